This design comes from an exercise in tuning for a short achievable clock period and few clock cycles on the open sky130 flow, not from production work.
At most, simulation tests tie the RTL to the original design; equivalence was not proved.
Order is by start time. A run may have started before the one above it ended, and the first run may already hold edits.
The series may have gaps, and a smaller design here may also do less where the tests do not look.
For run 2, only the layout was checked, not whether the RTL still works.

===== run.sh =====
#!/bin/bash
# synth_recipe.tcl (not shown) runs the flow's synth.tcl, then flattens the netlist and writes it again
# the make line also repeats each setting of config.mk as NAME=value (left out here)
make -C /OpenROAD-flow-scripts/flow DESIGN_CONFIG=/design/flow/config.mk WORK_HOME=/design/flow/orfs CLKGATE_MAP_FILE= SYNTH_SCRIPT=/design/flow/synth_recipe.tcl finish

===== config.mk =====
export PLATFORM = sky130hd
export DESIGN_NAME = infix_expression_evaluator
export DESIGN_NICKNAME = infix_expression_evaluator
export VERILOG_FILES = /design/flow/design.v
export SDC_FILE = /design/flow/constraint.sdc
export NUM_CORES = 4
export LEC_CHECK = 0
export CAP_MARGIN = 20
export CORE_MARGIN = 2
export CORE_UTILIZATION = 40
export SLEW_MARGIN = 20

===== constraint.sdc =====
create_clock -name core_clock -period 9.0 [get_ports {clk}]
set_input_delay 1.8000 -clock core_clock [delete_from_list [all_inputs] [get_ports {clk}]]
set_output_delay 1.8000 -clock core_clock [all_outputs]
set_load 0.01 [all_outputs]

===== design.v =====
`default_nettype none
package iee_pkg;
	typedef enum logic [2:0] {
		OP_OPEN = 3'd0,
		OP_ADD  = 3'd1,
		OP_SUB  = 3'd2,
		OP_MUL  = 3'd3,
		OP_DIV  = 3'd4
	} op_t;
	typedef enum logic [1:0] {
		ST_OK      = 2'd0,
		ST_BADCHAR = 2'd1,
		ST_DIVZERO = 2'd2,
		ST_STACK   = 2'd3
	} status_t;
	typedef enum logic [2:0] {
		SC_DIGIT = 3'd0,
		SC_ADDSUB = 3'd1,
		SC_MULDIV = 3'd2,
		SC_OPEN  = 3'd3,
		SC_CLOSE = 3'd4,
		SC_BAD   = 3'd5
	} sym_class_t;
	localparam logic [7:0] CHAR_ZERO  = 8'd48;
	localparam logic [7:0] CHAR_NINE  = 8'd57;
	localparam logic [7:0] CHAR_PLUS  = 8'd43;
	localparam logic [7:0] CHAR_MINUS = 8'd45;
	localparam logic [7:0] CHAR_STAR  = 8'd42;
	localparam logic [7:0] CHAR_SLASH = 8'd47;
	localparam logic [7:0] CHAR_OPEN  = 8'd40;
	localparam logic [7:0] CHAR_CLOSE = 8'd41;
	typedef struct packed {
		logic load;        
		logic push_digit;  
		logic push_op;     
		logic pop_op;      
		logic red_start;   
		logic red_finish;  
		logic clear;       
	} dp_cmd_t;
	typedef struct packed {
		sym_class_t cls;
		logic       opd_full;
		logic       opd_lt2;
		logic       opd_empty;
		logic       opr_full;
		logic       opr_empty;
		op_t        opr_top;
		logic       arith_done;
		logic       div_zero;
	} dp_sts_t;
endpackage
`default_nettype wire
`default_nettype none
module iee_divider #(
	parameter int W = 32
) (
	input  wire logic         clk,
	input  wire logic         arst_n,
	input  wire logic         start,
	input  wire logic [W-1:0] dividend,
	input  wire logic [W-1:0] divisor,
	output logic              done,
	output logic [W-1:0]      quotient
);
	localparam int CW = $clog2(W + 1);
	logic [W-1:0]  rem_q, quo_q, dvs_q;
	logic [CW-1:0] cnt_q;
	logic          neg_q, busy_q;
	logic [W:0]    trial;
	assign trial = {rem_q, quo_q[W-1]} - {1'b0, dvs_q};
	always_ff @(posedge clk or negedge arst_n) begin
		if (!arst_n) begin
			busy_q <= 1'b0;
			done   <= 1'b0;
			cnt_q  <= '0;
		end else begin
			done <= 1'b0;
			if (start) begin
				busy_q <= 1'b1;
				cnt_q  <= CW'(W);
			end else if (busy_q) begin
				cnt_q <= cnt_q - 1'b1;
				if (cnt_q == CW'(1)) begin
					busy_q <= 1'b0;
					done   <= 1'b1;
				end
			end
		end
	end
	always_ff @(posedge clk) begin
		if (start) begin
			rem_q  <= '0;
			quo_q  <= dividend[W-1] ? W'(-dividend) : dividend;
			dvs_q  <= divisor[W-1] ? W'(-divisor) : divisor;
			neg_q  <= dividend[W-1] ^ divisor[W-1];
		end else if (busy_q) begin
			if (!trial[W]) begin
				rem_q <= trial[W-1:0];
				quo_q <= {quo_q[W-2:0], 1'b1};
			end else begin
				rem_q <= {rem_q[W-2:0], quo_q[W-1]};
				quo_q <= {quo_q[W-2:0], 1'b0};
			end
		end
	end
	assign quotient = neg_q ? W'(-quo_q) : quo_q;
endmodule
`default_nettype wire
`default_nettype none
import iee_pkg::*;
module iee_datapath #(
	parameter int STACK_DEPTH = 16,
	parameter int VALUE_WIDTH = 32
) (
	input  wire logic                   clk,
	input  wire logic                   arst_n,
	input  wire logic [7:0]             symbol,
	input  iee_pkg::dp_cmd_t                     cmd,
	output  iee_pkg::dp_sts_t                     sts,
	output logic [VALUE_WIDTH-1:0]      top_value
);
	localparam int AW = (STACK_DEPTH > 1) ? $clog2(STACK_DEPTH) : 1;
	localparam int CW = $clog2(STACK_DEPTH + 1);
	localparam int W  = VALUE_WIDTH;
	logic [W-1:0]  opd_mem [STACK_DEPTH];
	logic [2:0]    opr_mem [STACK_DEPTH];
	logic [CW-1:0] opd_cnt_q, opr_cnt_q;
	logic [W-1:0]  top_q, next_q;
	iee_pkg::op_t           opr_top_q;
	logic [7:0]    sym_q;
	iee_pkg::sym_class_t    cls;
	iee_pkg::op_t           sym_op;
	logic [W-1:0]  a_q, b_q, res_q;
	iee_pkg::op_t           aop_q;
	logic          arith_q, arith_done_q, div_start_q;
	logic          div_done;
	logic [W-1:0]  div_quo;
	always_comb begin
		sym_op = OP_OPEN;
		if (sym_q >= CHAR_ZERO && sym_q <= CHAR_NINE) cls = SC_DIGIT;
		else if (sym_q == CHAR_PLUS) begin cls = SC_ADDSUB; sym_op = OP_ADD; end
		else if (sym_q == CHAR_MINUS) begin cls = SC_ADDSUB; sym_op = OP_SUB; end
		else if (sym_q == CHAR_STAR) begin cls = SC_MULDIV; sym_op = OP_MUL; end
		else if (sym_q == CHAR_SLASH) begin cls = SC_MULDIV; sym_op = OP_DIV; end
		else if (sym_q == CHAR_OPEN) cls = SC_OPEN;
		else if (sym_q == CHAR_CLOSE) cls = SC_CLOSE;
		else cls = SC_BAD;
	end
	always_ff @(posedge clk) begin
		if (cmd.load) sym_q <= symbol;
	end
	always_ff @(posedge clk or negedge arst_n) begin
		if (!arst_n) begin
			opd_cnt_q <= '0;
			opr_cnt_q <= '0;
		end else if (cmd.clear) begin
			opd_cnt_q <= '0;
			opr_cnt_q <= '0;
		end else begin
			if (cmd.push_digit || cmd.red_finish) opd_cnt_q <= opd_cnt_q + 1'b1;
			else if (cmd.red_start) opd_cnt_q <= opd_cnt_q - CW'(2);
			if (cmd.push_op) opr_cnt_q <= opr_cnt_q + 1'b1;
			else if (cmd.pop_op || cmd.red_start) opr_cnt_q <= opr_cnt_q - 1'b1;
		end
	end
	always_ff @(posedge clk) begin
		if (cmd.push_digit || cmd.red_finish) begin
			if (opd_cnt_q != '0) opd_mem[AW'(opd_cnt_q - 1'b1)] <= top_q;
			next_q <= top_q;
			top_q  <= cmd.red_finish ? res_q : W'({4'd0, sym_q[3:0]} - 8'd0);
		end else if (cmd.red_start) begin
			a_q <= next_q;
			b_q <= top_q;
			aop_q <= opr_top_q;
			if (opd_cnt_q > CW'(2)) top_q <= opd_mem[AW'(opd_cnt_q - CW'(3))];
			if (opd_cnt_q > CW'(3)) next_q <= opd_mem[AW'(opd_cnt_q - CW'(4))];
		end
	end
	always_ff @(posedge clk) begin
		if (cmd.push_op) begin
			if (opr_cnt_q != '0) opr_mem[AW'(opr_cnt_q - 1'b1)] <= opr_top_q;
			opr_top_q <= (cls == SC_OPEN) ? OP_OPEN : sym_op;
		end else if ((cmd.pop_op || cmd.red_start) && opr_cnt_q > CW'(1)) begin
			opr_top_q <= iee_pkg::op_t'(opr_mem[AW'(opr_cnt_q - CW'(2))]);
		end
	end
	always_ff @(posedge clk or negedge arst_n) begin
		if (!arst_n) begin
			arith_q      <= 1'b0;
			arith_done_q <= 1'b0;
			div_start_q  <= 1'b0;
		end else begin
			arith_q      <= cmd.red_start;
			div_start_q  <= 1'b0;
			arith_done_q <= 1'b0;
			if (arith_q) begin
				unique case (aop_q)
					OP_ADD, OP_SUB, OP_MUL: arith_done_q <= 1'b1;
					default: begin
						if (b_q == '0) arith_done_q <= 1'b1;
						else div_start_q <= 1'b1;
					end
				endcase
			end
			if (div_done) arith_done_q <= 1'b1;
		end
	end
	always_ff @(posedge clk) begin
		if (arith_q) begin
			unique case (aop_q)
				OP_ADD: res_q <= a_q + b_q;
				OP_SUB: res_q <= a_q - b_q;
				OP_MUL: res_q <= W'(a_q * b_q);
				default: ;
			endcase
		end
		if (div_done) res_q <= div_quo;
	end
	iee_divider #(.W(W)) u_div (
		.clk(clk), .arst_n(arst_n), .start(div_start_q),
		.dividend(a_q), .divisor(b_q), .done(div_done), .quotient(div_quo)
	);
	always_comb begin
		sts.cls        = cls;
		sts.opd_full   = (opd_cnt_q == CW'(STACK_DEPTH));
		sts.opd_lt2    = (opd_cnt_q < CW'(2));
		sts.opd_empty  = (opd_cnt_q == '0);
		sts.opr_full   = (opr_cnt_q == CW'(STACK_DEPTH));
		sts.opr_empty  = (opr_cnt_q == '0);
		sts.opr_top    = opr_top_q;
		sts.arith_done = arith_done_q;
		sts.div_zero   = (aop_q == OP_DIV) && (b_q == '0);
	end
	assign top_value = top_q;
endmodule
`default_nettype wire
`default_nettype none
import iee_pkg::*;
module iee_ctrl (
	input  wire logic clk,
	input  wire logic arst_n,
	input  wire logic start,
	input  wire logic last,
	input  iee_pkg::dp_sts_t sts,
	output  iee_pkg::dp_cmd_t cmd,
	output logic      busy,
	output logic      emit,
	output  iee_pkg::status_t err
);
	typedef enum logic [5:0] {
		S_IDLE   = 6'b000001,
		S_DECODE = 6'b000010,
		S_REDUCE = 6'b000100,
		S_WAIT   = 6'b001000,
		S_FINAL  = 6'b010000,
		S_EMIT   = 6'b100000
	} state_t;
	state_t  state_q, state_d;
	iee_pkg::status_t err_q, err_d;
	logic    last_q, fin_q, fin_d;
	logic want_red;
	always_comb begin
		want_red = 1'b0;
		if (!sts.opr_empty && sts.opr_top != OP_OPEN) begin
			if (fin_q || sts.cls == SC_ADDSUB || sts.cls == SC_CLOSE) want_red = 1'b1;
			else if (sts.cls == SC_MULDIV &&
				(sts.opr_top == OP_MUL || sts.opr_top == OP_DIV)) want_red = 1'b1;
		end
	end
	always_comb begin
		state_d = state_q;
		err_d   = err_q;
		fin_d   = fin_q;
		cmd     = '0;
		emit    = 1'b0;
		unique case (state_q)
			S_IDLE: begin
				if (start) begin
					cmd.load = 1'b1;
					state_d  = S_DECODE;
				end
			end
			S_DECODE: begin
				if (err_q != ST_OK) state_d = last_q ? S_FINAL : S_IDLE;
				else if (want_red) begin
					if (sts.opd_lt2) begin
						err_d = ST_STACK;
						cmd.pop_op = 1'b1;
						state_d = last_q ? S_FINAL : S_IDLE;
					end else begin
						cmd.red_start = 1'b1;
						state_d = S_WAIT;
					end
				end else begin
					state_d = last_q ? S_FINAL : S_IDLE;
					unique case (sts.cls)
						SC_DIGIT: if (sts.opd_full) err_d = ST_STACK;
							else cmd.push_digit = 1'b1;
						SC_ADDSUB, SC_MULDIV, SC_OPEN: if (sts.opr_full) err_d = ST_STACK;
							else cmd.push_op = 1'b1;
						SC_CLOSE: if (sts.opr_empty) err_d = ST_STACK;
							else cmd.pop_op = 1'b1;
						default: err_d = ST_BADCHAR;
					endcase
				end
			end
			S_WAIT: begin
				if (sts.arith_done) begin
					if (sts.div_zero) err_d = ST_DIVZERO;
					else cmd.red_finish = 1'b1;
					state_d = fin_q ? S_FINAL : S_DECODE;
				end
			end
			S_FINAL: begin
				fin_d = 1'b1;
				if (err_q != ST_OK) state_d = S_EMIT;
				else if (!sts.opr_empty && sts.opr_top == OP_OPEN) cmd.pop_op = 1'b1;
				else if (!sts.opr_empty) begin
					if (sts.opd_lt2) begin
						err_d = ST_STACK;
						cmd.pop_op = 1'b1;
					end else begin
						cmd.red_start = 1'b1;
						state_d = S_WAIT;
					end
				end else begin
					if (sts.opd_empty) err_d = ST_STACK;
					state_d = S_EMIT;
				end
			end
			S_EMIT: begin
				emit      = 1'b1;
				cmd.clear = 1'b1;
				err_d     = ST_OK;
				fin_d     = 1'b0;
				state_d   = S_IDLE;
			end
			default: state_d = S_IDLE;
		endcase
	end
	always_ff @(posedge clk or negedge arst_n) begin
		if (!arst_n) begin
			state_q <= S_IDLE;
			err_q   <= ST_OK;
			fin_q   <= 1'b0;
			last_q  <= 1'b0;
		end else begin
			state_q <= state_d;
			err_q   <= err_d;
			fin_q   <= fin_d;
			if (cmd.load) last_q <= last;
		end
	end
	assign busy = (state_q != S_IDLE);
	assign err  = err_q;
endmodule
`default_nettype wire
`default_nettype none
import iee_pkg::*;
module infix_expression_evaluator #(
	parameter int STACK_DEPTH = 16,
	parameter int VALUE_WIDTH = 32
) (
	input  wire logic        clk,
	input  wire logic        arst_n,
	input  wire logic        start,
	output logic             busy,
	input  wire logic [7:0]  symbol,
	input  wire logic        last,
	output logic             done,
	output logic [31:0]      value,
	output logic [1:0]       status
);
	iee_pkg::dp_cmd_t                cmd;
	iee_pkg::dp_sts_t                sts;
	logic                   emit;
	iee_pkg::status_t                err;
	logic [VALUE_WIDTH-1:0] top;
	logic [63:0]            top_ext;
	iee_ctrl u_ctrl (
		.clk(clk), .arst_n(arst_n), .start(start), .last(last),
		.sts(sts), .cmd(cmd), .busy(busy), .emit(emit), .err(err)
	);
	iee_datapath #(.STACK_DEPTH(STACK_DEPTH), .VALUE_WIDTH(VALUE_WIDTH)) u_dp (
		.clk(clk), .arst_n(arst_n), .symbol(symbol), .cmd(cmd),
		.sts(sts), .top_value(top)
	);
	assign top_ext = 64'(signed'(top));
	always_ff @(posedge clk or negedge arst_n) begin
		if (!arst_n) begin
			done   <= 1'b0;
			value  <= '0;
			status <= '0;
		end else begin
			done <= emit;
			if (emit) begin
				status <= err;
				value  <= (err == ST_OK) ? top_ext[31:0] : 32'd0;
			end
		end
	end
endmodule
`default_nettype wire

==> reports/results.txt, run 1 <==
IO Port Bufs -> 47
Status -> finished clean
Post-synthesis xor/xnor area fraction -> 0.0393
CTS resizes -> 0
Compound-Gate Fraction of Synth Area -> 0.0646
Core Util, Final -> 0.441
Final Hold Viols -> 0
Fillers -> 13700
Worst Skew -> 0.0441 ns
TNS Setup -> 0 ns
Cell Chain, Critical Path -> buf_4 -> and2_1 -> fa_1 -> fa_1 -> fa_1 -> inv_1 -> fa_1 -> inv_1 -> fa_1 -> fa_1 -> fa_1 -> fa_1 -> ha_1 -> o21a_1 -> o21ai_0 -> o21bai_1 -> a21o_1 -> nand3_1 -> a41oi_1 -> o21ai_0 -> mux2i_1 -> nor4_1 -> a221oi_1
Post-synth EDFFs -> 799
Cells after Synth -> 4803
Netlist Area Pre-Place -> 60200 um^2
Routed WL -> 170000 um
Adder-Cell Fraction of Synth Area -> 0.181
Drt wl/cell -> 24.8 um
Initial Utilization -> 0.402
Average size of a mapped cell -> 12.5 um^2
Die height -> 392 um
Largest family of logic cells by synthesized area -> adder cells
R2r endpoint -> u_dp.res_q[30]$_DFFE_PP_
Largest net degree at the start of global routing -> 133
Reg-to-reg setup timing slack -> 1.14 ns
Setup violations, final -> 0
Die X -> 392 um
Worst slew margin -> 0.296
CTS Sinks -> 896
Detailed Route Iter0 Violations -> 3917
Crit share post-route -> 0.873
Worst-path fanout max -> 19
Commonest cells in the netlist -> 799 x edfxtp_1, 512 x nand2_1, 452 x inv_1
Reg-to-Reg Start -> u_dp.b_q[6]$_DFFE_PP_
Post-synthesis mux area share -> 0.124
Crit path required time -> 9.38 ns
Most common cell on crit path -> fa_1
Drc violations -> 0
Max cap viols -> 0
Slowest cell on the critical path -> edfxtp_1
FF-to-FF path depth -> 23
Number of global-route vias before repair -> 39800
Worst path depth -> 23
Clk buf depth -> 3
Most common cell in the netlist -> edfxtp_1
Dominant cell type by area after synthesis -> edfxtp_1
Total iterations of the first detailed-routing run -> 5
Buffers & Inverters on Critical Path -> 3
Clock Latency Late Sink -> 0.70 ns
Max Fclk -> 127 MHz
CTS tree -> done
Proportion of layout cells with a drive suffix above 1 -> 0.127
Clock root buffer -> clkbuf_16
Worst-path clk slew -> 0.06 ns
Total setup buffers inserted after CTS -> 0
Gpl congestion -> 0.943
Cts bufs inserted -> 97
Grt ovf -> 0
Final Slew Violations -> 0
Largest cells by area after synthesis -> edfxtp_1 40%, fa_1 14%, mux4_2 11%
Simple-gate share of the synthesized area -> 0.107
DR vias/cell -> 5.69
Initial antenna violation count -> 10
Layout Nets -> 5386
HPWL after detailed placement -> 117000 um
Post-synthesis sequential area ratio -> 0.436
Seq cells post-synth -> 896
Least-Margin Pin Slew -> 1.04 ns
Post-Syn Nets -> 5439
Launching element type of the critical path -> register
DR vias -> 38900
Critical Path End Type -> register
Yosys warns -> 4
Total die area -> 154000 um^2
GRT Util Overall -> 0.224
Area of the core -> 150000 um^2
Hold Buf Count CTS -> 0
Row cnt -> 142
Ys flop type -> edfxtp_1
H-tree Lvls -> 3
Hold WC Path Type -> reg2reg
Family with the most delay on the worst path -> adder cells
# diodes -> 0
Crit path largest cell delay -> 0.79 ns
First-pass GRT wire length -> 257000 um
Critical Path AT -> 8.24 ns
RSZ-0062 raised after global routing -> false
Capture point of the critical path -> u_dp.res_q[30]$_DFFE_PP_
Fin crit period -> 7.86 ns
Crit Path Class -> reg2reg
DRT antenna net count -> 0
Share of the synthesized area in the top cell type -> 0.399
Async set-or-reset flop fraction in the synthesized netlist -> 0.0725
Synth cell types -> 82
Area grow syn2layout -> 9.75%
Worst Setup SP -> u_dp.b_q[6]$_DFFE_PP_
I/O pins -> 48
[layout make-up]
cell class	count	area (um^2)	share of cell area
sequential	896	26300	0.398
multi-input combinational	3152	31200	0.472
tap	2016	2520	0.0382
timing repair buffer	150	1270	0.0192
clock inverter	53	452	0.00684
clock buffer	126	2650	0.0401
inverter	453	1700	0.0258
[sequential cells by signal (all words and copies together), names as in the netlist, 6 cells and up]
name / cells
u_dp.opd_mem: 512
u_dp.opr_mem: 48
u_dp.a_q: 32
u_dp.b_q: 32
u_dp.next_q: 32
u_dp.res_q: 32
u_dp.top_q: 32
u_dp.u_div.dvs_q: 32
u_dp.u_div.quo_q: 32
u_dp.u_div.rem_q: 32
value: 32
u_dp.sym_q: 8
u_dp.u_div.cnt_q: 6
[logic make-up (layout without fill, tap and decap cells)]
family / count (synthesis) / after routing
xor+xnor: 270 / 270
compound gates: 593 / 593
simple gates: 1298 / 1298
mux: 367 / 367
buf+inv: 755 / 782
fa+ha+maj: 624 / 624
flops: 896 / 896
[per-layer routing]
layer	wire length, um	vias up	GRT usage
li1	-	16900	-
met1	70600	20300	0.306
met2	81200	1479	0.369
met3	12300	252	0.0311
met4	5850	2	0.0766
met5	13	-	0
[worst min path at each step]
stage                              start                endpoint  slack [ns]  depth (start not counted)
2_1_floorplan   u_dp.next_q[0]$_DFFE_PP_   u_dp.a_q[0]$_DFFE_PP_        0.40                          0
3_3_place_gp   u_dp.next_q[24]$_DFFE_PP_  u_dp.a_q[24]$_DFFE_PP_        0.41                          0
3_5_place_dp   u_dp.next_q[24]$_DFFE_PP_  u_dp.a_q[24]$_DFFE_PP_        0.40                          0
4_1_cts        u_dp.next_q[16]$_DFFE_PP_  u_dp.a_q[16]$_DFFE_PP_        0.41                          0
5_1_grt        u_dp.next_q[25]$_DFFE_PP_  u_dp.a_q[25]$_DFFE_PP_        0.42                          0
6_report       u_dp.next_q[16]$_DFFE_PP_  u_dp.a_q[16]$_DFFE_PP_        0.41                          0
[cell usage in the layout, fill, tap and decap left out, types with 18 or more instances in the layout]
| cell type | synthesis | final |
|---|---|---|
| dfxtp_1 | 32 | 32 |
| and3_1 | 29 | 29 |
| xnor2_1 | 140 | 138 |
| a21oi_1 | 160 | 160 |
| nand2_1 | 512 | 511 |
| o31ai_1 | 44 | 43 |
| clkinv_2 | 0 | 19 |
| nor2_1 | 166 | 163 |
| clkdlybuf4s50_1 | 0 | 46 |
| dfrtp_1 | 64 | 58 |
| mux2i_1 | 62 | 62 |
| a21o_1 | 37 | 37 |
| and2_1 | 326 | 312 |
| buf_4 | 0 | 102 |
| nand3_1 | 60 | 60 |
| a31oi_1 | 18 | 18 |
| a22o_1 | 30 | 30 |
| nor3_1 | 31 | 30 |
| xor2_1 | 130 | 129 |
| inv_1 | 452 | 452 |
| mux4_2 | 303 | 303 |
| edfxtp_1 | 799 | 799 |
| fa_1 | 410 | 410 |
| o21ai_0 | 112 | 111 |
| nor2b_1 | 55 | 55 |
| o21a_1 | 22 | 22 |
| clkbuf_1 | 247 | 21 |
| ha_1 | 214 | 212 |
| clkbuf_16 | 0 | 100 |
| or3_1 | 27 | 27 |
| a211oi_1 | 83 | 83 |
[metrics by stage]
stage / instance area [um^2] / hold slack (ns) / setup slack, ns / instances
floorplan: 60200 / 0.400 / 1.18 / 4803
global placement: 62900 / 0.405 / 1.25 / 6667
detailed placement: 62900 / 0.405 / 1.17 / 6667
CTS: 66000 / 0.414 / 1.19 / 6846
global route: 66000 / 0.421 / 0.817 / 6846
finish: 66000 / 0.412 / 1.14 / 6846
Testbench counts, summed over its fixed seeds: cycles 133,568.
Power of run 1 is not shown: the default activity estimate is doubtful for this run.
==> inputs of run 2 (changes only) <==
==> design.v (replaced) <==
`default_nettype none
package iee_pkg;
	localparam logic [1:0] ST_OK      = 2'd0;
	localparam logic [1:0] ST_BADCHAR = 2'd1;
	localparam logic [1:0] ST_DIVZERO = 2'd2;
	localparam logic [1:0] ST_STACK   = 2'd3;
	localparam logic [2:0] OP_OPEN = 3'd0;
	localparam logic [2:0] OP_ADD  = 3'd1;
	localparam logic [2:0] OP_SUB  = 3'd2;
	localparam logic [2:0] OP_MUL  = 3'd3;
	localparam logic [2:0] OP_DIV  = 3'd4;
	localparam logic [3:0] CC_ADD   = 4'd10;
	localparam logic [3:0] CC_SUB   = 4'd11;
	localparam logic [3:0] CC_MUL   = 4'd12;
	localparam logic [3:0] CC_DIV   = 4'd13;
	localparam logic [3:0] CC_OPEN  = 4'd14;
	localparam logic [3:0] CC_CLOSE = 4'd15;
endpackage
`default_nettype wire
`default_nettype none
module iee_divider (
	input  wire logic        clk,
	input  wire logic        arst_n,
	input  wire logic        start,
	input  wire logic        is_div,
	input  wire logic [31:0] a,
	input  wire logic [31:0] b,
	output logic             done,
	output logic             dz,
	output logic [31:0]      res
);
	typedef enum logic [2:0] {
		A_IDLE = 3'd0,
		A_M1   = 3'd1,
		A_ML   = 3'd2,
		A_D1   = 3'd3,
		A_D2   = 3'd4,
		A_DL   = 3'd5,
		A_DF   = 3'd6,
		A_DONE = 3'd7
	} astate_t;
	astate_t     st_q;
	logic        dz_q;
	logic [31:0] x_q, x3_q, m_q, acc_q;
	logic [31:0] rem_q;
	logic [5:0]  cnt_q;
	logic        neg_q;
	logic [32:0] trial;
	assign trial = {rem_q, x_q[31]} - {1'b0, m_q};
	logic [31:0] mstep;
	always_comb begin
		unique case (m_q[1:0])
			2'd0: mstep = '0;
			2'd1: mstep = x_q;
			2'd2: mstep = {x_q[30:0], 1'b0};
			default: mstep = x3_q;
		endcase
	end
	logic [31:0] n1a, n1b, n2a, n2b, n2c;
	logic        z16, z8, z4, z2, z1;
	assign z16 = (x_q[31:16] == '0);
	assign n1a = z16 ? {x_q[15:0], 16'd0} : x_q;
	assign z8  = (n1a[31:24] == '0);
	assign n1b = z8 ? {n1a[23:0], 8'd0} : n1a;
	assign z4  = (x_q[31:28] == '0);
	assign n2a = z4 ? {x_q[27:0], 4'd0} : x_q;
	assign z2  = (n2a[31:30] == '0);
	assign n2b = z2 ? {n2a[29:0], 2'd0} : n2a;
	assign z1  = ~n2b[31];
	assign n2c = z1 ? {n2b[30:0], 1'b0} : n2b;
	always_ff @(posedge clk or negedge arst_n) begin
		if (!arst_n) st_q <= A_IDLE;
		else begin
			unique case (st_q)
				A_IDLE: if (start) st_q <= is_div ? ((b == '0) ? A_DONE : A_D1) : A_M1;
				A_M1:   st_q <= A_ML;
				A_ML:   if (m_q[31:2] == '0) st_q <= A_DONE;
				A_D1:   st_q <= A_D2;
				A_D2:   st_q <= A_DL;
				A_DL:   if (cnt_q <= 6'd1) st_q <= A_DF;
				A_DF:   st_q <= A_DONE;
				default: st_q <= A_IDLE;
			endcase
		end
	end
	always_ff @(posedge clk) begin
		unique case (st_q)
			A_IDLE: if (start) begin
				dz_q  <= is_div && (b == '0);
				acc_q <= '0;
				if (is_div) begin
					x_q   <= a[31] ? 32'(-a) : a;
					m_q   <= b[31] ? 32'(-b) : b;
					neg_q <= a[31] ^ b[31];
				end else begin
					x_q <= b[31] ? 32'(-a) : a;
					m_q <= b[31] ? 32'(-b) : b;
				end
			end
			A_M1: x3_q <= x_q + {x_q[30:0], 1'b0};
			A_ML: begin
				acc_q <= acc_q + mstep;
				x_q   <= {x_q[29:0], 2'b00};
				x3_q  <= {x3_q[29:0], 2'b00};
				m_q   <= {2'b00, m_q[31:2]};
			end
			A_D1: begin
				x_q      <= n1b;
				cnt_q    <= 6'd32 - {1'b0, z16, z8, 3'b000};
			end
			A_D2: begin
				x_q   <= n2c;
				rem_q <= '0;
				cnt_q <= cnt_q - {3'b000, z4, z2, z1};
			end
			A_DL: begin
				if (!trial[32]) begin
					rem_q <= trial[31:0];
					x_q   <= {x_q[30:0], 1'b1};
				end else begin
					rem_q <= {rem_q[30:0], x_q[31]};
					x_q   <= {x_q[30:0], 1'b0};
				end
				cnt_q <= cnt_q - 1'b1;
			end
			A_DF: acc_q <= neg_q ? 32'(-x_q) : x_q;
			default: ;
		endcase
	end
	assign done = (st_q == A_DONE);
	assign dz   = dz_q;
	assign res  = acc_q;
endmodule
`default_nettype wire
`default_nettype none
import iee_pkg::*;
module iee_datapath #(
	parameter int D = 64    
) (
	input  wire logic        clk,
	input  wire logic        arst_n,
	input  wire logic        wr,
	input  wire logic [5:0]  wr_code,
	output logic             full0,
	output logic             full1,
	input  wire logic        take,
	output logic             res_v,
	output logic [31:0]      res_val,
	output logic [1:0]       res_st
);
	logic [D*6-1:0] q_q;
	logic [D:0]     wp_q;       
	logic           pop_head;
	always_ff @(posedge clk or negedge arst_n) begin
		if (!arst_n) wp_q <= (D+1)'(1);
		else if (wr && !pop_head) wp_q <= {wp_q[D-1:0], 1'b0};
		else if (pop_head && !wr) wp_q <= {1'b0, wp_q[D:1]};
	end
	always_ff @(posedge clk) begin
		for (int i = 0; i < D; i++) begin
			if (pop_head) begin
				if (wr && wp_q[i+1]) q_q[i*6 +: 6] <= wr_code;
				else if (i < D-1) q_q[i*6 +: 6] <= q_q[(i+1)*6 +: 6];
			end else if (wr && wp_q[i]) q_q[i*6 +: 6] <= wr_code;
		end
	end
	assign full0 = wp_q[D] | (wr & wp_q[D-1]);
	assign full1 = wp_q[D] | wp_q[D-1] | (wr & wp_q[D-2]);
	logic       h_valid, h_last, h_bad, h_dig, h_as, h_md, h_open, h_close;
	logic [3:0] h_code;
	logic [2:0] h_op;
	assign h_valid = ~wp_q[0];
	assign h_last  = q_q[5];
	assign h_bad   = q_q[4];
	assign h_code  = q_q[3:0];
	assign h_dig   = ~h_bad & (h_code <= 4'd9);
	assign h_as    = ~h_bad & (h_code == CC_ADD || h_code == CC_SUB);
	assign h_md    = ~h_bad & (h_code == CC_MUL || h_code == CC_DIV);
	assign h_open  = ~h_bad & (h_code == CC_OPEN);
	assign h_close = ~h_bad & (h_code == CC_CLOSE);
	always_comb begin
		unique case (h_code)
			CC_ADD:  h_op = OP_ADD;
			CC_SUB:  h_op = OP_SUB;
			CC_MUL:  h_op = OP_MUL;
			CC_DIV:  h_op = OP_DIV;
			default: h_op = OP_OPEN;
		endcase
	end
	logic [16*32-1:0] s_q;
	logic [16*3-1:0]  o_q;
	logic [4:0]       opd_cnt_q, opr_cnt_q;
	logic [1:0]       err_q;
	logic             fin_q, ab_q;
	logic opd_empty, opd_lt2, opd_full, opr_empty, opr_full;
	logic o_open, o_md, o_sub;
	assign opd_empty = (opd_cnt_q == 5'd0);
	assign opd_lt2   = (opd_cnt_q < 5'd2);
	assign opd_full  = opd_cnt_q[4];
	assign opr_empty = (opr_cnt_q == 5'd0);
	assign opr_full  = opr_cnt_q[4];
	assign o_open    = (o_q[2:0] == OP_OPEN);
	assign o_md      = (o_q[2:0] == OP_MUL) || (o_q[2:0] == OP_DIV);
	assign o_sub     = (o_q[2:0] == OP_SUB);
	logic        a_start, a_done, a_dz;
	logic [31:0] a_res;
	iee_divider u_arith (
		.clk(clk), .arst_n(arst_n), .start(a_start), .is_div(o_q[2:0] == OP_DIV),
		.a(s_q[63:32]), .b(s_q[31:0]), .done(a_done), .dz(a_dz), .res(a_res)
	);
	logic       push_dig, push_op, pop_op, red_as, wb, set_fin, emit;
	logic       set_err;
	logic [1:0] err_val;
	logic       need_red;
	logic [1:0] em_st;
	logic       em_zero;
	assign need_red = ~opr_empty & ~o_open & (h_as | h_close | (h_md & o_md));
	always_comb begin
		pop_head = 1'b0;
		push_dig = 1'b0;
		push_op  = 1'b0;
		pop_op   = 1'b0;
		red_as   = 1'b0;
		a_start  = 1'b0;
		wb       = 1'b0;
		set_fin  = 1'b0;
		set_err  = 1'b0;
		err_val  = ST_STACK;
		emit     = 1'b0;
		em_st    = err_q;
		em_zero  = 1'b1;
		if (ab_q) begin
			if (a_done) begin
				if (a_dz) begin
					set_err = 1'b1;
					err_val = ST_DIVZERO;
				end else wb = 1'b1;
			end
		end else if (!fin_q) begin
			if (h_valid) begin
				if (err_q != ST_OK) begin
					pop_head = 1'b1;
					set_fin  = h_last;
				end else if (need_red) begin
					pop_op = 1'b1;
					if (opd_lt2) set_err = 1'b1;
					else if (o_md) a_start = 1'b1;
					else red_as = 1'b1;
				end else begin
					pop_head = 1'b1;
					set_fin  = h_last;
					if (h_dig) begin
						if (opd_full) set_err = 1'b1;
						else push_dig = 1'b1;
					end else if (h_as | h_md | h_open) begin
						if (opr_full) set_err = 1'b1;
						else push_op = 1'b1;
					end else if (h_close) begin
						if (opr_empty) set_err = 1'b1;
						else pop_op = 1'b1;
					end else begin
						set_err = 1'b1;
						err_val = ST_BADCHAR;
					end
				end
			end
		end else begin
			if (err_q != ST_OK) emit = ~res_v;
			else if (!opr_empty) begin
				pop_op = 1'b1;
				if (o_open) ;
				else if (opd_lt2) set_err = 1'b1;
				else if (o_md) a_start = 1'b1;
				else red_as = 1'b1;
			end else begin
				emit    = ~res_v;
				em_st   = opd_empty ? ST_STACK : ST_OK;
				em_zero = opd_empty;
			end
		end
	end
	always_ff @(posedge clk or negedge arst_n) begin
		if (!arst_n) begin
			opd_cnt_q <= '0;
			opr_cnt_q <= '0;
			err_q     <= ST_OK;
			fin_q     <= 1'b0;
			ab_q      <= 1'b0;
			res_v     <= 1'b0;
		end else begin
			if (emit) begin
				opd_cnt_q <= '0;
				opr_cnt_q <= '0;
				err_q     <= ST_OK;
				fin_q     <= 1'b0;
			end else begin
				if (push_dig) opd_cnt_q <= opd_cnt_q + 1'b1;
				else if (red_as || wb) opd_cnt_q <= opd_cnt_q - 1'b1;
				if (push_op) opr_cnt_q <= opr_cnt_q + 1'b1;
				else if (pop_op) opr_cnt_q <= opr_cnt_q - 1'b1;
				if (set_err) err_q <= err_val;
				if (set_fin) fin_q <= 1'b1;
			end
			if (a_start) ab_q <= 1'b1;
			else if (a_done) ab_q <= 1'b0;
			if (emit) res_v <= 1'b1;
			else if (take) res_v <= 1'b0;
		end
	end
	logic [31:0] sum;
	assign sum = o_sub ? (s_q[63:32] - s_q[31:0]) : (s_q[63:32] + s_q[31:0]);
	always_ff @(posedge clk) begin
		if (push_dig) begin
			s_q <= {s_q[15*32-1:0], 28'd0, h_code};
		end else if (red_as || wb) begin
			s_q[31:0] <= red_as ? sum : a_res;
			s_q[15*32-1:32] <= s_q[16*32-1:64];
		end
		if (push_op) o_q <= {o_q[15*3-1:0], h_op};
		else if (pop_op) o_q[15*3-1:0] <= o_q[16*3-1:3];
		if (emit) begin
			res_st  <= em_st;
			res_val <= em_zero ? 32'd0 : s_q[31:0];
		end
	end
endmodule
`default_nettype wire
`default_nettype none
module iee_ctrl #(
	parameter int N = 4,
	parameter int NB = 2
) (
	input  wire logic          clk,
	input  wire logic          arst_n,
	input  wire logic          start,
	input  wire logic [7:0]    symbol,
	input  wire logic          last,
	input  wire logic [N-1:0]  full0,    
	input  wire logic [N-1:0]  full1,    
	output logic               busy,
	output logic [N-1:0]       wr,       
	output logic [5:0]         wr_code   
);
	logic          acc;
	logic          in_v_q;
	logic [7:0]    in_sym_q;
	logic          in_last_q;
	logic [NB-1:0] in_tgt_q, tgt_q;
	logic          b_same, b_same1, b_next;
	assign acc = start & ~busy;
	assign b_same  = full0[tgt_q];
	assign b_same1 = full1[tgt_q];
	assign b_next  = full0[NB'(tgt_q + 1'b1)];
	always_ff @(posedge clk or negedge arst_n) begin
		if (!arst_n) begin
			busy     <= 1'b0;
			in_v_q   <= 1'b0;
			tgt_q    <= '0;
			in_tgt_q <= '0;
		end else begin
			busy     <= acc ? (last ? b_next : b_same1) : b_same;
			in_v_q   <= acc;
			in_tgt_q <= tgt_q;
			if (acc && last) tgt_q <= NB'(tgt_q + 1'b1);
		end
	end
	always_ff @(posedge clk) begin
		in_sym_q  <= symbol;
		in_last_q <= last;
	end
	logic [4:0] code;
	always_comb begin
		code = 5'b10000;
		if (in_sym_q >= 8'd48 && in_sym_q <= 8'd57) code = {1'b0, in_sym_q[3:0]};
		else if (in_sym_q == 8'd43) code = {1'b0, iee_pkg::CC_ADD};
		else if (in_sym_q == 8'd45) code = {1'b0, iee_pkg::CC_SUB};
		else if (in_sym_q == 8'd42) code = {1'b0, iee_pkg::CC_MUL};
		else if (in_sym_q == 8'd47) code = {1'b0, iee_pkg::CC_DIV};
		else if (in_sym_q == 8'd40) code = {1'b0, iee_pkg::CC_OPEN};
		else if (in_sym_q == 8'd41) code = {1'b0, iee_pkg::CC_CLOSE};
	end
	assign wr_code = {in_last_q, code};
	always_comb begin
		for (int n = 0; n < N; n++) wr[n] = in_v_q && (in_tgt_q == NB'(n));
	end
endmodule
`default_nettype wire
`default_nettype none
module infix_expression_evaluator #(
	parameter int STACK_DEPTH = 16,
	parameter int VALUE_WIDTH = 32
) (
	input  wire logic        clk,
	input  wire logic        arst_n,
	input  wire logic        start,
	output logic             busy,
	input  wire logic [7:0]  symbol,
	input  wire logic        last,
	output logic             done,
	output logic [31:0]      value,
	output logic [1:0]       status
);
	localparam int N  = 4;
	localparam int NB = 2;
	logic [N-1:0]    full0, full1, wr, take, res_v;
	logic [5:0]      wr_code;
	logic [31:0]     res_val [N];
	logic [1:0]      res_st [N];
	logic [NB-1:0]   rd_q;
	iee_ctrl #(.N(N), .NB(NB)) u_ctrl (
		.clk(clk), .arst_n(arst_n), .start(start), .symbol(symbol), .last(last),
		.full0(full0), .full1(full1), .busy(busy), .wr(wr), .wr_code(wr_code)
	);
	for (genvar n = 0; n < N; n++) begin : g_eng
		iee_datapath u_eng (
			.clk(clk), .arst_n(arst_n), .wr(wr[n]), .wr_code(wr_code),
			.full0(full0[n]), .full1(full1[n]),
			.take(take[n]), .res_v(res_v[n]), .res_val(res_val[n]), .res_st(res_st[n])
		);
		assign take[n] = res_v[n] && (rd_q == NB'(n));
	end
	always_ff @(posedge clk or negedge arst_n) begin
		if (!arst_n) begin
			rd_q   <= '0;
			done   <= 1'b0;
			value  <= '0;
			status <= '0;
		end else begin
			done <= res_v[rd_q];
			if (res_v[rd_q]) begin
				value  <= res_val[rd_q];
				status <= res_st[rd_q];
				rd_q   <= NB'(rd_q + 1'b1);
			end
		end
	end
endmodule
`default_nettype wire
--- a/config.mk
+++ b/config.mk
@@ -5,7 +5,9 @@
 export SDC_FILE = /design/flow/constraint.sdc
 export NUM_CORES = 4
 export LEC_CHECK = 0
+export ABC_CLOCK_PERIOD_IN_PS = 2500
 export CAP_MARGIN = 20
 export CORE_MARGIN = 2
 export CORE_UTILIZATION = 40
+export SETUP_SLACK_MARGIN = 5
 export SLEW_MARGIN = 20
==> run 2 against run 1 <==
Effect of this change:
- register-to-register slack improved by 2.7 ns
- maximum frequency rose by 52%
- critical path depth fell by 3
- core utilization rose by 1.6 points
- synthesized cell count rose to 6.0 times the previous value
- area after synthesis rose to 4.3 times the previous value
- design area rose to 4.5 times the previous value
- clock skew rose by 0.059 ns
- setup slack improved by 2.7 ns
- first-iteration DRC count rose to 4.9 times the previous value
- final cell count rose to 5.5 times the previous value
- via count rose to 5.2 times the previous value
- highest routed layer unchanged
==> reports/results.txt, run 2 <==
RSZ-0062 raised after global routing -> true (was false)
Die X -> 808 um (was 392 um)
Average size of a mapped cell -> 9.01 um^2 (was 12.5 um^2)
Final Hold Viols -> 0 (unchanged)
Worst slew margin -> 0.181 (was 0.296)
Placed Area -> 265000 um^2 (was 62900 um^2)
Commonest cells in the netlist -> 7574 x nand2_1, 2984 x edfxtp_1, 2740 x nor2_1 (was 799 x edfxtp_1, 512 x nand2_1, 452 x inv_1)
Synth cell types -> 95 (was 82)
Worst-path fanout max -> 3 (was 19)
R2r endpoint -> g_eng[2].u_eng.s_q[30]$_SDFFE_PN0P_ (was u_dp.res_q[30]$_DFFE_PP_)
DR vias -> 204000 (was 38900)
Final Slew Violations -> 0 (unchanged)
Routed WL -> 728000 um (was 170000 um)
First-pass GRT wire length -> 1120000 um (was 257000 um)
Post-Syn Nets -> 29400 (was 5439)
Largest cells by area after synthesis -> edfxtp_1 35%, dfxtp_1 12%, nand2_1 11% (was edfxtp_1 40%, fa_1 14%, mux4_2 11%)
Gpl congestion -> 0.938 (was 0.943)
Total die area -> 653000 um^2 (was 154000 um^2)
Hold Path Origin -> g_eng[3].u_eng.o_q[42]$_DFFE_PP_ (was u_dp.next_q[16]$_DFFE_PP_)
Yosys warns -> 6 (was 4)
Top flop regs -> g_eng.u_eng.s_q x2048, g_eng.u_eng.q_q x1536, g_eng.u_eng.wp_q x260 (was u_dp.opd_mem x512, u_dp.opr_mem x48)
Initial antenna violation count -> 22 (was 10)
GRT Util Overall -> 0.210 (was 0.224)
Launching element type of the critical path -> register (unchanged)
Row cnt -> 295 (was 142)
Clock Latency Late Sink -> 1.12 ns (was 0.70 ns)
WHS -> 0.395 ns (was 0.412 ns)
IO Port Bufs -> 47 (unchanged)
Max Fclk -> 194 MHz (was 127 MHz)
Hold WC Path Type -> reg2reg (unchanged)
Netlist Area Pre-Place -> 259000 um^2 (was 60200 um^2)
Area of the core -> 645000 um^2 (was 150000 um^2)
Cells after Synth -> 28700 (was 4803)
Final Worst Setup Slack -> 3.83 ns (was 1.14 ns)
Crit Path Class -> reg2reg (unchanged)
Least-Margin Pin Slew -> 1.21 ns (was 1.04 ns)
Reg-to-Reg Start -> g_eng[2].u_eng.s_q[1]$_DFFE_PP_ (was u_dp.b_q[6]$_DFFE_PP_)
Share of the synthesized area in the top cell type -> 0.347 (was 0.399)
CTS Sinks -> 4968 (was 896)
DRT antenna net count -> 0 (unchanged)
Reg-to-reg setup timing slack -> 3.83 ns (was 1.14 ns)
Largest net degree at the start of global routing -> 247 (was 133)
Most common cell in the netlist -> nand2_1 (was edfxtp_1)
FF-to-FF path depth -> 20 (was 23)
Worst Skew -> 0.103 ns (was 0.0441 ns)
Number of global-route vias before repair -> 191000 (was 39800)
Total iterations of the first detailed-routing run -> 10 (was 5)
Clk buf depth -> 4 (was 3)
Drt wl/cell -> 19.5 um (was 24.8 um)
Hold Buf Count CTS -> 0 (unchanged)
Commonest non-fill, non-tap cells in the layout -> 7534 x nand2_1, 2984 x edfxtp_1, 2695 x nor2_1 (was 799 x edfxtp_1, 511 x nand2_1, 452 x inv_1)
Clock root buffer -> clkbuf_16 (unchanged)
Commonest non-fill, non-tap cell in the layout -> nand2_1 (was edfxtp_1)
Crit path required time -> 9.94 ns (was 9.38 ns)
Fin crit period -> 5.17 ns (was 7.86 ns)
Crit share post-route -> 0.574 (was 0.873)
Worst-case hold path end point -> g_eng[3].u_eng.o_q[45]$_DFFE_PN_ (was u_dp.a_q[16]$_DFFE_PP_)
Setup violations, final -> 0 (unchanged)
Layout Nets -> 29100 (was 5386)
Seq cells post-synth -> 4968 (was 896)
H-tree Lvls -> 6 (was 3)
Proportion of layout cells with a drive suffix above 1 -> 0.0904 (was 0.127)
Critical Path End Type -> register (unchanged)
HPWL after detailed placement -> 464000 um (was 117000 um)
Post-synthesis sequential area ratio -> 0.507 (was 0.436)
Status -> finished clean (unchanged)
Area grow syn2layout -> 14.1% (was 9.75%)
Drc violations -> 0 (unchanged)
Cts bufs inserted -> 569 (was 97)
Critical Path AT -> 6.11 ns (was 8.24 ns)
Max cap viols -> 0 (unchanged)
Ys flop type -> edfxtp_1 (unchanged)
Setup WS pre-CTS -> 2.02 ns (was 1.17 ns)
Hold Path Cell Cnt -> 0 (unchanged)
Fillers -> 61500 (was 13700)
Top reg by flops -> g_eng.u_eng.s_q (was u_dp.opd_mem)
DR vias/cell -> 5.45 (was 5.69)
Grt ovf -> 0 (unchanged)
Dominant cell type by area after synthesis -> edfxtp_1 (unchanged)
Max reg flops -> 2048 (was 512)
CTS tree -> done (unchanged)
Async set-or-reset flop fraction in the synthesized netlist -> 0.0755 (was 0.0725)
Core Util, Final -> 0.458 (was 0.441)
Final instance area -> 295000 um^2 (was 66000 um^2)
Post-synth EDFFs -> 2984 (was 799)
Worst-path clk slew -> 0.06 ns (about the same)
I/O pins -> 48 (unchanged)
Die height -> 808 um (was 392 um)
Detailed Route Iter0 Violations -> 19400 (was 3917)
Initial Utilization -> 0.401 (was 0.402)
## run 2: worst max-delay path by stage
| stage | slack (ns) | end | start |
|---|---|---|---|
| after global placement | 2.03 | g_eng[2].u_eng.s_q[226]$_DFFE_PP_ | g_eng[2].u_eng.q_q[0]$_DFFE_PP_ |
| after CTS | 3.81 | g_eng[2].u_eng.s_q[30]$_SDFFE_PN0P_ | g_eng[2].u_eng.s_q[1]$_DFFE_PP_ |
| after global routing | 3.65 | g_eng[2].u_eng.s_q[30]$_SDFFE_PN0P_ | g_eng[2].u_eng.s_q[1]$_DFFE_PP_ |
| after floorplan | -0.31 | g_eng[0].u_eng.s_q[0]$_DFFE_PP_ | g_eng[0].u_eng.q_q[1]$_DFFE_PP_ |
| final | 3.83 | g_eng[2].u_eng.s_q[30]$_SDFFE_PN0P_ | g_eng[2].u_eng.s_q[1]$_DFFE_PP_ |
| after detailed placement | 2.02 | g_eng[2].u_eng.s_q[194]$_DFFE_PP_ | g_eng[2].u_eng.opr_cnt_q[0]$_DFFE_PN0P_ |
## run 2: cell families after synthesis
family | count (synthesis) | synth area share
and+or+nand+nor | 12400 | 0.195
AOI/OAI and AO/OA | 5291 | 0.118
DFF | 4968 | 0.507
buffers and inverters | 2467 | 0.0359
muxes | 1991 | 0.0778
xor gates and xnor gates | 902 | 0.0306
adders and majority gates | 721 | 0.0357
## run 2: per-stage QoR
stage	std cells	TNS, ns
3_5_place_dp	35700	0
4_1_cts	37100	0
2_1_floorplan	28700	-545.61
6_report	37400	0
3_3_place_gp	35700	0
5_1_grt	37400	0
## run 2: per-layer routing
metal  vias to the layer above  track usage  wire length, um
li1                      98300            -                -
met1                     98600        0.297           331000
met2                      5764        0.330           325000
met3                      1270       0.0333            47900
met4                         6       0.0648            24300
met5                         -            0               35
## run 2: cell type report
cell class              instances  area [um^2]  share of cell area
flip-flops and latches       4968       131000               0.445
repair buffers                992        10200              0.0346
repair inverters               12         97.6            0.000331
multi-input cells           21300       122000               0.414
clock buffers                 799        16000              0.0541
clock inverters               227         2420             0.00820
well taps                    8613        10800              0.0365
diodes                          9         22.5           0.0000763
inverters                     515         2170             0.00737
## run 2: critical path: stages, from the launching register on
cell and delay (ns):
edfxtp_1 0.43, buf_4 0.17, nor3_4 0.21, nand2_2 0.10, or4_4 0.45, or2_4 0.27
or3_4 0.34, or3_4 0.36, or2_2 0.30, or3_4 0.40, nand2_1 0.10, xor2_1 0.17
ha_1 0.27, and3_4 0.17, a221o_1 0.36, a21oi_2 0.19, nor2b_2 0.07, a41o_1 0.26
o22ai_2 0.15, mux2i_1 0.20, o21ai_1 0.07
## run 2: timing repair
| action | CTS | global route |
|---|---|---|
| setup buffers | 339 | 292 |
| resized for setup | 629 | 549 |
| setup endpoints to repair | 4384 | 3099 |
| pin swaps | 187 | 287 |
| gates cloned | 40 | 34 |
Power of run 2 is not shown: the default activity estimate is doubtful for this run.
==> inputs of run 3 (changes only) <==
--- a/design.v
+++ b/design.v
@@ -29,33 +29,50 @@
 	output logic             dz,
 	output logic [31:0]      res
 );
-	typedef enum logic [2:0] {
-		A_IDLE = 3'd0,
-		A_M1   = 3'd1,
-		A_ML   = 3'd2,
-		A_D1   = 3'd3,
-		A_D2   = 3'd4,
-		A_DL   = 3'd5,
-		A_DF   = 3'd6,
-		A_DONE = 3'd7
+	typedef enum logic [3:0] {
+		A_IDLE = 4'd0,
+		A_ML   = 4'd1,
+		A_D0   = 4'd2,
+		A_D0B  = 4'd3,
+		A_D1   = 4'd4,
+		A_D2   = 4'd5,
+		A_DL   = 4'd6,
+		A_DF   = 4'd7,
+		A_DFB  = 4'd8,
+		A_DONE = 4'd9
 	} astate_t;
 	astate_t     st_q;
-	logic        dz_q;
-	logic [31:0] x_q, x3_q, m_q, acc_q;
-	logic [31:0] rem_q;
+	logic        dz_q, neg_q, prev_q, ppc_q, mdone_q, sub_q;
+	logic [31:0] x_q, m_q, acc_q, pp_q, r_q;
+	logic [7:0]  f_q;
 	logic [5:0]  cnt_q;
-	logic        neg_q;
 	logic [32:0] trial;
-	assign trial = {rem_q, x_q[31]} - {1'b0, m_q};
-	logic [31:0] mstep;
-	always_comb begin
-		unique case (m_q[1:0])
-			2'd0: mstep = '0;
-			2'd1: mstep = x_q;
-			2'd2: mstep = {x_q[30:0], 1'b0};
-			default: mstep = x3_q;
-		endcase
-	end
+	logic [31:0] acc_sum;
+	logic        co0, co1;
+	iee_add #(.W(33)) u_trial (
+		.a({r_q, x_q[31]}), .b({m_q[31], m_q} ^ {33{sub_q}}), .cin(sub_q),
+		.s(trial), .cout(co0)
+	);
+	iee_add #(.W(32)) u_acc (.a(acc_q), .b(pp_q), .cin(ppc_q), .s(acc_sum), .cout(co1));
+	logic [31:0] nx, ninc, nres;
+	logic [7:0]  nall;
+	logic [8:0]  ncy;
+	assign nx = ~x_q;
+	for (genvar k = 0; k < 8; k++) begin : g_neg
+		assign ninc[k*4 +: 4] = nx[k*4 +: 4] + 4'd1;
+		assign nall[k]        = &nx[k*4 +: 4];
+		assign nres[k*4 +: 4] = ncy[k] ? pp_q[k*4 +: 4] : nx[k*4 +: 4];
+	end
+	assign ncy[0] = 1'b1;
+	for (genvar k = 1; k < 9; k++) begin : g_ncy
+		assign ncy[k] = &f_q[k-1:0];
+	end
+	logic        bd_one, bd_two, bd_neg;
+	assign bd_neg = m_q[1] & ~(m_q[0] & prev_q);
+	assign bd_one = m_q[0] ^ prev_q;
+	assign bd_two = (m_q[1] & ~m_q[0] & ~prev_q) | (~m_q[1] & m_q[0] & prev_q);
+	logic [31:0] pp_mag;
+	assign pp_mag = bd_one ? x_q : (bd_two ? {x_q[30:0], 1'b0} : 32'd0);
 	logic [31:0] n1a, n1b, n2a, n2b, n2c;
 	logic        z16, z8, z4, z2, z1;
 	assign z16 = (x_q[31:16] == '0);
@@ -72,13 +89,15 @@
 		if (!arst_n) st_q <= A_IDLE;
 		else begin
 			unique case (st_q)
-				A_IDLE: if (start) st_q <= is_div ? ((b == '0) ? A_DONE : A_D1) : A_M1;
-				A_M1:   st_q <= A_ML;
-				A_ML:   if (m_q[31:2] == '0) st_q <= A_DONE;
+				A_IDLE: if (start) st_q <= is_div ? A_D0 : A_ML;
+				A_ML:   if (mdone_q) st_q <= A_DONE;
+				A_D0:   st_q <= (m_q == '0) ? A_DONE : A_D0B;
+				A_D0B:  st_q <= A_D1;
 				A_D1:   st_q <= A_D2;
 				A_D2:   st_q <= A_DL;
 				A_DL:   if (cnt_q <= 6'd1) st_q <= A_DF;
-				A_DF:   st_q <= A_DONE;
+				A_DF:   st_q <= A_DFB;
+				A_DFB:  st_q <= A_DONE;
 				default: st_q <= A_IDLE;
 			endcase
 		end
@@ -86,44 +105,52 @@
 	always_ff @(posedge clk) begin
 		unique case (st_q)
 			A_IDLE: if (start) begin
-				dz_q  <= is_div && (b == '0);
-				acc_q <= '0;
-				if (is_div) begin
-					x_q   <= a[31] ? 32'(-a) : a;
-					m_q   <= b[31] ? 32'(-b) : b;
-					neg_q <= a[31] ^ b[31];
-				end else begin
-					x_q <= b[31] ? 32'(-a) : a;
-					m_q <= b[31] ? 32'(-b) : b;
-				end
+				x_q     <= a;
+				m_q     <= b;
+				acc_q   <= '0;
+				pp_q    <= '0;
+				ppc_q   <= 1'b0;
+				prev_q  <= 1'b0;
+				dz_q    <= 1'b0;
+				mdone_q <= (b == 32'd0);
 			end
-			A_M1: x3_q <= x_q + {x_q[30:0], 1'b0};
 			A_ML: begin
-				acc_q <= acc_q + mstep;
-				x_q   <= {x_q[29:0], 2'b00};
-				x3_q  <= {x3_q[29:0], 2'b00};
-				m_q   <= {2'b00, m_q[31:2]};
+				acc_q   <= acc_sum;
+				pp_q    <= bd_neg ? ~pp_mag : pp_mag;
+				ppc_q   <= bd_neg & (bd_one | bd_two);
+				x_q     <= {x_q[29:0], 2'b00};
+				m_q     <= {{2{m_q[31]}}, m_q[31:2]};
+				prev_q  <= m_q[1];
+				mdone_q <= (m_q[31:1] == 31'd0) || (m_q[31:1] == 31'h7fff_ffff);
 			end
+			A_D0: begin
+				dz_q  <= (m_q == '0);
+				neg_q <= x_q[31] ^ m_q[31];
+				pp_q  <= ninc;
+				f_q   <= nall;
+			end
+			A_D0B: if (x_q[31]) x_q <= nres;
 			A_D1: begin
-				x_q      <= n1b;
-				cnt_q    <= 6'd32 - {1'b0, z16, z8, 3'b000};
+				x_q   <= n1b;
+				cnt_q <= 6'd32 - {1'b0, z16, z8, 3'b000};
 			end
 			A_D2: begin
 				x_q   <= n2c;
-				rem_q <= '0;
+				r_q   <= '0;
+				sub_q <= ~m_q[31];
 				cnt_q <= cnt_q - {3'b000, z4, z2, z1};
 			end
 			A_DL: begin
-				if (!trial[32]) begin
-					rem_q <= trial[31:0];
-					x_q   <= {x_q[30:0], 1'b1};
-				end else begin
-					rem_q <= {rem_q[30:0], x_q[31]};
-					x_q   <= {x_q[30:0], 1'b0};
-				end
+				r_q   <= trial[31:0];
+				x_q   <= {x_q[30:0], ~trial[31]};
+				sub_q <= ~(trial[31] ^ m_q[31]);
 				cnt_q <= cnt_q - 1'b1;
 			end
-			A_DF: acc_q <= neg_q ? 32'(-x_q) : x_q;
+			A_DF: begin
+				pp_q <= ninc;
+				f_q  <= nall;
+			end
+			A_DFB: acc_q <= neg_q ? nres : x_q;
 			default: ;
 		endcase
 	end
@@ -132,10 +159,46 @@
 	assign res  = acc_q;
 endmodule
 `default_nettype wire
+module iee_add #(
+	parameter int W = 32
+) (
+	input  wire logic [W-1:0] a,
+	input  wire logic [W-1:0] b,
+	input  wire logic         cin,
+	output logic [W-1:0]      s,
+	output logic              cout
+);
+	localparam int L = $clog2(W);
+	logic [(L+1)*W-1:0] g, p;
+	logic [W-1:0] x;
+	assign x = a ^ b;
+	assign g[0] = (a[0] & b[0]) | (x[0] & cin);
+	assign p[0] = x[0];
+	for (genvar i = 1; i < W; i++) begin : g_bit
+		assign g[i] = a[i] & b[i];
+		assign p[i] = x[i];
+	end
+	for (genvar l = 0; l < L; l++) begin : g_lvl
+		for (genvar i = 0; i < W; i++) begin : g_node
+			if (i >= (1 << l)) begin : g_comb
+				assign g[(l+1)*W + i] = g[l*W + i] | (p[l*W + i] & g[l*W + i - (1 << l)]);
+				assign p[(l+1)*W + i] = p[l*W + i] & p[l*W + i - (1 << l)];
+			end else begin : g_pass
+				assign g[(l+1)*W + i] = g[l*W + i];
+				assign p[(l+1)*W + i] = p[l*W + i];
+			end
+		end
+	end
+	assign s[0] = x[0] ^ cin;
+	for (genvar i = 1; i < W; i++) begin : g_sum
+		assign s[i] = x[i] ^ g[L*W + i - 1];
+	end
+	assign cout = g[L*W + W - 1];
+endmodule
 `default_nettype none
 import iee_pkg::*;
 module iee_datapath #(
-	parameter int D = 64    
+	parameter int D = 48    
 ) (
 	input  wire logic        clk,
 	input  wire logic        arst_n,
@@ -148,13 +211,35 @@
 	output logic [31:0]      res_val,
 	output logic [1:0]       res_st
 );
+	function automatic logic [5:0] dec(input logic [5:0] c);
+		logic ok;
+		ok = ~c[4];
+		dec[5] = c[5];
+		dec[4] = ok & (c[3:0] == CC_CLOSE);
+		dec[3] = ok & (c[3:0] == CC_OPEN);
+		dec[2] = ok & (c[3:0] == CC_MUL || c[3:0] == CC_DIV);
+		dec[1] = ok & (c[3:0] == CC_ADD || c[3:0] == CC_SUB);
+		dec[0] = ok & (c[3:0] <= 4'd9);
+	endfunction
+	function automatic logic [2:0] okind(input logic [2:0] op);
+		okind[2] = (op == OP_SUB);
+		okind[1] = (op == OP_MUL) || (op == OP_DIV);
+		okind[0] = (op == OP_OPEN);
+	endfunction
 	logic [D*6-1:0] q_q;
 	logic [D:0]     wp_q;       
 	logic           pop_head;
+	logic           hv_q;       
+	logic [5:0]     hd_q;       
 	always_ff @(posedge clk or negedge arst_n) begin
-		if (!arst_n) wp_q <= (D+1)'(1);
-		else if (wr && !pop_head) wp_q <= {wp_q[D-1:0], 1'b0};
-		else if (pop_head && !wr) wp_q <= {1'b0, wp_q[D:1]};
+		if (!arst_n) begin
+			wp_q <= (D+1)'(1);
+			hv_q <= 1'b0;
+		end else begin
+			if (wr && !pop_head) wp_q <= {wp_q[D-1:0], 1'b0};
+			else if (pop_head && !wr) wp_q <= {1'b0, wp_q[D:1]};
+			hv_q <= pop_head ? (~wp_q[1] | wr) : (~wp_q[0] | wr);
+		end
 	end
 	always_ff @(posedge clk) begin
 		for (int i = 0; i < D; i++) begin
@@ -163,21 +248,16 @@
 				else if (i < D-1) q_q[i*6 +: 6] <= q_q[(i+1)*6 +: 6];
 			end else if (wr && wp_q[i]) q_q[i*6 +: 6] <= wr_code;
 		end
+		if (pop_head) hd_q <= (wr && wp_q[1]) ? dec(wr_code) : dec(q_q[11:6]);
+		else if (wr && wp_q[0]) hd_q <= dec(wr_code);
 	end
 	assign full0 = wp_q[D] | (wr & wp_q[D-1]);
 	assign full1 = wp_q[D] | wp_q[D-1] | (wr & wp_q[D-2]);
-	logic       h_valid, h_last, h_bad, h_dig, h_as, h_md, h_open, h_close;
+	logic       h_last, h_dig, h_as, h_md, h_open, h_close;
 	logic [3:0] h_code;
 	logic [2:0] h_op;
-	assign h_valid = ~wp_q[0];
-	assign h_last  = q_q[5];
-	assign h_bad   = q_q[4];
-	assign h_code  = q_q[3:0];
-	assign h_dig   = ~h_bad & (h_code <= 4'd9);
-	assign h_as    = ~h_bad & (h_code == CC_ADD || h_code == CC_SUB);
-	assign h_md    = ~h_bad & (h_code == CC_MUL || h_code == CC_DIV);
-	assign h_open  = ~h_bad & (h_code == CC_OPEN);
-	assign h_close = ~h_bad & (h_code == CC_CLOSE);
+	assign {h_last, h_close, h_open, h_md, h_as, h_dig} = hd_q;
+	assign h_code = q_q[3:0];
 	always_comb begin
 		unique case (h_code)
 			CC_ADD:  h_op = OP_ADD;
@@ -189,23 +269,23 @@
 	end
 	logic [16*32-1:0] s_q;
 	logic [16*3-1:0]  o_q;
-	logic [4:0]       opd_cnt_q, opr_cnt_q;
+	logic [16:1]      opd_t, opr_t;    
+	logic [2:0]       ok_q;            
 	logic [1:0]       err_q;
 	logic             fin_q, ab_q;
 	logic opd_empty, opd_lt2, opd_full, opr_empty, opr_full;
 	logic o_open, o_md, o_sub;
-	assign opd_empty = (opd_cnt_q == 5'd0);
-	assign opd_lt2   = (opd_cnt_q < 5'd2);
-	assign opd_full  = opd_cnt_q[4];
-	assign opr_empty = (opr_cnt_q == 5'd0);
-	assign opr_full  = opr_cnt_q[4];
-	assign o_open    = (o_q[2:0] == OP_OPEN);
-	assign o_md      = (o_q[2:0] == OP_MUL) || (o_q[2:0] == OP_DIV);
-	assign o_sub     = (o_q[2:0] == OP_SUB);
-	logic        a_start, a_done, a_dz;
+	assign opd_empty = ~opd_t[1];
+	assign opd_lt2   = ~opd_t[2];
+	assign opd_full  = opd_t[16];
+	assign opr_empty = ~opr_t[1];
+	assign opr_full  = opr_t[16];
+	assign {o_sub, o_md, o_open} = ok_q;
+	logic        a_start, a_done, a_dz, a_isdiv;
 	logic [31:0] a_res;
+	assign a_isdiv = (o_q[2:0] == OP_DIV);
 	iee_divider u_arith (
-		.clk(clk), .arst_n(arst_n), .start(a_start), .is_div(o_q[2:0] == OP_DIV),
+		.clk(clk), .arst_n(arst_n), .start(a_start), .is_div(a_isdiv),
 		.a(s_q[63:32]), .b(s_q[31:0]), .done(a_done), .dz(a_dz), .res(a_res)
 	);
 	logic       push_dig, push_op, pop_op, red_as, wb, set_fin, emit;
@@ -237,7 +317,7 @@
 				end else wb = 1'b1;
 			end
 		end else if (!fin_q) begin
-			if (h_valid) begin
+			if (hv_q) begin
 				if (err_q != ST_OK) begin
 					pop_head = 1'b1;
 					set_fin  = h_last;
@@ -281,23 +361,23 @@
 	end
 	always_ff @(posedge clk or negedge arst_n) begin
 		if (!arst_n) begin
-			opd_cnt_q <= '0;
-			opr_cnt_q <= '0;
-			err_q     <= ST_OK;
-			fin_q     <= 1'b0;
-			ab_q      <= 1'b0;
-			res_v     <= 1'b0;
+			opd_t <= '0;
+			opr_t <= '0;
+			err_q <= ST_OK;
+			fin_q <= 1'b0;
+			ab_q  <= 1'b0;
+			res_v <= 1'b0;
 		end else begin
 			if (emit) begin
-				opd_cnt_q <= '0;
-				opr_cnt_q <= '0;
-				err_q     <= ST_OK;
-				fin_q     <= 1'b0;
+				opd_t <= '0;
+				opr_t <= '0;
+				err_q <= ST_OK;
+				fin_q <= 1'b0;
 			end else begin
-				if (push_dig) opd_cnt_q <= opd_cnt_q + 1'b1;
-				else if (red_as || wb) opd_cnt_q <= opd_cnt_q - 1'b1;
-				if (push_op) opr_cnt_q <= opr_cnt_q + 1'b1;
-				else if (pop_op) opr_cnt_q <= opr_cnt_q - 1'b1;
+				if (push_dig) opd_t <= {opd_t[15:1], 1'b1};
+				else if (red_as || wb) opd_t <= {1'b0, opd_t[16:2]};
+				if (push_op) opr_t <= {opr_t[15:1], 1'b1};
+				else if (pop_op) opr_t <= {1'b0, opr_t[16:2]};
 				if (set_err) err_q <= err_val;
 				if (set_fin) fin_q <= 1'b1;
 			end
@@ -307,17 +387,24 @@
 			else if (take) res_v <= 1'b0;
 		end
 	end
-	logic [31:0] sum;
-	assign sum = o_sub ? (s_q[63:32] - s_q[31:0]) : (s_q[63:32] + s_q[31:0]);
+	logic [31:0] sum, dif;
+	logic        co_s, co_d;
+	iee_add #(.W(32)) u_sum (.a(s_q[63:32]), .b(s_q[31:0]), .cin(1'b0), .s(sum), .cout(co_s));
+	iee_add #(.W(32)) u_dif (.a(s_q[63:32]), .b(~s_q[31:0]), .cin(1'b1), .s(dif), .cout(co_d));
 	always_ff @(posedge clk) begin
 		if (push_dig) begin
 			s_q <= {s_q[15*32-1:0], 28'd0, h_code};
 		end else if (red_as || wb) begin
-			s_q[31:0] <= red_as ? sum : a_res;
+			s_q[31:0] <= wb ? a_res : (o_sub ? dif : sum);
 			s_q[15*32-1:32] <= s_q[16*32-1:64];
 		end
-		if (push_op) o_q <= {o_q[15*3-1:0], h_op};
-		else if (pop_op) o_q[15*3-1:0] <= o_q[16*3-1:3];
+		if (push_op) begin
+			o_q  <= {o_q[15*3-1:0], h_op};
+			ok_q <= okind(h_op);
+		end else if (pop_op) begin
+			o_q[15*3-1:0] <= o_q[16*3-1:3];
+			ok_q <= okind(o_q[5:3]);
+		end
 		if (emit) begin
 			res_st  <= em_st;
 			res_val <= em_zero ? 32'd0 : s_q[31:0];
@@ -350,7 +437,9 @@
 	assign acc = start & ~busy;
 	assign b_same  = full0[tgt_q];
 	assign b_same1 = full1[tgt_q];
-	assign b_next  = full0[NB'(tgt_q + 1'b1)];
+	logic [NB-1:0] tgt_nx;
+	assign tgt_nx  = (tgt_q == NB'(N-1)) ? '0 : NB'(tgt_q + 1'b1);
+	assign b_next  = full0[tgt_nx];
 	always_ff @(posedge clk or negedge arst_n) begin
 		if (!arst_n) begin
 			busy     <= 1'b0;
@@ -361,7 +450,7 @@
 			busy     <= acc ? (last ? b_next : b_same1) : b_same;
 			in_v_q   <= acc;
 			in_tgt_q <= tgt_q;
-			if (acc && last) tgt_q <= NB'(tgt_q + 1'b1);
+			if (acc && last) tgt_q <= tgt_nx;
 		end
 	end
 	always_ff @(posedge clk) begin
@@ -430,7 +519,7 @@
 			if (res_v[rd_q]) begin
 				value  <= res_val[rd_q];
 				status <= res_st[rd_q];
-				rd_q   <= NB'(rd_q + 1'b1);
+				rd_q   <= (rd_q == NB'(N-1)) ? '0 : NB'(rd_q + 1'b1);
 			end
 		end
 	end
--- a/config.mk
+++ b/config.mk
@@ -5,7 +5,7 @@
 export SDC_FILE = /design/flow/constraint.sdc
 export NUM_CORES = 4
 export LEC_CHECK = 0
-export ABC_CLOCK_PERIOD_IN_PS = 2500
+export ABC_CLOCK_PERIOD_IN_PS = 1500
 export CAP_MARGIN = 20
 export CORE_MARGIN = 2
 export CORE_UTILIZATION = 40
==> run 3 against run 2 <==
Effect of this change:
- first-iteration DRC count decreased by 10%
- worst hold slack improved by 0.029 ns
- sequential share of layout area increased by 3.2 points
- non-clock buffer count decreased by 605
- area after synthesis decreased by 7.2%
- clock-buffer cell count decreased by 26
- critical endpoint is now g_eng[1].u_eng.u_arith.acc_q[30]$_DFFE_PP_
- largest cell class unchanged
==> reports/results.txt, run 3 <==
Netlist Area Pre-Place -> 240000 um^2 (was 259000 um^2)
H-tree Lvls -> 6 (unchanged)
Die height -> 778 um (was 808 um)
Drt wl/cell -> 19.0 um (was 19.5 um)
Total iterations of the first detailed-routing run -> 10 (unchanged)
Fillers -> 57600 (was 61500)
Cts bufs inserted -> 538 (was 569)
Worst slew margin -> 0.148 (was 0.181)
Routed WL -> 638000 um (was 728000 um)
Slowest cell on the critical path -> a2111oi_4 (was or4_4)
Clk buf depth -> 4 (unchanged)
Met3 Routed Length -> 38600 um (was 47900 um)
RSZ-0062 raised after global routing -> true (unchanged)
TNS Setup -> 0 ns (unchanged)
Crit Path Class -> reg2reg (unchanged)
Seq cells post-synth -> 4684 (was 4968)
Top Layer Used -> met5 (unchanged)
Crit path largest cell delay -> 0.47 ns (was 0.45 ns)
Most common cell in the netlist -> nand2_1 (unchanged)
Buffers & Inverters on Critical Path -> 0 (was 1)
Max reg flops -> 2048 (unchanged)
Placed Area -> 246000 um^2 (was 265000 um^2)
Top reg by flops -> g_eng.u_eng.s_q (unchanged)
Initial antenna violation count -> 14 (was 22)
Cell Chain, Critical Path -> fa_2 -> fa_2 -> a21o_1 -> a21oi_4 -> o21ai_4 -> a2111oi_4 -> o21ai_2 -> a311o_1 -> a31oi_4 -> o311ai_4 -> a31oi_1 -> xor2_1 -> o22ai_1 (was buf_4 -> nor3_4 -> nand2_2 -> or4_4 -> or2_4 -> or3_4 -> or3_4 -> or2_2 -> or3_4 -> nand2_1 -> xor2_1 -> ha_1 -> and3_4 -> a221o_1 -> a21oi_2 -> nor2b_2 -> a41o_1 -> o22ai_2 -> mux2i_1 -> o21ai_1)
Synth cell types -> 103 (was 95)
CTS Sinks -> 4684 (was 4968)
Layout Nets -> 25800 (was 29100)
Number of global-route vias before repair -> 173000 (was 191000)
Ys flop type -> edfxtp_1 (unchanged)
Area of the core -> 598000 um^2 (was 645000 um^2)
DP Cell Count -> 32500 (was 35700)
Worst Setup SP -> g_eng[1].u_eng.u_arith.ppc_q$_SDFFCE_PN0P_ (was g_eng[2].u_eng.s_q[1]$_DFFE_PP_)
HPWL after detailed placement -> 417000 um (was 464000 um)
Crit path required time -> 9.75 ns (was 9.94 ns)
Initial Utilization -> 0.401 (about the same)
Most common cell on crit path -> fa_2 (was or3_4)
Post-synth EDFFs -> 3060 (was 2984)
Clock root buffer -> clkbuf_16 (unchanged)
Reg-to-reg setup timing slack -> 4.99 ns (was 3.83 ns)
Average size of a mapped cell -> 9.21 um^2 (was 9.01 um^2)
Post-synthesis sequential area ratio -> 0.527 (was 0.507)
IO Port Bufs -> 47 (unchanged)
Drc violations -> 0 (unchanged)
Launching element type of the critical path -> register (unchanged)
Final Slew Violations -> 0 (unchanged)
Setup WS pre-CTS -> 4.18 ns (was 2.02 ns)
Worst-path fanout max -> 3 (unchanged)
R2r endpoint -> g_eng[1].u_eng.u_arith.acc_q[30]$_DFFE_PP_ (was g_eng[2].u_eng.s_q[30]$_SDFFE_PN0P_)
Grt ovf -> 0 (unchanged)
Cells after Synth -> 26100 (was 28700)
Hold Path Cell Cnt -> 0 (unchanged)
Hold Path Origin -> g_eng[1].u_eng.o_q[43]$_DFFE_PP_ (was g_eng[3].u_eng.o_q[42]$_DFFE_PP_)
Worst Skew -> 0.0768 ns (was 0.103 ns)
Clock Latency Late Sink -> 1.09 ns (was 1.12 ns)
Crit share post-route -> 0.446 (was 0.574)
CTS tree -> done (unchanged)
DR vias/cell -> 5.46 (was 5.45)
Worst-case hold path end point -> g_eng[1].u_eng.o_q[46]$_DFFE_PN_ (was g_eng[3].u_eng.o_q[45]$_DFFE_PN_)
Critical Path End Type -> register (unchanged)
Register area -> 126000 um^2 (was 131000 um^2)
Detailed Route Iter0 Violations -> 17400 (was 19400)
Wire length on met1 -> 289000 um (was 331000 um)
Setup violations, final -> 0 (unchanged)
Dominant cell type by area after synthesis -> edfxtp_1 (unchanged)
Die X -> 778 um (was 808 um)
Commonest non-fill, non-tap cells in the layout -> 7169 x nand2_1, 3060 x edfxtp_1, 2275 x nor2_1 (was 7534 x nand2_1, 2984 x edfxtp_1, 2695 x nor2_1)
Final Hold Viols -> 0 (unchanged)
Post-Syn Nets -> 26700 (was 29400)
Least-Margin Pin Slew -> 1.28 ns (was 1.21 ns)
Commonest cells in the netlist -> 7183 x nand2_1, 3060 x edfxtp_1, 2293 x nor2_1 (was 7574 x nand2_1, 2984 x edfxtp_1, 2740 x nor2_1)
Proportion of layout cells with a drive suffix above 1 -> 0.0566 (was 0.0904)
First-pass GRT wire length -> 997000 um (was 1120000 um)
Fin crit period -> 4.01 ns (was 5.17 ns)
Met2 WL -> 283000 um (was 325000 um)
Reg-to-Reg Start -> g_eng[1].u_eng.u_arith.ppc_q$_SDFFCE_PN0P_ (was g_eng[2].u_eng.s_q[1]$_DFFE_PP_)
Max cap viols -> 0 (unchanged)
GRT Util Overall -> 0.201 (was 0.210)
Yosys warns -> 6 (unchanged)
I/O pins -> 48 (unchanged)
Area of the multi-input gates -> 106000 um^2 (was 122000 um^2)
Share of the synthesized area in the top cell type -> 0.383 (was 0.347)
DRT antenna net count -> 0 (unchanged)
Area grow syn2layout -> 10.7% (was 14.1%)
Hold WC Path Type -> reg2reg (unchanged)
Final Worst Setup Slack -> 4.99 ns (was 3.83 ns)
DR vias -> 184000 (was 204000)
Async set-or-reset flop fraction in the synthesized netlist -> 0.0869 (was 0.0755)
Family with the most delay on the worst path -> compound AO/OA/AOI/OAI gates (was simple AND/OR/NAND/NOR gates)
Largest net degree at the start of global routing -> 245 (was 247)
Largest cells by area after synthesis -> edfxtp_1 38%, nand2_1 11%, dfxtp_1 10% (was edfxtp_1 35%, dfxtp_1 12%, nand2_1 11%)
Status -> finished clean (unchanged)
Row cnt -> 284 (was 295)
Final Non-Filler Cells -> 33600 (was 37400)
Total die area -> 606000 um^2 (was 653000 um^2)
Worst-path clk slew -> 0.06 ns (about the same)
Commonest non-fill, non-tap cell in the layout -> nand2_1 (unchanged)
Max Fclk -> 249 MHz (was 194 MHz)
FF-to-FF path depth -> 13 (was 20)
Critical Path AT -> 4.76 ns (was 6.11 ns)
Top flop regs -> g_eng.u_eng.s_q x2048, g_eng.u_eng.q_q x1144, g_eng.u_eng.wp_q x196 (was g_eng.u_eng.s_q x2048, g_eng.u_eng.q_q x1536, g_eng.u_eng.wp_q x260)
Gpl congestion -> 0.928 (was 0.938)
Final instance area -> 265000 um^2 (was 295000 um^2)
Hold Buf Count CTS -> 0 (unchanged)
[run 3: cell types whose count changed in the layout (fill, tap and decap cells not counted), sizes merged, moves of 89 or more]
cell / before / now
buf: 902 / 329
nor2: 2741 / 2293
a21oi: 2296 / 1853
mux2i: 1910 / 1491
dfxtp: 1609 / 1217
nand2: 7574 / 7186
nand3: 982 / 733
o22ai: 84 / 284
xnor2: 441 / 262
o21ai: 1561 / 1416
ha: 693 / 562
nor4: 85 / 210
a21o: 255 / 158
a22oi: 52 / 141
[run 3: routing by layer]
layer | global-route usage | up-vias
met5 | 0 | -
met4 | 0.0800 | 2
met3 | 0.0262 | 1172
met2 | 0.314 | 5049
met1 | 0.284 | 88500
li1 | - | 89000
[run 3: cell families (layout without fill, tap and decap cells)]
group,after synthesis,count (layout),synth area share
AND/OR/NAND/NOR,11300,11300,0.191
AO/OA/AOI/OAI,4999,4999,0.124
flip-flops,4684,4684,0.527
buffers and inverters,2316,1858,0.0364
multiplexers,1530,1530,0.0650
XOR/XNOR,671,671,0.0245
adder cells (fa/ha/maj),586,586,0.0313
other,0,9,0
[run 3: layout make-up]
cell class                 instances  share of cell area
multi-input combinational      19100               0.399
tap                             8008              0.0377
clock inverter                   206             0.00798
timing repair buffer             387              0.0142
inverter                         492             0.00752
clock buffer                     773              0.0570
sequential                      4684               0.476
antenna                            9           0.0000848
[run 3: worst max-delay path by stage]
stage,endpoint,slack (ns),cells after the start
3_5_place_dp,g_eng[2].u_eng.u_arith.cnt_q[4]$_DFFE_PP_,4.18,15
6_report,g_eng[1].u_eng.u_arith.acc_q[30]$_DFFE_PP_,4.99,13
5_1_grt,g_eng[1].u_eng.u_arith.acc_q[30]$_DFFE_PP_,4.86,13
4_1_cts,g_eng[0].u_eng.s_q[55]$_DFFE_PP_,4.84,9
2_1_floorplan,g_eng[0].u_eng.u_arith.pp_q[0]$_DFFE_PP_,3.57,9
3_3_place_gp,g_eng[0].u_eng.u_arith.cnt_q[4]$_DFFE_PP_,4.10,15
[run 3: timing repair]
action                                   CTS  global route
cloned                                     3            12
resized for setup                         73           151
pin swaps                                 13            46
endpoints found under the setup margin  1937          2025
setup buffers                             11            67
[run 3: through the flow]
step                hold slack [ns]   util
floorplan                     0.378      -
global placement              0.429  0.412
detailed placement            0.432  0.412
CTS                           0.425  0.442
global route                  0.440  0.444
finish                        0.425  0.444
Testbench counts for the RTL of run 3, summed over its fixed seeds: cycles 25,235.
Power of run 3 is not shown: the default activity estimate is doubtful for this run.
==> inputs of run 4 (changes only) <==
==> flow/run.sh (new file) <==
#!/bin/bash
set -o pipefail
bash standard.sh SETUP_SLACK_MARGIN=5.6 finish > standard_flow.log 2>&1
==> standard.sh (new file) <==
#!/bin/bash
# synth_recipe.tcl (not shown) runs the flow's synth.tcl, then flattens the netlist and writes it again
# the make line also repeats each setting of config.mk as NAME=value (left out here)
make -C /OpenROAD-flow-scripts/flow DESIGN_CONFIG=/design/flow/config.mk WORK_HOME=/design/flow/orfs CLKGATE_MAP_FILE= SYNTH_SCRIPT=/design/flow/synth_recipe.tcl "${@:-finish}"
removed: run.sh
==> run 4 against run 3 <==
Effect of this change:
- now fails the layout checks on antenna violations
- worst hold slack improved by 0.00083 ns
- design area is 3.0% higher
- area after synthesis unchanged
- via count increased by 2.5%
- sequential share of layout area fell by 1.4 points
- wire length rose by 6.1%
- largest cell class unchanged
==> reports/results.txt, run 4 <==
Yosys warns -> 6 (unchanged)
Number of global-route vias before repair -> 176000 (was 173000)
Ys flop type -> edfxtp_1 (unchanged)
Crit path largest cell delay -> 0.42 ns (was 0.47 ns)
Async set-or-reset flop fraction in the synthesized netlist -> 0.0869 (unchanged)
Grt ovf -> 0 (unchanged)
Average size of a mapped cell -> 9.21 um^2 (unchanged)
Max Fclk -> 264 MHz (was 249 MHz)
Commonest cells in the netlist -> 7183 x nand2_1, 3060 x edfxtp_1, 2293 x nor2_1 (unchanged)
Gpl congestion -> 0.938 (was 0.928)
Crit share post-route -> 0.422 (was 0.446)
IO Port Bufs -> 47 (unchanged)
RSZ-0062 raised after global routing -> true (unchanged)
Initial Utilization -> 0.401 (unchanged)
Commonest non-fill, non-tap cells in the layout -> 7162 x nand2_1, 3060 x edfxtp_1, 2261 x nor2_1 (was 7169 x nand2_1, 3060 x edfxtp_1, 2275 x nor2_1)
CTS tree -> done (unchanged)
Total die area -> 606000 um^2 (unchanged)
Reg-to-Reg Start -> g_eng[2].u_eng.u_arith.ppc_q$_SDFFCE_PN0P_ (was g_eng[1].u_eng.u_arith.ppc_q$_SDFFCE_PN0P_)
Slowest cell on the critical path -> fa_2 (was a2111oi_4)
Dominant cell type by area after synthesis -> edfxtp_1 (unchanged)
HPWL after detailed placement -> 426000 um (was 417000 um)
Final Slew Violations -> 0 (unchanged)
Drc violations -> 0 (unchanged)
Hold Path Origin -> g_eng[2].u_eng.s_q[474]$_DFFE_PP_ (was g_eng[1].u_eng.o_q[43]$_DFFE_PP_)
Worst-path fanout max -> 3 (unchanged)
Post-synthesis sequential area ratio -> 0.527 (unchanged)
Proportion of layout cells with a drive suffix above 1 -> 0.0947 (was 0.0566)
Top reg by flops -> g_eng.u_eng.s_q (unchanged)
Routed WL -> 677000 um (was 638000 um)
Cell Chain, Critical Path -> fa_2 -> fa_2 -> a21oi_4 -> o22ai_2 -> o41a_1 -> a211o_1 -> o32a_1 -> a21oi_2 -> o211ai_1 -> nand4_1 -> nand2_1 -> xnor2_1 -> o22ai_1 (was fa_2 -> fa_2 -> a21o_1 -> a21oi_4 -> o21ai_4 -> a2111oi_4 -> o21ai_2 -> a311o_1 -> a31oi_4 -> o311ai_4 -> a31oi_1 -> xor2_1 -> o22ai_1)
Final instance area -> 274000 um^2 (was 265000 um^2)
Worst-path clk slew -> 0.06 ns (about the same)
Buffers & Inverters on Critical Path -> 0 (unchanged)
Cells after Synth -> 26100 (unchanged)
Area of the core -> 598000 um^2 (unchanged)
Initial antenna violation count -> 26 (was 14)
Top flop regs -> g_eng.u_eng.s_q x2048, g_eng.u_eng.q_q x1144, g_eng.u_eng.wp_q x196 (unchanged)
Hold WC Path Type -> reg2reg (unchanged)
Max reg flops -> 2048 (unchanged)
Post-Syn Nets -> 26700 (unchanged)
Largest cells by area after synthesis -> edfxtp_1 38%, nand2_1 11%, dfxtp_1 10% (unchanged)
DP Cell Count -> 32500 (about the same)
Netlist Area Pre-Place -> 240000 um^2 (unchanged)
Post-synth EDFFs -> 3060 (unchanged)
I/O pins -> 48 (unchanged)
Worst Setup SP -> g_eng[2].u_eng.u_arith.ppc_q$_SDFFCE_PN0P_ (was g_eng[1].u_eng.u_arith.ppc_q$_SDFFCE_PN0P_)
Critical Path AT -> 4.55 ns (was 4.76 ns)
Most common cell in the netlist -> nand2_1 (unchanged)
Least-Margin Pin Slew -> 1.10 ns (was 1.28 ns)
First-pass GRT wire length -> 1040000 um (was 997000 um)
Clock Latency Late Sink -> 1.08 ns (was 1.09 ns)
DRT antenna net count -> 1 (was 0)
Layout check failures -> antenna violations
Worst Skew -> 0.0641 ns (was 0.0768 ns)
Largest net degree at the start of global routing -> 197 (was 245)
Final Non-Filler Cells -> 34100 (was 33600)
Detailed Route Iter0 Violations -> 19400 (was 17400)
Placed Area -> 246000 um^2 (about the same)
Crit path required time -> 9.76 ns (was 9.75 ns)
Row cnt -> 284 (unchanged)
Seq cells post-synth -> 4684 (unchanged)
Commonest non-fill, non-tap cell in the layout -> nand2_1 (unchanged)
Die height -> 778 um (unchanged)
Status -> complete, but fails checks (was finished clean)
Synth cell types -> 103 (unchanged)
Final Hold Viols -> 0 (unchanged)
Clk buf depth -> 4 (unchanged)
Critical Path End Type -> register (unchanged)
Total iterations of the first detailed-routing run -> 9 (was 10)
WHS -> 0.425 ns (about the same)
Layout Nets -> 26300 (was 25800)
Setup violations, final -> 0 (unchanged)
H-tree Lvls -> 6 (unchanged)
Family with the most delay on the worst path -> compound AO/OA/AOI/OAI gates (unchanged)
Clock root buffer -> clkbuf_16 (unchanged)
Drt wl/cell -> 19.9 um (was 19.0 um)
Cts bufs inserted -> 535 (was 538)
Launching element type of the critical path -> register (unchanged)
Fin crit period -> 3.79 ns (was 4.01 ns)
Share of the synthesized area in the top cell type -> 0.383 (unchanged)
TNS Setup -> 0 ns (unchanged)
Max cap viols -> 0 (unchanged)
Crit Path Class -> reg2reg (unchanged)
Die X -> 778 um (unchanged)
GRT Util Overall -> 0.212 (was 0.201)
DR vias/cell -> 5.52 (was 5.46)
Most common cell on crit path -> fa_2 (unchanged)
Area grow syn2layout -> 14.0% (was 10.7%)
DR vias -> 188000 (was 184000)
Worst slew margin -> 0.266 (was 0.148)
CTS Sinks -> 4684 (unchanged)
[run 4: cell counts after synthesis]
Identical to the previous run, type by type.
[run 4: routing by layer]
layer / GRT usage / routed length (um)
met2: 0.323 / 296000
met5: 0 / 69
met3: 0.0363 / 50000
met4: 0.0759 / 26300
met1: 0.304 / 305000
[run 4: kinds of logic (layout without fill, tap and decap cells)]
group	count (synthesis)	count (layout)	synth area share
multiplexers	1530	1530	0.0650
AO/OA/AOI/OAI	4999	5000	0.124
XOR/XNOR	671	671	0.0245
adder cells (fa/ha/maj)	586	586	0.0313
other	0	18	0
AND/OR/NAND/NOR	11300	11300	0.191
buffers and inverters	2316	2323	0.0364
flip-flops	4684	4684	0.527
[run 4: final timing paths]
check / to / slack (ns) / cells after the start
max in group asynchronous: g_eng[0].u_eng.u_arith.st_q[0]$_DFFE_PN0P_ / 6.27 / 3
min reg2reg: g_eng[2].u_eng.s_q[506]$_DFFE_PP_ / 0.43 / 0
max reg2reg: g_eng[2].u_eng.u_arith.acc_q[30]$_DFFE_PP_ / 5.21 / 13
min: g_eng[2].u_eng.s_q[506]$_DFFE_PP_ / 0.43 / 0
min in group asynchronous: g_eng[2].u_eng.opr_t[9]$_DFFE_PN0P_ / 0.69 / 1
max: g_eng[2].u_eng.u_arith.acc_q[30]$_DFFE_PP_ / 5.21 / 13
[run 4: area by class of cell]
cell class	instances	area (um^2)
diodes	18	45.0
clock buffers	721	14800
clock inverters	249	2710
fillers	56800	324000
inverters	492	2280
multi-input cells	19100	109000
flip-flops and latches	4684	127000
well taps	8008	10000
repair buffers	853	8480
repair inverters	8	66.3
[run 4: stage by stage]
step            util  setup slack [ns]
5_1_grt        0.458              5.09
4_1_cts        0.450              5.16
6_report       0.458              5.21
2_1_floorplan      -              4.85
3_3_place_gp   0.412              3.98
3_5_place_dp   0.412              3.96
[run 4: timing repair]
item,in CTS,in global routing
cloned,46,22
pin swaps,142,208
setup buffers,255,264
resized for setup,737,490
hold buffers,0,0
endpoints found under the setup margin,4103,3124
Power of run 4 is not shown: the default activity estimate is doubtful for this run.
==> inputs of run 5 (changes only) <==
--- a/design.v
+++ b/design.v
@@ -32,6 +32,7 @@
 	typedef enum logic [3:0] {
 		A_IDLE = 4'd0,
 		A_ML   = 4'd1,
+		A_MF   = 4'd10,
 		A_D0   = 4'd2,
 		A_D0B  = 4'd3,
 		A_D1   = 4'd4,
@@ -42,8 +43,8 @@
 		A_DONE = 4'd9
 	} astate_t;
 	astate_t     st_q;
-	logic        dz_q, neg_q, prev_q, ppc_q, mdone_q, sub_q;
-	logic [31:0] x_q, m_q, acc_q, pp_q, r_q;
+	logic        dz_q, neg_q, prev_q, mdone_q, sub_q;
+	logic [31:0] x_q, m_q, acc_q, pp_q, r_q, cs_q, cc_q, q_q;
 	logic [7:0]  f_q;
 	logic [5:0]  cnt_q;
 	logic [32:0] trial;
@@ -53,15 +54,18 @@
 		.a({r_q, x_q[31]}), .b({m_q[31], m_q} ^ {33{sub_q}}), .cin(sub_q),
 		.s(trial), .cout(co0)
 	);
-	iee_add #(.W(32)) u_acc (.a(acc_q), .b(pp_q), .cin(ppc_q), .s(acc_sum), .cout(co1));
-	logic [31:0] nx, ninc, nres;
-	logic [7:0]  nall;
+	iee_add #(.W(32)) u_acc (.a(cs_q), .b(cc_q), .cin(1'b0), .s(acc_sum), .cout(co1));
+	logic [31:0] nx, ninc, nres, nq, nqinc;
+	logic [7:0]  nall, nqall;
 	logic [8:0]  ncy;
 	assign nx = ~x_q;
+	assign nq = ~q_q;
 	for (genvar k = 0; k < 8; k++) begin : g_neg
-		assign ninc[k*4 +: 4] = nx[k*4 +: 4] + 4'd1;
-		assign nall[k]        = &nx[k*4 +: 4];
-		assign nres[k*4 +: 4] = ncy[k] ? pp_q[k*4 +: 4] : nx[k*4 +: 4];
+		assign ninc[k*4 +: 4]  = nx[k*4 +: 4] + 4'd1;
+		assign nall[k]         = &nx[k*4 +: 4];
+		assign nqinc[k*4 +: 4] = nq[k*4 +: 4] + 4'd1;
+		assign nqall[k]        = &nq[k*4 +: 4];
+		assign nres[k*4 +: 4]  = ncy[k] ? pp_q[k*4 +: 4] : nx[k*4 +: 4];
 	end
 	assign ncy[0] = 1'b1;
 	for (genvar k = 1; k < 9; k++) begin : g_ncy
@@ -71,8 +75,9 @@
 	assign bd_neg = m_q[1] & ~(m_q[0] & prev_q);
 	assign bd_one = m_q[0] ^ prev_q;
 	assign bd_two = (m_q[1] & ~m_q[0] & ~prev_q) | (~m_q[1] & m_q[0] & prev_q);
-	logic [31:0] pp_mag;
+	logic [31:0] pp_mag, pp;
 	assign pp_mag = bd_one ? x_q : (bd_two ? {x_q[30:0], 1'b0} : 32'd0);
+	assign pp     = bd_neg ? ~pp_mag : pp_mag;
 	logic [31:0] n1a, n1b, n2a, n2b, n2c;
 	logic        z16, z8, z4, z2, z1;
 	assign z16 = (x_q[31:16] == '0);
@@ -90,7 +95,8 @@
 		else begin
 			unique case (st_q)
 				A_IDLE: if (start) st_q <= is_div ? A_D0 : A_ML;
-				A_ML:   if (mdone_q) st_q <= A_DONE;
+				A_ML:   if (mdone_q) st_q <= A_MF;
+				A_MF:   st_q <= A_DONE;
 				A_D0:   st_q <= (m_q == '0) ? A_DONE : A_D0B;
 				A_D0B:  st_q <= A_D1;
 				A_D1:   st_q <= A_D2;
@@ -107,22 +113,22 @@
 			A_IDLE: if (start) begin
 				x_q     <= a;
 				m_q     <= b;
-				acc_q   <= '0;
-				pp_q    <= '0;
-				ppc_q   <= 1'b0;
+				cs_q    <= '0;
+				cc_q    <= '0;
 				prev_q  <= 1'b0;
 				dz_q    <= 1'b0;
 				mdone_q <= (b == 32'd0);
 			end
 			A_ML: begin
-				acc_q   <= acc_sum;
-				pp_q    <= bd_neg ? ~pp_mag : pp_mag;
-				ppc_q   <= bd_neg & (bd_one | bd_two);
+				cs_q    <= cs_q ^ cc_q ^ pp;
+				cc_q    <= {(cs_q[30:0] & cc_q[30:0]) | (cs_q[30:0] & pp[30:0]) | (cc_q[30:0] & pp[30:0]),
+				            bd_neg & (bd_one | bd_two)};
 				x_q     <= {x_q[29:0], 2'b00};
 				m_q     <= {{2{m_q[31]}}, m_q[31:2]};
 				prev_q  <= m_q[1];
 				mdone_q <= (m_q[31:1] == 31'd0) || (m_q[31:1] == 31'h7fff_ffff);
 			end
+			A_MF: acc_q <= acc_sum;
 			A_D0: begin
 				dz_q  <= (m_q == '0);
 				neg_q <= x_q[31] ^ m_q[31];
@@ -137,18 +143,21 @@
 			A_D2: begin
 				x_q   <= n2c;
 				r_q   <= '0;
+				q_q   <= '0;
 				sub_q <= ~m_q[31];
 				cnt_q <= cnt_q - {3'b000, z4, z2, z1};
 			end
 			A_DL: begin
 				r_q   <= trial[31:0];
-				x_q   <= {x_q[30:0], ~trial[31]};
+				x_q   <= {x_q[30:0], 1'b0};
+				q_q   <= {q_q[30:0], ~trial[31]};
 				sub_q <= ~(trial[31] ^ m_q[31]);
 				cnt_q <= cnt_q - 1'b1;
 			end
 			A_DF: begin
-				pp_q <= ninc;
-				f_q  <= nall;
+				x_q  <= q_q;
+				pp_q <= nqinc;
+				f_q  <= nqall;
 			end
 			A_DFB: acc_q <= neg_q ? nres : x_q;
 			default: ;
@@ -510,18 +519,16 @@
 	end
 	always_ff @(posedge clk or negedge arst_n) begin
 		if (!arst_n) begin
-			rd_q   <= '0;
-			done   <= 1'b0;
-			value  <= '0;
-			status <= '0;
+			rd_q <= '0;
+			done <= 1'b0;
 		end else begin
 			done <= res_v[rd_q];
-			if (res_v[rd_q]) begin
-				value  <= res_val[rd_q];
-				status <= res_st[rd_q];
-				rd_q   <= (rd_q == NB'(N-1)) ? '0 : NB'(rd_q + 1'b1);
-			end
+			if (res_v[rd_q]) rd_q <= (rd_q == NB'(N-1)) ? '0 : NB'(rd_q + 1'b1);
 		end
 	end
+	always_ff @(posedge clk) begin
+		value  <= res_val[rd_q];
+		status <= res_st[rd_q];
+	end
 endmodule
 `default_nettype wire
--- a/config.mk
+++ b/config.mk
@@ -8,6 +8,6 @@
 export ABC_CLOCK_PERIOD_IN_PS = 1500
 export CAP_MARGIN = 20
 export CORE_MARGIN = 2
-export CORE_UTILIZATION = 40
+export CORE_UTILIZATION = 55
 export SETUP_SLACK_MARGIN = 5
 export SLEW_MARGIN = 20
==> run 5 against run 4 <==
Effect of this change:
- the run now finishes clean
- core utilization rose by 16 points
- global-route usage grew 8.5 points
- worst hold slack better by 0.020 ns
- via count is 5.8% higher
- clock skew down 0.020 ns
- sequential share of layout area increased by 2.1 points
- highest routed layer unchanged
==> reports/results.txt, run 5 <==
Async set-or-reset flop fraction in the synthesized netlist -> 0.0737 (was 0.0869)
Drt wl/cell -> 21.8 um (was 19.9 um)
FF-to-FF path depth -> 14 (was 13)
Post-synthesis mux area share -> 0.0368 (was 0.0650)
Row cnt -> 249 (was 284)
Status -> finished clean (was complete, but fails checks)
Worst-path fanout max -> 7 (was 3)
Fin crit period -> 3.54 ns (was 3.79 ns)
Crit Path Class -> reg2reg (unchanged)
Netlist Area Pre-Place -> 253000 um^2 (was 240000 um^2)
Final Hold Viols -> 0 (unchanged)
Worst path depth -> 14 (was 13)
DR vias/cell -> 6.01 (was 5.52)
Max reg flops -> 2048 (unchanged)
Crit path required time -> 9.80 ns (was 9.76 ns)
Launching element type of the critical path -> register (unchanged)
Post-Syn Nets -> 27500 (was 26700)
Total die area -> 466000 um^2 (was 606000 um^2)
Max Fclk -> 283 MHz (was 264 MHz)
Total iterations of the first detailed-routing run -> 11 (was 9)
Buffers & Inverters on Critical Path -> 2 (was 0)
Crit share post-route -> 0.393 (was 0.422)
Routed WL -> 722000 um (was 677000 um)
Top flop regs -> g_eng.u_eng.s_q x2048, g_eng.u_eng.q_q x1144, g_eng.u_eng.wp_q x196 (unchanged)
Largest cells by area after synthesis -> edfxtp_1 41%, nand2_1 11%, dfxtp_1 9.9% (was edfxtp_1 38%, nand2_1 11%, dfxtp_1 10%)
Seq cells post-synth -> 5064 (was 4684)
Final Slew Violations -> 0 (unchanged)
Compound-Gate Fraction of Synth Area -> 0.143 (was 0.124)
Share of the synthesized area in the top cell type -> 0.408 (was 0.383)
Area grow syn2layout -> 12.4% (was 14.0%)
Worst-path clk slew -> 0.06 ns (about the same)
Adder-Cell Fraction of Synth Area -> 0.0391 (was 0.0313)
Hold Path Cell Cnt -> 0 (unchanged)
RSZ-0062 raised after global routing -> true (unchanged)
DR vias -> 199000 (was 188000)
Largest family of logic cells by synthesized area -> simple AND/OR/NAND/NOR gates (unchanged)
GRT Util Overall -> 0.297 (was 0.212)
Synth cell types -> 94 (was 103)
Layout Nets -> 27200 (was 26300)
Initial Utilization -> 0.552 (was 0.401)
Hold Buf Count CTS -> 0 (unchanged)
H-tree Lvls -> 6 (unchanged)
Worst slew margin -> 0.168 (was 0.266)
Family with the most delay on the worst path -> compound AO/OA/AOI/OAI gates (unchanged)
Most common cell in the netlist -> nand2_1 (unchanged)
Clk buf depth -> 4 (unchanged)
Least-Margin Pin Slew -> 1.25 ns (was 1.10 ns)
Post-synth EDFFs -> 3440 (was 3060)
Critical Path End Type -> register (unchanged)
Worst Skew -> 0.0445 ns (was 0.0641 ns)
Simple-gate share of the synthesized area -> 0.179 (was 0.191)
Commonest non-fill, non-tap cell in the layout -> nand2_1 (unchanged)
Drc violations -> 0 (unchanged)
Yosys warns -> 6 (unchanged)
TNS Setup -> 0 ns (unchanged)
DRT antenna net count -> 0 (was 1)
Top reg by flops -> g_eng.u_eng.s_q (unchanged)
Gpl congestion -> 0.971 (was 0.938)
Post-synthesis sequential area ratio -> 0.543 (was 0.527)
Ys flop type -> edfxtp_1 (unchanged)
First-pass GRT wire length -> 1100000 um (was 1040000 um)
Commonest non-fill, non-tap cells in the layout -> 7733 x nand2_1, 3440 x edfxtp_1, 1957 x a21oi_1 (was 7162 x nand2_1, 3060 x edfxtp_1, 2261 x nor2_1)
I/O pins -> 48 (unchanged)
Area of the core -> 459000 um^2 (was 598000 um^2)
CTS Sinks -> 5064 (was 4684)
Clock root buffer -> clkbuf_16 (unchanged)
Cells after Synth -> 26800 (was 26100)
Average size of a mapped cell -> 9.44 um^2 (was 9.21 um^2)
Die X -> 683 um (was 778 um)
Setup violations, final -> 0 (unchanged)
Crit path largest cell delay -> 0.49 ns (was 0.42 ns)
Proportion of layout cells with a drive suffix above 1 -> 0.0889 (was 0.0947)
Max cap viols -> 0 (unchanged)
IO Port Bufs -> 47 (unchanged)
HPWL after detailed placement -> 461000 um (was 426000 um)
Number of global-route vias before repair -> 187000 (was 176000)
Cell Chain, Critical Path -> buf_12 -> buf_4 -> xor2_1 -> ha_1 -> nor2b_4 -> o21ai_4 -> a2111oi_4 -> o311ai_4 -> a2111o_1 -> nand4b_1 -> a31oi_4 -> o21bai_1 -> xnor2_1 -> nor2_1 (was fa_2 -> fa_2 -> a21oi_4 -> o22ai_2 -> o41a_1 -> a211o_1 -> o32a_1 -> a21oi_2 -> o211ai_1 -> nand4_1 -> nand2_1 -> xnor2_1 -> o22ai_1)
Die height -> 683 um (was 778 um)
Post-synthesis xor/xnor area fraction -> 0.0226 (was 0.0245)
Clock Latency Late Sink -> 1.08 ns (about the same)
Largest net degree at the start of global routing -> 227 (was 197)
Initial antenna violation count -> 42 (was 26)
Commonest cells in the netlist -> 7754 x nand2_1, 3440 x edfxtp_1, 2005 x a21oi_1 (was 7183 x nand2_1, 3060 x edfxtp_1, 2293 x nor2_1)
Grt ovf -> 0 (unchanged)
Detailed Route Iter0 Violations -> 20500 (was 19400)
Critical Path AT -> 4.34 ns (was 4.55 ns)
Cts bufs inserted -> 558 (was 535)
CTS tree -> done (unchanged)
Dominant cell type by area after synthesis -> edfxtp_1 (unchanged)
Slowest cell on the critical path -> a2111o_1 (was fa_2)
Hold WC Path Type -> reg2reg (unchanged)
WHS -> 0.445 ns (was 0.425 ns)
Fillers -> 39200 (was 56800)
[run 5: changes by cell type in the layout (fill, tap and decap cells not counted), moves of 127 or more]
cell / before / now
a21oi_1: 1779 / 1957
edfxtp_1: 3060 / 3440
fa_1: 4 / 137
inv_1: 371 / 651
mux2i_1: 1483 / 886
nand2_1: 7162 / 7733
nand3_1: 726 / 501
nor2_1: 2261 / 1484
o211ai_1: 55 / 244
o21ai_0: 1330 / 1203
o22ai_1: 280 / 852
[run 5: worst register-to-register path, stage by stage (launching register included)]
cell and delay [ns]:
edfxtp_1 0.43, buf_12 0.17, buf_4 0.14, xor2_1 0.14, ha_1 0.34, nor2b_4 0.19, o21ai_4 0.08, a2111oi_4 0.43
o311ai_4 0.14, a2111o_1 0.49, nand4b_1 0.19, a31oi_4 0.13, o21bai_1 0.20, xnor2_1 0.15, nor2_1 0.05
[run 5: timing repair]
action,CTS,global route
setup endpoints to repair,4211,3295
pin swaps,100,197
endpoints found under the hold margin,0,0
setup buffers,228,201
cloned,42,22
resized for setup,681,486
[run 5: logic make-up after synthesis]
family          Yosys count
simple gates          11100
compound gates         5973
flops                  5064
buf+inv                2442
mux                     923
fa+ha+maj               706
xor+xnor                655
[run 5: per-layer routing]
layer | share of wire | GRT usage | vias to the layer above
li1 | - | - | 94300
met1 | 0.45 | 0.435 | 96900
met2 | 0.44 | 0.445 | 6761
met3 | 0.077 | 0.0506 | 1298
met4 | 0.038 | 0.106 | 20
met5 | 0.00019 | 0 | -
[run 5: layout make-up]
| cell class | count | area (um^2) | share of cell area |
|---|---|---|---|
| well taps | 6149 | 7690 | 0.0270 |
| diodes | 15 | 37.5 | 0.000132 |
| flip-flops and latches | 5064 | 138000 | 0.484 |
| multi-input cells | 19300 | 110000 | 0.387 |
| repair buffers | 805 | 7900 | 0.0278 |
| repair inverters | 11 | 86.3 | 0.000303 |
| clock inverters | 239 | 2210 | 0.00776 |
| inverters | 748 | 3160 | 0.0111 |
| clock buffers | 773 | 15600 | 0.0550 |
[run 5: per-stage QoR]
| step | instances | instance area (um^2) | worst slack (ns) | util |
|---|---|---|---|---|
| after floorplan | 26800 | 253000 | 0.0508 | - |
| after global placement | 31600 | 258000 | 3.62 | 0.562 |
| after detailed placement | 31600 | 258000 | 3.56 | 0.562 |
| after CTS | 32900 | 281000 | 5.38 | 0.611 |
| after global routing | 33100 | 285000 | 5.37 | 0.620 |
| final | 33100 | 285000 | 5.46 | 0.620 |
[run 5: worst paths after layout]
path	startpoint	end	slack, ns
max in group asynchronous	arst_n	g_eng[0].u_eng.wp_q[40]$_DFFE_PN0P_	6.45
min reg2reg	g_eng[1].u_eng.s_q[458]$_DFFE_PP_	g_eng[1].u_eng.s_q[490]$_DFFE_PP_	0.45
max reg2reg	g_eng[0].u_eng.u_arith.sub_q$_DFFE_PN_	g_eng[0].u_eng.u_arith.r_q[28]$_SDFFCE_PN0N_	5.46
min in group asynchronous	arst_n	g_eng[3].u_eng.wp_q[24]$_DFFE_PN0P_	0.76
max	g_eng[0].u_eng.u_arith.sub_q$_DFFE_PN_	g_eng[0].u_eng.u_arith.r_q[28]$_SDFFCE_PN0N_	5.46
min	g_eng[1].u_eng.s_q[458]$_DFFE_PP_	g_eng[1].u_eng.s_q[490]$_DFFE_PP_	0.45
Testbench counts for the RTL of run 5, summed over its fixed seeds: cycles 25,315.
Power of run 5 is not shown: the default activity estimate is doubtful for this run.
==> inputs of run 6 (changes only) <==
==> run.sh (new file) <==
#!/bin/bash
# synth_recipe.tcl (not shown) runs the flow's synth.tcl, then flattens the netlist and writes it again
# the make line also repeats each setting of config.mk as NAME=value (left out here)
make -C /OpenROAD-flow-scripts/flow DESIGN_CONFIG=/design/flow/config.mk WORK_HOME=/design/flow/orfs CLKGATE_MAP_FILE= SYNTH_SCRIPT=/design/flow/synth_recipe.tcl finish
removed: flow/run.sh
removed: standard.sh
==> run 6 against run 5 <==
Effect of this change:
- still clean
- clock-buffer cell count did not move
- die area did not move
- synthesized cell count did not move
- non-clock buffer count fell by 384
- design area fell by 2.5%
- via count fell by 1.6%
- first-iteration DRC count fell by 0.36%
- setup slack got worse by 0.41 ns
- final cell count fell by 1.2%
- critical endpoint is now value[31]
==> reports/results.txt, run 6 <==
Yosys warns -> 6 (unchanged)
Top reg by flops -> g_eng.u_eng.s_q (unchanged)
Buffers & Inverters on Critical Path -> 1 (was 2)
Largest net degree at the start of global routing -> 228 (was 227)
Adder-Cell Fraction of Synth Area -> 0.0391 (unchanged)
Seq cells post-synth -> 5064 (unchanged)
Gpl congestion -> 0.971 (unchanged)
Synth cell types -> 94 (unchanged)
Post-synth EDFFs -> 3440 (unchanged)
Top flop regs -> g_eng.u_eng.s_q x2048, g_eng.u_eng.q_q x1144, g_eng.u_eng.wp_q x196 (unchanged)
Hold WC Path Type -> reg2reg (unchanged)
Commonest non-fill, non-tap cell in the layout -> nand2_1 (unchanged)
Post-synthesis xor/xnor area fraction -> 0.0226 (unchanged)
Largest family of logic cells by synthesized area -> simple AND/OR/NAND/NOR gates (unchanged)
Critical Path AT -> 2.15 ns (was 4.34 ns)
Worst Skew -> 0.0506 ns (was 0.0445 ns)
Worst-path fanout max -> 1 (was 7)
Simple-gate share of the synthesized area -> 0.179 (unchanged)
Async set-or-reset flop fraction in the synthesized netlist -> 0.0737 (unchanged)
Drt wl/cell -> 21.3 um (was 21.8 um)
Register area -> 138000 um^2 (about the same)
Initial antenna violation count -> 35 (was 42)
GRT Util Overall -> 0.290 (was 0.297)
Fin crit period -> 3.95 ns (was 3.54 ns)
IO Port Bufs -> 47 (unchanged)
Detailed Route Iter0 Violations -> 20400 (was 20500)
Layout Nets -> 26800 (was 27200)
First-pass GRT wire length -> 1080000 um (was 1100000 um)
Drc violations -> 0 (unchanged)
Cts bufs inserted -> 558 (unchanged)
Ys flop type -> edfxtp_1 (unchanged)
HPWL after detailed placement -> 461000 um (unchanged)
DR vias/cell -> 5.99 (was 6.01)
Average size of a mapped cell -> 9.44 um^2 (unchanged)
Setup violations, final -> 0 (unchanged)
CTS tree -> done (unchanged)
Clock root buffer -> clkbuf_16 (unchanged)
Max Fclk -> 253 MHz (was 283 MHz)
Initial Utilization -> 0.552 (unchanged)
Launching element type of the critical path -> register (unchanged)
Final Slew Violations -> 0 (unchanged)
Final Hold Viols -> 0 (unchanged)
Largest cells by area after synthesis -> edfxtp_1 41%, nand2_1 11%, dfxtp_1 9.9% (unchanged)
Post-synthesis mux area share -> 0.0368 (unchanged)
Area of the multi-input gates -> 107000 um^2 (was 110000 um^2)
TNS Setup -> 0 ns (unchanged)
Least-Margin Pin Slew -> 1.27 ns (was 1.25 ns)
Commonest cells in the netlist -> 7754 x nand2_1, 3440 x edfxtp_1, 2005 x a21oi_1 (unchanged)
Die height -> 683 um (unchanged)
Max reg flops -> 2048 (unchanged)
Crit Path Class -> reg2out (was reg2reg)
Clock Latency Late Sink -> 1.08 ns (about the same)
Cell Chain, Critical Path -> clkdlybuf4s50_1 (was buf_12 -> buf_4 -> xor2_1 -> ha_1 -> nor2b_4 -> o21ai_4 -> a2111oi_4 -> o311ai_4 -> a2111o_1 -> nand4b_1 -> a31oi_4 -> o21bai_1 -> xnor2_1 -> nor2_1)
Fillers -> 39900 (was 39200)
Number of global-route vias before repair -> 184000 (was 187000)
Netlist Area Pre-Place -> 253000 um^2 (unchanged)
Proportion of layout cells with a drive suffix above 1 -> 0.0568 (was 0.0889)
Crit share post-route -> 0.438 (was 0.393)
Grt ovf -> 0 (unchanged)
Total iterations of the first detailed-routing run -> 12 (was 11)
Row cnt -> 249 (unchanged)
Status -> finished clean (unchanged)
Commonest non-fill, non-tap cells in the layout -> 7738 x nand2_1, 3440 x edfxtp_1, 1998 x a21oi_1 (was 7733 x nand2_1, 3440 x edfxtp_1, 1957 x a21oi_1)
RSZ-0062 raised after global routing -> true (unchanged)
Total die area -> 466000 um^2 (unchanged)
DR vias -> 196000 (was 199000)
Area of the core -> 459000 um^2 (unchanged)
Post-synthesis sequential area ratio -> 0.543 (unchanged)
CTS Sinks -> 5064 (unchanged)
Dominant cell type by area after synthesis -> edfxtp_1 (unchanged)
Share of the synthesized area in the top cell type -> 0.408 (unchanged)
Routed WL -> 698000 um (was 722000 um)
Clk buf depth -> 4 (unchanged)
DRT antenna net count -> 0 (unchanged)
Area grow syn2layout -> 9.58% (was 12.4%)
Die X -> 683 um (unchanged)
Compound-Gate Fraction of Synth Area -> 0.143 (unchanged)
Crit path required time -> 7.20 ns (was 9.80 ns)
Hold Buf Count CTS -> 0 (unchanged)
Max cap viols -> 0 (unchanged)
Cells after Synth -> 26800 (unchanged)
Post-Syn Nets -> 27500 (unchanged)
I/O pins -> 48 (unchanged)
Family with the most delay on the worst path -> buffers and inverters (was compound AO/OA/AOI/OAI gates)
Crit path largest cell delay -> 0.60 ns (was 0.49 ns)
Slowest cell on the critical path -> clkdlybuf4s50_1 (was a2111o_1)
Critical Path End Type -> output port (was register)
H-tree Lvls -> 6 (unchanged)
Worst slew margin -> 0.152 (was 0.168)
Worst-path clk slew -> 0.06 ns (about the same)
Most common cell in the netlist -> nand2_1 (unchanged)
run 6: cell counts after synthesis:
No cell type changed its count.
run 6: logic make-up (layout without fill, tap and decap cells):
logic type	after synthesis	in the layout
simple gates	11100	11100
compound gates	5973	5973
flops	5064	5064
buf+inv	2442	2187
mux	923	923
fa+ha+maj	706	706
xor+xnor	655	655
other cells	0	10
run 6: cell type report:
type,instances,share of cell area
diodes,10,0.0000901
repair buffers,421,0.0141
well taps,6149,0.0277
flip-flops and latches,5064,0.496
inverters,748,0.0108
repair inverters,6,0.000122
multi-input cells,19300,0.387
clock buffers,773,0.0563
clock inverters,239,0.00796
run 6: layer usage:
metal / vias up / routed length, um / global-route usage
li1: 93500 / - / -
met1: 94800 / 316000 / 0.427
met2: 6525 / 304000 / 0.434
met3: 1210 / 51200 / 0.0483
met4: 18 / 26200 / 0.101
met5: - / 116 / 0
run 6: path summary, 6_finish.rpt:
kind,start,end,slack (ns),cells after the start
max in group asynchronous,arst_n,g_eng[0].u_eng.wp_q[40]$_DFFE_PN0P_,6.46,3
hold reg to reg,g_eng[1].u_eng.s_q[458]$_DFFE_PP_,g_eng[1].u_eng.s_q[490]$_DFFE_PP_,0.44,0
setup / recovery,value[31]$_DFF_P_,value[31],5.05,1
min in group asynchronous,arst_n,g_eng[3].u_eng.wp_q[13]$_DFFE_PN0P_,0.77,1
hold / removal,g_eng[1].u_eng.s_q[458]$_DFFE_PP_,g_eng[1].u_eng.s_q[490]$_DFFE_PP_,0.44,0
setup reg to reg,g_eng[0].u_eng.u_arith.cc_q[1]$_SDFFCE_PN0P_,g_eng[0].u_eng.u_arith.acc_q[31]$_DFFE_PP_,5.10,10
run 6: per-stage QoR:
step                      setup WS, ns  hold WS [ns]  utilization  cell area [um^2]  std cells
after floorplan                 0.0508         0.418            -            253000      26800
after global placement            3.62         0.429        0.562            258000      31600
after detailed placement          3.56         0.431        0.562            258000      31600
after CTS                         4.99         0.435        0.602            277000      32700
after global routing              4.90         0.450        0.605            278000      32700
final                             5.05         0.443        0.605            278000      32700
run 6: what timing repair did:
item | CTS | global route
gates cloned | 10 | 5
pin swaps | 3 | 7
setup endpoints to repair | 2421 | 2179
gates resized for setup | 91 | 110
setup buffers | 18 | 61
Power of run 6 is not shown: the default activity estimate is doubtful for this run.
==> inputs of run 7 (changes only) <==
--- a/design.v
+++ b/design.v
@@ -90,82 +90,77 @@
 	assign n2b = z2 ? {n2a[29:0], 2'd0} : n2a;
 	assign z1  = ~n2b[31];
 	assign n2c = z1 ? {n2b[30:0], 1'b0} : n2b;
+	astate_t st_d;
+	always_comb begin
+		st_d = st_q;
+		unique case (st_q)
+			A_IDLE: if (start) st_d = is_div ? A_D0 : A_ML;
+			A_ML:   if (mdone_q) st_d = A_MF;
+			A_MF:   st_d = A_DONE;
+			A_D0:   st_d = (m_q == '0) ? A_DONE : (x_q[31] ? A_D0B : A_D1);
+			A_D0B:  st_d = A_D1;
+			A_D1:   st_d = A_D2;
+			A_D2:   st_d = A_DL;
+			A_DL:   if (cnt_q <= 6'd1) st_d = neg_q ? A_DF : A_DONE;
+			A_DF:   st_d = A_DFB;
+			A_DFB:  st_d = A_DONE;
+			default: st_d = A_IDLE;
+		endcase
+	end
+	logic done_q, qres_q;
 	always_ff @(posedge clk or negedge arst_n) begin
-		if (!arst_n) st_q <= A_IDLE;
-		else begin
-			unique case (st_q)
-				A_IDLE: if (start) st_q <= is_div ? A_D0 : A_ML;
-				A_ML:   if (mdone_q) st_q <= A_MF;
-				A_MF:   st_q <= A_DONE;
-				A_D0:   st_q <= (m_q == '0) ? A_DONE : A_D0B;
-				A_D0B:  st_q <= A_D1;
-				A_D1:   st_q <= A_D2;
-				A_D2:   st_q <= A_DL;
-				A_DL:   if (cnt_q <= 6'd1) st_q <= A_DF;
-				A_DF:   st_q <= A_DFB;
-				A_DFB:  st_q <= A_DONE;
-				default: st_q <= A_IDLE;
-			endcase
+		if (!arst_n) begin
+			st_q   <= A_IDLE;
+			done_q <= 1'b0;
+			qres_q <= 1'b0;
+		end else begin
+			st_q   <= st_d;
+			done_q <= (st_d == A_DONE);
+			qres_q <= (st_q == A_DL);
 		end
 	end
+	logic in_ml, in_dl, in_mf, in_d0, in_df;
+	assign in_ml = (st_q == A_ML);
+	assign in_dl = (st_q == A_DL);
+	assign in_mf = (st_q == A_MF);
+	assign in_d0 = (st_q == A_D0);
+	assign in_df = (st_q == A_DF);
 	always_ff @(posedge clk) begin
+		cs_q    <= in_ml ? (cs_q ^ cc_q ^ pp) : 32'd0;
+		cc_q    <= in_ml ? {(cs_q[30:0] & cc_q[30:0]) | (cs_q[30:0] & pp[30:0]) | (cc_q[30:0] & pp[30:0]),
+		                    bd_neg & (bd_one | bd_two)} : 32'd0;
+		prev_q  <= in_ml & m_q[1];
+		mdone_q <= in_ml ? ((m_q[31:3] == 29'd0) || (m_q[31:3] == 29'h1fff_ffff))
+		                 : ((b[31:1] == 31'd0) || (b[31:1] == 31'h7fff_ffff));
+		acc_q   <= in_mf ? acc_sum : (neg_q ? nres : x_q);
+		pp_q    <= in_df ? nqinc : ninc;
+		f_q     <= in_df ? nqall : nall;
+		r_q     <= in_dl ? trial[31:0] : 32'd0;
+		q_q     <= in_dl ? {q_q[30:0], ~trial[31]} : 32'd0;
+		sub_q   <= in_dl ? ~(trial[31] ^ m_q[31]) : ~m_q[31];
 		unique case (st_q)
-			A_IDLE: if (start) begin
-				x_q     <= a;
-				m_q     <= b;
-				cs_q    <= '0;
-				cc_q    <= '0;
-				prev_q  <= 1'b0;
-				dz_q    <= 1'b0;
-				mdone_q <= (b == 32'd0);
-			end
-			A_ML: begin
-				cs_q    <= cs_q ^ cc_q ^ pp;
-				cc_q    <= {(cs_q[30:0] & cc_q[30:0]) | (cs_q[30:0] & pp[30:0]) | (cc_q[30:0] & pp[30:0]),
-				            bd_neg & (bd_one | bd_two)};
-				x_q     <= {x_q[29:0], 2'b00};
-				m_q     <= {{2{m_q[31]}}, m_q[31:2]};
-				prev_q  <= m_q[1];
-				mdone_q <= (m_q[31:1] == 31'd0) || (m_q[31:1] == 31'h7fff_ffff);
-			end
-			A_MF: acc_q <= acc_sum;
-			A_D0: begin
-				dz_q  <= (m_q == '0);
-				neg_q <= x_q[31] ^ m_q[31];
-				pp_q  <= ninc;
-				f_q   <= nall;
-			end
-			A_D0B: if (x_q[31]) x_q <= nres;
-			A_D1: begin
-				x_q   <= n1b;
-				cnt_q <= 6'd32 - {1'b0, z16, z8, 3'b000};
-			end
-			A_D2: begin
-				x_q   <= n2c;
-				r_q   <= '0;
-				q_q   <= '0;
-				sub_q <= ~m_q[31];
-				cnt_q <= cnt_q - {3'b000, z4, z2, z1};
-			end
-			A_DL: begin
-				r_q   <= trial[31:0];
-				x_q   <= {x_q[30:0], 1'b0};
-				q_q   <= {q_q[30:0], ~trial[31]};
-				sub_q <= ~(trial[31] ^ m_q[31]);
-				cnt_q <= cnt_q - 1'b1;
-			end
-			A_DF: begin
-				x_q  <= q_q;
-				pp_q <= nqinc;
-				f_q  <= nqall;
-			end
-			A_DFB: acc_q <= neg_q ? nres : x_q;
-			default: ;
+			A_D1:    cnt_q <= 6'd32 - {1'b0, z16, z8, 3'b000};
+			A_D2:    cnt_q <= cnt_q - {3'b000, z4, z2, z1};
+			default: cnt_q <= cnt_q - 1'b1;
+		endcase
+		unique case (st_q)
+			A_ML:    x_q <= {x_q[29:0], 2'b00};
+			A_D0B:   x_q <= x_q[31] ? nres : x_q;
+			A_D1:    x_q <= n1b;
+			A_D2:    x_q <= n2c;
+			A_DL:    x_q <= {x_q[30:0], 1'b0};
+			A_DF:    x_q <= q_q;
+			default: x_q <= a;
 		endcase
+		m_q <= (b & {32{st_q == A_IDLE}}) | ({{2{m_q[31]}}, m_q[31:2]} & {32{in_ml}})
+		     | (m_q & {32{st_q != A_IDLE && !in_ml}});
+		if (st_q == A_IDLE) dz_q <= 1'b0;
+		else if (in_d0) dz_q <= (m_q == '0);
+		if (in_d0) neg_q <= x_q[31] ^ m_q[31];
 	end
-	assign done = (st_q == A_DONE);
+	assign done = done_q;
 	assign dz   = dz_q;
-	assign res  = acc_q;
+	assign res  = qres_q ? q_q : acc_q;
 endmodule
 `default_nettype wire
 module iee_add #(
@@ -236,29 +231,46 @@
 		okind[0] = (op == OP_OPEN);
 	endfunction
 	logic [D*6-1:0] q_q;
-	logic [D:0]     wp_q;       
+	logic [D-1:0]   wptr_q, rptr_q;
+	logic [D:0]     wp_q;
 	logic           pop_head;
 	logic           hv_q;       
 	logic [5:0]     hd_q;       
+	logic [5:0]     hc_q;       
+	logic           mem_empty, take_head, ld_mem, ld_wr, mem_wr;
+	logic [5:0]     mem_rd;
+	assign mem_empty = wp_q[0] | (wp_q[1] & hv_q);
+	assign take_head = pop_head | ~hv_q;
+	assign ld_mem    = take_head & ~mem_empty;
+	assign ld_wr     = take_head & mem_empty & wr;
+	assign mem_wr    = wr & ~ld_wr;
+	always_comb begin
+		mem_rd = '0;
+		for (int i = 0; i < D; i++) mem_rd = mem_rd | (q_q[i*6 +: 6] & {6{rptr_q[i]}});
+	end
 	always_ff @(posedge clk or negedge arst_n) begin
 		if (!arst_n) begin
-			wp_q <= (D+1)'(1);
-			hv_q <= 1'b0;
+			wp_q   <= (D+1)'(1);
+			hv_q   <= 1'b0;
+			wptr_q <= D'(1);
+			rptr_q <= D'(1);
 		end else begin
 			if (wr && !pop_head) wp_q <= {wp_q[D-1:0], 1'b0};
 			else if (pop_head && !wr) wp_q <= {1'b0, wp_q[D:1]};
-			hv_q <= pop_head ? (~wp_q[1] | wr) : (~wp_q[0] | wr);
+			hv_q <= (hv_q & ~pop_head) | ld_mem | ld_wr;
+			if (mem_wr) wptr_q <= {wptr_q[D-2:0], wptr_q[D-1]};
+			if (ld_mem) rptr_q <= {rptr_q[D-2:0], rptr_q[D-1]};
 		end
 	end
 	always_ff @(posedge clk) begin
-		for (int i = 0; i < D; i++) begin
-			if (pop_head) begin
-				if (wr && wp_q[i+1]) q_q[i*6 +: 6] <= wr_code;
-				else if (i < D-1) q_q[i*6 +: 6] <= q_q[(i+1)*6 +: 6];
-			end else if (wr && wp_q[i]) q_q[i*6 +: 6] <= wr_code;
+		for (int i = 0; i < D; i++) if (mem_wr && wptr_q[i]) q_q[i*6 +: 6] <= wr_code;
+		if (ld_mem) begin
+			hd_q <= dec(mem_rd);
+			hc_q <= mem_rd;
+		end else if (ld_wr) begin
+			hd_q <= dec(wr_code);
+			hc_q <= wr_code;
 		end
-		if (pop_head) hd_q <= (wr && wp_q[1]) ? dec(wr_code) : dec(q_q[11:6]);
-		else if (wr && wp_q[0]) hd_q <= dec(wr_code);
 	end
 	assign full0 = wp_q[D] | (wr & wp_q[D-1]);
 	assign full1 = wp_q[D] | wp_q[D-1] | (wr & wp_q[D-2]);
@@ -266,7 +278,7 @@
 	logic [3:0] h_code;
 	logic [2:0] h_op;
 	assign {h_last, h_close, h_open, h_md, h_as, h_dig} = hd_q;
-	assign h_code = q_q[3:0];
+	assign h_code = hc_q[3:0];
 	always_comb begin
 		unique case (h_code)
 			CC_ADD:  h_op = OP_ADD;
@@ -276,7 +288,8 @@
 			default: h_op = OP_OPEN;
 		endcase
 	end
-	logic [16*32-1:0] s_q;
+	logic [31:0]      t0_q, t1_q, t2_q;
+	logic [13*32-1:0] m_q;
 	logic [16*3-1:0]  o_q;
 	logic [16:1]      opd_t, opr_t;    
 	logic [2:0]       ok_q;            
@@ -295,7 +308,7 @@
 	assign a_isdiv = (o_q[2:0] == OP_DIV);
 	iee_divider u_arith (
 		.clk(clk), .arst_n(arst_n), .start(a_start), .is_div(a_isdiv),
-		.a(s_q[63:32]), .b(s_q[31:0]), .done(a_done), .dz(a_dz), .res(a_res)
+		.a(t1_q), .b(t0_q), .done(a_done), .dz(a_dz), .res(a_res)
 	);
 	logic       push_dig, push_op, pop_op, red_as, wb, set_fin, emit;
 	logic       set_err;
@@ -398,15 +411,24 @@
 	end
 	logic [31:0] sum, dif;
 	logic        co_s, co_d;
-	iee_add #(.W(32)) u_sum (.a(s_q[63:32]), .b(s_q[31:0]), .cin(1'b0), .s(sum), .cout(co_s));
-	iee_add #(.W(32)) u_dif (.a(s_q[63:32]), .b(~s_q[31:0]), .cin(1'b1), .s(dif), .cout(co_d));
+	iee_add #(.W(32)) u_sum (.a(t1_q), .b(t0_q), .cin(1'b0), .s(sum), .cout(co_s));
+	iee_add #(.W(32)) u_dif (.a(t1_q), .b(~t0_q), .cin(1'b1), .s(dif), .cout(co_d));
+	logic [31:0] m_rd;
+	always_comb begin
+		m_rd = '0;
+		for (int k = 0; k < 12; k++) m_rd = m_rd | (m_q[k*32 +: 32] & {32{opd_t[k+4] & ~opd_t[k+5]}});
+		m_rd = m_rd | (m_q[12*32 +: 32] & {32{opd_t[16]}});
+	end
 	always_ff @(posedge clk) begin
-		if (push_dig) begin
-			s_q <= {s_q[15*32-1:0], 28'd0, h_code};
-		end else if (red_as || wb) begin
-			s_q[31:0] <= wb ? a_res : (o_sub ? dif : sum);
-			s_q[15*32-1:32] <= s_q[16*32-1:64];
-		end
+		t0_q <= ({28'd0, h_code} & {32{push_dig}}) | (a_res & {32{wb}})
+		      | (dif & {32{red_as & o_sub}}) | (sum & {32{red_as & ~o_sub}})
+		      | (t0_q & {32{~push_dig & ~red_as & ~wb}});
+		t1_q <= (t0_q & {32{push_dig}}) | (t2_q & {32{red_as | wb}})
+		      | (t1_q & {32{~push_dig & ~red_as & ~wb}});
+		t2_q <= (t1_q & {32{push_dig}}) | (m_rd & {32{red_as | wb}})
+		      | (t2_q & {32{~push_dig & ~red_as & ~wb}});
+		for (int k = 0; k < 13; k++)
+			if (push_dig && opd_t[k+3] && !opd_t[k+4]) m_q[k*32 +: 32] <= t2_q;
 		if (push_op) begin
 			o_q  <= {o_q[15*3-1:0], h_op};
 			ok_q <= okind(h_op);
@@ -416,7 +438,7 @@
 		end
 		if (emit) begin
 			res_st  <= em_st;
-			res_val <= em_zero ? 32'd0 : s_q[31:0];
+			res_val <= em_zero ? 32'd0 : t0_q;
 		end
 	end
 endmodule
==> flow/run.sh (new file) <==
#!/bin/bash
set -o pipefail
bash standard.sh SETUP_SLACK_MARGIN=5.6 MAX_REPAIR_ANTENNAS_ITER_DRT=12 MAX_REPAIR_ANTENNAS_ITER_GRT=12 finish > standard_flow.log 2>&1
==> standard.sh (new file) <==
#!/bin/bash
# synth_recipe.tcl (not shown) runs the flow's synth.tcl, then flattens the netlist and writes it again
# the make line also repeats each setting of config.mk as NAME=value (left out here)
make -C /OpenROAD-flow-scripts/flow DESIGN_CONFIG=/design/flow/config.mk WORK_HOME=/design/flow/orfs CLKGATE_MAP_FILE= SYNTH_SCRIPT=/design/flow/synth_recipe.tcl "${@:-finish}"
removed: run.sh
==> run 7 against run 6 <==
Effect of this change:
- non-clock buffer count increased by 294
- global-route usage up 4.3 points
- clock-buffer cell count rose by 60
- synthesized cell count fell by 20%
- wire length grew 12%
- sequential cell count up 416
- critical endpoint is now g_eng[3].u_eng.t0_q[24]$_DFF_P_
- design area increased by 0.73%
- highest routed layer unchanged
- register-to-register slack better by 0.31 ns
- core utilization rose by 1.9 points
==> reports/results.txt, run 7 <==
Worst Skew -> 0.0818 ns (was 0.0506 ns)
Layout Nets -> 21900 (was 26800)
Grt ovf -> 0 (unchanged)
Top flop regs -> g_eng.u_eng.m_q x1664, g_eng.u_eng.q_q x1152, g_eng.u_eng.wp_q x196 (was g_eng.u_eng.s_q x2048, g_eng.u_eng.q_q x1144, g_eng.u_eng.wp_q x196)
Routed WL -> 780000 um (was 698000 um)
Total die area -> 454000 um^2 (was 466000 um^2)
Final Slew Violations -> 0 (unchanged)
Gpl congestion -> 0.946 (was 0.971)
Share of the synthesized area in the top cell type -> 0.404 (was 0.408)
Least-Margin Pin Slew -> 1.30 ns (was 1.27 ns)
Synth cell types -> 102 (was 94)
Clk buf depth -> 4 (unchanged)
First-pass GRT wire length -> 1140000 um (was 1080000 um)
Post-Syn Nets -> 22100 (was 27500)
Max cap viols -> 0 (unchanged)
IO Port Bufs -> 47 (unchanged)
Cts bufs inserted -> 589 (was 558)
Cells after Synth -> 21400 (was 26800)
DRT antenna net count -> 0 (unchanged)
Largest cells by area after synthesis -> edfxtp_1 40%, dfxtp_1 11%, dfrtp_1 7.6% (was edfxtp_1 41%, nand2_1 11%, dfxtp_1 9.9%)
Clock root buffer -> clkbuf_16 (unchanged)
Worst-path fanout max -> 7 (was 1)
Yosys warns -> 6 (unchanged)
R2r endpoint -> g_eng[3].u_eng.t0_q[24]$_DFF_P_ (was g_eng[0].u_eng.u_arith.acc_q[31]$_DFFE_PP_)
Detailed Route Iter0 Violations -> 22300 (was 20400)
Ys flop type -> edfxtp_1 (unchanged)
Setup violations, final -> 0 (unchanged)
Drc violations -> 0 (unchanged)
GRT Util Overall -> 0.333 (was 0.290)
Dominant cell type by area after synthesis -> edfxtp_1 (unchanged)
Seq cells post-synth -> 5480 (was 5064)
Top reg by flops -> g_eng.u_eng.m_q (was g_eng.u_eng.s_q)
Launching element type of the critical path -> register (unchanged)
Hold WC Path Type -> reg2reg (unchanged)
CTS Sinks -> 5480 (was 5064)
Max reg flops -> 1664 (was 2048)
Commonest non-fill, non-tap cell in the layout -> edfxtp_1 (was nand2_1)
Die X -> 674 um (was 683 um)
Initial Utilization -> 0.551 (was 0.552)
TNS Setup -> 0 ns (unchanged)
Fin crit period -> 3.59 ns (was 3.95 ns)
Crit Path Class -> reg2reg (was reg2out)
H-tree Lvls -> 6 (unchanged)
DR vias/cell -> 6.44 (was 5.99)
Hold Path Cell Cnt -> 0 (unchanged)
Hold Buf Count CTS -> 0 (unchanged)
Clock Latency Late Sink -> 1.13 ns (was 1.08 ns)
Final Non-Filler Cells -> 27600 (was 32700)
Reg-to-reg setup timing slack -> 5.41 ns (was 5.10 ns)
Commonest cells in the netlist -> 3324 x edfxtp_1, 2705 x nand2_1, 1420 x clkbuf_1 (was 7754 x nand2_1, 3440 x edfxtp_1, 2005 x a21oi_1)
Status -> finished clean (unchanged)
Post-synthesis sequential area ratio -> 0.594 (was 0.543)
Most common cell in the netlist -> edfxtp_1 (was nand2_1)
CTS tree -> done (unchanged)
FF-to-FF path depth -> 17 (was 10)
Final Hold Viols -> 0 (unchanged)
Proportion of layout cells with a drive suffix above 1 -> 0.131 (was 0.0568)
Critical Path End Type -> register (was output port)
Crit path required time -> 9.96 ns (was 7.20 ns)
Capture point of the critical path -> g_eng[3].u_eng.t0_q[24]$_DFF_P_ (was value[31])
RSZ-0062 raised after global routing -> true (unchanged)
Netlist Area Pre-Place -> 247000 um^2 (was 253000 um^2)
Post-synth EDFFs -> 3324 (was 3440)
Drt wl/cell -> 28.2 um (was 21.3 um)
HPWL after detailed placement -> 501000 um (was 461000 um)
Reg-to-Reg Start -> g_eng[3].u_eng.t1_q[16]$_DFF_P_ (was g_eng[0].u_eng.u_arith.cc_q[1]$_SDFFCE_PN0P_)
Die height -> 674 um (was 683 um)
DP Cell Count -> 26200 (was 31600)
Number of global-route vias before repair -> 168000 (was 184000)
Critical Path AT -> 4.55 ns (was 2.15 ns)
Max Fclk -> 279 MHz (was 253 MHz)
I/O pins -> 48 (unchanged)
Average size of a mapped cell -> 11.5 um^2 (was 9.44 um^2)
Async set-or-reset flop fraction in the synthesized netlist -> 0.140 (was 0.0737)
Total iterations of the first detailed-routing run -> 13 (was 12)
Crit share post-route -> 0.399 (was 0.438)
Commonest non-fill, non-tap cells in the layout -> 3324 x edfxtp_1, 2687 x nand2_1, 1347 x nor2_1 (was 7738 x nand2_1, 3440 x edfxtp_1, 1998 x a21oi_1)
Worst-path clk slew -> 0.06 ns (about the same)
Area grow syn2layout -> 13.2% (was 9.58%)
Worst Setup SP -> g_eng[3].u_eng.t1_q[16]$_DFF_P_ (was value[31]$_DFF_P_)
Largest net degree at the start of global routing -> 193 (was 228)
Initial antenna violation count -> 29 (was 35)
Worst slew margin -> 0.123 (was 0.152)
DR vias -> 178000 (was 196000)
Row cnt -> 246 (was 249)
Area of the core -> 448000 um^2 (was 459000 um^2)
==> run 7: cell types whose count changed in the layout (fill, tap and decap cells not counted), moves of 262 or more <==
cell	delta
a21oi_1	-1087
a221oi_1	+483
a22o_1	+370
a22oi_1	+287
buf_4	+262
dfrtp_1	+374
nand2_1	-5051
nand3_1	-302
o21ai_0	-438
o22ai_1	-823
==> run 7: per-stage QoR <==
stage	hold slack, ns	worst slack, ns	instance area [um^2]	utilization
floorplan	0.426	5.61	247000	-
global placement	0.431	4.47	253000	0.565
detailed placement	0.437	4.40	253000	0.565
CTS	0.453	5.36	276000	0.617
global route	0.454	5.25	280000	0.624
finish	0.451	5.41	280000	0.624
==> run 7: worst min-delay path by stage <==
stage | startpoint | endpoint | slack, ns
6_report | g_eng[1].u_eng.o_q[43]$_DFFE_PP_ | g_eng[1].u_eng.o_q[46]$_DFFE_PP_ | 0.45
5_1_grt | g_eng[0].u_eng.o_q[43]$_DFFE_PP_ | g_eng[0].u_eng.o_q[46]$_DFFE_PP_ | 0.45
4_1_cts | g_eng[0].u_eng.o_q[43]$_DFFE_PP_ | g_eng[0].u_eng.o_q[46]$_DFFE_PP_ | 0.45
3_5_place_dp | g_eng[0].u_eng.o_q[43]$_DFFE_PP_ | g_eng[0].u_eng.o_q[46]$_DFFE_PP_ | 0.44
3_3_place_gp | g_eng[2].u_eng.o_q[44]$_DFFE_PP_ | g_eng[2].u_eng.o_q[47]$_DFFE_PP_ | 0.43
2_1_floorplan | g_eng[0].u_eng.o_q[42]$_DFFE_PP_ | g_eng[0].u_eng.o_q[45]$_DFFE_PP_ | 0.43
==> run 7: cell families after synthesis <==
kind of cell	share of synthesized area
AO/OA/AOI/OAI	0.148
XOR/XNOR	0.0236
adder cells (fa/ha/maj)	0.0402
buffers and inverters	0.0341
flip-flops	0.594
multiplexers	0.0531
AND/OR/NAND/NOR	0.106
==> run 7: timing repair <==
| action | in CTS | in global routing |
|---|---|---|
| setup endpoints to repair | 2701 | 1227 |
| gates cloned | 16 | 9 |
| pin swaps | 120 | 230 |
| gates resized for setup | 790 | 460 |
| setup buffers | 140 | 154 |
==> run 7: area by class of cell <==
type,count,area [um^2]
repair inverters,3,15.0
multi-input cells,13700,95900
clock inverters,270,3220
diodes,15,37.5
flip-flops and latches,5480,147000
fillers,35700,168000
repair buffers,715,6260
well taps,5952,7450
inverters,688,2640
clock buffers,833,16800
==> run 7: worst max-delay path, stage by stage (launching register included) <==
cell       delay (ns)
dfxtp_1          0.67
ha_2             0.45
a21o_1           0.19
a221oi_1         0.34
o21ai_2          0.14
a2111oi_2        0.32
nor2_1           0.11
buf_4            0.15
buf_6            0.10
buf_6            0.10
buf_6            0.10
buf_6            0.11
a21oi_2          0.12
nor2_1           0.05
o21ai_1          0.15
o31ai_2          0.09
xnor2_1          0.20
o21ai_1          0.07
==> run 7: metal layers <==
metal | track usage | wire, um
met5 | 0 | 92
met4 | 0.117 | 30200
met3 | 0.0603 | 74300
met2 | 0.501 | 343000
met1 | 0.486 | 332000
Testbench counts for the RTL of run 7, summed over its fixed seeds: cycles 25,140.
Power of run 7 is not shown: the default activity estimate is doubtful for this run.
==> inputs of run 8 (changes only) <==
--- a/config.mk
+++ b/config.mk
@@ -8,6 +8,7 @@
 export ABC_CLOCK_PERIOD_IN_PS = 1500
 export CAP_MARGIN = 20
 export CORE_MARGIN = 2
-export CORE_UTILIZATION = 55
+export CORE_UTILIZATION = 68
+export PLACE_DENSITY = 0.78
 export SETUP_SLACK_MARGIN = 5
 export SLEW_MARGIN = 20
==> run 8 against run 7 <==
Effect of this change:
- still clean
- synthesized cell count is the same
- global-route usage grew 5.7 points
- wire length shrank 5.4%
- sequential cell count is the same
- maximum frequency grew 1.8%
- design area shrank 1.4%
- setup slack gained 0.065 ns
- final cell count shrank 4.7%
- die area shrank 19%
- worst hold slack lost 0.0078 ns
- clock-buffer cell count shrank 25
- critical path type unchanged
- critical endpoint is now g_eng[0].u_eng.t0_q[30]$_DFF_P_
- highest routed layer unchanged
==> reports/results.txt, run 8 <==
Die height -> 607 um (was 674 um)
DRT antenna net count -> 0 (unchanged)
DR vias -> 181000 (was 178000)
Worst-case hold path end point -> g_eng[3].u_eng.t1_q[25]$_DFF_P_ (was g_eng[1].u_eng.o_q[46]$_DFFE_PP_)
Largest cells by area after synthesis -> edfxtp_1 40%, dfxtp_1 11%, dfrtp_1 7.6% (unchanged)
Area of the core -> 362000 um^2 (was 448000 um^2)
Reg-to-reg setup timing slack -> 5.48 ns (was 5.41 ns)
Max Fclk -> 284 MHz (was 279 MHz)
Hold Path Origin -> g_eng[3].u_eng.t1_q[25]$_DFF_P_ (was g_eng[1].u_eng.o_q[43]$_DFFE_PP_)
Post-synthesis sequential area ratio -> 0.594 (unchanged)
Cells after Synth -> 21400 (unchanged)
IO Port Bufs -> 47 (unchanged)
Final Hold Viols -> 0 (unchanged)
FF-to-FF path depth -> 13 (was 17)
HPWL after detailed placement -> 463000 um (was 501000 um)
Top Layer Used -> met5 (unchanged)
Wire length on met1 -> 272000 um (was 332000 um)
Average size of a mapped cell -> 11.5 um^2 (unchanged)
Worst Setup SP -> g_eng[0].u_eng.t1_q[8]$_DFF_P_ (was g_eng[3].u_eng.t1_q[16]$_DFF_P_)
Least-Margin Pin Slew -> 1.28 ns (was 1.30 ns)
Cts bufs inserted -> 557 (was 589)
Drc violations -> 0 (unchanged)
Hold Path Cell Cnt -> 2 (was 0)
Final Slew Violations -> 0 (unchanged)
I/O pins -> 48 (unchanged)
Grt ovf -> 0 (unchanged)
RSZ-0062 raised after global routing -> true (unchanged)
Initial Utilization -> 0.682 (was 0.551)
Post-Syn Nets -> 22100 (unchanged)
CTS tree -> done (unchanged)
Total iterations of the first detailed-routing run -> 13 (unchanged)
Detailed Route Iter0 Violations -> 26700 (was 22300)
Ys flop type -> edfxtp_1 (unchanged)
Setup violations, final -> 0 (unchanged)
Reg-to-Reg Start -> g_eng[0].u_eng.t1_q[8]$_DFF_P_ (was g_eng[3].u_eng.t1_q[16]$_DFF_P_)
Crit Path Class -> reg2reg (unchanged)
Largest net degree at the start of global routing -> 193 (unchanged)
CTS Sinks -> 5480 (unchanged)
Launching element type of the critical path -> register (unchanged)
Netlist Area Pre-Place -> 247000 um^2 (unchanged)
Top flop regs -> g_eng.u_eng.m_q x1664, g_eng.u_eng.q_q x1152, g_eng.u_eng.wp_q x196 (unchanged)
Critical Path AT -> 4.40 ns (was 4.55 ns)
Clock root buffer -> clkbuf_16 (unchanged)
Die X -> 607 um (was 674 um)
Hold WC Path Type -> reg2reg (unchanged)
Synth cell types -> 102 (unchanged)
Total die area -> 368000 um^2 (was 454000 um^2)
Gpl congestion -> 0.993 (was 0.946)
Worst-path fanout max -> 5 (was 7)
Crit share post-route -> 0.391 (was 0.399)
R2r endpoint -> g_eng[0].u_eng.t0_q[30]$_DFF_P_ (was g_eng[3].u_eng.t0_q[24]$_DFF_P_)
Worst slew margin -> 0.144 (was 0.123)
Area grow syn2layout -> 11.6% (was 13.2%)
Top reg by flops -> g_eng.u_eng.m_q (unchanged)
Row cnt -> 221 (was 246)
Most common cell in the netlist -> edfxtp_1 (unchanged)
Layout Nets -> 21800 (was 21900)
Number of global-route vias before repair -> 173000 (was 168000)
Seq cells post-synth -> 5480 (unchanged)
Max reg flops -> 1664 (unchanged)
TNS Setup -> 0 ns (unchanged)
Fin crit period -> 3.52 ns (was 3.59 ns)
Crit path required time -> 9.88 ns (was 9.96 ns)
Commonest cells in the netlist -> 3324 x edfxtp_1, 2705 x nand2_1, 1420 x clkbuf_1 (unchanged)
Commonest non-fill, non-tap cells in the layout -> 3324 x edfxtp_1, 2684 x nand2_1, 1350 x nor2_1 (was 3324 x edfxtp_1, 2687 x nand2_1, 1347 x nor2_1)
Met2 WL -> 332000 um (was 343000 um)
Worst-path clk slew -> 0.06 ns (about the same)
Clk buf depth -> 4 (unchanged)
First-pass GRT wire length -> 1090000 um (was 1140000 um)
Met3 Routed Length -> 89200 um (was 74300 um)
Post-synth EDFFs -> 3324 (unchanged)
Async set-or-reset flop fraction in the synthesized netlist -> 0.140 (unchanged)
Routed WL -> 738000 um (was 780000 um)
Dominant cell type by area after synthesis -> edfxtp_1 (unchanged)
Fillers -> 22800 (was 35700)
Commonest non-fill, non-tap cell in the layout -> edfxtp_1 (unchanged)
Drt wl/cell -> 28.0 um (was 28.2 um)
DR vias/cell -> 6.88 (was 6.44)
Critical Path End Type -> register (unchanged)
Share of the synthesized area in the top cell type -> 0.404 (unchanged)
GRT Util Overall -> 0.390 (was 0.333)
Initial antenna violation count -> 29 (unchanged)
Yosys warns -> 6 (unchanged)
Proportion of layout cells with a drive suffix above 1 -> 0.121 (was 0.131)
Max cap viols -> 0 (unchanged)
Status -> finished clean (unchanged)
Clock Latency Late Sink -> 1.07 ns (was 1.13 ns)
Worst Skew -> 0.0558 ns (was 0.0818 ns)
H-tree Lvls -> 6 (unchanged)
==> run 8: worst max path at each step <==
stage,to,slack (ns),depth (start not counted)
2_1_floorplan,g_eng[0].u_eng.t0_q[30]$_DFF_P_,5.61,15
3_3_place_gp,g_eng[0].u_eng.u_arith.x_q[16]$_DFFE_PP_,4.32,15
3_5_place_dp,g_eng[0].u_eng.u_arith.x_q[16]$_DFFE_PP_,4.21,15
4_1_cts,g_eng[3].u_eng.t0_q[30]$_DFF_P_,5.30,16
5_1_grt,g_eng[3].u_eng.t0_q[30]$_DFF_P_,5.32,16
6_report,g_eng[0].u_eng.t0_q[30]$_DFF_P_,5.48,13
==> run 8: worst max-delay path, cell delays in order (launching register included) <==
cell and delay (ns):
dfxtp_1 0.54, ha_1 0.34, a21oi_1 0.19, o21bai_1 0.17, a41oi_4 0.28, o31ai_4 0.10
a221oi_2 0.35, o21ai_2 0.15, a211o_1 0.31, a21o_1 0.20, a2111oi_4 0.35, o211ai_2 0.11
xnor2_1 0.15, o221ai_1 0.12
==> run 8: layout make-up <==
cell class / count / area [um^2] / area share
timing repair inverter: 2 / 12.5 / 0.0000454
clock buffer: 808 / 15800 / 0.0571
inverter: 688 / 2630 / 0.00953
multi-input combinational: 13700 / 95800 / 0.347
sequential: 5480 / 147000 / 0.534
antenna: 15 / 37.5 / 0.000136
tap: 4794 / 6000 / 0.0218
clock inverter: 224 / 2470 / 0.00897
timing repair buffer: 658 / 5760 / 0.0209
==> run 8: cell families after synthesis <==
kind of cell    after synthesis  synth area share
simple gates               5863             0.106
flops                      5480             0.594
compound gates             5156             0.148
buf+inv                    2235            0.0341
mux                        1281            0.0531
fa+ha+maj                   707            0.0402
xor+xnor                    665            0.0236
==> run 8: per-stage QoR <==
step,hold slack (ns),utilization,std cells,worst slack [ns],instance area (um^2)
global placement,0.430,0.694,25000,4.32,251000
detailed placement,0.435,0.694,25000,4.21,251000
floorplan,0.426,-,21400,5.61,247000
global route,0.467,0.761,26300,5.32,276000
finish,0.444,0.762,26400,5.48,276000
CTS,0.444,0.752,26100,5.30,272000
==> run 8: what timing repair did <==
item                                    in CTS  in global routing
gates resized for setup                    655                498
setup buffers                               91                182
hold buffers                                 0                  0
pin swaps                                  107                234
cloned                                      13                 12
endpoints found under the setup margin    2175               1953
==> run 8: per-layer routing <==
layer  global-route usage  up-vias
met5                    0        -
met3               0.0843     2232
li1                     -    79000
met1                0.527    88300
met4                0.199       20
met2                0.600    11800
Power of run 8 is not shown: the default activity estimate is doubtful for this run.
==> inputs of run 9 (changes only) <==
--- a/design.v
+++ b/design.v
@@ -295,6 +295,7 @@
 	logic [2:0]       ok_q;            
 	logic [1:0]       err_q;
 	logic             fin_q, ab_q;
+	logic             sv_q;            
 	logic opd_empty, opd_lt2, opd_full, opr_empty, opr_full;
 	logic o_open, o_md, o_sub;
 	assign opd_empty = ~opd_t[1];
@@ -344,10 +345,10 @@
 					pop_head = 1'b1;
 					set_fin  = h_last;
 				end else if (need_red) begin
-					pop_op = 1'b1;
+					pop_op = opd_lt2 | o_md | sv_q;
 					if (opd_lt2) set_err = 1'b1;
 					else if (o_md) a_start = 1'b1;
-					else red_as = 1'b1;
+					else red_as = sv_q;
 				end else begin
 					pop_head = 1'b1;
 					set_fin  = h_last;
@@ -369,11 +370,11 @@
 		end else begin
 			if (err_q != ST_OK) emit = ~res_v;
 			else if (!opr_empty) begin
-				pop_op = 1'b1;
+				pop_op = o_open | opd_lt2 | o_md | sv_q;
 				if (o_open) ;
 				else if (opd_lt2) set_err = 1'b1;
 				else if (o_md) a_start = 1'b1;
-				else red_as = 1'b1;
+				else red_as = sv_q;
 			end else begin
 				emit    = ~res_v;
 				em_st   = opd_empty ? ST_STACK : ST_OK;
@@ -389,7 +390,11 @@
 			fin_q <= 1'b0;
 			ab_q  <= 1'b0;
 			res_v <= 1'b0;
+			sv_q  <= 1'b0;
+			mw_v_q <= 1'b0;
 		end else begin
+			mw_v_q <= push_dig & opd_t[3];
+			sv_q <= ~(push_dig | red_as | wb);
 			if (emit) begin
 				opd_t <= '0;
 				opr_t <= '0;
@@ -409,26 +414,38 @@
 			else if (take) res_v <= 1'b0;
 		end
 	end
-	logic [31:0] sum, dif;
+	logic [31:0] sum, dif, sum_q, dif_q;
 	logic        co_s, co_d;
 	iee_add #(.W(32)) u_sum (.a(t1_q), .b(t0_q), .cin(1'b0), .s(sum), .cout(co_s));
 	iee_add #(.W(32)) u_dif (.a(t1_q), .b(~t0_q), .cin(1'b1), .s(dif), .cout(co_d));
+	logic [12:0] mw_sel_q, mr_sel;
+	logic        mw_v_q;
+	logic [31:0] mw_q;
+	for (genvar k = 0; k < 12; k++) begin : g_mr
+		assign mr_sel[k] = opd_t[k+4] & ~opd_t[k+5];
+	end
+	assign mr_sel[12] = opd_t[16];
 	logic [31:0] m_rd;
 	always_comb begin
 		m_rd = '0;
-		for (int k = 0; k < 12; k++) m_rd = m_rd | (m_q[k*32 +: 32] & {32{opd_t[k+4] & ~opd_t[k+5]}});
-		m_rd = m_rd | (m_q[12*32 +: 32] & {32{opd_t[16]}});
+		for (int k = 0; k < 13; k++) m_rd = m_rd | (m_q[k*32 +: 32] & {32{mr_sel[k]}});
+		if (mw_v_q && |(mw_sel_q & mr_sel)) m_rd = mw_q;
 	end
 	always_ff @(posedge clk) begin
+		sum_q <= sum;
+		dif_q <= dif;
 		t0_q <= ({28'd0, h_code} & {32{push_dig}}) | (a_res & {32{wb}})
-		      | (dif & {32{red_as & o_sub}}) | (sum & {32{red_as & ~o_sub}})
+		      | (dif_q & {32{red_as & o_sub}}) | (sum_q & {32{red_as & ~o_sub}})
 		      | (t0_q & {32{~push_dig & ~red_as & ~wb}});
 		t1_q <= (t0_q & {32{push_dig}}) | (t2_q & {32{red_as | wb}})
 		      | (t1_q & {32{~push_dig & ~red_as & ~wb}});
 		t2_q <= (t1_q & {32{push_dig}}) | (m_rd & {32{red_as | wb}})
 		      | (t2_q & {32{~push_dig & ~red_as & ~wb}});
-		for (int k = 0; k < 13; k++)
-			if (push_dig && opd_t[k+3] && !opd_t[k+4]) m_q[k*32 +: 32] <= t2_q;
+		for (int k = 0; k < 13; k++) begin
+			mw_sel_q[k] <= opd_t[k+3] & ~opd_t[k+4];
+			if (mw_v_q && mw_sel_q[k]) m_q[k*32 +: 32] <= mw_q;
+		end
+		mw_q <= t2_q;
 		if (push_op) begin
 			o_q  <= {o_q[15*3-1:0], h_op};
 			ok_q <= okind(h_op);
@@ -461,7 +478,6 @@
 );
 	logic          acc;
 	logic          in_v_q;
-	logic [7:0]    in_sym_q;
 	logic          in_last_q;
 	logic [NB-1:0] in_tgt_q, tgt_q;
 	logic          b_same, b_same1, b_next;
@@ -484,22 +500,22 @@
 			if (acc && last) tgt_q <= tgt_nx;
 		end
 	end
-	always_ff @(posedge clk) begin
-		in_sym_q  <= symbol;
-		in_last_q <= last;
-	end
-	logic [4:0] code;
+	logic [4:0] code, code_q;
 	always_comb begin
 		code = 5'b10000;
-		if (in_sym_q >= 8'd48 && in_sym_q <= 8'd57) code = {1'b0, in_sym_q[3:0]};
-		else if (in_sym_q == 8'd43) code = {1'b0, iee_pkg::CC_ADD};
-		else if (in_sym_q == 8'd45) code = {1'b0, iee_pkg::CC_SUB};
-		else if (in_sym_q == 8'd42) code = {1'b0, iee_pkg::CC_MUL};
-		else if (in_sym_q == 8'd47) code = {1'b0, iee_pkg::CC_DIV};
-		else if (in_sym_q == 8'd40) code = {1'b0, iee_pkg::CC_OPEN};
-		else if (in_sym_q == 8'd41) code = {1'b0, iee_pkg::CC_CLOSE};
+		if (symbol >= 8'd48 && symbol <= 8'd57) code = {1'b0, symbol[3:0]};
+		else if (symbol == 8'd43) code = {1'b0, iee_pkg::CC_ADD};
+		else if (symbol == 8'd45) code = {1'b0, iee_pkg::CC_SUB};
+		else if (symbol == 8'd42) code = {1'b0, iee_pkg::CC_MUL};
+		else if (symbol == 8'd47) code = {1'b0, iee_pkg::CC_DIV};
+		else if (symbol == 8'd40) code = {1'b0, iee_pkg::CC_OPEN};
+		else if (symbol == 8'd41) code = {1'b0, iee_pkg::CC_CLOSE};
+	end
+	always_ff @(posedge clk) begin
+		code_q    <= code;
+		in_last_q <= last;
 	end
-	assign wr_code = {in_last_q, code};
+	assign wr_code = {in_last_q, code_q};
 	always_comb begin
 		for (int n = 0; n < N; n++) wr[n] = in_v_q && (in_tgt_q == NB'(n));
 	end
--- a/config.mk
+++ b/config.mk
@@ -8,7 +8,6 @@
 export ABC_CLOCK_PERIOD_IN_PS = 1500
 export CAP_MARGIN = 20
 export CORE_MARGIN = 2
-export CORE_UTILIZATION = 68
-export PLACE_DENSITY = 0.78
+export CORE_UTILIZATION = 55
 export SETUP_SLACK_MARGIN = 5
 export SLEW_MARGIN = 20
==> run 9 against run 8 <==
Effect of this change:
- still clean
- global-route usage fell by 7.3 points
- worst hold slack got worse by 0.083 ns
- area after synthesis rose by 4.5%
- synthesized cell count rose by 1.9%
- non-clock buffer count fell by 15
- clock-buffer cell count rose by 110
- register-to-register slack improved by 0.10 ns
- critical endpoint is now value[8]
==> reports/results.txt, run 9 <==
Most common cell in the netlist -> edfxtp_1 (unchanged)
WHS -> 0.360 ns (was 0.444 ns)
FF-to-FF path depth -> 15 (was 13)
Gpl congestion -> 0.943 (was 0.993)
Drt wl/cell -> 27.5 um (was 28.0 um)
Fillers -> 36900 (was 22800)
Adder-Cell Fraction of Synth Area -> 0.0384 (was 0.0402)
Hold Buf Count CTS -> 0 (unchanged)
Cell Chain, Critical Path -> buf_6 (was ha_1 -> a21oi_1 -> o21bai_1 -> a41oi_4 -> o31ai_4 -> a221oi_2 -> o21ai_2 -> a211o_1 -> a21o_1 -> a2111oi_4 -> o211ai_2 -> xnor2_1 -> o221ai_1)
Least-Margin Pin Slew -> 1.28 ns (about the same)
Commonest non-fill, non-tap cells in the layout -> 3324 x edfxtp_1, 2042 x nand2_1, 1691 x dfxtp_1 (was 3324 x edfxtp_1, 2684 x nand2_1, 1350 x nor2_1)
Buffers & Inverters on Critical Path -> 1 (was 0)
Average size of a mapped cell -> 11.8 um^2 (was 11.5 um^2)
Hold Path Origin -> g_eng[3].u_eng.t2_q[29]$_DFF_P_ (was g_eng[3].u_eng.t1_q[25]$_DFF_P_)
Proportion of layout cells with a drive suffix above 1 -> 0.128 (was 0.121)
Clock Latency Late Sink -> 1.09 ns (was 1.07 ns)
Commonest non-fill, non-tap cell in the layout -> edfxtp_1 (unchanged)
DR vias -> 180000 (was 181000)
Async set-or-reset flop fraction in the synthesized netlist -> 0.131 (was 0.140)
Commonest cells in the netlist -> 3324 x edfxtp_1, 2063 x nand2_1, 1820 x dfxtp_1 (was 3324 x edfxtp_1, 2705 x nand2_1, 1420 x clkbuf_1)
Detailed Route Iter0 Violations -> 20800 (was 26700)
Crit path largest cell delay -> 0.46 ns (was 0.54 ns)
Worst-path clk slew -> 0.06 ns (about the same)
Crit path required time -> 7.20 ns (was 9.88 ns)
Reg-to-Reg Start -> g_eng[3].u_eng.u_arith.x_q[30]$_DFFE_PP_ (was g_eng[0].u_eng.t1_q[8]$_DFF_P_)
Critical Path End Type -> output port (was register)
Largest family of logic cells by synthesized area -> compound AO/OA/AOI/OAI gates (unchanged)
CTS Sinks -> 5917 (was 5480)
Worst-path fanout max -> 1 (was 5)
Wire length on met1 -> 332000 um (was 272000 um)
Largest cells by area after synthesis -> edfxtp_1 39%, dfxtp_1 14%, dfrtp_1 7.4% (was edfxtp_1 40%, dfxtp_1 11%, dfrtp_1 7.6%)
Post-synthesis sequential area ratio -> 0.603 (was 0.594)
Area of the core -> 467000 um^2 (was 362000 um^2)
Number of global-route vias before repair -> 171000 (was 173000)
Total die area -> 475000 um^2 (was 368000 um^2)
DR vias/cell -> 6.35 (was 6.88)
RSZ-0062 raised after global routing -> true (unchanged)
Row cnt -> 251 (was 221)
First-pass GRT wire length -> 1140000 um (was 1090000 um)
Initial Utilization -> 0.552 (was 0.682)
Launching element type of the critical path -> register (unchanged)
Simple-gate share of the synthesized area -> 0.0980 (was 0.106)
GRT Util Overall -> 0.318 (was 0.390)
Setup violations, final -> 0 (unchanged)
DRT antenna net count -> 0 (unchanged)
Compound-Gate Fraction of Synth Area -> 0.142 (was 0.148)
Max cap viols -> 0 (unchanged)
Met3 Routed Length -> 60600 um (was 89200 um)
Area grow syn2layout -> 12.5% (was 11.6%)
Synth cell types -> 91 (was 102)
Cts bufs inserted -> 625 (was 557)
Die height -> 689 um (was 607 um)
IO Port Bufs -> 47 (unchanged)
Drc violations -> 0 (unchanged)
Top reg by flops -> g_eng.u_eng.m_q (unchanged)
Post-synth EDFFs -> 3324 (unchanged)
TNS Setup -> 0 ns (unchanged)
CTS tree -> done (unchanged)
Cells after Synth -> 21800 (was 21400)
Grt ovf -> 0 (unchanged)
Crit Path Class -> reg2out (was reg2reg)
Yosys warns -> 6 (unchanged)
Worst Setup SP -> value[8]$_DFF_P_ (was g_eng[0].u_eng.t1_q[8]$_DFF_P_)
Family with the most delay on the worst path -> flip-flops (was compound AO/OA/AOI/OAI gates)
Area of the multi-input gates -> 97300 um^2 (was 95800 um^2)
Total iterations of the first detailed-routing run -> 12 (was 13)
Crit share post-route -> 0.385 (was 0.391)
Netlist Area Pre-Place -> 258000 um^2 (was 247000 um^2)
Slowest cell on the critical path -> dfxtp_4 (was dfxtp_1)
Die X -> 689 um (was 607 um)
Post-Syn Nets -> 22500 (was 22100)
Post-synthesis mux area share -> 0.0600 (was 0.0531)
Fin crit period -> 3.47 ns (was 3.52 ns)
Dominant cell type by area after synthesis -> edfxtp_1 (unchanged)
Layout Nets -> 22300 (was 21800)
Met2 WL -> 359000 um (was 332000 um)
Top flop regs -> g_eng.u_eng.m_q x1664, g_eng.u_eng.q_q x1152, g_eng.u_eng.wp_q x196 (unchanged)
Final Hold Viols -> 0 (unchanged)
Clock root buffer -> clkbuf_16 (unchanged)
Clk buf depth -> 4 (unchanged)
Max reg flops -> 1664 (unchanged)
Top Layer Used -> met5 (unchanged)
Status -> finished clean (unchanged)
I/O pins -> 48 (unchanged)
Initial antenna violation count -> 31 (was 29)
Critical Path AT -> 1.67 ns (was 4.40 ns)
Register area -> 156000 um^2 (was 147000 um^2)
Routed WL -> 778000 um (was 738000 um)
Seq cells post-synth -> 5917 (was 5480)
Core Util, Final -> 0.621 (was 0.762)
Share of the synthesized area in the top cell type -> 0.387 (was 0.404)
Max Fclk -> 288 MHz (was 284 MHz)
HPWL after detailed placement -> 502000 um (was 463000 um)
Worst slew margin -> 0.143 (was 0.144)
Post-synthesis xor/xnor area fraction -> 0.0264 (was 0.0236)
H-tree Lvls -> 6 (unchanged)
Hold WC Path Type -> reg2reg (unchanged)
Largest net degree at the start of global routing -> 151 (was 193)
Hold Path Cell Cnt -> 0 (was 2)
Worst Skew -> 0.0421 ns (was 0.0558 ns)
Ys flop type -> edfxtp_1 (unchanged)
Final Slew Violations -> 0 (unchanged)
Worst path depth -> 1 (was 13)
==> run 9: cell types whose count changed after synthesis, sizes merged, moves of 95 or more <==
cell,previous run,this run
o21ai,876,1052
a221o,142,237
nor2,1387,1512
dfxtp,1391,1820
nand2,2705,2063
mux2,224,429
==> run 9: layout make-up <==
cell class / instances / share of cell area
timing repair buffer: 643 / 0.0193
multi-input combinational: 13700 / 0.335
clock buffer: 918 / 0.0620
tap: 6198 / 0.0267
sequential: 5917 / 0.537
clock inverter: 251 / 0.0104
timing repair inverter: 3 / 0.0000776
inverter: 706 / 0.00927
antenna: 8 / 0.0000690
==> run 9: logic make-up after synthesis <==
logic type                 count (synthesis)
AOI/OAI and AO/OA                       5168
and+or+nand+nor                         5498
muxes                                   1491
DFF                                     5917
xor gates and xnor gates                 777
buffers and inverters                   2232
adders and majority gates                706
==> run 9: metrics by stage <==
step,area [um^2],setup WS (ns),instances
5_1_grt,290000,5.46,28300
3_3_place_gp,264000,3.94,26800
6_report,290000,5.53,28300
2_1_floorplan,258000,5.61,21800
4_1_cts,287000,5.46,28100
3_5_place_dp,264000,4.00,26800
==> run 9: timing repair <==
item,4_1_cts,5_1_grt
setup buffers,84,168
cloned,14,14
pin swaps,52,151
endpoints found under the hold margin,0,0
resized for setup,620,391
setup endpoints to repair,1711,1497
==> run 9: path summary, 6_finish.rpt <==
kind,slack (ns),endpoint
max,5.53,value[8]
min,0.36,g_eng[3].u_eng.mw_q[29]$_DFF_P_
max reg2reg,5.58,g_eng[3].u_eng.u_arith.x_q[13]$_DFFE_PP_
min reg2reg,0.36,g_eng[3].u_eng.mw_q[29]$_DFF_P_
max in group asynchronous,6.31,g_eng[2].u_eng.wptr_q[9]$_DFFE_PN0P_
min in group asynchronous,0.64,g_eng[1].u_eng.wp_q[28]$_DFFE_PN0P_
==> run 9: metal layers <==
layer	up-vias	GRT usage
met2	7239	0.504
li1	80800	-
met3	1293	0.0454
met4	24	0.0976
met5	-	0
met1	90400	0.454
Testbench counts for the RTL of run 9, summed over its fixed seeds: cycles 25,172.
Power of run 9 is not shown: the default activity estimate is doubtful for this run.
==> inputs of run 10 (changes only) <==
--- a/design.v
+++ b/design.v
@@ -50,10 +50,15 @@
 	logic [32:0] trial;
 	logic [31:0] acc_sum;
 	logic        co0, co1;
-	iee_add #(.W(33)) u_trial (
-		.a({r_q, x_q[31]}), .b({m_q[31], m_q} ^ {33{sub_q}}), .cin(sub_q),
-		.s(trial), .cout(co0)
+	logic [32:0] t_add, t_sub;
+	logic        co5;
+	iee_add #(.W(33)) u_tadd (
+		.a({r_q, x_q[31]}), .b({m_q[31], m_q}), .cin(1'b0), .s(t_add), .cout(co0)
 	);
+	iee_add #(.W(33)) u_tsub (
+		.a({r_q, x_q[31]}), .b(~{m_q[31], m_q}), .cin(1'b1), .s(t_sub), .cout(co5)
+	);
+	assign trial = sub_q ? t_sub : t_add;
 	iee_add #(.W(32)) u_acc (.a(cs_q), .b(cc_q), .cin(1'b0), .s(acc_sum), .cout(co1));
 	logic [31:0] nx, ninc, nres, nq, nqinc;
 	logic [7:0]  nall, nqall;
--- a/config.mk
+++ b/config.mk
@@ -8,6 +8,7 @@
 export ABC_CLOCK_PERIOD_IN_PS = 1500
 export CAP_MARGIN = 20
 export CORE_MARGIN = 2
-export CORE_UTILIZATION = 55
+export CORE_UTILIZATION = 68
+export PLACE_DENSITY = 0.78
 export SETUP_SLACK_MARGIN = 5
 export SLEW_MARGIN = 20
==> run 10 against run 9 <==
Effect of this change:
- register-to-register slack improved by 0.06 ns
- synthesized cell count up 4.7%
- worst hold slack better by 0.0023 ns
- global-route usage grew 6.7 points
- critical path type unchanged
==> reports/results.txt, run 10 <==
Worst-path clk slew -> 0.06 ns (about the same)
Synth cell types -> 105 (was 91)
Yosys warns -> 6 (unchanged)
Status -> finished clean (unchanged)
Post-synthesis xor/xnor area fraction -> 0.0222 (was 0.0264)
Largest family of logic cells by synthesized area -> compound AO/OA/AOI/OAI gates (unchanged)
Commonest non-fill, non-tap cells in the layout -> 3324 x edfxtp_1, 2267 x nand2_1, 1685 x dfxtp_1 (was 3324 x edfxtp_1, 2042 x nand2_1, 1691 x dfxtp_1)
Commonest non-fill, non-tap cell in the layout -> edfxtp_1 (unchanged)
Least-Margin Pin Slew -> 1.34 ns (was 1.28 ns)
First-pass GRT wire length -> 1150000 um (was 1140000 um)
Buffers & Inverters on Critical Path -> 1 (unchanged)
Clk buf depth -> 4 (unchanged)
Grt ovf -> 0 (unchanged)
Final Hold Viols -> 0 (unchanged)
CTS tree -> done (unchanged)
Post-synthesis mux area share -> 0.0551 (was 0.0600)
Proportion of layout cells with a drive suffix above 1 -> 0.114 (was 0.128)
Final Worst Setup Slack -> 5.54 ns (was 5.53 ns)
Gpl congestion -> 0.976 (was 0.943)
Async set-or-reset flop fraction in the synthesized netlist -> 0.131 (unchanged)
Max Fclk -> 289 MHz (was 288 MHz)
Setup violations, final -> 0 (unchanged)
Top flop regs -> g_eng.u_eng.m_q x1664, g_eng.u_eng.q_q x1152, g_eng.u_eng.wp_q x196 (unchanged)
Final Slew Violations -> 0 (unchanged)
Worst Skew -> 0.0597 ns (was 0.0421 ns)
DRT antenna net count -> 0 (unchanged)
Adder-Cell Fraction of Synth Area -> 0.0440 (was 0.0384)
Seq cells post-synth -> 5917 (unchanged)
Critical Path End Type -> output port (unchanged)
TNS Setup -> 0 ns (unchanged)
Average size of a mapped cell -> 11.5 um^2 (was 11.8 um^2)
Critical Path AT -> 1.66 ns (was 1.67 ns)
Most common cell in the netlist -> edfxtp_1 (unchanged)
Commonest cells in the netlist -> 3324 x edfxtp_1, 2284 x nand2_1, 1820 x dfxtp_1 (was 3324 x edfxtp_1, 2063 x nand2_1, 1820 x dfxtp_1)
Area grow syn2layout -> 10.5% (was 12.5%)
I/O pins -> 48 (unchanged)
Routed WL -> 772000 um (was 778000 um)
Worst-path fanout max -> 1 (unchanged)
Post-synthesis sequential area ratio -> 0.590 (was 0.603)
Cell Chain, Critical Path -> buf_6 (unchanged)
Cts bufs inserted -> 595 (was 625)
IO Port Bufs -> 47 (unchanged)
Largest cells by area after synthesis -> edfxtp_1 38%, dfxtp_1 14%, dfrtp_1 7.2% (was edfxtp_1 39%, dfxtp_1 14%, dfrtp_1 7.4%)
Initial antenna violation count -> 33 (was 31)
DR vias -> 191000 (was 180000)
Row cnt -> 228 (was 251)
Launching element type of the critical path -> register (unchanged)
WHS -> 0.363 ns (was 0.360 ns)
Simple-gate share of the synthesized area -> 0.101 (was 0.0980)
DR vias/cell -> 6.80 (was 6.35)
Layout Nets -> 23200 (was 22300)
Post-synth EDFFs -> 3324 (unchanged)
Post-Syn Nets -> 23700 (was 22500)
CTS Sinks -> 5917 (unchanged)
Met3 Routed Length -> 88200 um (was 60600 um)
Initial Utilization -> 0.683 (was 0.552)
Largest net degree at the start of global routing -> 157 (was 151)
Netlist Area Pre-Place -> 264000 um^2 (was 258000 um^2)
Met2 WL -> 347000 um (was 359000 um)
Drt wl/cell -> 27.5 um (about the same)
HPWL after detailed placement -> 492000 um (was 502000 um)
Compound-Gate Fraction of Synth Area -> 0.150 (was 0.142)
Detailed Route Iter0 Violations -> 25700 (was 20800)
H-tree Lvls -> 6 (unchanged)
Dominant cell type by area after synthesis -> edfxtp_1 (unchanged)
Crit path largest cell delay -> 0.45 ns (was 0.46 ns)
Number of global-route vias before repair -> 183000 (was 171000)
Cells after Synth -> 22800 (was 21800)
Drc violations -> 0 (unchanged)
Crit share post-route -> 0.385 (about the same)
Total iterations of the first detailed-routing run -> 11 (was 12)
Top reg by flops -> g_eng.u_eng.m_q (unchanged)
Area of the core -> 386000 um^2 (was 467000 um^2)
Top Layer Used -> met5 (unchanged)
RSZ-0062 raised after global routing -> true (unchanged)
GRT Util Overall -> 0.384 (was 0.318)
Core Util, Final -> 0.755 (was 0.621)
Max cap viols -> 0 (unchanged)
Fin crit period -> 3.46 ns (was 3.47 ns)
Setup WS pre-CTS -> 4.74 ns (was 4.00 ns)
Die height -> 627 um (was 689 um)
Clock Latency Late Sink -> 1.09 ns (about the same)
Area of the multi-input gates -> 101000 um^2 (was 97300 um^2)
Share of the synthesized area in the top cell type -> 0.379 (was 0.387)
Hold WC Path Type -> reg2reg (unchanged)
Family with the most delay on the worst path -> flip-flops (unchanged)
Slowest cell on the critical path -> dfrtp_2 (was dfxtp_4)
Total die area -> 393000 um^2 (was 475000 um^2)
Die X -> 627 um (was 689 um)
Clock root buffer -> clkbuf_16 (unchanged)
Max reg flops -> 1664 (unchanged)
Wire length on met1 -> 293000 um (was 332000 um)
Register area -> 156000 um^2 (about the same)
Worst slew margin -> 0.104 (was 0.143)
Fillers -> 25000 (was 36900)
Ys flop type -> edfxtp_1 (unchanged)
Crit Path Class -> reg2out (unchanged)
Crit path required time -> 7.20 ns (about the same)
run 10: what timing repair did:
action,4_1_cts,5_1_grt
hold buffers,0,0
setup buffers,45,96
cloned,5,6
pin swaps,37,92
gates resized for setup,428,357
setup endpoints to repair,1376,1300
run 10: final timing paths:
check                                                      startpoint                                         to  slack (ns)  cells past startpoint
worst max register to register  g_eng[3].u_eng.u_arith.m_q[4]$_DFF_P_  g_eng[3].u_eng.u_arith.r_q[29]$_SDFF_PN0_        5.64                     14
min in group asynchronous                                      arst_n      g_eng[1].u_eng.wptr_q[28]$_DFFE_PN0P_        0.74                      1
worst max-delay path                                   done$_DFF_PN0_                                       done        5.54                      1
max in group asynchronous                                      arst_n      g_eng[0].u_eng.rptr_q[27]$_DFFE_PN0P_        6.47                      3
worst min-delay path                  g_eng[0].u_eng.t2_q[26]$_DFF_P_            g_eng[0].u_eng.mw_q[26]$_DFF_P_        0.36                      0
worst min register to register        g_eng[0].u_eng.t2_q[26]$_DFF_P_            g_eng[0].u_eng.mw_q[26]$_DFF_P_        0.36                      0
run 10: metrics by stage:
stage,instance area (um^2),std cells
floorplan,264000,22800
global placement,268000,26800
detailed placement,268000,26800
CTS,289000,27900
global route,291000,28000
finish,291000,28000
run 10: per-layer routing:
metal / global-route usage / vias to the layer above
li1: - / 83700
met1: 0.524 / 93000
met4: 0.187 / 20
met3: 0.0773 / 2274
met2: 0.593 / 11500
met5: 0 / -
run 10: cell families after synthesis:
| family | after synthesis |
|---|---|
| DFF | 5917 |
| and+or+nand+nor | 5810 |
| AOI/OAI and AO/OA | 5650 |
| buffers and inverters | 2548 |
| muxes | 1395 |
| adders and majority gates | 838 |
| xor gates and xnor gates | 664 |
run 10: worst reg2reg max path, cell delays in order (launching register included):
cell and delay (ns):
dfxtp_1 0.48, inv_1 0.09, ha_1 0.41, nand2b_1 0.12
a21oi_1 0.06, o21ai_0 0.24, o31ai_2 0.16, o31ai_2 0.23
buf_4 0.17, a2bb2oi_2 0.10, or3_1 0.37, a21oi_2 0.24
a311oi_1 0.17, o21ai_0 0.17, nor3b_1 0.25
run 10: area by class of cell:
type,instances,area share
Antenna cell,19,0.000163
Clock inverter,271,0.0107
Timing Repair Buffer,506,0.0142
Timing Repair inverter,1,0.0000172
Tap cell,5175,0.0222
Multi-Input combinational cell,14400,0.346
Clock buffer,837,0.0587
Inverter,950,0.0124
Sequential cell,5917,0.535
Testbench counts for the RTL of run 10, summed over its fixed seeds: cycles 25,172.
Power of run 10 is not shown: the default activity estimate is doubtful for this run.
==> inputs of run 11 (changes only) <==
--- a/config.mk
+++ b/config.mk
@@ -8,7 +8,6 @@
 export ABC_CLOCK_PERIOD_IN_PS = 1500
 export CAP_MARGIN = 20
 export CORE_MARGIN = 2
-export CORE_UTILIZATION = 68
-export PLACE_DENSITY = 0.78
+export CORE_UTILIZATION = 55
 export SETUP_SLACK_MARGIN = 5
 export SLEW_MARGIN = 20
==> run 11 against run 10 <==
Effect of this change:
- clock-buffer cell count rose by 76
- critical path type unchanged
- sequential share of layout area fell by 0.55 points
- still clean on timing, DRC and antenna
- setup slack got worse by 0.070 ns
- die area rose by 23%
- clock skew rose by 0.017 ns
- register-to-register slack got worse by 0.04 ns
- sequential cell count did not move
- global-route usage fell by 5.6 points
- highest routed layer unchanged
- design area rose by 1.0%
- largest cell class unchanged
- non-clock buffer count rose by 92
==> reports/results.txt, run 11 <==
Total iterations of the first detailed-routing run -> 9 (was 11)
Drc violations -> 0 (unchanged)
Crit share post-route -> 0.392 (was 0.385)
IO Port Bufs -> 47 (unchanged)
Initial Utilization -> 0.551 (was 0.683)
Buffers & Inverters on Critical Path -> 1 (unchanged)
Gpl congestion -> 0.964 (was 0.976)
Row cnt -> 254 (was 228)
Critical Path AT -> 1.73 ns (was 1.66 ns)
Hold WC Path Type -> reg2reg (unchanged)
Grt ovf -> 0 (unchanged)
Cell Chain, Critical Path -> buf_2 (was buf_6)
Clock Latency Late Sink -> 1.13 ns (was 1.09 ns)
Cells after Synth -> 22800 (unchanged)
Worst-path clk slew -> 0.06 ns (about the same)
Post-synth EDFFs -> 3324 (unchanged)
Post-Syn Nets -> 23700 (unchanged)
Async set-or-reset flop fraction in the synthesized netlist -> 0.131 (unchanged)
Status -> finished clean (unchanged)
Crit path largest cell delay -> 0.46 ns (was 0.45 ns)
Commonest non-fill, non-tap cell in the layout -> edfxtp_1 (unchanged)
Layout Nets -> 23300 (was 23200)
Routed WL -> 821000 um (was 772000 um)
Dominant cell type by area after synthesis -> edfxtp_1 (unchanged)
Die height -> 696 um (was 627 um)
Largest net degree at the start of global routing -> 152 (was 157)
Hold Buf Count CTS -> 0 (unchanged)
Ys flop type -> edfxtp_1 (unchanged)
TNS Setup -> 0 ns (unchanged)
Detailed Route Iter0 Violations -> 22300 (was 25700)
GRT Util Overall -> 0.329 (was 0.384)
Setup violations, final -> 0 (unchanged)
Commonest non-fill, non-tap cells in the layout -> 3324 x edfxtp_1, 2265 x nand2_1, 1636 x dfxtp_1 (was 3324 x edfxtp_1, 2267 x nand2_1, 1685 x dfxtp_1)
Critical Path End Type -> output port (unchanged)
Max reg flops -> 1664 (unchanged)
Top flop regs -> g_eng.u_eng.m_q x1664, g_eng.u_eng.q_q x1152, g_eng.u_eng.wp_q x196 (unchanged)
Total die area -> 485000 um^2 (was 393000 um^2)
Largest cells by area after synthesis -> edfxtp_1 38%, dfxtp_1 14%, dfrtp_1 7.2% (unchanged)
Clk buf depth -> 4 (unchanged)
Cts bufs inserted -> 624 (was 595)
RSZ-0062 raised after global routing -> true (unchanged)
DR vias -> 188000 (was 191000)
Clock root buffer -> clkbuf_16 (unchanged)
Seq cells post-synth -> 5917 (unchanged)
Synth cell types -> 105 (unchanged)
Yosys warns -> 6 (unchanged)
Netlist Area Pre-Place -> 264000 um^2 (unchanged)
Die X -> 696 um (was 627 um)
Top reg by flops -> g_eng.u_eng.m_q (unchanged)
DRT antenna net count -> 0 (unchanged)
Fin crit period -> 3.53 ns (was 3.46 ns)
Final Hold Viols -> 0 (unchanged)
Max Fclk -> 283 MHz (was 289 MHz)
Drt wl/cell -> 27.9 um (was 27.5 um)
HPWL after detailed placement -> 541000 um (was 492000 um)
Average size of a mapped cell -> 11.5 um^2 (unchanged)
Family with the most delay on the worst path -> flip-flops (unchanged)
Post-synthesis sequential area ratio -> 0.590 (unchanged)
H-tree Lvls -> 6 (unchanged)
I/O pins -> 48 (unchanged)
Worst slew margin -> 0.230 (was 0.104)
Commonest cells in the netlist -> 3324 x edfxtp_1, 2284 x nand2_1, 1820 x dfxtp_1 (unchanged)
Slowest cell on the critical path -> dfrtp_1 (was dfrtp_2)
DR vias/cell -> 6.38 (was 6.80)
Share of the synthesized area in the top cell type -> 0.379 (unchanged)
Least-Margin Pin Slew -> 1.12 ns (was 1.34 ns)
First-pass GRT wire length -> 1200000 um (was 1150000 um)
Number of global-route vias before repair -> 177000 (was 183000)
Area of the core -> 478000 um^2 (was 386000 um^2)
Crit Path Class -> reg2out (unchanged)
Final Slew Violations -> 0 (unchanged)
Worst Skew -> 0.0763 ns (was 0.0597 ns)
Initial antenna violation count -> 50 (was 33)
Area grow syn2layout -> 11.7% (was 10.5%)
CTS tree -> done (unchanged)
Max cap viols -> 0 (unchanged)
CTS Sinks -> 5917 (unchanged)
Launching element type of the critical path -> register (unchanged)
Crit path required time -> 7.20 ns (about the same)
Most common cell in the netlist -> edfxtp_1 (unchanged)
Worst-path fanout max -> 1 (unchanged)
Proportion of layout cells with a drive suffix above 1 -> 0.120 (was 0.114)
-- run 11: cell counts after synthesis --
No cell type changed its count.
-- run 11: routing by layer --
metal  share of wire  global-route usage  wire length, um  up-vias
met2            0.44               0.490           357000     8372
met1            0.44               0.494           361000    94000
met5         0.00014                   0              111        -
met4           0.035               0.105            29100       18
li1                -                   -                -    84000
met3           0.089              0.0503            73300     1294
-- run 11: timing repair --
action	4_1_cts	5_1_grt
gates resized for setup	474	412
endpoints found under the hold margin	0	0
pin swaps	40	87
setup buffers	70	96
gates cloned	5	8
endpoints found under the setup margin	1578	1062
-- run 11: final timing paths --
kind / start / end / slack (ns) / depth (start not counted)
min reg2reg: g_eng[1].u_eng.t2_q[1]$_DFF_P_ / g_eng[1].u_eng.mw_q[1]$_DFF_P_ / 0.37 / 0
max in group asynchronous: arst_n / g_eng[2].u_eng.u_arith.qres_q$_DFF_PN0_ / 6.38 / 3
min in group asynchronous: arst_n / g_eng[3].u_eng.wptr_q[33]$_DFFE_PN0P_ / 0.70 / 1
max reg2reg: g_eng[2].u_eng.rptr_q[32]$_DFFE_PN0P_ / g_eng[2].u_eng.hd_q[2]$_DFFE_PP_ / 5.60 / 7
min: g_eng[1].u_eng.t2_q[1]$_DFF_P_ / g_eng[1].u_eng.mw_q[1]$_DFF_P_ / 0.37 / 0
max: done$_DFF_PN0_ / done / 5.47 / 1
-- run 11: metrics by stage --
stage	setup WS [ns]	instances	area (um^2)	util	hold WS, ns
2_1_floorplan	5.63	22800	264000	-	0.350
3_3_place_gp	4.60	28000	270000	0.564	0.361
3_5_place_dp	4.54	28000	270000	0.564	0.360
4_1_cts	5.44	29300	292000	0.611	0.372
5_1_grt	5.45	29400	294000	0.616	0.377
6_report	5.47	29400	294000	0.616	0.369
-- run 11: cell families (layout without fill, tap and decap cells) --
group,after synthesis,in the layout,synth area share
mux,1395,1395,0.0551
flops,5917,5917,0.590
simple gates,5810,5815,0.101
compound gates,5650,5650,0.150
buf+inv,2548,2716,0.0366
other cells,0,9,0
xor+xnor,664,664,0.0222
fa+ha+maj,838,838,0.0440
-- run 11: final cells by class --
class	instances	area, um^2
repair inverters	1	5.00
clock buffers	913	17900
clock inverters	254	2850
repair buffers	598	5120
diodes	9	22.5
inverters	950	3630
well taps	6400	8010
flip-flops and latches	5917	156000
fillers	38600	184000
multi-input cells	14400	101000
Power of run 11 is not shown: the default activity estimate is doubtful for this run.

-- re-timing with driven ports --
Ports are ideal in the flow. The routed layouts listed here were re-timed in OpenROAD.
Step 1 sets driving cells, clkbuf_16 on the clock port and buf_2 on the other inputs (assumed; they add their load-dependent delay and slew).
Step 2 times the ports against the registers' clock, not the clock port: input delays grow and output delays shrink by t, the midpoint of the rising clock arrivals with the driver on.
a / b / c = ideal ports / drivers / drivers and shift; a / b = the first two.
| run | t (ns) | setup slack, ns | worst hold slack (ns) | worst slew at a driven data input, ns |
|---|---|---|---|---|
| run 1 | 0.750 | 1.140 / 1.140 / 1.140 | 0.412 / 0.412 / 0.412 | 0.04 |
| run 2 | 1.193 | 3.835 / 3.835 / 3.835 | 0.395 / 0.395 / 0.395 | 0.07 |
| run 3 | 1.168 | 4.987 / 4.964 / 4.987 | 0.425 / 0.425 / 0.425 | 0.09 |
| run 4 | 1.182 | 5.206 / 5.206 / 5.047 | 0.425 / 0.425 / 0.425 | 0.17 |
| run 5 | 1.185 | 5.463 / 5.347 / 5.328 | 0.445 / 0.445 / 0.445 | 0.18 |
| run 6 | 1.183 | 5.054 / 4.932 / 5.096 | 0.443 / 0.443 / 0.443 | 0.18 |
| run 7 | 1.208 | 5.412 / 5.389 / 5.211 | 0.451 / 0.451 / 0.451 | 0.06 |
| run 8 | 1.159 | 5.477 / 5.441 / 5.258 | 0.444 / 0.444 / 0.444 | 0.08 |
| run 9 | 1.188 | 5.531 / 5.414 / 5.191 | 0.360 / 0.360 / 0.360 | 0.05 |
| run 10 | 1.179 | 5.538 / 5.419 / 5.364 | 0.363 / 0.363 / 0.363 | 0.06 |
| run 11 | 1.212 | 5.468 / 5.349 / 5.240 | 0.369 / 0.369 / 0.369 | 0.08 |
The setup slack of run 9, which loses most, moves by -0.117 ns with the drivers and by -0.340 ns with both steps. The worst setup slack also covers recovery checks on asynchronous resets.
